Source: an optimization exercise on an open RTL-to-GDS flow (aim: small area, a short achievable clock period and few clock cycles per item). Production flows keep margins and buffers that such runs may drop. At most, simulation tests tie the RTL to the original design; equivalence was not proved. The runs stand in the order in which they began. Some may have run side by side, so a run need not build on the results above it, and the first need not be the original design. Some runs may be left out. An edit can pass the tests and still lose a function that they never use. No functional check of the RTL was part of run 5.

<file path="flow/design.v">
`timescale 1ns / 1ps
package gita_pkg;
    localparam logic OP_DET = 1'b0;
    localparam logic OP_EOF = 1'b1;
    localparam logic CFG_IOU_THRESHOLD = 1'b0;
    localparam logic CFG_MAX_MISSED    = 1'b1;
    localparam int   IDENT_BITS  = 16;
    localparam int   MISS_BITS   = 9;
    localparam logic [7:0] IOU_THRESHOLD_RST = 8'd77;
    localparam logic [7:0] MAX_MISSED_RST    = 8'd8;
endpackage
`timescale 1ns / 1ps
module greedy_iou_track_association #(
    parameter int MAX_TRACKS = 16,
    parameter int COORD_BITS = 12
) (
    input  logic                  aclk,
    input  logic                  aresetn,
    input  logic                  cfg_we,
    input  logic                  cfg_idx,
    input  logic [7:0]            cfg_wdata,
    input  logic                  s_valid,
    output logic                  s_ready,
    input  logic                  s_op,
    input  logic [COORD_BITS-1:0] s_box_x,
    input  logic [COORD_BITS-1:0] s_box_y,
    input  logic [COORD_BITS-1:0] s_box_w,
    input  logic [COORD_BITS-1:0] s_box_h,
    output logic                  m_valid,
    input  logic                  m_ready,
    output logic [15:0]           m_trk_ident,
    output logic                  m_new_track,
    output logic                  m_table_full
);
    localparam int SW = (MAX_TRACKS > 1) ? $clog2(MAX_TRACKS) : 1;
    localparam int CW = COORD_BITS + 1;        
    localparam int AW = 2 * COORD_BITS;        
    localparam int UW = AW + 1;                
    localparam int MW = 2 * UW + 9;            
    localparam int BW = 4 * COORD_BITS;
    localparam logic [SW:0] LAST = (SW+1)'(MAX_TRACKS - 1);
    localparam logic [3:0] ST_IDLE  = 4'd0;
    localparam logic [3:0] ST_AREA  = 4'd1;
    localparam logic [3:0] ST_RD    = 4'd2;
    localparam logic [3:0] ST_INTER = 4'd3;
    localparam logic [3:0] ST_TAREA = 4'd4;
    localparam logic [3:0] ST_THR_L = 4'd5;
    localparam logic [3:0] ST_THR_R = 4'd6;
    localparam logic [3:0] ST_BST_L = 4'd7;
    localparam logic [3:0] ST_BST_R = 4'd8;
    localparam logic [3:0] ST_NEXT  = 4'd9;
    localparam logic [3:0] ST_DONE  = 4'd10;
    localparam logic [3:0] ST_AGE   = 4'd11;
    localparam logic [3:0] ST_OUT   = 4'd12;
    logic [3:0] state_reg, state_next;
    logic [SW:0] slot_reg;
    logic [MAX_TRACKS-1:0] valid_reg, used_reg;
    logic [BW-1:0] box_mem [MAX_TRACKS];
    logic [gita_pkg::MISS_BITS-1:0] miss_mem [MAX_TRACKS];
    logic [gita_pkg::IDENT_BITS-1:0] ident_mem [MAX_TRACKS];
    logic [gita_pkg::IDENT_BITS-1:0] next_ident_reg;
    logic [7:0] thr_reg, maxm_reg;
    logic [COORD_BITS-1:0] dx_reg, dy_reg, dw_reg, dh_reg;
    logic [BW-1:0] tbox_reg;
    logic [AW-1:0] area_reg, inter_reg, tarea_reg;
    logic [UW-1:0] uni_reg;
    logic [MW-1:0] lhs_reg, prod;
    logic [AW-1:0] best_inter_reg;
    logic [UW-1:0] best_union_reg;
    logic best_found_reg;
    logic [SW-1:0] best_slot_reg;
    logic [UW-1:0] mul_a;
    logic [UW+8-1:0] mul_b;
    logic [COORD_BITS-1:0] tx, ty, tw, th, ox, oy;
    logic [CW-1:0] sx, sy, ex, ey, e1x, e2x, e1y, e2y;
    logic [SW-1:0] si;
    logic slot_live, have_free;
    logic [SW-1:0] free_slot;
    assign si = slot_reg[SW-1:0];
    assign tx = tbox_reg[COORD_BITS-1:0];
    assign ty = tbox_reg[2*COORD_BITS-1:COORD_BITS];
    assign tw = tbox_reg[3*COORD_BITS-1:2*COORD_BITS];
    assign th = tbox_reg[4*COORD_BITS-1:3*COORD_BITS];
    assign slot_live = valid_reg[si] && !used_reg[si];
    always_comb begin
        sx  = (dx_reg > tx) ? CW'(dx_reg) : CW'(tx);
        sy  = (dy_reg > ty) ? CW'(dy_reg) : CW'(ty);
        e1x = CW'(dx_reg) + CW'(dw_reg);
        e2x = CW'(tx) + CW'(tw);
        e1y = CW'(dy_reg) + CW'(dh_reg);
        e2y = CW'(ty) + CW'(th);
        ex  = (e1x < e2x) ? e1x : e2x;
        ey  = (e1y < e2y) ? e1y : e2y;
        ox  = (ex > sx) ? COORD_BITS'(ex - sx) : '0;
        oy  = (ey > sy) ? COORD_BITS'(ey - sy) : '0;
    end
    always_comb begin
        have_free = 1'b0;
        free_slot = '0;
        for (int i = MAX_TRACKS - 1; i >= 0; i--) begin
            if (!valid_reg[i]) begin
                have_free = 1'b1;
                free_slot = SW'(i);
            end
        end
    end
    always_comb begin
        mul_a = '0;
        mul_b = '0;
        unique case (state_reg)
            ST_AREA:  begin mul_a = UW'(dw_reg); mul_b = (UW+8)'(dh_reg); end
            ST_INTER: begin mul_a = UW'(ox);     mul_b = (UW+8)'(oy);     end
            ST_TAREA: begin mul_a = UW'(tw);     mul_b = (UW+8)'(th);     end
            ST_THR_L: begin mul_a = UW'(inter_reg); mul_b = (UW+8)'(9'd256); end
            ST_THR_R: begin mul_a = uni_reg;     mul_b = (UW+8)'(thr_reg); end
            ST_BST_L: begin mul_a = UW'(inter_reg); mul_b = (UW+8)'(best_union_reg); end
            ST_BST_R: begin mul_a = uni_reg;     mul_b = (UW+8)'(best_inter_reg); end
            default:  begin mul_a = '0;          mul_b = '0;              end
        endcase
        prod = MW'(mul_a) * MW'(mul_b);
    end
    always_comb begin
        state_next = state_reg;
        unique case (state_reg)
            ST_IDLE:  if (s_valid) state_next = (s_op == gita_pkg::OP_EOF) ? ST_AGE : ST_AREA;
            ST_AREA:  state_next = ST_RD;
            ST_RD:    state_next = slot_live ? ST_INTER : ST_NEXT;
            ST_INTER: state_next = ST_TAREA;
            ST_TAREA: state_next = (inter_reg == '0) ? ST_NEXT : ST_THR_L;
            ST_THR_L: state_next = ST_THR_R;
            ST_THR_R: state_next = (lhs_reg > prod) ? ST_BST_L : ST_NEXT;
            ST_BST_L: state_next = ST_BST_R;
            ST_BST_R: state_next = ST_NEXT;
            ST_NEXT:  state_next = (slot_reg == LAST) ? ST_DONE : ST_RD;
            ST_DONE:  state_next = ST_OUT;
            ST_AGE:   if (slot_reg == LAST) state_next = ST_IDLE;
            ST_OUT:   if (m_ready) state_next = ST_IDLE;
            default:  state_next = ST_IDLE;
        endcase
    end
    assign s_ready = (state_reg == ST_IDLE);
    assign m_valid = (state_reg == ST_OUT);
    always_ff @(posedge aclk) begin
        if (!aresetn) begin
            state_reg      <= ST_IDLE;
            valid_reg      <= '0;
            used_reg       <= '0;
            next_ident_reg <= '0;
            thr_reg        <= gita_pkg::IOU_THRESHOLD_RST;
            maxm_reg       <= gita_pkg::MAX_MISSED_RST;
            slot_reg       <= '0;
        end else begin
            state_reg <= state_next;
            if (cfg_we) begin
                unique case (cfg_idx)
                    gita_pkg::CFG_IOU_THRESHOLD: thr_reg  <= cfg_wdata;
                    gita_pkg::CFG_MAX_MISSED:    maxm_reg <= cfg_wdata;
                    default: ;
                endcase
            end
            unique case (state_reg)
                ST_IDLE: slot_reg <= '0;
                ST_NEXT: slot_reg <= slot_reg + 1'b1;
                ST_AGE: begin
                    if (valid_reg[si] && !used_reg[si]) begin
                        if ((miss_mem[si] + 1'b1) > {1'b0, maxm_reg})
                            valid_reg[si] <= 1'b0;
                    end
                    used_reg[si] <= 1'b0;
                    slot_reg <= slot_reg + 1'b1;
                end
                ST_DONE: begin
                    if (best_found_reg) begin
                        used_reg[best_slot_reg] <= 1'b1;
                    end else if (have_free) begin
                        valid_reg[free_slot] <= 1'b1;
                        used_reg[free_slot]  <= 1'b1;
                        next_ident_reg       <= next_ident_reg + 1'b1;
                    end
                end
                default: ;
            endcase
        end
    end
    always_ff @(posedge aclk) begin
        unique case (state_reg)
            ST_IDLE: begin
                dx_reg <= s_box_x; dy_reg <= s_box_y;
                dw_reg <= s_box_w; dh_reg <= s_box_h;
                best_found_reg <= 1'b0;
                best_inter_reg <= '0;
                best_union_reg <= UW'(1);
                best_slot_reg  <= '0;
            end
            ST_AREA:  area_reg  <= AW'(prod);
            ST_RD:    tbox_reg  <= box_mem[si];
            ST_INTER: inter_reg <= AW'(prod);
            ST_TAREA: uni_reg   <= UW'(area_reg) + UW'(prod) - UW'(inter_reg);
            ST_THR_L: lhs_reg   <= prod;
            ST_BST_L: lhs_reg   <= prod;
            ST_BST_R: begin
                if (lhs_reg > prod) begin
                    best_found_reg <= 1'b1;
                    best_inter_reg <= inter_reg;
                    best_union_reg <= uni_reg;
                    best_slot_reg  <= si;
                end
            end
            ST_AGE: begin
                if (valid_reg[si] && !used_reg[si])
                    miss_mem[si] <= miss_mem[si] + 1'b1;
            end
            ST_DONE: begin
                m_new_track  <= 1'b0;
                m_table_full <= 1'b0;
                if (best_found_reg) begin
                    box_mem[best_slot_reg]  <= {dh_reg, dw_reg, dy_reg, dx_reg};
                    miss_mem[best_slot_reg] <= '0;
                    m_trk_ident <= ident_mem[best_slot_reg];
                end else if (have_free) begin
                    box_mem[free_slot]   <= {dh_reg, dw_reg, dy_reg, dx_reg};
                    miss_mem[free_slot]  <= '0;
                    ident_mem[free_slot] <= next_ident_reg;
                    m_trk_ident <= next_ident_reg;
                    m_new_track <= 1'b1;
                end else begin
                    m_trk_ident  <= '0;
                    m_table_full <= 1'b1;
                end
            end
            default: ;
        endcase
    end
endmodule
</file>
<file path="flow/run.sh">
#!/bin/bash
# synth_recipe.tcl (not shown) runs the flow's synth.tcl, then flattens the netlist and writes it again
# the make line also repeats each setting of config.mk as NAME=value (left out here)
make -C /OpenROAD-flow-scripts/flow DESIGN_CONFIG=/design/flow/config.mk WORK_HOME=/design/flow/orfs CLKGATE_MAP_FILE= SYNTH_SCRIPT=/design/flow/synth_recipe.tcl finish
</file>
<file path="flow/config.mk">
export PLATFORM = sky130hd
export DESIGN_NAME = greedy_iou_track_association
export DESIGN_NICKNAME = greedy_iou_track_association
export VERILOG_FILES = /design/flow/design.v
export SDC_FILE = /design/flow/constraint.sdc
export NUM_CORES = 4
export LEC_CHECK = 0
export CAP_MARGIN = 20
export CORE_MARGIN = 2
export CORE_UTILIZATION = 40
export SLEW_MARGIN = 20
</file>
<file path="flow/constraint.sdc">
create_clock -name core_clock -period 16.0 [get_ports {aclk}]
set_input_delay 3.2000 -clock core_clock [delete_from_list [all_inputs] [get_ports {aclk}]]
set_output_delay 3.2000 -clock core_clock [all_outputs]
set_load 0.01 [all_outputs]
</file>
==> results of run 1 <==
[cell families after synthesis]
kind of cell	share of synthesized area, %
muxes	9.88
and+or+nand+nor	7.14
buffers and inverters	4.71
DFF	52.2
AOI/OAI and AO/OA	5.64
xor gates and xnor gates	1.64
adders and majority gates	18.8
other	0.00430
[path summary, 6_finish.rpt]
kind,to,slack [ns],depth (start not counted),startpoint
min reg2reg,thr_reg[5],0.46,2,thr_reg[5]
max reg2reg,best_inter_reg[14],0.71,65,dy_reg[1]
min,thr_reg[5],0.46,2,thr_reg[5]
max,best_inter_reg[14],0.71,65,dy_reg[1]
[metrics by stage]
stage / cell area (sq um) / TNS (ns)
6_report: 98400 / 0
5_1_grt: 98400 / -5.24
4_1_cts: 98000 / 0
3_5_place_dp: 92700 / -15.75
3_3_place_gp: 92500 / 0
2_1_floorplan: 87200 / 0
[final cells by class]
class                      instances  area [sq um]  share of cell area, %
antenna                            4          10.0                 0.0102
timing repair buffer             326          2980                   3.03
clock inverter                    99          1050                   1.07
tap                             2854          3570                   3.63
inverter                         809          3040                   3.09
multi-input combinational       3662         38000                   38.6
clock buffer                     196          4220                   4.29
sequential                      1543         45500                   46.3
[worst max-delay path, delay by kind of cell, from the launching register on]
family / cells / cell delay, ns
fa+ha+maj: 12 / 4.99
simple gates: 13 / 2.08
buf+inv: 12 / 1.80
compound gates: 25 / 4.99
mux: 1 / 0.26
flops: 1 / 0.46
xor+xnor: 2 / 0.39
[cell usage in the layout, fill, tap and decap left out, types with 20 or more instances in the layout]
cell	count
sky130_fd_sc_hd__buf_4	221
sky130_fd_sc_hd__o211ai_1	31
sky130_fd_sc_hd__a21o_1	51
sky130_fd_sc_hd__a22o_1	51
sky130_fd_sc_hd__a211oi_1	20
sky130_fd_sc_hd__nand4_1	42
sky130_fd_sc_hd__clkinv_2	30
sky130_fd_sc_hd__nand3_1	57
sky130_fd_sc_hd__clkbuf_1	28
sky130_fd_sc_hd__nand2b_1	38
sky130_fd_sc_hd__nor2b_1	35
sky130_fd_sc_hd__mux4_2	366
sky130_fd_sc_hd__fa_1	558
sky130_fd_sc_hd__xor2_1	62
sky130_fd_sc_hd__xnor2_1	99
sky130_fd_sc_hd__inv_1	806
sky130_fd_sc_hd__dfxtp_1	74
sky130_fd_sc_hd__and2_1	104
sky130_fd_sc_hd__nand2_1	609
sky130_fd_sc_hd__a22oi_1	42
sky130_fd_sc_hd__o21ai_0	119
sky130_fd_sc_hd__clkdlybuf4s50_1	81
sky130_fd_sc_hd__clkbuf_16	161
sky130_fd_sc_hd__clkinv_1	29
sky130_fd_sc_hd__nor2_1	346
sky130_fd_sc_hd__edfxtp_1	1462
sky130_fd_sc_hd__o21a_1	38
sky130_fd_sc_hd__nor4_1	38
sky130_fd_sc_hd__o21bai_1	20
sky130_fd_sc_hd__a21oi_1	159
sky130_fd_sc_hd__ha_1	416
sky130_fd_sc_hd__a31oi_1	23
sky130_fd_sc_hd__mux2i_1	31
sky130_fd_sc_hd__nor3_1	35
[per-layer routing]
metal	up-vias	GRT usage [%]
li1	22900	-
met1	27800	31.9
met2	1909	36.0
met3	332	3.26
met4	6	6.09
met5	-	0
[timing repair]
item                                    4_1_cts  5_1_grt
cloned                                        0        1
resized for setup                             2       57
setup buffers                                 1        7
pin swaps                                     1        9
endpoints found under the setup margin       54       61
==> run notes, run 1 <==
run status complete, no violations; number of synthesized register bits 1543; final cell count without fillers 9493; Final setup violation count 0; Placement Rows 171; number of filler instances in the final layout about 19000; Max Cap Violations 0; setup skew after layout 0.0701 ns; insertion delay of the later-clocked pin in the worst-skew pair 0.82 ns; smallest setup slack after layout 0.705 ns; final cell utilization of the core 45.4%; drc violations 0; maximum number of pins on one net before global-route repair roughly 140; number of pins with negative max-slew slack in the final report 0; cell count after placement 9180; total wire length 249000 um; most repeated cell in the gate-level netlist after synthesis sky130_fd_sc_hd__edfxtp_1; register ranked first by flip-flop count box_mem; met1 wire length 107000 um; slowest stage delay, CP roughly 0.55 ns; Syn-to-layout area delta 12.9%; peak clock frequency supported by timing between 0.06 and 0.07 GHz; dominant cell type by area after synthesis sky130_fd_sc_hd__edfxtp_1; total grt overflow 0; leading cell types by total area after synthesis sky130_fd_sc_hd__edfxtp_1 50%, sky130_fd_sc_hd__fa_1 13%, sky130_fd_sc_hd__mux4_2 9.5%, sky130_fd_sc_hd__ha_1 6.0%, sky130_fd_sc_hd__inv_1 3.5%; combined global-route utilization of all metal layers 22.4%; Synth Area per Inst 13.9 sq um; root cell of the clock tree sky130_fd_sc_hd__clkbuf_16; worst setup timing slack at the placement stage -0.295 ns; routed length on met2 118000 um; DR top layer met5; Starting DRT DRC Count roughly 5700; slowest cell on the critical path sky130_fd_sc_hd__fa_1; I/O Pins 83; critical path type register to register; chip width 471 um; Worst Setup Start Kind register; maximum buffer depth of the clock tree 3; number of antenna violations at the first check in global routing 11; number of vias in the routed layout 53000; # nets final 7538; WP data required 16.53 ns; WL met3 between 15000 and 20000 um; Slew HR 21.8%; Largest register FFs between 700 and 800; HPWL after DPL approximately 170000 um; cell repeated most along the worst path sky130_fd_sc_hd__fa_1; total number of yosys warnings 1; global-route wire length before repair roughly 370000 um; share of final-layout standard cells stronger than drive strength 1 roughly 14%; clock tree from TritonCTS done; starting density of the core 40.2%; number of buffers added by the clock tree synthesis step roughly 160; cell area after synthesis 87200 sq um; top cell type's share of synthesized area 50.3%; worst min-delay path category register to register; number of buffers inserted by port buffering 82; slew of the pin with the lowest slew margin 1.17 ns; Final period util 95.6%; critical-path maximum fanout 27; instance count of the mapped netlist between 6000 and 7000; Seq/Total Area, Yosys 52.2%; post-layout min period around 15 ns; number of distinct library cells after synthesis 84; Post-synth ARST share 0%; routability congestion estimate from global placement about 0.96; nature of the critical path endpoint register; number of global-route vias before repair 54300; CTS Hold Bufs 0; core footprint 217000 sq um; number of sinks on the clock net 1543; dominant synthesized flop cell sky130_fd_sc_hd__edfxtp_1; routed wire length per instance 26.2 um; die extent in y 471 um; count of final hold-check violations 0; vias per std cell 5.58; depth of the CTS H-tree 4; clock slew at the register clock pins of the worst setup and hold paths 0.06 ns; number of iterations in the first detailed-routing pass 12; Worst Hold Slack 0.462 ns; number of enable-type register cells in the synthesized netlist between 1000 and 1500; Synth top cells by count 1462 x sky130_fd_sc_hd__edfxtp_1, 808 x sky130_fd_sc_hd__inv_1, 610 x sky130_fd_sc_hd__nand2_1; full die area 222000 sq um; Final ANT Viol Nets 0; endpoint arrival time on the critical path between 15 and 20 ns
Testbench counts, summed over its fixed seeds: cycles 269,680, items 4,500.
Power of run 1 is not shown: the default activity estimate is doubtful for this run.
==> run 2, diff against run 1 <==
==> flow/design.v (replaced) <==
`timescale 1ns / 1ps
package gita_pkg;
    localparam logic OP_DET = 1'b0;
    localparam logic OP_EOF = 1'b1;
    localparam logic CFG_IOU_THRESHOLD = 1'b0;
    localparam logic CFG_MAX_MISSED    = 1'b1;
    localparam int   IDENT_BITS  = 16;
    localparam int   MISS_BITS   = 9;
    localparam logic [7:0] IOU_THRESHOLD_RST = 8'd77;
    localparam logic [7:0] MAX_MISSED_RST    = 8'd8;
endpackage
`timescale 1ns / 1ps
module greedy_iou_track_association #(
    parameter int MAX_TRACKS = 16,
    parameter int COORD_BITS = 12
) (
    input  logic                  aclk,
    input  logic                  aresetn,
    input  logic                  cfg_we,
    input  logic                  cfg_idx,
    input  logic [7:0]            cfg_wdata,
    input  logic                  s_valid,
    output logic                  s_ready,
    input  logic                  s_op,
    input  logic [COORD_BITS-1:0] s_box_x,
    input  logic [COORD_BITS-1:0] s_box_y,
    input  logic [COORD_BITS-1:0] s_box_w,
    input  logic [COORD_BITS-1:0] s_box_h,
    output logic                  m_valid,
    input  logic                  m_ready,
    output logic [15:0]           m_trk_ident,
    output logic                  m_new_track,
    output logic                  m_table_full
);
    localparam int N  = MAX_TRACKS;
    localparam int SW = (N > 1) ? $clog2(N) : 1;
    localparam int CB = COORD_BITS;
    localparam int EB = CB + 1;           
    localparam int AW = 2 * CB;           
    localparam int UW = AW + 1;           
    localparam int PW = UW + 8;           
    localparam int SB = 2 * UW + 1;       
    localparam int MB = 8;                
    localparam logic [2:0] ST_IDLE = 3'd0;
    localparam logic [2:0] ST_FLT  = 3'd1;
    localparam logic [2:0] ST_RD   = 3'd2;
    localparam logic [2:0] ST_MUL  = 3'd3;
    localparam logic [2:0] ST_THR  = 3'd4;
    localparam logic [2:0] ST_XC   = 3'd5;
    localparam logic [2:0] ST_FIN  = 3'd6;
    localparam logic [2:0] ST_AGE  = 3'd7;
    logic [N-1:0]  valid_reg, used_reg, nz_reg;
    logic [CB-1:0] tx_mem [N];
    logic [CB-1:0] ty_mem [N];
    logic [EB-1:0] tex_mem [N];
    logic [EB-1:0] tey_mem [N];
    logic [15:0]   ident_mem [N];
    logic [MB-1:0] miss_mem [N];
    logic [15:0]   next_ident_reg;
    logic [7:0]    thr_reg, maxm_reg;
    logic [2:0] state_reg, state_next;
    logic       s_ready_reg;
    logic       accept, fin_ok;
    logic [CB-1:0] dx_reg, dy_reg, dw_reg, dh_reg;
    logic [EB-1:0] dex_reg, dey_reg;
    logic          dnz_reg;
    logic [AW-1:0] area_reg;
    logic [N-1:0]  mask_reg, mask_next, pick;
    logic [SW-1:0] pick_idx, cur_reg;
    logic [CB-1:0] ox_reg, oy_reg, tw_reg, th_reg;
    logic [AW-1:0] inter_reg;
    logic [UW-1:0] uni_reg;
    logic          best_found_reg;
    logic [SW-1:0] best_slot_reg;
    logic [AW-1:0] best_inter_reg;
    logic [UW-1:0] best_union_reg;
    logic [2:0]    xc_step_reg;
    logic signed [SB-1:0] xs_reg;
    logic          qualify, sure_better, sure_worse, need_xc;
    logic          have_free;
    logic [SW-1:0] free_slot;
    assign accept  = s_valid && s_ready_reg;
    assign s_ready = s_ready_reg;
    assign fin_ok  = !m_valid || m_ready;
    always_comb begin
        for (int i = 0; i < N; i++) begin
            mask_next[i] = valid_reg[i] && !used_reg[i] && nz_reg[i] && dnz_reg &&
                           (dex_reg > EB'(tx_mem[i])) && (tex_mem[i] > EB'(dx_reg)) &&
                           (dey_reg > EB'(ty_mem[i])) && (tey_mem[i] > EB'(dy_reg));
        end
    end
    always_comb begin
        pick = mask_reg & (~mask_reg + 1'b1);
        pick_idx = '0;
        for (int i = 0; i < N; i++) if (pick[i]) pick_idx |= SW'(i);
    end
    logic [CB-1:0] rx, ry;
    logic [EB-1:0] rex, rey, sx, sy, ex, ey;
    always_comb begin
        rx = '0; ry = '0; rex = '0; rey = '0;
        for (int i = 0; i < N; i++) begin
            rx  |= tx_mem[i]  & {CB{pick[i]}};
            ry  |= ty_mem[i]  & {CB{pick[i]}};
            rex |= tex_mem[i] & {EB{pick[i]}};
            rey |= tey_mem[i] & {EB{pick[i]}};
        end
        sx = (EB'(dx_reg) > EB'(rx)) ? EB'(dx_reg) : EB'(rx);
        sy = (EB'(dy_reg) > EB'(ry)) ? EB'(dy_reg) : EB'(ry);
        ex = (dex_reg < rex) ? dex_reg : rex;
        ey = (dey_reg < rey) ? dey_reg : rey;
    end
    always_comb begin
        have_free = 1'b0;
        free_slot = '0;
        for (int i = N - 1; i >= 0; i--) begin
            if (!valid_reg[i]) begin
                have_free = 1'b1;
                free_slot = SW'(i);
            end
        end
    end
    logic [CB-1:0] ma_a, ma_b;
    logic [AW-1:0] ma_p, mi_p;
    always_comb begin
        ma_a = (state_reg == ST_FLT) ? dw_reg : tw_reg;
        ma_b = (state_reg == ST_FLT) ? dh_reg : th_reg;
        ma_p = AW'(ma_a) * AW'(ma_b);
        mi_p = AW'(ox_reg) * AW'(oy_reg);
    end
    logic [UW-1:0] mu_a;
    logic [7:0]    mu_b;
    logic [PW-1:0] mu_p;
    always_comb begin
        mu_a = uni_reg;
        mu_b = thr_reg;
        if (state_reg == ST_XC) begin
            if (xc_step_reg[0] == 1'b0) begin
                mu_a = best_union_reg;
                unique case (xc_step_reg[2:1])
                    2'd0:    mu_b = inter_reg[23:16];
                    2'd1:    mu_b = inter_reg[15:8];
                    default: mu_b = inter_reg[7:0];
                endcase
            end else begin
                mu_a = uni_reg;
                unique case (xc_step_reg[2:1])
                    2'd0:    mu_b = best_inter_reg[23:16];
                    2'd1:    mu_b = best_inter_reg[15:8];
                    default: mu_b = best_inter_reg[7:0];
                endcase
            end
        end
        mu_p = PW'(mu_a) * PW'(mu_b);
    end
    always_comb begin
        qualify     = {inter_reg, 8'd0} > mu_p;
        sure_better = (inter_reg >= best_inter_reg) && (uni_reg <= best_union_reg) &&
                      ((inter_reg != best_inter_reg) || (uni_reg != best_union_reg));
        sure_worse  = (inter_reg <= best_inter_reg) && (uni_reg >= best_union_reg);
        need_xc     = best_found_reg && !sure_better && !sure_worse;
    end
    logic take_cur;
    always_comb begin
        take_cur = 1'b0;
        if (state_reg == ST_THR)
            take_cur = qualify && (!best_found_reg || sure_better);
        else if (state_reg == ST_XC && xc_step_reg == 3'd6)
            take_cur = (xs_reg > 0);
    end
    always_comb begin
        state_next = state_reg;
        unique case (state_reg)
            ST_IDLE, ST_FIN, ST_AGE: begin
                state_next = ST_IDLE;
                if (accept) state_next = (s_op == gita_pkg::OP_EOF) ? ST_AGE : ST_FLT;
            end
            ST_FLT: begin
                if (mask_next != '0) state_next = ST_RD;
                else if (fin_ok)     state_next = ST_FIN;
            end
            ST_RD:  state_next = ST_MUL;
            ST_MUL: state_next = ST_THR;
            ST_THR: begin
                if (qualify && need_xc) state_next = ST_XC;
                else if (mask_reg != '0) state_next = ST_RD;
                else if (fin_ok) state_next = ST_FIN;
            end
            ST_XC: begin
                if (xc_step_reg == 3'd6) begin
                    if (mask_reg != '0) state_next = ST_RD;
                    else if (fin_ok) state_next = ST_FIN;
                end
            end
            default: state_next = ST_IDLE;
        endcase
    end
    always_ff @(posedge aclk) begin
        if (!aresetn) begin
            state_reg      <= ST_IDLE;
            s_ready_reg    <= 1'b1;
            valid_reg      <= '0;
            used_reg       <= '0;
            next_ident_reg <= '0;
            thr_reg        <= gita_pkg::IOU_THRESHOLD_RST;
            maxm_reg       <= gita_pkg::MAX_MISSED_RST;
            m_valid        <= 1'b0;
        end else begin
            state_reg   <= state_next;
            s_ready_reg <= (state_next == ST_IDLE) || (state_next == ST_FIN) ||
                           (state_next == ST_AGE);
            if (cfg_we) begin
                unique case (cfg_idx)
                    gita_pkg::CFG_IOU_THRESHOLD: thr_reg  <= cfg_wdata;
                    gita_pkg::CFG_MAX_MISSED:    maxm_reg <= cfg_wdata;
                    default: ;
                endcase
            end
            if (m_valid && m_ready) m_valid <= 1'b0;
            unique case (state_reg)
                ST_AGE: begin
                    for (int i = 0; i < N; i++) begin
                        if (valid_reg[i] && !used_reg[i] && (miss_mem[i] >= maxm_reg))
                            valid_reg[i] <= 1'b0;
                    end
                    used_reg <= '0;
                end
                ST_FIN: begin
                    m_valid <= 1'b1;
                    if (best_found_reg) begin
                        used_reg[best_slot_reg] <= 1'b1;
                    end else if (have_free) begin
                        valid_reg[free_slot] <= 1'b1;
                        used_reg[free_slot]  <= 1'b1;
                        next_ident_reg       <= next_ident_reg + 1'b1;
                    end
                end
                default: ;
            endcase
        end
    end
    always_ff @(posedge aclk) begin
        if (s_ready_reg) begin
            dx_reg  <= s_box_x;
            dy_reg  <= s_box_y;
            dw_reg  <= s_box_w;
            dh_reg  <= s_box_h;
            dex_reg <= EB'(s_box_x) + EB'(s_box_w);
            dey_reg <= EB'(s_box_y) + EB'(s_box_h);
            dnz_reg <= (s_box_w != '0) && (s_box_h != '0);
        end
        unique case (state_reg)
            ST_FLT: begin
                mask_reg       <= mask_next;
                area_reg       <= ma_p;
                best_found_reg <= 1'b0;
                best_inter_reg <= '0;
                best_union_reg <= UW'(1);
                best_slot_reg  <= '0;
            end
            ST_RD: begin
                mask_reg <= mask_reg & ~pick;
                cur_reg  <= pick_idx;
                ox_reg   <= CB'(ex - sx);
                oy_reg   <= CB'(ey - sy);
                tw_reg   <= CB'(rex - EB'(rx));
                th_reg   <= CB'(rey - EB'(ry));
            end
            ST_MUL: begin
                inter_reg <= mi_p;
                uni_reg   <= UW'(area_reg) + UW'(ma_p) - UW'(mi_p);
            end
            ST_THR: begin
                xc_step_reg <= '0;
                xs_reg      <= '0;
            end
            ST_XC: begin
                if (xc_step_reg != 3'd6) begin
                    xc_step_reg <= xc_step_reg + 1'b1;
                    if (xc_step_reg[0] == 1'b0)
                        xs_reg <= (xs_reg <<< 8) + SB'(mu_p);
                    else
                        xs_reg <= xs_reg - SB'(mu_p);
                end
            end
            ST_AGE: begin
                for (int i = 0; i < N; i++) begin
                    if (valid_reg[i] && !used_reg[i])
                        miss_mem[i] <= miss_mem[i] + 1'b1;
                end
            end
            ST_FIN: begin
                m_new_track  <= 1'b0;
                m_table_full <= 1'b0;
                if (best_found_reg) begin
                    tx_mem[best_slot_reg]   <= dx_reg;
                    ty_mem[best_slot_reg]   <= dy_reg;
                    tex_mem[best_slot_reg]  <= dex_reg;
                    tey_mem[best_slot_reg]  <= dey_reg;
                    nz_reg[best_slot_reg]   <= dnz_reg;
                    miss_mem[best_slot_reg] <= '0;
                    m_trk_ident <= ident_mem[best_slot_reg];
                end else if (have_free) begin
                    tx_mem[free_slot]    <= dx_reg;
                    ty_mem[free_slot]    <= dy_reg;
                    tex_mem[free_slot]   <= dex_reg;
                    tey_mem[free_slot]   <= dey_reg;
                    nz_reg[free_slot]    <= dnz_reg;
                    miss_mem[free_slot]  <= '0;
                    ident_mem[free_slot] <= next_ident_reg;
                    m_trk_ident <= next_ident_reg;
                    m_new_track <= 1'b1;
                end else begin
                    m_trk_ident  <= '0;
                    m_table_full <= 1'b1;
                end
            end
            default: ;
        endcase
        if (take_cur) begin
            best_found_reg <= 1'b1;
            best_slot_reg  <= cur_reg;
            best_inter_reg <= inter_reg;
            best_union_reg <= uni_reg;
        end
    end
endmodule
==> run 2 against run 1 <==
- still clean on timing, DRC and antenna
- count of clock-buffer cells in the layout increased by 42
- die area increased by 25%
- sequential share of layout area decreased by 7.9 points
- first-iteration DRC count is 53% higher
- design area is 23% higher
- via count up 53%
- worst setup slack gained 3.4 ns
- final cell count rose by 46%
- critical path depth shrank 31
==> run notes, run 2 <==
core footprint 271000 sq um (+25%); root cell of the clock tree sky130_fd_sc_hd__clkbuf_16; number of distinct library cells after synthesis 99 (+18%); starting density of the core 40.2% (+0.044 points); critical path type register to register; Starting DRT DRC Count 8645 (+53%); number of antenna violations at the first check in global routing 16 (+5); drc violations 0 (unchanged); worst min-delay path category register to register; dominant synthesized flop cell sky130_fd_sc_hd__edfxtp_1; multiplexer area fraction after synthesis 2.96% (-6.9 points); combinational family with the most area after synthesis adder cells; slowest cell on the critical path sky130_fd_sc_hd__or4_1; total wire length 345000 um (+39%); run status complete, no violations; Sequential cell area 46500 sq um (+2.1%); Placement Rows 191 (+12%); total grt overflow 0 (unchanged); Final period util 74.1% (-21 points); Final ANT Viol Nets 0 (unchanged); register ranked first by flip-flop count ident_mem; die extent in y 526 um (+12%); number of sinks on the clock net 1615 (+4.7%); smallest setup slack after layout 4.14 ns (+3.43 ns); full die area 277000 sq um (+25%); number of vias in the routed layout 80900 (+53%); number of buffers added by the clock tree synthesis step 186 (+18%); number of enable-type register cells in the synthesized netlist 1413 (-3.4%); global-route wire length before repair 514000 um (+40%); Largest register FFs 256 (-67%); dominant cell type by area after synthesis sky130_fd_sc_hd__edfxtp_1; worst setup timing slack at the placement stage 3.85 ns (+4.15 ns); Final setup violation count 0 (unchanged); slew of the pin with the lowest slew margin 1.16 ns (-0.0171 ns); number of buffers inserted by port buffering 82 (unchanged); post-layout min period 11.86 ns (-3.43 ns); xor-xnor portion of the synthesized cell area 2.80% (+1.2 points); maximum number of pins on one net before global-route repair 85 (-38%); number of cell instances on the worst register-to-register path 34 (-48%); Synth Area per Inst 11.0 sq um (-21%); top cell type's share of synthesized area 38.9% (-11 points); count of final hold-check violations 0 (unchanged); clock slew at the register clock pins of the worst setup and hold paths 0.07 ns (about the same); multi-input gate area in the final layout 57600 sq um (+52%); total number of yosys warnings 1 (unchanged); HPWL after DPL 252000 um (+46%); critical-path maximum fanout 59 (+120%); Synth top cells by count 1413 x sky130_fd_sc_hd__edfxtp_1, 1369 x sky130_fd_sc_hd__ha_1, 1113 x sky130_fd_sc_hd__inv_1; instance count of the mapped netlist 9933 (+58%); vias per std cell 5.84 (+4.6%); setup repair bufs after CTS 0 (-1); worst hold stages 2 (unchanged); Crit path buffers/inverters 8 (-4); Setup TNS 0 ns (unchanged); min-delay src maxm_reg[1]; chip width 526 um (+12%); number of iterations in the first detailed-routing pass 9 (-3); setup skew after layout 0.104 ns (+0.0341 ns); CTS Hold Bufs 0 (unchanged); routed wire length per instance 24.9 um (-4.9%); cell area after synthesis 109000 sq um (+25%); worst-case register-to-register setup slack 4.14 ns (+3.43 ns); Syn-to-layout area delta 11.2%; Post-synth ARST share 0% (unchanged); number of instances resized during post-cts repair 0 (-2); number of filler instances in the final layout 25000 (+30%); kind of cell with the highest combined delay on the critical path compound AO/OA/AOI/OAI gates; leading cell types by total area after synthesis sky130_fd_sc_hd__edfxtp_1 39%, sky130_fd_sc_hd__ha_1 16%, sky130_fd_sc_hd__fa_1 6.8%, sky130_fd_sc_hd__inv_1 3.8%, sky130_fd_sc_hd__dfxtp_1 3.7%; I/O Pins 83 (unchanged); maximum buffer depth of the clock tree 4 (+1); simple-gate share of the synthesized area 12.3% (+5.2 points); nature of the critical path endpoint register; compound-gate portion of the synthesized area 12.0% (+6.3 points); Max Cap Violations 0 (unchanged); share of final-layout standard cells stronger than drive strength 1 6.73% (-7.8 points); Seq/Total Area, Yosys 42.6% (-9.6 points); # nets final 11900 (+58%); RSZ-0062 raised after global routing false; insertion delay of the later-clocked pin in the worst-skew pair 0.88 ns (+0.06 ns); Slew HR 22.3% (+0.55 points); combined global-route utilization of all metal layers 24.4% (+2.0 points); clock tree from TritonCTS done; Hold Path Sink maxm_reg[1]; number of synthesized register bits 1615 (+4.7%); number of pins with negative max-slew slack in the final report 0 (unchanged); RR Endpoint best_inter_reg[10]; slowest stage delay, CP 0.57 ns (+0.02 ns); most repeated cell in the gate-level netlist after synthesis sky130_fd_sc_hd__edfxtp_1; routability congestion estimate from global placement 0.969 (+1.5%); reg-to-reg startpoint xc_step_reg[0]; endpoint arrival time on the critical path 12.27 ns (-3.56 ns); peak clock frequency supported by timing 0.0843 GHz (+29%); number of global-route vias before repair 81000 (+49%); commonest non-fill, non-tap cell in the layout sky130_fd_sc_hd__edfxtp_1; WP data required 16.41 ns (-0.12 ns); depth of the CTS H-tree 4 (unchanged); post-synthesis share of cell area spent on full adders, half adders and majority gates 22.5% (+3.7 points); most used cells in the layout excluding fill and tap cells 1413 x sky130_fd_sc_hd__edfxtp_1, 1369 x sky130_fd_sc_hd__ha_1, 1111 x sky130_fd_sc_hd__inv_1, 772 x sky130_fd_sc_hd__nand2_1, 672 x sky130_fd_sc_hd__nor2_1; Worst Setup Start Kind register
run 2: cell count changes in the layout (fill, tap and decap cells not counted), moves of 132 or more:
cell / change
sky130_fd_sc_hd__ha_1: +953
sky130_fd_sc_hd__nor2_1: +326
sky130_fd_sc_hd__inv_1: +305
sky130_fd_sc_hd__mux4_2: -278
sky130_fd_sc_hd__o21ai_0: +250
sky130_fd_sc_hd__a21oi_1: +224
sky130_fd_sc_hd__fa_1: -188
sky130_fd_sc_hd__nand3_1: +178
sky130_fd_sc_hd__nand2_1: +163
sky130_fd_sc_hd__nor2b_1: +138
sky130_fd_sc_hd__a21o_1: +132
run 2: worst min-delay path, stage by stage (launching register included):
cell	delay [ns]
sky130_fd_sc_hd__dfxtp_1	0.31
sky130_fd_sc_hd__nand2_1	0.05
sky130_fd_sc_hd__a21oi_1	0.05
run 2: worst max-delay path by stage:
stage                         from                 end  slack, ns  cells past startpoint
floorplan           xc_step_reg[0]   best_inter_reg[0]       6.19                     32
global placement    xc_step_reg[0]   best_union_reg[3]       4.06                     34
detailed placement  xc_step_reg[0]   best_union_reg[3]       3.85                     34
CTS                 xc_step_reg[0]  best_inter_reg[10]       3.78                     34
global route        xc_step_reg[0]  best_inter_reg[10]       3.33                     34
finish              xc_step_reg[0]  best_inter_reg[10]       4.14                     34
run 2: final cells by class:
| cell class | instances | share of cell area, % |
|---|---|---|
| diodes | 4 | 0.00826 |
| clock buffers | 238 | 4.16 |
| clock inverters | 97 | 0.901 |
| inverters | 1115 | 3.45 |
| multi-input cells | 6936 | 47.6 |
| flip-flops and latches | 1615 | 38.3 |
| well taps | 3570 | 3.68 |
| repair buffers | 278 | 1.90 |
run 2: routing by layer:
metal	up-vias	global-route usage (%)	wire (um)
li1	36700	-	-
met1	40300	33.3	147000
met2	3222	38.6	156000
met3	603	3.80	26500
met4	4	10.1	15300
met5	-	0	27
run 2: through the flow:
step                      hold WS [ns]  cells  instance area, sq um  util (%)
after floorplan                  0.428   9933                109000         -
after global placement           0.441  13500                115000      42.5
after detailed placement         0.451  13500                115000      42.5
after CTS                        0.464  13800                121000      44.7
after global routing             0.484  13900                121000      44.7
final                            0.464  13900                121000      44.7
run 2: cells by family (layout without fill, tap and decap cells):
| kind of cell | Yosys count | count (layout) |
|---|---|---|
| AOI/OAI and AO/OA | 1896 | 1896 |
| xor gates and xnor gates | 349 | 349 |
| adders and majority gates | 1741 | 1741 |
| buffers and inverters | 1382 | 1728 |
| DFF | 1615 | 1615 |
| muxes | 206 | 206 |
| other | 0 | 4 |
| and+or+nand+nor | 2744 | 2744 |
Testbench counts for the RTL of run 2, summed over its fixed seeds: cycles 22,284, items 4,500.
Power of run 2 is not shown: default switching activity piles up to over one toggle a cycle in this logic, so the estimate is an artifact.
==> run 3, diff against run 2 <==
==> flow/design.v (replaced) <==
`timescale 1ns / 1ps
package gita_pkg;
    localparam logic OP_DET = 1'b0;
    localparam logic OP_EOF = 1'b1;
    localparam logic CFG_IOU_THRESHOLD = 1'b0;
    localparam logic CFG_MAX_MISSED    = 1'b1;
    localparam int   IDENT_BITS  = 16;
    localparam int   MISS_BITS   = 9;
    localparam logic [7:0] IOU_THRESHOLD_RST = 8'd77;
    localparam logic [7:0] MAX_MISSED_RST    = 8'd8;
endpackage
`timescale 1ns / 1ps
module greedy_iou_track_association #(
    parameter int MAX_TRACKS = 16,
    parameter int COORD_BITS = 12
) (
    input  logic                  aclk,
    input  logic                  aresetn,
    input  logic                  cfg_we,
    input  logic                  cfg_idx,
    input  logic [7:0]            cfg_wdata,
    input  logic                  s_valid,
    output logic                  s_ready,
    input  logic                  s_op,
    input  logic [COORD_BITS-1:0] s_box_x,
    input  logic [COORD_BITS-1:0] s_box_y,
    input  logic [COORD_BITS-1:0] s_box_w,
    input  logic [COORD_BITS-1:0] s_box_h,
    output logic                  m_valid,
    input  logic                  m_ready,
    output logic [15:0]           m_trk_ident,
    output logic                  m_new_track,
    output logic                  m_table_full
);
    localparam int N  = MAX_TRACKS;
    localparam int SW = (N > 1) ? $clog2(N) : 1;
    localparam int CB = COORD_BITS;
    localparam int EB = CB + 1;           
    localparam int AW = 2 * CB;           
    localparam int UW = AW + 1;           
    localparam int SB = 2 * UW + 1;       
    localparam int MB = 8;                
    localparam int FL = 6;                
    logic [N-1:0]  valid_reg, used_reg, nz_reg;
    logic [CB-1:0] tx_mem [N];
    logic [CB-1:0] ty_mem [N];
    logic [EB-1:0] tex_mem [N];
    logic [EB-1:0] tey_mem [N];
    logic [15:0]   ident_mem [N];
    logic [MB-1:0] miss_mem [N];
    logic [15:0]   next_ident_reg;
    logic [7:0]    thr_reg, maxm_reg;
    logic          b_full_reg, b_op_reg;
    logic [CB-1:0] b_x_reg, b_y_reg, b_w_reg, b_h_reg;
    logic [EB-1:0] b_ex, b_ey;
    logic          b_nz;
    logic          busy_reg;
    logic [CB-1:0] dx_reg, dy_reg;
    logic [EB-1:0] dex_reg, dey_reg;
    logic          dnz_reg;
    logic [AW-1:0] area_reg;
    logic [N-1:0]  mask_reg;
    logic [SW-1:0] pidx_reg;              
    logic          rv_reg, r_live_reg;
    logic [SW-1:0] r_idx_reg;
    logic [CB-1:0] ox_reg, oy_reg, tw_reg, th_reg;
    logic signed [EB:0] nox_reg;          
    logic          mv_reg, m_live_reg;
    logic [SW-1:0] m_idx_reg;
    logic [AW-1:0] inter_reg;
    logic [UW-1:0] uni_reg;
    logic          best_found_reg;
    logic [SW-1:0] best_slot_reg;
    logic [AW-1:0] best_inter_reg;
    logic [UW-1:0] best_union_reg;
    logic          xc_busy_reg;
    logic [2:0]    xc_step_reg;
    logic signed [SB-1:0] xs_reg;
    logic signed [8:0] bq_reg;            
    logic [AW-1:0] xi_reg;                
    logic [UW-1:0] xu_reg;
    logic [SW-1:0] xidx_reg;
    logic          sk_v_reg, sk_new_reg, sk_full_reg;
    logic [15:0]   sk_ident_reg;
    logic fin, start, accept, stall, t_go, xc_done;
    logic qualify, sure_better, sure_worse, need_xc, take_cur;
    assign fin     = busy_reg && (mask_reg == '0) && !rv_reg && !mv_reg && !xc_busy_reg &&
                     !sk_v_reg;
    assign start   = b_full_reg && (!busy_reg || fin);
    assign s_ready = !b_full_reg || start;
    assign accept  = s_valid && s_ready;
    logic          have_free;
    logic [SW-1:0] free_slot;
    always_comb begin
        have_free = 1'b0;
        free_slot = '0;
        for (int i = N - 1; i >= 0; i--) begin
            if (!valid_reg[i]) begin
                have_free = 1'b1;
                free_slot = SW'(i);
            end
        end
    end
    logic [SW-1:0] wr_slot;
    logic          wr_en, wr_new;
    logic [N-1:0]  wr_oh;
    always_comb begin
        wr_new  = !best_found_reg && have_free;
        wr_en   = fin && (best_found_reg || have_free);
        wr_slot = best_found_reg ? best_slot_reg : free_slot;
        wr_oh   = '0;
        wr_oh[wr_slot] = wr_en;
    end
    logic          age;
    logic [N-1:0]  used_post, age_hit, drop;
    always_comb begin
        age       = start && (b_op_reg == gita_pkg::OP_EOF);
        used_post = used_reg | wr_oh;
        for (int i = 0; i < N; i++) begin
            age_hit[i] = age && valid_reg[i] && !used_post[i];
            drop[i]    = age_hit[i] && (miss_mem[i] >= maxm_reg);
        end
    end
    logic [N-1:0] mask_next;
    always_comb begin
        b_ex = EB'(b_x_reg) + EB'(b_w_reg);
        b_ey = EB'(b_y_reg) + EB'(b_h_reg);
        b_nz = (b_w_reg != '0) && (b_h_reg != '0);
        for (int i = 0; i < N; i++) begin
            mask_next[i] = valid_reg[i] && !used_post[i] && nz_reg[i] && b_nz &&
                (b_ex[EB-1:FL] >= (EB-FL)'(tx_mem[i][CB-1:FL])) &&
                (tex_mem[i][EB-1:FL] >= (EB-FL)'(b_x_reg[CB-1:FL])) &&
                (b_ey[EB-1:FL] >= (EB-FL)'(ty_mem[i][CB-1:FL])) &&
                (tey_mem[i][EB-1:FL] >= (EB-FL)'(b_y_reg[CB-1:FL]));
        end
    end
    function automatic logic [SW-1:0] lowest(input logic [N-1:0] m);
        lowest = '0;
        for (int i = N - 1; i >= 0; i--) if (m[i]) lowest = SW'(i);
    endfunction
    logic [N-1:0]  pick, mask_rest;
    logic [CB-1:0] rx, ry;
    logic [EB-1:0] rex, rey, sx, sy, ex, ey;
    always_comb begin
        pick = '0;
        pick[pidx_reg] = 1'b1;
        mask_rest = mask_reg & ~pick;
        rx  = tx_mem[pidx_reg];
        ry  = ty_mem[pidx_reg];
        rex = tex_mem[pidx_reg];
        rey = tey_mem[pidx_reg];
        sx = (EB'(dx_reg) > EB'(rx)) ? EB'(dx_reg) : EB'(rx);
        sy = (EB'(dy_reg) > EB'(ry)) ? EB'(dy_reg) : EB'(ry);
        ex = (dex_reg < rex) ? dex_reg : rex;
        ey = (dey_reg < rey) ? dey_reg : rey;
    end
    logic signed [EB:0] nx, ny;
    always_comb begin
        nx = signed'({1'b0, sx}) - signed'({1'b0, ex});
        ny = signed'({1'b0, sy}) - signed'({1'b0, ey});
    end
    logic [AW-1:0] inter_p;
    logic [UW-1:0] uni_p;
    logic [CB-1:0] ta_a, ta_b;
    logic [AW-1:0] ta_c;
    always_comb begin
        ta_a    = rv_reg ? tw_reg : b_w_reg;
        ta_b    = rv_reg ? th_reg : b_h_reg;
        ta_c    = rv_reg ? area_reg : '0;
        inter_p = AW'(ox_reg) * AW'(oy_reg);
        uni_p   = UW'(signed'({1'b0, ta_c}) + signed'({1'b0, ta_a}) * signed'({1'b0, ta_b}) +
                      nox_reg * signed'({1'b0, oy_reg}));
    end
    logic [UW-1:0] mu_a;
    logic signed [SB-1:0] mu_z, mu_y;
    always_comb begin
        if (!xc_busy_reg) begin
            mu_a = uni_reg;
            mu_z = SB'({inter_reg - 1'b1, 8'hFF});
        end else if (xc_step_reg[0] == 1'b0) begin
            mu_a = best_union_reg;
            mu_z = xs_reg <<< 8;
        end else begin
            mu_a = xu_reg;
            mu_z = xs_reg;
        end
        mu_y = mu_z + signed'({1'b0, mu_a}) * bq_reg;
    end
    logic signed [8:0] bq_next;
    always_comb begin
        unique case (xc_step_reg)
            3'd0:    bq_next = -signed'({1'b0, best_inter_reg[23:16]});
            3'd1:    bq_next =  signed'({1'b0, xi_reg[15:8]});
            3'd2:    bq_next = -signed'({1'b0, best_inter_reg[15:8]});
            3'd3:    bq_next =  signed'({1'b0, xi_reg[7:0]});
            default: bq_next = -signed'({1'b0, best_inter_reg[7:0]});
        endcase
    end
    always_comb begin
        t_go        = mv_reg && m_live_reg && !xc_busy_reg;
        xc_done     = xc_busy_reg && (xc_step_reg == 3'd6);
        qualify     = !mu_y[SB-1];
        sure_better = (inter_reg >= best_inter_reg) && (uni_reg <= best_union_reg) &&
                      ((inter_reg != best_inter_reg) || (uni_reg != best_union_reg));
        sure_worse  = (inter_reg <= best_inter_reg) && (uni_reg >= best_union_reg);
        need_xc     = t_go && qualify && best_found_reg && !sure_better && !sure_worse;
        take_cur    = t_go && qualify && (!best_found_reg || sure_better);
        stall       = xc_busy_reg;
    end
    always_ff @(posedge aclk) begin
        if (!aresetn) begin
            valid_reg      <= '0;
            used_reg       <= '0;
            next_ident_reg <= '0;
            thr_reg        <= gita_pkg::IOU_THRESHOLD_RST;
            maxm_reg       <= gita_pkg::MAX_MISSED_RST;
            b_full_reg     <= 1'b0;
            busy_reg       <= 1'b0;
            mask_reg       <= '0;
            rv_reg         <= 1'b0;
            mv_reg         <= 1'b0;
            xc_busy_reg    <= 1'b0;
            m_valid        <= 1'b0;
            sk_v_reg       <= 1'b0;
        end else begin
            if (cfg_we) begin
                unique case (cfg_idx)
                    gita_pkg::CFG_IOU_THRESHOLD: thr_reg  <= cfg_wdata;
                    gita_pkg::CFG_MAX_MISSED:    maxm_reg <= cfg_wdata;
                    default: ;
                endcase
            end
            if (accept)     b_full_reg <= 1'b1;
            else if (start) b_full_reg <= 1'b0;
            for (int i = 0; i < N; i++) begin
                if (wr_oh[i]) valid_reg[i] <= 1'b1;
                else if (drop[i]) valid_reg[i] <= 1'b0;
            end
            used_reg <= age ? '0 : used_post;
            if (fin && wr_new) next_ident_reg <= next_ident_reg + 1'b1;
            if (start && (b_op_reg == gita_pkg::OP_DET)) begin
                busy_reg <= 1'b1;
                mask_reg <= mask_next;
                pidx_reg <= lowest(mask_next);
            end else begin
                if (fin) busy_reg <= 1'b0;
                if (!stall) begin
                    mask_reg <= mask_rest;
                    pidx_reg <= lowest(mask_rest);
                end
            end
            if (!stall) begin
                rv_reg <= (mask_reg != '0);
                mv_reg <= rv_reg;
            end
            if (need_xc)      xc_busy_reg <= 1'b1;
            else if (xc_done) xc_busy_reg <= 1'b0;
            if (m_valid && m_ready) begin
                if (sk_v_reg) begin
                    sk_v_reg <= fin;
                end else begin
                    m_valid <= fin;
                end
            end else if (fin) begin
                if (!m_valid) m_valid <= 1'b1;
                else sk_v_reg <= 1'b1;
            end
        end
    end
    logic [15:0] res_ident;
    logic        res_new, res_full;
    always_comb begin
        res_new  = 1'b0;
        res_full = 1'b0;
        if (best_found_reg) begin
            res_ident = ident_mem[best_slot_reg];
        end else if (have_free) begin
            res_ident = next_ident_reg;
            res_new   = 1'b1;
        end else begin
            res_ident = '0;
            res_full  = 1'b1;
        end
    end
    always_ff @(posedge aclk) begin
        if (accept) begin
            b_op_reg <= s_op;
            b_x_reg  <= s_box_x;
            b_y_reg  <= s_box_y;
            b_w_reg  <= s_box_w;
            b_h_reg  <= s_box_h;
        end
        if (start) begin
            dx_reg   <= b_x_reg;
            dy_reg   <= b_y_reg;
            dex_reg  <= b_ex;
            dey_reg  <= b_ey;
            dnz_reg  <= b_nz;
            area_reg <= AW'(uni_p);
            best_found_reg <= 1'b0;
            best_inter_reg <= '0;
            best_union_reg <= UW'(1);
            best_slot_reg  <= '0;
        end
        if (!stall) begin
            r_idx_reg  <= pidx_reg;
            r_live_reg <= nx[EB] && ny[EB];
            ox_reg     <= CB'(ex - sx);
            oy_reg     <= CB'(ey - sy);
            nox_reg    <= (mask_reg != '0) ? nx : '0;
            tw_reg     <= CB'(rex - EB'(rx));
            th_reg     <= CB'(rey - EB'(ry));
            m_idx_reg  <= r_idx_reg;
            m_live_reg <= r_live_reg;
            inter_reg  <= inter_p;
            uni_reg    <= uni_p;
        end
        if (!xc_busy_reg) begin
            xi_reg      <= inter_reg;
            xu_reg      <= uni_reg;
            xidx_reg    <= m_idx_reg;
            bq_reg      <= need_xc ? signed'({1'b0, inter_reg[23:16]}) : -signed'({1'b0, thr_reg});
            xc_step_reg <= '0;
            xs_reg      <= '0;
        end else if (!xc_done) begin
            xc_step_reg <= xc_step_reg + 1'b1;
            bq_reg      <= bq_next;
            xs_reg      <= mu_y;
        end else begin
            bq_reg      <= -signed'({1'b0, thr_reg});
        end
        if (take_cur) begin
            best_found_reg <= 1'b1;
            best_slot_reg  <= m_idx_reg;
            best_inter_reg <= inter_reg;
            best_union_reg <= uni_reg;
        end else if (xc_done && (xs_reg > 0)) begin
            best_slot_reg  <= xidx_reg;
            best_inter_reg <= xi_reg;
            best_union_reg <= xu_reg;
        end
        for (int i = 0; i < N; i++) begin
            if (wr_oh[i]) begin
                tx_mem[i]   <= dx_reg;
                ty_mem[i]   <= dy_reg;
                tex_mem[i]  <= dex_reg;
                tey_mem[i]  <= dey_reg;
                nz_reg[i]   <= dnz_reg;
                miss_mem[i] <= '0;
            end else if (age_hit[i]) begin
                miss_mem[i] <= miss_mem[i] + 1'b1;
            end
        end
        if (fin && wr_new) ident_mem[free_slot] <= next_ident_reg;
        if (m_valid && m_ready) begin
            if (sk_v_reg) begin
                m_trk_ident  <= sk_ident_reg;
                m_new_track  <= sk_new_reg;
                m_table_full <= sk_full_reg;
            end else begin
                m_trk_ident  <= res_ident;
                m_new_track  <= res_new;
                m_table_full <= res_full;
            end
            sk_ident_reg <= res_ident;
            sk_new_reg   <= res_new;
            sk_full_reg  <= res_full;
        end else if (!m_valid) begin
            m_trk_ident  <= res_ident;
            m_new_track  <= res_new;
            m_table_full <= res_full;
        end else if (fin) begin
            sk_ident_reg <= res_ident;
            sk_new_reg   <= res_new;
            sk_full_reg  <= res_full;
        end
    end
endmodule
==> run 3 against run 2 <==
- still clean
- worst hold slack worse by 0.066 ns
- maximum frequency up 16%
- clock skew down 0.011 ns
- core utilization about the same
- register-to-register slack better by 1.6 ns
- die area up 0.57%
- final cell count down 4.4%
- first-iteration DRC count down 9.1%
- via count down 7.1%
- global-route usage down 1.3 points
- critical path type unchanged
- largest cell class unchanged
==> run notes, run 3 <==
critical-path maximum fanout 67 (+14%); Final ANT Viol Nets 0 (unchanged); setup repair bufs after CTS 0 (unchanged); full die area 278000 sq um (+0.57%); chip width 528 um (+0.28%); number of sinks on the clock net 1746 (+8.1%); maximum number of pins on one net before global-route repair 144 (+69%); insertion delay of the later-clocked pin in the worst-skew pair 0.89 ns (about the same); Setup TNS 0 ns (unchanged); starting density of the core 40.2% (-0.087 points); routed wire length per instance 24.6 um (-1.1%); leading cell types by total area after synthesis sky130_fd_sc_hd__edfxtp_1 40%, sky130_fd_sc_hd__ha_1 12%, sky130_fd_sc_hd__fa_1 11%, sky130_fd_sc_hd__dfxtp_1 5.2%, sky130_fd_sc_hd__inv_1 3.7%; final cell utilization of the core 44.7% (about the same); vias per std cell 5.67 (-2.9%); slew of the pin with the lowest slew margin 1.25 ns (+0.0954 ns); die extent in y 528 um (+0.28%); count of final hold-check violations 0 (unchanged); Synth top cells by count 1463 x sky130_fd_sc_hd__edfxtp_1, 1070 x sky130_fd_sc_hd__inv_1, 1049 x sky130_fd_sc_hd__ha_1; critical path type register to register; endpoint arrival time on the critical path 10.67 ns (-1.60 ns); cell area after synthesis 110000 sq um (+0.57%); total grt overflow 0 (unchanged); number of filler instances in the final layout 24600 (-1.6%); global-route wire length before repair 487000 um (-5.3%); Max Cap Violations 0 (unchanged); clock tree from TritonCTS done; Synth Area per Inst 11.7 sq um (+6.6%); total wire length 326000 um (-5.4%); share of final-layout standard cells stronger than drive strength 1 7.41% (+0.67 points); nature of the critical path endpoint register; RSZ-0062 raised after global routing false; number of synthesized register bits 1746 (+8.1%); peak clock frequency supported by timing 0.0978 GHz (+16%); drc violations 0 (unchanged); I/O Pins 83 (unchanged); Seq/Total Area, Yosys 45.2% (+2.6 points); number of pins with negative max-slew slack in the final report 0 (unchanged); Largest register FFs 256 (unchanged); Final setup violation count 0 (unchanged); Slew HR 14.4% (-7.9 points); clock slew at the register clock pins of the worst setup and hold paths 0.06 ns (about the same); most used cells in the layout excluding fill and tap cells 1463 x sky130_fd_sc_hd__edfxtp_1, 1068 x sky130_fd_sc_hd__inv_1, 1049 x sky130_fd_sc_hd__ha_1, 759 x sky130_fd_sc_hd__nand2_1, 616 x sky130_fd_sc_hd__fa_1; number of buffers added by the clock tree synthesis step 204 (+9.7%); routability congestion estimate from global placement 0.907 (-6.3%); WP data required 16.44 ns (+0.03 ns); core footprint 273000 sq um (+0.79%); HPWL after DPL 226000 um (-10%); number of distinct library cells after synthesis 99 (unchanged); number of iterations in the first detailed-routing pass 8 (-1); number of global-route vias before repair 75800 (-6.4%); # nets final 11200 (-6.0%); number of buffers inserted by port buffering 82 (unchanged); Post-synth ARST share 0% (unchanged); run status complete, no violations; depth of the CTS H-tree 4 (unchanged); setup skew after layout 0.0936 ns (-0.0106 ns); Syn-to-layout area delta 11.4%; Worst Setup Start Kind register; Final period util 63.9% (-10 points); top cell type's share of synthesized area 40.1% (+1.1 points); register ranked first by flip-flop count ident_mem; root cell of the clock tree sky130_fd_sc_hd__clkbuf_16; instance count of the mapped netlist 9374 (-5.6%); number of instances resized during post-cts repair 0 (unchanged); worst min-delay path category register to register; most repeated cell in the gate-level netlist after synthesis sky130_fd_sc_hd__edfxtp_1; number of vias in the routed layout 75100 (-7.1%); dominant cell type by area after synthesis sky130_fd_sc_hd__edfxtp_1; dominant synthesized flop cell sky130_fd_sc_hd__edfxtp_1; CTS Hold Bufs 0 (unchanged); post-layout min period 10.23 ns (-1.64 ns); commonest non-fill, non-tap cell in the layout sky130_fd_sc_hd__edfxtp_1; number of enable-type register cells in the synthesized netlist 1463 (+3.5%); combined global-route utilization of all metal layers 23.1% (-1.3 points); Placement Rows 192 (+0.52%); Starting DRT DRC Count 7862 (-9.1%); maximum buffer depth of the clock tree 4 (unchanged); smallest setup slack after layout 5.77 ns (+1.64 ns); total number of yosys warnings 6 (+5); worst setup timing slack at the placement stage 5.91 ns (+2.06 ns); number of antenna violations at the first check in global routing 16 (unchanged)
==> run 3: cell count changes after synthesis, moves of 86 or more <==
| cell | before | now |
|---|---|---|
| sky130_fd_sc_hd__nand3_1 | 235 | 149 |
| sky130_fd_sc_hd__nor2_1 | 686 | 477 |
| sky130_fd_sc_hd__ha_1 | 1369 | 1049 |
| sky130_fd_sc_hd__o21a_1 | 137 | 47 |
| sky130_fd_sc_hd__a22o_1 | 22 | 135 |
| sky130_fd_sc_hd__a21o_1 | 183 | 302 |
| sky130_fd_sc_hd__a22oi_1 | 59 | 188 |
| sky130_fd_sc_hd__fa_1 | 370 | 616 |
| sky130_fd_sc_hd__and2_1 | 139 | 283 |
| sky130_fd_sc_hd__o21ai_0 | 369 | 246 |
==> run 3: area by class of cell <==
| type | count | area (sq um) | area share [%] |
|---|---|---|---|
| flip-flops and latches | 1746 | 49600 | 40.6 |
| repair buffers | 243 | 2040 | 1.67 |
| diodes | 4 | 10.0 | 0.00819 |
| inverters | 1071 | 4030 | 3.30 |
| clock inverters | 122 | 1470 | 1.20 |
| well taps | 3589 | 4490 | 3.68 |
| multi-input cells | 6227 | 55100 | 45.1 |
| clock buffers | 246 | 5410 | 4.43 |
==> run 3: worst paths after layout <==
check | startpoint | to | slack (ns) | depth (start not counted)
min | m_idx_reg[2] | xidx_reg[2] | 0.40 | 0
max reg2reg | xc_busy_reg | best_union_reg[4] | 5.77 | 25
min reg2reg | m_idx_reg[2] | xidx_reg[2] | 0.40 | 0
max | xc_busy_reg | best_union_reg[4] | 5.77 | 25
==> run 3: per-stage QoR <==
step / cell area, sq um / hold slack (ns) / cells
detailed placement: 115000 / 0.411 / 12900
floorplan: 110000 / 0.400 / 9374
finish: 122000 / 0.398 / 13200
global route: 122000 / 0.394 / 13200
CTS: 122000 / 0.392 / 13200
global placement: 115000 / 0.410 / 12900
==> run 3: critical path: stages (launching register included) <==
cell                        delay, ns
sky130_fd_sc_hd__dfxtp_4         0.61
sky130_fd_sc_hd__buf_4           0.50
sky130_fd_sc_hd__buf_4           0.67
sky130_fd_sc_hd__nor2_1          0.11
sky130_fd_sc_hd__a21oi_1         0.70
sky130_fd_sc_hd__nand2_1         0.19
sky130_fd_sc_hd__fa_1            0.59
sky130_fd_sc_hd__fa_1            0.44
sky130_fd_sc_hd__fa_1            0.51
sky130_fd_sc_hd__fa_1            0.49
sky130_fd_sc_hd__inv_1           0.05
sky130_fd_sc_hd__fa_1            0.43
sky130_fd_sc_hd__ha_1            0.35
sky130_fd_sc_hd__a21o_1          0.20
sky130_fd_sc_hd__a211oi_1        0.28
sky130_fd_sc_hd__o211ai_1        0.16
sky130_fd_sc_hd__a31oi_1         0.19
sky130_fd_sc_hd__o21ai_0         0.14
sky130_fd_sc_hd__a31oi_1         0.36
sky130_fd_sc_hd__o21ai_1         0.28
sky130_fd_sc_hd__mux2i_1         0.32
sky130_fd_sc_hd__nor2_2          0.11
sky130_fd_sc_hd__a2111oi_4       0.32
sky130_fd_sc_hd__buf_4           0.63
sky130_fd_sc_hd__nand2b_2        0.53
sky130_fd_sc_hd__buf_4           0.55
==> run 3: per-layer routing <==
layer | global-route usage (%) | part of all wire, %
met1 | 32.3 | 43
met2 | 36.4 | 45
met3 | 3.52 | 8.1
met4 | 8.07 | 3.7
met5 | 0 | 0.027
==> run 3: logic make-up (layout without fill, tap and decap cells) <==
family                   Yosys count  count (layout)  synth area share [%]
XOR/XNOR                         309             309                  2.47
AND/OR/NAND/NOR                 2355            2355                  10.5
flip-flops                      1746            1746                  45.2
adder cells (fa/ha/maj)         1665            1665                  23.2
AO/OA/AOI/OAI                   1641            1641                  10.5
buffers and inverters           1401            1682                  4.82
multiplexers                     257             257                  3.31
other                              0               4                     0
Testbench counts for the RTL of run 3, summed over its fixed seeds: cycles 15,400, items 4,500.
Power of run 3 is left out for the same reason.
==> run 4, diff against run 3 <==
==> flow/design.v (replaced) <==
`timescale 1ns / 1ps
package gita_pkg;
    localparam logic OP_DET = 1'b0;
    localparam logic OP_EOF = 1'b1;
    localparam logic CFG_IOU_THRESHOLD = 1'b0;
    localparam logic CFG_MAX_MISSED    = 1'b1;
    localparam int   IDENT_BITS  = 16;
    localparam int   MISS_BITS   = 9;
    localparam logic [7:0] IOU_THRESHOLD_RST = 8'd77;
    localparam logic [7:0] MAX_MISSED_RST    = 8'd8;
endpackage
`timescale 1ns / 1ps
module greedy_iou_track_association #(
    parameter int MAX_TRACKS = 16,
    parameter int COORD_BITS = 12
) (
    input  logic                  aclk,
    input  logic                  aresetn,
    input  logic                  cfg_we,
    input  logic                  cfg_idx,
    input  logic [7:0]            cfg_wdata,
    input  logic                  s_valid,
    output logic                  s_ready,
    input  logic                  s_op,
    input  logic [COORD_BITS-1:0] s_box_x,
    input  logic [COORD_BITS-1:0] s_box_y,
    input  logic [COORD_BITS-1:0] s_box_w,
    input  logic [COORD_BITS-1:0] s_box_h,
    output logic                  m_valid,
    input  logic                  m_ready,
    output logic [15:0]           m_trk_ident,
    output logic                  m_new_track,
    output logic                  m_table_full
);
    localparam int N  = MAX_TRACKS;
    localparam int SW = (N > 1) ? $clog2(N) : 1;
    localparam int CB = COORD_BITS;
    localparam int EB = CB + 1;           
    localparam int AW = 2 * CB;           
    localparam int UW = AW + 1;           
    localparam int SB = 2 * UW + 1;       
    localparam int MB = 8;                
    localparam int FL = 6;                
    localparam int BXW = 2 * CB + 2 * EB + 1;   
    logic [N-1:0]  valid_reg, used_reg, nz_reg;
    logic [CB-1:0] tx_mem [N];
    logic [CB-1:0] ty_mem [N];
    logic [EB-1:0] tex_mem [N];
    logic [EB-1:0] tey_mem [N];
    logic [15:0]   ident_mem [N];
    logic [MB-1:0] miss_mem [N];
    logic [15:0]   next_ident_reg;
    logic [7:0]    thr_reg, maxm_reg;
    logic          b_full_reg, b_op_reg;
    logic [CB-1:0] b_x_reg, b_y_reg, b_w_reg, b_h_reg;
    logic          r_busy_reg, r_first_reg;
    logic [CB-1:0] dx_reg, dy_reg;
    logic [EB-1:0] dex_reg, dey_reg;
    logic          dnz_reg;
    logic [AW-1:0] area_reg;
    logic [N-1:0]  mask_reg;
    logic [SW-1:0] pidx_reg;              
    logic          rv_reg, r_cand_reg, r_first_o_reg, r_last_reg, r_live_reg;
    logic [SW-1:0] r_idx_reg;
    logic [CB-1:0] ox_reg, oy_reg, tw_reg, th_reg;
    logic signed [EB:0] nox_reg;          
    logic [AW-1:0] r_area_reg;
    logic [BXW-1:0] r_box_reg;
    logic          mv_reg, m_cand_reg, m_first_reg, m_last_reg;
    logic [SW-1:0] m_idx_reg;
    logic [AW-1:0] inter_reg;
    logic [UW-1:0] uni_reg;
    logic [BXW-1:0] m_box_reg;
    logic          best_found_reg;
    logic [SW-1:0] best_slot_reg;
    logic [AW-1:0] best_inter_reg;
    logic [UW-1:0] best_union_reg;
    logic          xc_busy_reg, x_last_reg;
    logic [2:0]    xc_step_reg;
    logic signed [SB-1:0] xs_reg;
    logic signed [8:0] bq_reg;            
    logic [AW-1:0] xi_reg;                
    logic [UW-1:0] xu_reg;
    logic [SW-1:0] xidx_reg;
    logic          f_v_reg;
    logic [BXW-1:0] f_box_reg;
    logic          q1_v_reg, q2_v_reg;
    logic [17:0]   q1_reg, q2_reg;
    logic stall, q_block, t_go, xc_done, r_emit, r_last_emit;
    logic start_det, start_eof, start, accept;
    logic [N-1:0] pick, mask_rest;
    assign q_block = (m_valid && q1_v_reg && (q2_v_reg || f_v_reg)) ||
                     (q2_v_reg && f_v_reg && (m_valid || q1_v_reg));
    assign stall   = xc_busy_reg || q_block;
    always_comb begin
        pick = '0;
        pick[pidx_reg] = 1'b1;
        mask_rest = mask_reg & ~pick;
    end
    assign r_emit      = r_busy_reg && !stall;
    assign r_last_emit = r_emit && (mask_rest == '0);
    assign start_det = b_full_reg && (b_op_reg == gita_pkg::OP_DET) && !stall &&
                       (!r_busy_reg || r_last_emit);
    assign start_eof = b_full_reg && (b_op_reg == gita_pkg::OP_EOF) && !r_busy_reg &&
                       !rv_reg && !mv_reg && !xc_busy_reg;
    assign start   = start_det || start_eof;
    assign s_ready = !b_full_reg || start;
    assign accept  = s_valid && s_ready;
    logic          have_free;
    logic [SW-1:0] free_slot;
    always_comb begin
        have_free = 1'b0;
        free_slot = '0;
        for (int i = N - 1; i >= 0; i--) begin
            if (!valid_reg[i]) begin
                have_free = 1'b1;
                free_slot = SW'(i);
            end
        end
    end
    logic [SW-1:0] wr_slot;
    logic          wr_en, wr_new;
    logic [N-1:0]  wr_oh;
    always_comb begin
        wr_new  = f_v_reg && !best_found_reg && have_free;
        wr_en   = f_v_reg && (best_found_reg || have_free);
        wr_slot = best_found_reg ? best_slot_reg : free_slot;
        wr_oh   = '0;
        wr_oh[wr_slot] = wr_en;
    end
    logic [N-1:0]  used_post, age_hit, drop;
    always_comb begin
        used_post = used_reg | wr_oh;
        for (int i = 0; i < N; i++) begin
            age_hit[i] = start_eof && valid_reg[i] && !used_post[i];
            drop[i]    = age_hit[i] && (miss_mem[i] >= maxm_reg);
        end
    end
    logic [N-1:0]  mask_next;
    logic [EB-1:0] b_ex, b_ey;
    logic          b_nz;
    always_comb begin
        b_ex = EB'(b_x_reg) + EB'(b_w_reg);
        b_ey = EB'(b_y_reg) + EB'(b_h_reg);
        b_nz = (b_w_reg != '0) && (b_h_reg != '0);
        for (int i = 0; i < N; i++) begin
            mask_next[i] = valid_reg[i] && !used_post[i] && nz_reg[i] && b_nz &&
                (b_ex[EB-1:FL] >= (EB-FL)'(tx_mem[i][CB-1:FL])) &&
                (tex_mem[i][EB-1:FL] >= (EB-FL)'(b_x_reg[CB-1:FL])) &&
                (b_ey[EB-1:FL] >= (EB-FL)'(ty_mem[i][CB-1:FL])) &&
                (tey_mem[i][EB-1:FL] >= (EB-FL)'(b_y_reg[CB-1:FL]));
        end
    end
    function automatic logic [SW-1:0] lowest(input logic [N-1:0] m);
        lowest = '0;
        for (int i = N - 1; i >= 0; i--) if (m[i]) lowest = SW'(i);
    endfunction
    logic [CB-1:0] rx, ry;
    logic [EB-1:0] rex, rey, sx, sy, ex, ey;
    logic signed [EB:0] nx, ny;
    always_comb begin
        rx  = tx_mem[pidx_reg];
        ry  = ty_mem[pidx_reg];
        rex = tex_mem[pidx_reg];
        rey = tey_mem[pidx_reg];
        sx = (EB'(dx_reg) > EB'(rx)) ? EB'(dx_reg) : EB'(rx);
        sy = (EB'(dy_reg) > EB'(ry)) ? EB'(dy_reg) : EB'(ry);
        ex = (dex_reg < rex) ? dex_reg : rex;
        ey = (dey_reg < rey) ? dey_reg : rey;
        nx = signed'({1'b0, sx}) - signed'({1'b0, ex});
        ny = signed'({1'b0, sy}) - signed'({1'b0, ey});
    end
    logic [AW-1:0] inter_p;
    logic [UW-1:0] uni_p;
    always_comb begin
        inter_p = AW'(ox_reg) * AW'(oy_reg);
        uni_p   = UW'(signed'({1'b0, r_area_reg}) +
                      signed'({1'b0, tw_reg}) * signed'({1'b0, th_reg}) +
                      nox_reg * signed'({1'b0, oy_reg}));
    end
    logic [UW-1:0] mu_a;
    logic signed [SB-1:0] mu_z, mu_y;
    always_comb begin
        if (!xc_busy_reg) begin
            mu_a = uni_reg;
            mu_z = SB'({inter_reg - 1'b1, 8'hFF});
        end else if (xc_step_reg[0] == 1'b0) begin
            mu_a = best_union_reg;
            mu_z = xs_reg <<< 8;
        end else begin
            mu_a = xu_reg;
            mu_z = xs_reg;
        end
        mu_y = mu_z + signed'({1'b0, mu_a}) * bq_reg;
    end
    logic signed [8:0] bq_next;
    always_comb begin
        unique case (xc_step_reg)
            3'd0:    bq_next = -signed'({1'b0, best_inter_reg[23:16]});
            3'd1:    bq_next =  signed'({1'b0, xi_reg[15:8]});
            3'd2:    bq_next = -signed'({1'b0, best_inter_reg[15:8]});
            3'd3:    bq_next =  signed'({1'b0, xi_reg[7:0]});
            default: bq_next = -signed'({1'b0, best_inter_reg[7:0]});
        endcase
    end
    logic cand_ok, eff_found, qualify, sure_better, sure_worse, need_xc, take_cur;
    always_comb begin
        t_go        = mv_reg && !stall;
        xc_done     = xc_busy_reg && (xc_step_reg == 3'd6) && !q_block;
        cand_ok     = m_cand_reg && !used_reg[m_idx_reg] && !(wr_en && (wr_slot == m_idx_reg));
        eff_found   = best_found_reg && !m_first_reg;
        qualify     = !mu_y[SB-1];
        sure_better = (inter_reg >= best_inter_reg) && (uni_reg <= best_union_reg) &&
                      ((inter_reg != best_inter_reg) || (uni_reg != best_union_reg));
        sure_worse  = (inter_reg <= best_inter_reg) && (uni_reg >= best_union_reg);
        need_xc     = t_go && cand_ok && qualify && eff_found && !sure_better && !sure_worse;
        take_cur    = t_go && cand_ok && qualify && (!eff_found || sure_better);
    end
    logic pop;
    assign pop = m_valid && m_ready;
    always_ff @(posedge aclk) begin
        if (!aresetn) begin
            valid_reg      <= '0;
            used_reg       <= '0;
            next_ident_reg <= '0;
            thr_reg        <= gita_pkg::IOU_THRESHOLD_RST;
            maxm_reg       <= gita_pkg::MAX_MISSED_RST;
            b_full_reg     <= 1'b0;
            r_busy_reg     <= 1'b0;
            rv_reg         <= 1'b0;
            mv_reg         <= 1'b0;
            xc_busy_reg    <= 1'b0;
            f_v_reg        <= 1'b0;
            m_valid        <= 1'b0;
            q1_v_reg       <= 1'b0;
            q2_v_reg       <= 1'b0;
        end else begin
            if (cfg_we) begin
                unique case (cfg_idx)
                    gita_pkg::CFG_IOU_THRESHOLD: thr_reg  <= cfg_wdata;
                    gita_pkg::CFG_MAX_MISSED:    maxm_reg <= cfg_wdata;
                    default: ;
                endcase
            end
            if (accept)     b_full_reg <= 1'b1;
            else if (start) b_full_reg <= 1'b0;
            for (int i = 0; i < N; i++) begin
                if (wr_oh[i]) valid_reg[i] <= 1'b1;
                else if (drop[i]) valid_reg[i] <= 1'b0;
            end
            used_reg <= start_eof ? '0 : used_post;
            if (wr_new) next_ident_reg <= next_ident_reg + 1'b1;
            if (start_det)        r_busy_reg <= 1'b1;
            else if (r_last_emit) r_busy_reg <= 1'b0;
            if (!stall) begin
                rv_reg <= r_busy_reg;
                mv_reg <= rv_reg;
            end
            if (need_xc)      xc_busy_reg <= 1'b1;
            else if (xc_done) xc_busy_reg <= 1'b0;
            f_v_reg <= (t_go && m_last_reg && !need_xc) || (xc_done && x_last_reg);
            if (pop) begin
                m_valid  <= q1_v_reg || (f_v_reg && !q1_v_reg);
                q1_v_reg <= q2_v_reg || (f_v_reg && q1_v_reg && !q2_v_reg);
                q2_v_reg <= f_v_reg && q2_v_reg;
            end else if (f_v_reg) begin
                if (!m_valid)       m_valid  <= 1'b1;
                else if (!q1_v_reg) q1_v_reg <= 1'b1;
                else                q2_v_reg <= 1'b1;
            end
        end
    end
    logic [17:0] res;
    always_comb begin
        if (best_found_reg)  res = {ident_mem[best_slot_reg], 2'b00};
        else if (have_free)  res = {next_ident_reg, 2'b10};
        else                 res = {16'd0, 2'b01};
    end
    always_ff @(posedge aclk) begin
        if (accept) begin
            b_op_reg <= s_op;
            b_x_reg  <= s_box_x;
            b_y_reg  <= s_box_y;
            b_w_reg  <= s_box_w;
            b_h_reg  <= s_box_h;
        end
        if (start_det) begin
            dx_reg      <= b_x_reg;
            dy_reg      <= b_y_reg;
            dex_reg     <= b_ex;
            dey_reg     <= b_ey;
            dnz_reg     <= b_nz;
            area_reg    <= AW'(b_w_reg) * AW'(b_h_reg);
            mask_reg    <= mask_next & ~wr_oh;
            pidx_reg    <= lowest(mask_next & ~wr_oh);
            r_first_reg <= 1'b1;
        end else if (r_emit) begin
            mask_reg    <= mask_rest;
            pidx_reg    <= lowest(mask_rest);
            r_first_reg <= 1'b0;
        end
        if (!stall) begin
            r_cand_reg    <= (mask_reg != '0) && nx[EB] && ny[EB];
            r_first_o_reg <= r_first_reg;
            r_last_reg    <= (mask_rest == '0);
            r_idx_reg     <= pidx_reg;
            ox_reg        <= CB'(ex - sx);
            oy_reg        <= CB'(ey - sy);
            nox_reg       <= nx;
            tw_reg        <= CB'(rex - EB'(rx));
            th_reg        <= CB'(rey - EB'(ry));
            r_area_reg    <= area_reg;
            r_box_reg     <= {dnz_reg, dey_reg, dex_reg, dy_reg, dx_reg};
            m_cand_reg  <= r_cand_reg;
            m_first_reg <= r_first_o_reg;
            m_last_reg  <= r_last_reg;
            m_idx_reg   <= r_idx_reg;
            inter_reg   <= inter_p;
            uni_reg     <= uni_p;
            m_box_reg   <= r_box_reg;
        end
        if (t_go && m_last_reg) f_box_reg <= m_box_reg;
        if (!xc_busy_reg) begin
            xi_reg      <= inter_reg;
            xu_reg      <= uni_reg;
            xidx_reg    <= m_idx_reg;
            x_last_reg  <= m_last_reg;
            bq_reg      <= need_xc ? signed'({1'b0, inter_reg[23:16]}) : -signed'({1'b0, thr_reg});
            xc_step_reg <= '0;
            xs_reg      <= '0;
        end else if (xc_step_reg != 3'd6) begin
            xc_step_reg <= xc_step_reg + 1'b1;
            bq_reg      <= bq_next;
            xs_reg      <= mu_y;
        end else if (xc_done) begin
            bq_reg      <= -signed'({1'b0, thr_reg});
        end
        if (take_cur) begin
            best_found_reg <= 1'b1;
            best_slot_reg  <= m_idx_reg;
            best_inter_reg <= inter_reg;
            best_union_reg <= uni_reg;
        end else if (t_go && m_first_reg) begin
            best_found_reg <= 1'b0;
        end else if (xc_done && (xs_reg > 0)) begin
            best_slot_reg  <= xidx_reg;
            best_inter_reg <= xi_reg;
            best_union_reg <= xu_reg;
        end
        for (int i = 0; i < N; i++) begin
            if (wr_oh[i]) begin
                {nz_reg[i], tey_mem[i], tex_mem[i], ty_mem[i], tx_mem[i]} <= f_box_reg;
                miss_mem[i] <= '0;
            end else if (age_hit[i]) begin
                miss_mem[i] <= miss_mem[i] + 1'b1;
            end
        end
        if (wr_new) ident_mem[free_slot] <= next_ident_reg;
        if (pop) begin
            {m_trk_ident, m_new_track, m_table_full} <= q1_v_reg ? q1_reg : res;
            q1_reg <= q2_v_reg ? q2_reg : res;
            q2_reg <= res;
        end else if (f_v_reg) begin
            if (!m_valid)       {m_trk_ident, m_new_track, m_table_full} <= res;
            else if (!q1_v_reg) q1_reg <= res;
            else                q2_reg <= res;
        end
    end
endmodule
==> run 4 against run 3 <==
- still clean on timing, DRC and antenna
- first-iteration DRC count decreased by 5.3%
- synthesized cell count increased by 8.2%
- register-to-register slack improved by 0.57 ns
- routed wire length increased by 7.1%
- largest cell class unchanged
==> run notes, run 4 <==
busiest layer in global routing met2; Syn-to-layout area delta 10.8%; share of final-layout standard cells stronger than drive strength 1 7.77% (+0.37 points); depth of the CTS H-tree 4 (unchanged); I/O Pins 83 (unchanged); dominant synthesized flop cell sky130_fd_sc_hd__edfxtp_1; Hold Path Sink f_box_reg[45]; number of iterations in the first detailed-routing pass 8 (unchanged); number of cell instances on the worst register-to-register path 22 (-12%); dominant cell type by area after synthesis sky130_fd_sc_hd__edfxtp_1; number of buffers inserted by port buffering 82 (unchanged); slew of the pin with the lowest slew margin 1.22 ns (-0.0310 ns); met3 routing resource usage after global routing 3.17% (-0.35 points); endpoint arrival time on the critical path 10.14 ns (-0.53 ns); WP data required 16.48 ns (+0.04 ns); met1 global-route usage 29.3% (-3.1 points); number of enable-type register cells in the synthesized netlist 1687 (+15%); Synth Area per Inst 11.9 sq um (+1.8%); number of distinct library cells after synthesis 98 (-1.0%); number of buffers added by the clock tree synthesis step 210 (+2.9%); full die area 306000 sq um (+10%); cell area after synthesis 121000 sq um (+10%); slowest stage delay, CP 0.79 ns (+0.09 ns); commonest non-fill, non-tap cell in the layout sky130_fd_sc_hd__edfxtp_1; root cell of the clock tree sky130_fd_sc_hd__clkbuf_16; Final ANT Viol Nets 0 (unchanged); Placement Rows 201 (+4.7%); Starting DRT DRC Count 7444 (-5.3%); setup skew after layout 0.116 ns (+0.0221 ns); most used cells in the layout excluding fill and tap cells 1687 x sky130_fd_sc_hd__edfxtp_1, 1195 x sky130_fd_sc_hd__inv_1, 1110 x sky130_fd_sc_hd__ha_1, 895 x sky130_fd_sc_hd__nand2_1, 716 x sky130_fd_sc_hd__fa_1; HPWL after DPL 246000 um (+8.9%); cell repeated most along the worst path sky130_fd_sc_hd__fa_1; critical-path maximum fanout 58 (-13%); starting density of the core 40.2% (+0.071 points); Final period util 60.4% (-3.6 points); number of instances resized during post-cts repair 0 (unchanged); drc violations 0 (unchanged); Worst Setup Start Kind register; critical path type register to register; worst hold stages 0 (unchanged); # nets final 12100 (+8.1%); top cell type's share of synthesized area 41.9% (+1.9 points); instance count of the mapped netlist 10100 (+8.2%); Seq/Total Area, Yosys 46.3% (+1.0 points); number of synthesized register bits 1948 (+12%); Final setup violation count 0 (unchanged); chip width 554 um (+4.9%); number of pins with negative max-slew slack in the final report 0 (unchanged); register ranked first by flip-flop count ident_mem; run status complete, no violations; worst-case register-to-register setup slack 6.34 ns (+0.57 ns); count of final hold-check violations 0 (unchanged); number of sinks on the clock net 1948 (+12%); insertion delay of the later-clocked pin in the worst-skew pair 0.94 ns (+0.05 ns); combined global-route utilization of all metal layers 22.5% (-0.56 points); total number of yosys warnings 6 (unchanged); maximum buffer depth of the clock tree 4 (unchanged); setup repair bufs after CTS 0 (unchanged); number of filler instances in the final layout 27300 (+11%); Post-synth ARST share 0% (unchanged); Max Cap Violations 0 (unchanged); vias per std cell 5.58 (-1.5%); most repeated cell in the gate-level netlist after synthesis sky130_fd_sc_hd__edfxtp_1; Synth top cells by count 1687 x sky130_fd_sc_hd__edfxtp_1, 1196 x sky130_fd_sc_hd__inv_1, 1110 x sky130_fd_sc_hd__ha_1; routability congestion estimate from global placement 0.903 (-0.53%); Largest register FFs 256 (unchanged); nature of the critical path endpoint register; routed wire length per instance 24.3 um (-1.3%); core footprint 300000 sq um (+9.9%); total wire length 350000 um (+7.1%); number of vias in the routed layout 80300 (+6.9%); Slew HR 17.9% (+3.5 points); post-layout min period 9.66 ns (-0.569 ns); worst min-delay path category register to register; number of global-route vias before repair 82500 (+8.7%); GR met2 Demand/Resource 38.0% (+1.6 points); ordered list of cells on the worst path buf_4 > mux2i_1 > a21oi_1 > nand2_1 > fa_1 > fa_1 > fa_1 > fa_1 > inv_1 > fa_1 > ha_1 > and3_1 > nand4_1 > a21oi_1 > o211ai_1 > a21o_1 > a311oi_1 > o21ai_1 > nor3_4 > buf_4 > or2_2 > buf_4; reg-to-reg startpoint xc_step_reg[0]; total grt overflow 0 (unchanged); number of antenna violations at the first check in global routing 13 (-3); peak clock frequency supported by timing 0.104 GHz (+5.9%); RSZ-0062 raised after global routing false; clock slew at the register clock pins of the worst setup and hold paths 0.07 ns (about the same); Setup TNS 0 ns (unchanged); RR Endpoint best_union_reg[1]; leading cell types by total area after synthesis sky130_fd_sc_hd__edfxtp_1 42%, sky130_fd_sc_hd__fa_1 12%, sky130_fd_sc_hd__ha_1 11%, sky130_fd_sc_hd__dfxtp_1 4.3%, sky130_fd_sc_hd__inv_1 3.7%; maximum number of pins on one net before global-route repair 101 (-30%); CTS Hold Bufs 0 (unchanged); min-delay src m_box_reg[45]; global-route wire length before repair 526000 um (+8.1%); slowest cell on the critical path sky130_fd_sc_hd__buf_4; die extent in y 554 um (+4.9%); clock tree from TritonCTS done
run 4: worst max path at each step:
stage | end | start | depth (start not counted)
final | best_union_reg[1] | xc_step_reg[0] | 22
after global routing | best_inter_reg[6] | xc_step_reg[0] | 22
after CTS | best_inter_reg[6] | xc_step_reg[0] | 22
after detailed placement | best_union_reg[0] | xc_step_reg[0] | 22
after global placement | best_union_reg[1] | xc_step_reg[0] | 23
after floorplan | b_h_reg[0] | m_valid | 9
run 4: cell families after synthesis:
logic type | after synthesis | share of synthesized area, %
AND/OR/NAND/NOR | 2487 | 9.95
XOR/XNOR | 327 | 2.37
multiplexers | 311 | 3.58
buffers and inverters | 1561 | 4.88
AO/OA/AOI/OAI | 1680 | 9.59
adder cells (fa/ha/maj) | 1827 | 23.4
flip-flops | 1948 | 46.3
run 4: worst max-delay path, delay by kind of cell, from the launching register on:
family                     cells  cell delay (ns)
adders and majority gates      6             2.89
AOI/OAI and AO/OA              6             2.33
and+or+nand+nor                5             0.96
DFF                            1             0.68
buffers and inverters          4             2.09
muxes                          1             0.16
run 4: layer usage:
layer,share of wire [%],wire (um)
met1,41,144000
met2,48,168000
met3,6.6,23000
met4,4.2,14600
met5,0.0046,16
run 4: cell type report:
type | count | area, sq um | share of cell area [%]
sequential | 1948 | 55900 | 41.8
multi-input combinational | 6632 | 59400 | 44.4
timing repair buffer | 248 | 2080 | 1.56
tap | 3958 | 4950 | 3.70
inverter | 1201 | 4510 | 3.37
clock inverter | 123 | 1440 | 1.07
clock buffer | 255 | 5550 | 4.14
antenna | 11 | 27.5 | 0.0206
run 4: per-stage QoR:
step / hold slack (ns) / instance area (sq um) / util [%] / instances / worst slack (ns)
2_1_floorplan: 0.400 / 121000 / - / 10100 / 3.27
3_3_place_gp: 0.401 / 127000 / 42.2 / 14000 / 6.64
3_5_place_dp: 0.405 / 127000 / 42.2 / 14000 / 6.48
4_1_cts: 0.388 / 134000 / 44.6 / 14400 / 6.43
5_1_grt: 0.401 / 134000 / 44.6 / 14400 / 5.79
6_report: 0.393 / 134000 / 44.6 / 14400 / 6.34
Testbench counts for the RTL of run 4, summed over its fixed seeds: cycles 8,698, items 4,500.
Power of run 4 is left out for the same reason.
==> run 5, diff against run 4 <==
--- a/flow/design.v
+++ b/flow/design.v
@@ -60,6 +60,7 @@
     logic [AW-1:0] area_reg;
     logic [N-1:0]  mask_reg;
     logic [SW-1:0] pidx_reg;              
+    logic          single_reg;            
     logic          rv_reg, r_cand_reg, r_first_o_reg, r_last_reg, r_live_reg;
     logic [SW-1:0] r_idx_reg;
     logic [CB-1:0] ox_reg, oy_reg, tw_reg, th_reg;
@@ -76,9 +77,9 @@
     logic [AW-1:0] best_inter_reg;
     logic [UW-1:0] best_union_reg;
     logic          xc_busy_reg, x_last_reg;
-    logic [2:0]    xc_step_reg;
+    logic [1:0]    xc_step_reg;
     logic signed [SB-1:0] xs_reg;
-    logic signed [8:0] bq_reg;            
+    logic signed [8:0] nthr_reg;          
     logic [AW-1:0] xi_reg;                
     logic [UW-1:0] xu_reg;
     logic [SW-1:0] xidx_reg;
@@ -98,7 +99,7 @@
         mask_rest = mask_reg & ~pick;
     end
     assign r_emit      = r_busy_reg && !stall;
-    assign r_last_emit = r_emit && (mask_rest == '0);
+    assign r_last_emit = r_emit && single_reg;
     assign start_det = b_full_reg && (b_op_reg == gita_pkg::OP_DET) && !stall &&
                        (!r_busy_reg || r_last_emit);
     assign start_eof = b_full_reg && (b_op_reg == gita_pkg::OP_EOF) && !r_busy_reg &&
@@ -155,6 +156,9 @@
         lowest = '0;
         for (int i = N - 1; i >= 0; i--) if (m[i]) lowest = SW'(i);
     endfunction
+    function automatic logic one_or_none(input logic [N-1:0] m);
+        one_or_none = ((m & (m - 1'b1)) == '0);
+    endfunction
     logic [CB-1:0] rx, ry;
     logic [EB-1:0] rex, rey, sx, sy, ex, ey;
     logic signed [EB:0] nx, ny;
@@ -178,38 +182,28 @@
                       signed'({1'b0, tw_reg}) * signed'({1'b0, th_reg}) +
                       nox_reg * signed'({1'b0, oy_reg}));
     end
-    logic [UW-1:0] mu_a;
-    logic signed [SB-1:0] mu_z, mu_y;
+    logic signed [UW+9:0] th_y;
     always_comb begin
-        if (!xc_busy_reg) begin
-            mu_a = uni_reg;
-            mu_z = SB'({inter_reg - 1'b1, 8'hFF});
-        end else if (xc_step_reg[0] == 1'b0) begin
-            mu_a = best_union_reg;
-            mu_z = xs_reg <<< 8;
-        end else begin
-            mu_a = xu_reg;
-            mu_z = xs_reg;
-        end
-        mu_y = mu_z + signed'({1'b0, mu_a}) * bq_reg;
+        th_y = signed'({2'b00, inter_reg - 1'b1, 8'hFF}) + signed'({1'b0, uni_reg}) * nthr_reg;
     end
-    logic signed [8:0] bq_next;
+    logic [7:0] xc_ci, xc_bi;
+    logic signed [SB-1:0] xs_next;
     always_comb begin
         unique case (xc_step_reg)
-            3'd0:    bq_next = -signed'({1'b0, best_inter_reg[23:16]});
-            3'd1:    bq_next =  signed'({1'b0, xi_reg[15:8]});
-            3'd2:    bq_next = -signed'({1'b0, best_inter_reg[15:8]});
-            3'd3:    bq_next =  signed'({1'b0, xi_reg[7:0]});
-            default: bq_next = -signed'({1'b0, best_inter_reg[7:0]});
+            2'd0:    begin xc_ci = xi_reg[23:16]; xc_bi = best_inter_reg[23:16]; end
+            2'd1:    begin xc_ci = xi_reg[15:8];  xc_bi = best_inter_reg[15:8];  end
+            default: begin xc_ci = xi_reg[7:0];   xc_bi = best_inter_reg[7:0];   end
         endcase
+        xs_next = (xs_reg <<< 8) + signed'({1'b0, best_union_reg}) * signed'({1'b0, xc_ci})
+                                 - signed'({1'b0, xu_reg}) * signed'({1'b0, xc_bi});
     end
     logic cand_ok, eff_found, qualify, sure_better, sure_worse, need_xc, take_cur;
     always_comb begin
         t_go        = mv_reg && !stall;
-        xc_done     = xc_busy_reg && (xc_step_reg == 3'd6) && !q_block;
+        xc_done     = xc_busy_reg && (xc_step_reg == 2'd3) && !q_block;
         cand_ok     = m_cand_reg && !used_reg[m_idx_reg] && !(wr_en && (wr_slot == m_idx_reg));
         eff_found   = best_found_reg && !m_first_reg;
-        qualify     = !mu_y[SB-1];
+        qualify     = !th_y[UW+9];
         sure_better = (inter_reg >= best_inter_reg) && (uni_reg <= best_union_reg) &&
                       ((inter_reg != best_inter_reg) || (uni_reg != best_union_reg));
         sure_worse  = (inter_reg <= best_inter_reg) && (uni_reg >= best_union_reg);
@@ -224,6 +218,7 @@
             used_reg       <= '0;
             next_ident_reg <= '0;
             thr_reg        <= gita_pkg::IOU_THRESHOLD_RST;
+            nthr_reg       <= -signed'({1'b0, gita_pkg::IOU_THRESHOLD_RST});
             maxm_reg       <= gita_pkg::MAX_MISSED_RST;
             b_full_reg     <= 1'b0;
             r_busy_reg     <= 1'b0;
@@ -237,7 +232,10 @@
         end else begin
             if (cfg_we) begin
                 unique case (cfg_idx)
-                    gita_pkg::CFG_IOU_THRESHOLD: thr_reg  <= cfg_wdata;
+                    gita_pkg::CFG_IOU_THRESHOLD: begin
+                        thr_reg  <= cfg_wdata;
+                        nthr_reg <= -signed'({1'b0, cfg_wdata});
+                    end
                     gita_pkg::CFG_MAX_MISSED:    maxm_reg <= cfg_wdata;
                     default: ;
                 endcase
@@ -293,16 +291,18 @@
             area_reg    <= AW'(b_w_reg) * AW'(b_h_reg);
             mask_reg    <= mask_next & ~wr_oh;
             pidx_reg    <= lowest(mask_next & ~wr_oh);
+            single_reg  <= one_or_none(mask_next & ~wr_oh);
             r_first_reg <= 1'b1;
         end else if (r_emit) begin
             mask_reg    <= mask_rest;
             pidx_reg    <= lowest(mask_rest);
+            single_reg  <= one_or_none(mask_rest);
             r_first_reg <= 1'b0;
         end
         if (!stall) begin
             r_cand_reg    <= (mask_reg != '0) && nx[EB] && ny[EB];
             r_first_o_reg <= r_first_reg;
-            r_last_reg    <= (mask_rest == '0);
+            r_last_reg    <= single_reg;
             r_idx_reg     <= pidx_reg;
             ox_reg        <= CB'(ex - sx);
             oy_reg        <= CB'(ey - sy);
@@ -325,15 +325,11 @@
             xu_reg      <= uni_reg;
             xidx_reg    <= m_idx_reg;
             x_last_reg  <= m_last_reg;
-            bq_reg      <= need_xc ? signed'({1'b0, inter_reg[23:16]}) : -signed'({1'b0, thr_reg});
             xc_step_reg <= '0;
             xs_reg      <= '0;
-        end else if (xc_step_reg != 3'd6) begin
+        end else if (xc_step_reg != 2'd3) begin
             xc_step_reg <= xc_step_reg + 1'b1;
-            bq_reg      <= bq_next;
-            xs_reg      <= mu_y;
-        end else if (xc_done) begin
-            bq_reg      <= -signed'({1'b0, thr_reg});
+            xs_reg      <= xs_next;
         end
         if (take_cur) begin
             best_found_reg <= 1'b1;
==> flow/flow/run.sh (new file) <==
#!/bin/bash
# Standard ORFS layout (standard.sh, unchanged synthesis and steps),
# with repair_timing asked for extra setup margin so that the achieved
# period, not just the 16 ns constraint, is optimised. The SDC is unchanged.
set -euo pipefail
MARGIN=$(cat flow/setup_margin)
bash standard.sh SETUP_SLACK_MARGIN="$MARGIN" finish > orfs_make.log 2>&1
==> flow/flow/setup_margin (new file) <==
8.5
==> flow/standard.sh (new file) <==
#!/bin/bash
# synth_recipe.tcl (not shown) runs the flow's synth.tcl, then flattens the netlist and writes it again
# the make line also repeats each setting of config.mk as NAME=value (left out here)
make -C /OpenROAD-flow-scripts/flow DESIGN_CONFIG=/design/flow/config.mk WORK_HOME=/design/flow/orfs CLKGATE_MAP_FILE= SYNTH_SCRIPT=/design/flow/synth_recipe.tcl "${@:-finish}"
removed: flow/run.sh
==> run 5 against run 4 <==
- flip-flop and latch count decreased by 8
- first-iteration DRC count increased by 26%
- register-to-register slack improved by 0.62 ns
- count of clock-buffer cells in the layout decreased by 3
- synthesized cell count increased by 12%
- global-route usage increased by 0.79 points
- largest cell class unchanged
- routed wire length increased by 14%
==> run notes, run 5 <==
clock slew at the register clock pins of the worst setup and hold paths 0.07 ns (about the same); run status complete, no violations; top cell type's share of synthesized area 38.5% (-3.4 points); slowest cell on the critical path sky130_fd_sc_hd__fa_1; setup skew after layout 0.0790 ns (-0.0368 ns); slowest stage delay, CP 0.54 ns (-0.25 ns); area of all placed cells without fillers 149000 sq um (+11%); drc violations 0 (unchanged); dominant synthesized flop cell sky130_fd_sc_hd__edfxtp_1; dominant cell type by area after synthesis sky130_fd_sc_hd__edfxtp_1; share of final-layout standard cells stronger than drive strength 1 10.9% (+3.1 points); core footprint 327000 sq um (+8.8%); global-route wire length before repair 587000 um (+12%); number of pins with negative max-slew slack in the final report 0 (unchanged); number of cell instances on the worst register-to-register path 41 (+86%); Setup TNS 0 ns (unchanged); chip width 576 um (+4.1%); combined global-route utilization of all metal layers 23.3% (+0.79 points); number of global-route vias before repair 92400 (+12%); total wire length 398000 um (+14%); most repeated cell in the gate-level netlist after synthesis sky130_fd_sc_hd__edfxtp_1; HPWL after DPL 272000 um (+11%); Post-synth ARST share 0% (unchanged); Final ANT Viol Nets 0 (unchanged); Syn-to-layout area delta 13.7%; number of sinks on the clock net 1940 (-0.41%); instance count of the mapped netlist 11300 (+12%); commonest non-fill, non-tap cell in the layout sky130_fd_sc_hd__edfxtp_1; Worst Setup Start Kind register; root cell of the clock tree sky130_fd_sc_hd__clkbuf_16; min-delay src r_box_reg[19]; critical-path maximum fanout 6 (-90%); Synth Area per Inst 11.6 sq um (-2.8%); register ranked first by flip-flop count ident_mem; RR Endpoint xs_reg[49]; reg-to-reg startpoint xc_step_reg[0]; number of buffers inserted by port buffering 82 (unchanged); number of enable-type register cells in the synthesized netlist 1679 (-0.47%); I/O Pins 83 (unchanged); number of vias in the routed layout 90800 (+13%); insertion delay of the later-clocked pin in the worst-skew pair 0.91 ns (-0.03 ns); count of final hold-check violations 0 (unchanged); slew of the pin with the lowest slew margin 1.18 ns (-0.0444 ns); endpoint arrival time on the critical path 9.81 ns (-0.33 ns); Placement Rows 210 (+4.5%); maximum number of pins on one net before global-route repair 101 (unchanged); total number of yosys warnings 6 (unchanged); clock tree from TritonCTS done; instance area at placement 138000 sq um (+8.5%); Synth top cells by count 1679 x sky130_fd_sc_hd__edfxtp_1, 1477 x sky130_fd_sc_hd__inv_1, 1220 x sky130_fd_sc_hd__ha_1; Max Cap Violations 0 (unchanged); leading cell types by total area after synthesis sky130_fd_sc_hd__edfxtp_1 38%, sky130_fd_sc_hd__fa_1 16%, sky130_fd_sc_hd__ha_1 12%, sky130_fd_sc_hd__inv_1 4.2%, sky130_fd_sc_hd__dfxtp_1 4.0%; RSZ-0062 raised after global routing true; critical path type register to register; maximum buffer depth of the clock tree 4 (unchanged); routability congestion estimate from global placement 0.919 (+1.8%); worst min-delay path category register to register; depth of the CTS H-tree 4 (unchanged); number of distinct library cells after synthesis 86 (-12%); peak clock frequency supported by timing 0.111 GHz (+6.8%); Final period util 56.5% (-3.9 points); worst hold stages 0 (unchanged); number of antenna violations at the first check in global routing 19 (+6); Slew HR 21.5% (+3.6 points); most used cells in the layout excluding fill and tap cells 1679 x sky130_fd_sc_hd__edfxtp_1, 1457 x sky130_fd_sc_hd__inv_1, 1178 x sky130_fd_sc_hd__ha_1, 1058 x sky130_fd_sc_hd__nand2_1, 1012 x sky130_fd_sc_hd__fa_1; number of buffers added by the clock tree synthesis step 203 (-3.3%); WP data required 16.77 ns (+0.29 ns); post-layout min period 9.04 ns (-0.618 ns); die extent in y 576 um (+4.1%); Hold Path Sink m_box_reg[19]; starting density of the core 40.1% (-0.12 points); total grt overflow 0 (unchanged); number of synthesized register bits 1940 (-0.41%); Starting DRT DRC Count 9360 (+26%); Seq/Total Area, Yosys 42.5% (-3.8 points); nature of the critical path endpoint register; CTS Hold Bufs 0 (unchanged); cell area after synthesis 131000 sq um (+8.4%); routed wire length per instance 24.7 um (+1.5%); Largest register FFs 256 (unchanged); number of iterations in the first detailed-routing pass 8 (unchanged); cell repeated most along the worst path sky130_fd_sc_hd__fa_1; vias per std cell 5.62 (+0.74%); Final setup violation count 0 (unchanged); full die area 332000 sq um (+8.4%); worst-case register-to-register setup slack 6.96 ns (+0.62 ns); # nets final 13900 (+15%)
-- run 5: changes by cell type after synthesis, moves of 77 or more --
| cell | previous run | this run |
|---|---|---|
| sky130_fd_sc_hd__fa_1 | 716 | 1015 |
| sky130_fd_sc_hd__inv_1 | 1196 | 1477 |
| sky130_fd_sc_hd__nand2_1 | 896 | 1078 |
| sky130_fd_sc_hd__a21o_1 | 335 | 206 |
| sky130_fd_sc_hd__ha_1 | 1110 | 1220 |
| sky130_fd_sc_hd__nor2b_1 | 101 | 191 |
| sky130_fd_sc_hd__mux2i_1 | 120 | 41 |
| sky130_fd_sc_hd__o21ai_0 | 254 | 331 |
-- run 5: metal layers --
layer | share of wire (%) | track usage [%] | routed length (um) | up-vias
met5 | 0.015 | 0 | 60 | -
met4 | 3.8 | 7.95 | 15300 | 10
met3 | 8.7 | 3.74 | 34700 | 764
met2 | 46 | 37.8 | 184000 | 3879
met1 | 41 | 31.8 | 164000 | 46300
li1 | - | - | - | 39900
-- run 5: final cells by class --
cell class / instances / area, sq um
timing repair buffer: 509 / 5030
multi-input combinational: 7490 / 70600
inverter: 1479 / 5560
fill: 29300 / 178000
tap: 4346 / 5440
clock inverter: 116 / 1260
antenna: 7 / 17.5
clock buffer: 252 / 5400
sequential: 1940 / 55700
-- run 5: worst max-delay path: cells and delay by family, from the launching register on --
kind | cells | cell delay [ns]
xor+xnor | 2 | 0.29
flops | 1 | 0.37
simple gates | 6 | 1.20
buf+inv | 9 | 0.92
fa+ha+maj | 8 | 3.17
compound gates | 16 | 2.98
-- run 5: worst max path at each step --
| stage | end | slack [ns] | from | cells past startpoint |
|---|---|---|---|---|
| finish | xs_reg[49] | 6.96 | xc_step_reg[0] | 41 |
| global route | xs_reg[49] | 6.61 | xc_step_reg[1] | 40 |
| CTS | xs_reg[49] | 7.06 | xc_step_reg[0] | 40 |
| detailed placement | xs_reg[50] | 5.87 | xc_step_reg[0] | 37 |
| global placement | xs_reg[42] | 5.92 | xc_step_reg[1] | 37 |
| floorplan | s_ready | 7.06 | q1_v_reg | 7 |
-- run 5: cell families (layout without fill, tap and decap cells) --
family          after synthesis  after routing  share of synthesized area, %
compound gates             1743           1746                          9.05
xor+xnor                    385            385                          2.57
fa+ha+maj                  2242           2242                          27.2
buf+inv                    1890           2356                          5.43
flops                      1940           1940                          42.5
mux                         220            220                          2.59
other cells                   0              7                             0
simple gates               2890           2897                          10.7
-- run 5: what timing repair did --
action / CTS / global route
pin swaps: 97 / 82
setup buffers: 119 / 121
setup endpoints to repair: 179 / 155
gates cloned: 17 / 12
resized for setup: 266 / 159
-- run 5: metrics by stage --
step           hold slack, ns  utilization [%]  setup WS (ns)  instances
6_report                0.393             45.6           6.96      16100
3_5_place_dp            0.405             42.2           5.87      15500
5_1_grt                 0.394             45.6           6.61      16100
4_1_cts                 0.393             45.0           7.06      16000
3_3_place_gp            0.402             42.1           5.92      15500
2_1_floorplan           0.400                -           7.06      11300
Power of run 5 is left out for the same reason.
==> run 6, diff against run 5 <==
--- a/flow/design.v
+++ b/flow/design.v
@@ -51,7 +51,8 @@
     logic [MB-1:0] miss_mem [N];
     logic [15:0]   next_ident_reg;
     logic [7:0]    thr_reg, maxm_reg;
-    logic          b_full_reg, b_op_reg;
+    logic          b_full_reg;
+    logic [1:0]    e_cnt_reg;
     logic [CB-1:0] b_x_reg, b_y_reg, b_w_reg, b_h_reg;
     logic          r_busy_reg, r_first_reg;
     logic [CB-1:0] dx_reg, dy_reg;
@@ -77,8 +78,10 @@
     logic [AW-1:0] best_inter_reg;
     logic [UW-1:0] best_union_reg;
     logic          xc_busy_reg, x_last_reg;
-    logic [1:0]    xc_step_reg;
+    logic [2:0]    xc_step_reg;
     logic signed [SB-1:0] xs_reg;
+    localparam int XPW = UW + 8;          
+    logic [XPW-1:0] xp1_reg, xp2_reg;
     logic signed [8:0] nthr_reg;          
     logic [AW-1:0] xi_reg;                
     logic [UW-1:0] xu_reg;
@@ -88,7 +91,7 @@
     logic          q1_v_reg, q2_v_reg;
     logic [17:0]   q1_reg, q2_reg;
     logic stall, q_block, t_go, xc_done, r_emit, r_last_emit;
-    logic start_det, start_eof, start, accept;
+    logic start_det, start_eof, drained, accept;
     logic [N-1:0] pick, mask_rest;
     assign q_block = (m_valid && q1_v_reg && (q2_v_reg || f_v_reg)) ||
                      (q2_v_reg && f_v_reg && (m_valid || q1_v_reg));
@@ -100,12 +103,12 @@
     end
     assign r_emit      = r_busy_reg && !stall;
     assign r_last_emit = r_emit && single_reg;
-    assign start_det = b_full_reg && (b_op_reg == gita_pkg::OP_DET) && !stall &&
-                       (!r_busy_reg || r_last_emit);
-    assign start_eof = b_full_reg && (b_op_reg == gita_pkg::OP_EOF) && !r_busy_reg &&
-                       !rv_reg && !mv_reg && !xc_busy_reg;
-    assign start   = start_det || start_eof;
-    assign s_ready = !b_full_reg || start;
+    assign drained   = !r_busy_reg && !rv_reg && !mv_reg && !xc_busy_reg;
+    assign start_eof = (e_cnt_reg != 2'd0) && drained;
+    assign start_det = b_full_reg && !stall &&
+                       (((e_cnt_reg == 2'd0) && (!r_busy_reg || r_last_emit)) ||
+                        ((e_cnt_reg == 2'd1) && start_eof));
+    assign s_ready = (!b_full_reg || start_det) && ((e_cnt_reg != 2'd2) || start_eof);
     assign accept  = s_valid && s_ready;
     logic          have_free;
     logic [SW-1:0] free_slot;
@@ -137,19 +140,32 @@
             drop[i]    = age_hit[i] && (miss_mem[i] >= maxm_reg);
         end
     end
-    logic [N-1:0]  mask_next;
+    logic [N-1:0]  mask_next, s_cand;
     logic [EB-1:0] b_ex, b_ey;
-    logic          b_nz;
+    logic          b_nz, ovl_f;
+    logic [CB-1:0] f_x, f_y;
+    logic [EB-1:0] f_ex, f_ey;
+    logic          f_nz;
     always_comb begin
         b_ex = EB'(b_x_reg) + EB'(b_w_reg);
         b_ey = EB'(b_y_reg) + EB'(b_h_reg);
         b_nz = (b_w_reg != '0) && (b_h_reg != '0);
+        {f_nz, f_ey, f_ex, f_y, f_x} = f_box_reg;
+        ovl_f = f_nz &&
+                (b_ex[EB-1:FL] >= (EB-FL)'(f_x[CB-1:FL])) &&
+                (f_ex[EB-1:FL] >= (EB-FL)'(b_x_reg[CB-1:FL])) &&
+                (b_ey[EB-1:FL] >= (EB-FL)'(f_y[CB-1:FL])) &&
+                (f_ey[EB-1:FL] >= (EB-FL)'(b_y_reg[CB-1:FL]));
         for (int i = 0; i < N; i++) begin
-            mask_next[i] = valid_reg[i] && !used_post[i] && nz_reg[i] && b_nz &&
-                (b_ex[EB-1:FL] >= (EB-FL)'(tx_mem[i][CB-1:FL])) &&
-                (tex_mem[i][EB-1:FL] >= (EB-FL)'(b_x_reg[CB-1:FL])) &&
-                (b_ey[EB-1:FL] >= (EB-FL)'(ty_mem[i][CB-1:FL])) &&
-                (tey_mem[i][EB-1:FL] >= (EB-FL)'(b_y_reg[CB-1:FL]));
+            s_cand[i] = start_eof ? (wr_oh[i] || (valid_reg[i] && !drop[i]))
+                                  : (valid_reg[i] && !used_post[i]);
+            mask_next[i] = s_cand[i] && b_nz &&
+                ((start_eof && wr_oh[i]) ? ovl_f :
+                 (nz_reg[i] &&
+                  (b_ex[EB-1:FL] >= (EB-FL)'(tx_mem[i][CB-1:FL])) &&
+                  (tex_mem[i][EB-1:FL] >= (EB-FL)'(b_x_reg[CB-1:FL])) &&
+                  (b_ey[EB-1:FL] >= (EB-FL)'(ty_mem[i][CB-1:FL])) &&
+                  (tey_mem[i][EB-1:FL] >= (EB-FL)'(b_y_reg[CB-1:FL]))));
         end
     end
     function automatic logic [SW-1:0] lowest(input logic [N-1:0] m);
@@ -187,20 +203,17 @@
         th_y = signed'({2'b00, inter_reg - 1'b1, 8'hFF}) + signed'({1'b0, uni_reg}) * nthr_reg;
     end
     logic [7:0] xc_ci, xc_bi;
-    logic signed [SB-1:0] xs_next;
     always_comb begin
-        unique case (xc_step_reg)
+        unique case (xc_step_reg[1:0])
             2'd0:    begin xc_ci = xi_reg[23:16]; xc_bi = best_inter_reg[23:16]; end
             2'd1:    begin xc_ci = xi_reg[15:8];  xc_bi = best_inter_reg[15:8];  end
             default: begin xc_ci = xi_reg[7:0];   xc_bi = best_inter_reg[7:0];   end
         endcase
-        xs_next = (xs_reg <<< 8) + signed'({1'b0, best_union_reg}) * signed'({1'b0, xc_ci})
-                                 - signed'({1'b0, xu_reg}) * signed'({1'b0, xc_bi});
     end
     logic cand_ok, eff_found, qualify, sure_better, sure_worse, need_xc, take_cur;
     always_comb begin
         t_go        = mv_reg && !stall;
-        xc_done     = xc_busy_reg && (xc_step_reg == 2'd3) && !q_block;
+        xc_done     = xc_busy_reg && (xc_step_reg == 3'd4) && !q_block;
         cand_ok     = m_cand_reg && !used_reg[m_idx_reg] && !(wr_en && (wr_slot == m_idx_reg));
         eff_found   = best_found_reg && !m_first_reg;
         qualify     = !th_y[UW+9];
@@ -221,6 +234,7 @@
             nthr_reg       <= -signed'({1'b0, gita_pkg::IOU_THRESHOLD_RST});
             maxm_reg       <= gita_pkg::MAX_MISSED_RST;
             b_full_reg     <= 1'b0;
+            e_cnt_reg      <= 2'd0;
             r_busy_reg     <= 1'b0;
             rv_reg         <= 1'b0;
             mv_reg         <= 1'b0;
@@ -240,8 +254,9 @@
                     default: ;
                 endcase
             end
-            if (accept)     b_full_reg <= 1'b1;
-            else if (start) b_full_reg <= 1'b0;
+            if (accept && (s_op == gita_pkg::OP_DET)) b_full_reg <= 1'b1;
+            else if (start_det)                        b_full_reg <= 1'b0;
+            e_cnt_reg <= e_cnt_reg - 2'(start_eof) + 2'(accept && (s_op == gita_pkg::OP_EOF));
             for (int i = 0; i < N; i++) begin
                 if (wr_oh[i]) valid_reg[i] <= 1'b1;
                 else if (drop[i]) valid_reg[i] <= 1'b0;
@@ -276,7 +291,6 @@
     end
     always_ff @(posedge aclk) begin
         if (accept) begin
-            b_op_reg <= s_op;
             b_x_reg  <= s_box_x;
             b_y_reg  <= s_box_y;
             b_w_reg  <= s_box_w;
@@ -289,9 +303,9 @@
             dey_reg     <= b_ey;
             dnz_reg     <= b_nz;
             area_reg    <= AW'(b_w_reg) * AW'(b_h_reg);
-            mask_reg    <= mask_next & ~wr_oh;
-            pidx_reg    <= lowest(mask_next & ~wr_oh);
-            single_reg  <= one_or_none(mask_next & ~wr_oh);
+            mask_reg    <= mask_next;
+            pidx_reg    <= lowest(mask_next);
+            single_reg  <= one_or_none(mask_next);
             r_first_reg <= 1'b1;
         end else if (r_emit) begin
             mask_reg    <= mask_rest;
@@ -327,9 +341,12 @@
             x_last_reg  <= m_last_reg;
             xc_step_reg <= '0;
             xs_reg      <= '0;
-        end else if (xc_step_reg != 2'd3) begin
+        end else if (xc_step_reg != 3'd4) begin
             xc_step_reg <= xc_step_reg + 1'b1;
-            xs_reg      <= xs_next;
+            xp1_reg     <= XPW'(best_union_reg) * XPW'(xc_ci);
+            xp2_reg     <= XPW'(xu_reg) * XPW'(xc_bi);
+            if (xc_step_reg != 3'd0)
+                xs_reg <= (xs_reg <<< 8) + signed'(SB'(xp1_reg)) - signed'(SB'(xp2_reg));
         end
         if (take_cur) begin
             best_found_reg <= 1'b1;
==> flow/flow/setup_margin (replaced) <==
9
==> run 6 against run 5 <==
- largest cell class unchanged
- maximum frequency is 31% higher
- synthesized area increased by 2.5%
- sequential share of layout area up 0.63 points
- core utilization fell by 0.12 points
- still clean
- global-route usage rose by 0.41 points
- clock skew is 0.030 ns higher
- first-iteration DRC count decreased by 0.97%
==> run notes, run 6 <==
depth of the CTS H-tree 4 (unchanged); clock slew at the register clock pins of the worst setup and hold paths 0.06 ns (about the same); dominant cell type by area after synthesis sky130_fd_sc_hd__edfxtp_1; RSZ-0062 raised after global routing true; starting density of the core 40.2% (+0.12 points); worst hold stages 0 (unchanged); clock tree from TritonCTS done; register ranked first by flip-flop count ident_mem; cell count after placement 15800 (+2.1%); Sequential cell area 57700 sq um (+3.6%); final cell count without fillers 16500 (+2.1%); Worst Hold Slack 0.415 ns (+0.0217 ns); Post-synth ARST share 0% (unchanged); Hold Path Sink m_box_reg[27]; chip width 583 um (+1.2%); Final period util 43.2% (-13 points); Worst Setup Start Kind register; total number of yosys warnings 6 (unchanged); Synth top cells by count 1744 x sky130_fd_sc_hd__edfxtp_1, 1561 x sky130_fd_sc_hd__inv_1, 1246 x sky130_fd_sc_hd__ha_1; WP data required 16.77 ns (about the same); total grt overflow 0 (unchanged); vias per std cell 5.60 (-0.39%); commonest non-fill, non-tap cell in the layout sky130_fd_sc_hd__edfxtp_1; slowest cell on the critical path sky130_fd_sc_hd__edfxtp_1; number of buffers inserted by port buffering 82 (unchanged); worst-case register-to-register setup slack 9.09 ns (+2.13 ns); number of cell instances on the worst register-to-register path 32 (-22%); RR Endpoint r_cand_reg; core footprint 334000 sq um (+2.2%); # nets final 14200 (+2.1%); leading cell types by total area after synthesis sky130_fd_sc_hd__edfxtp_1 39%, sky130_fd_sc_hd__fa_1 15%, sky130_fd_sc_hd__ha_1 12%, sky130_fd_sc_hd__inv_1 4.4%, sky130_fd_sc_hd__dfxtp_1 3.9%; Synth Area per Inst 11.6 sq um (about the same); dominant synthesized flop cell sky130_fd_sc_hd__edfxtp_1; routed wire length per instance 25.1 um (+1.8%); number of distinct library cells after synthesis 95 (+10%); critical-path maximum fanout 19 (+13); drc violations 0 (unchanged); cell area after synthesis 134000 sq um (+2.5%); I/O Pins 83 (unchanged); endpoint arrival time on the critical path 7.67 ns (-2.14 ns); number of buffers added by the clock tree synthesis step 218 (+7.4%); Seq/Total Area, Yosys 43.0% (+0.47 points); top cell type's share of synthesized area 39.0% (+0.52 points); count of final hold-check violations 0 (unchanged); smallest setup slack after layout 9.09 ns (+2.13 ns); global-route wire length before repair 606000 um (+3.2%); number of global-route vias before repair 93600 (+1.3%); routability congestion estimate from global placement 0.935 (+1.7%); number of enable-type register cells in the synthesized netlist 1744 (+3.9%); HPWL after DPL 286000 um (+5.2%); root cell of the clock tree sky130_fd_sc_hd__clkbuf_16; Syn-to-layout area delta 13.1%; share of final-layout standard cells stronger than drive strength 1 9.64% (-1.3 points); most used cells in the layout excluding fill and tap cells 1744 x sky130_fd_sc_hd__edfxtp_1, 1546 x sky130_fd_sc_hd__inv_1, 1232 x sky130_fd_sc_hd__ha_1, 1032 x sky130_fd_sc_hd__nand2_1, 1011 x sky130_fd_sc_hd__fa_1; post-layout min period 6.91 ns (-2.13 ns); cell repeated most along the worst path sky130_fd_sc_hd__o21a_1; setup skew after layout 0.109 ns (+0.0302 ns); nature of the critical path endpoint register; multi-input gate area in the final layout 70400 sq um (-0.38%); number of iterations in the first detailed-routing pass 8 (unchanged); Setup TNS 0 ns (unchanged); combined global-route utilization of all metal layers 23.7% (+0.41 points); run status complete, no violations; maximum buffer depth of the clock tree 4 (unchanged); number of antenna violations at the first check in global routing 18 (-1); number of filler instances in the final layout 30100 (+2.8%); Max Cap Violations 0 (unchanged); Slew HR 15.9% (-5.6 points); Placement Rows 212 (+0.95%); reg-to-reg startpoint pidx_reg[1]; peak clock frequency supported by timing 0.145 GHz (+31%); insertion delay of the later-clocked pin in the worst-skew pair 0.92 ns (about the same); Starting DRT DRC Count 9269 (-0.97%); full die area 340000 sq um (+2.5%); slew of the pin with the lowest slew margin 1.25 ns (+0.0726 ns); total wire length 414000 um (+3.9%); Final ANT Viol Nets 0 (unchanged); die extent in y 583 um (+1.2%); slowest stage delay, CP 0.55 ns (about the same); Largest register FFs 256 (unchanged); number of synthesized register bits 2008 (+3.5%); worst min-delay path category register to register; maximum number of pins on one net before global-route repair 80 (-21%); CTS Hold Bufs 0 (unchanged); instance count of the mapped netlist 11600 (+2.5%); number of vias in the routed layout 92300 (+1.7%); worst setup timing slack at the placement stage 7.29 ns (+1.42 ns); number of pins with negative max-slew slack in the final report 0 (unchanged); critical path type register to register; most repeated cell in the gate-level netlist after synthesis sky130_fd_sc_hd__edfxtp_1; min-delay src r_box_reg[27]; number of sinks on the clock net 2008 (+3.5%); Final setup violation count 0 (unchanged)
## run 6: changes by cell type in the layout (fill, tap and decap cells not counted), moves of 29 or more
cell / change
sky130_fd_sc_hd__nor2_1: +137
sky130_fd_sc_hd__inv_1: +89
sky130_fd_sc_hd__a21o_1: +70
sky130_fd_sc_hd__edfxtp_1: +65
sky130_fd_sc_hd__ha_1: +54
sky130_fd_sc_hd__buf_4: -40
sky130_fd_sc_hd__nor2b_1: -34
sky130_fd_sc_hd__a22oi_1: +30
sky130_fd_sc_hd__o21ai_0: -29
## run 6: layout make-up
class	instances	area share (%)
multi-input cells	7610	46.3
repair buffers	484	3.28
flip-flops and latches	2008	38.0
clock buffers	268	3.83
well taps	4387	3.62
diodes	12	0.0198
clock inverters	136	1.03
inverters	1566	3.90
## run 6: worst max path at each step
stage,start,endpoint,slack (ns)
floorplan,f_v_reg,s_ready,6.87
global placement,pidx_reg[1],r_cand_reg,7.23
detailed placement,pidx_reg[0],r_cand_reg,7.29
CTS,xc_step_reg[0],xp2_reg[32],8.92
global route,pidx_reg[1],r_cand_reg,8.83
finish,pidx_reg[1],r_cand_reg,9.09
## run 6: timing repair
action	4_1_cts	5_1_grt
resized for setup	151	170
gates cloned	10	13
pin swaps	10	54
setup buffers	103	105
endpoints found under the hold margin	0	0
setup endpoints to repair	179	145
## run 6: per-layer routing
metal / GRT usage [%] / routed length, um / vias up
li1: - / - / 40800
met3: 3.49 / 33100 / 768
met2: 38.4 / 192000 / 3809
met5: 0 / 8 / -
met1: 32.4 / 172000 / 46900
met4: 8.73 / 16700 / 2
## run 6: critical path, delay by kind of cell (launching register included)
family / cells / cell delay [ns]
AO/OA/AOI/OAI: 17 / 3.21
adder cells (fa/ha/maj): 3 / 0.96
buffers and inverters: 6 / 1.12
flip-flops: 1 / 0.55
AND/OR/NAND/NOR: 6 / 0.89
## run 6: kinds of logic after synthesis
group	Yosys count	synth area share [%]
AO/OA/AOI/OAI	1825	9.42
buffers and inverters	1976	5.55
adder cells (fa/ha/maj)	2262	26.8
flip-flops	2008	43.0
XOR/XNOR	363	2.37
multiplexers	222	2.54
AND/OR/NAND/NOR	2935	10.4
## run 6: through the flow
step / utilization (%) / area [sq um]
after floorplan: - / 134000
after global placement: 42.1 / 141000
after detailed placement: 42.2 / 141000
after CTS: 44.9 / 150000
after global routing: 45.5 / 152000
final: 45.5 / 152000
Testbench counts for the RTL of run 6, summed over its fixed seeds: cycles 7,992, items 4,500.
Power of run 6 is left out for the same reason.
==> run 7, diff against run 6 <==
--- a/flow/config.mk
+++ b/flow/config.mk
@@ -7,5 +7,5 @@
 export LEC_CHECK = 0
 export CAP_MARGIN = 20
 export CORE_MARGIN = 2
-export CORE_UTILIZATION = 40
+export CORE_UTILIZATION = 60
 export SLEW_MARGIN = 20
==> run 7 against run 6 <==
- synthesized area did not move
- sequential share of layout area rose by 0.52 points
- register-to-register slack got worse by 0.05 ns
- via count rose by 1.2%
- critical path depth rose by 2
- flip-flop and latch count did not move
- worst setup slack got worse by 0.047 ns
- design area fell by 1.3%
- first-iteration DRC count rose by 9.1%
- critical path type unchanged
==> run notes, run 7 <==
run status complete, no violations; Synth top cells by count 1744 x sky130_fd_sc_hd__edfxtp_1, 1561 x sky130_fd_sc_hd__inv_1, 1246 x sky130_fd_sc_hd__ha_1; worst min-delay path category register to register; core footprint 222000 sq um (-33%); most repeated cell in the gate-level netlist after synthesis sky130_fd_sc_hd__edfxtp_1; number of distinct library cells after synthesis 95 (unchanged); endpoint arrival time on the critical path 7.65 ns (-0.02 ns); critical path type register to register; insertion delay of the later-clocked pin in the worst-skew pair 0.93 ns (about the same); total wire length 405000 um (-2.2%); # nets final 14200 (-0.0070%); number of pins with negative max-slew slack in the final report 0 (unchanged); number of synthesized register bits 2008 (unchanged); critical-path maximum fanout 20 (+1); total grt overflow 0 (unchanged); clock tree from TritonCTS done; Final ANT Viol Nets 0 (unchanged); commonest non-fill, non-tap cell in the layout sky130_fd_sc_hd__edfxtp_1; Starting DRT DRC Count 10100 (+9.1%); routed wire length per instance 26.9 um (+7.1%); HPWL after DPL 279000 um (-2.2%); Post-synth ARST share 0% (unchanged); Synth Area per Inst 11.6 sq um (unchanged); drc violations 0 (unchanged); leading cell types by total area after synthesis sky130_fd_sc_hd__edfxtp_1 39%, sky130_fd_sc_hd__fa_1 15%, sky130_fd_sc_hd__ha_1 12%, sky130_fd_sc_hd__inv_1 4.4%, sky130_fd_sc_hd__dfxtp_1 3.9%; worst-case register-to-register setup slack 9.05 ns (-0.05 ns); total number of yosys warnings 6 (unchanged); Final setup violation count 0 (unchanged); most used cells in the layout excluding fill and tap cells 1744 x sky130_fd_sc_hd__edfxtp_1, 1540 x sky130_fd_sc_hd__inv_1, 1227 x sky130_fd_sc_hd__ha_1, 1030 x sky130_fd_sc_hd__nand2_1, 1013 x sky130_fd_sc_hd__fa_1; vias per std cell 6.20 (+11%); dominant cell type by area after synthesis sky130_fd_sc_hd__edfxtp_1; maximum number of pins on one net before global-route repair 71 (-11%); count of final hold-check violations 0 (unchanged); peak clock frequency supported by timing 0.144 GHz (-0.68%); share of final-layout standard cells stronger than drive strength 1 9.66% (+0.022 points); dominant synthesized flop cell sky130_fd_sc_hd__edfxtp_1; number of buffers added by the clock tree synthesis step 211 (-3.2%); number of antenna violations at the first check in global routing 13 (-5); Final period util 43.5% (+0.30 points); nature of the critical path endpoint register; CTS Hold Bufs 0 (unchanged); Max Cap Violations 0 (unchanged); number of vias in the routed layout 93400 (+1.2%); slowest cell on the critical path sky130_fd_sc_hd__edfxtp_1; Seq/Total Area, Yosys 43.0% (unchanged); I/O Pins 83 (unchanged); instance count of the mapped netlist 11600 (unchanged); Worst Setup Start Kind register; clock slew at the register clock pins of the worst setup and hold paths 0.07 ns (about the same); slowest stage delay, CP 0.48 ns (-0.07 ns); full die area 228000 sq um (-33%); Placement Rows 173 (-18%); routability congestion estimate from global placement 0.930 (-0.51%); post-layout min period 6.95 ns (+0.0474 ns); register ranked first by flip-flop count ident_mem; Setup TNS 0 ns (unchanged); global-route wire length before repair 597000 um (-1.3%); number of buffers inserted by port buffering 82 (unchanged); cell area after synthesis 134000 sq um (unchanged); starting density of the core 60.4% (+20 points); Largest register FFs 256 (unchanged); RSZ-0062 raised after global routing true; number of iterations in the first detailed-routing pass 7 (-1); top cell type's share of synthesized area 39.0% (unchanged); maximum buffer depth of the clock tree 3 (-1); chip width 477 um (-18%); slew of the pin with the lowest slew margin 1.47 ns (+0.217 ns); combined global-route utilization of all metal layers 35.0% (+11 points); setup skew after layout 0.105 ns (-0.00393 ns); die extent in y 477 um (-18%); depth of the CTS H-tree 4 (unchanged); number of global-route vias before repair 94900 (+1.4%); number of enable-type register cells in the synthesized netlist 1744 (unchanged); Syn-to-layout area delta 11.6%; number of sinks on the clock net 2008 (unchanged); Slew HR 1.99% (-14 points); WP data required 16.70 ns (-0.07 ns); root cell of the clock tree sky130_fd_sc_hd__clkbuf_16; cell repeated most along the worst path sky130_fd_sc_hd__o21a_1
run 7: repair_timing:
| item | CTS | global route |
|---|---|---|
| gates cloned | 7 | 17 |
| endpoints found under the setup margin | 181 | 150 |
| setup buffers | 118 | 106 |
| gates resized for setup | 139 | 191 |
| pin swaps | 12 | 62 |
run 7: path summary, 6_finish.rpt:
path,from,endpoint,cells after the start
setup / recovery,pidx_reg[0],r_cand_reg,34
hold / removal,m_box_reg[32],f_box_reg[32],0
setup reg to reg,pidx_reg[0],r_cand_reg,34
hold reg to reg,m_box_reg[32],f_box_reg[32],0
run 7: stage by stage:
stage                     setup slack, ns  hold slack (ns)  instances  util [%]  area, sq um
after global routing                 8.82            0.379      15000      67.4       150000
after CTS                            8.93            0.374      14900      66.5       148000
after floorplan                      6.87            0.400      11600         -       134000
after global placement               7.15            0.401      14400      62.4       139000
after detailed placement             7.03            0.405      14400      62.4       139000
final                                9.05            0.376      15100      67.4       150000
run 7: metal layers:
metal	up-vias	share of wire (%)	track usage [%]
met5	-	0.0084	0
met4	8	5.1	15.5
met3	923	8.5	5.63
met2	4467	48	58.0
met1	47100	39	45.6
li1	40800	-	-
run 7: cell type report:
type / instances / area [sq um]
Antenna cell: 10 / 25.0
Multi-Input combinational cell: 7614 / 70500
Fill cell: 16600 / 72500
Clock buffer: 262 / 5650
Timing Repair Buffer: 486 / 4690
Tap cell: 2975 / 3720
Clock inverter: 129 / 1620
Sequential cell: 2008 / 57700
Inverter: 1566 / 5900
run 7: worst max-delay path, delay by kind of cell, from the launching register on:
| kind | cells | cell delay (ns) |
|---|---|---|
| AOI/OAI and AO/OA | 18 | 3.34 |
| adders and majority gates | 3 | 0.78 |
| buffers and inverters | 7 | 1.11 |
| DFF | 1 | 0.48 |
| muxes | 1 | 0.30 |
| and+or+nand+nor | 5 | 0.74 |
run 7: kinds of logic (layout without fill, tap and decap cells):
logic type / count (synthesis) / in the layout / share of synthesized area (%)
simple gates: 2935 / 2942 / 10.4
fa+ha+maj: 2262 / 2262 / 26.8
flops: 2008 / 2008 / 43.0
buf+inv: 1976 / 2443 / 5.55
compound gates: 1825 / 1825 / 9.42
xor+xnor: 363 / 363 / 2.37
mux: 222 / 222 / 2.54
other cells: 0 / 10 / 0
Power of run 7 is left out for the same reason.
==> run 8, diff against run 7 <==
--- a/flow/design.v
+++ b/flow/design.v
@@ -54,6 +54,8 @@
     logic          b_full_reg;
     logic [1:0]    e_cnt_reg;
     logic [CB-1:0] b_x_reg, b_y_reg, b_w_reg, b_h_reg;
+    logic [EB-1:0] b_ex, b_ey;            
+    logic          b_nz;
     logic          r_busy_reg, r_first_reg;
     logic [CB-1:0] dx_reg, dy_reg;
     logic [EB-1:0] dex_reg, dey_reg;
@@ -82,12 +84,17 @@
     logic signed [SB-1:0] xs_reg;
     localparam int XPW = UW + 8;          
     logic [XPW-1:0] xp1_reg, xp2_reg;
+    logic          xp_v_reg;              
     logic signed [8:0] nthr_reg;          
     logic [AW-1:0] xi_reg;                
     logic [UW-1:0] xu_reg;
     logic [SW-1:0] xidx_reg;
     logic          f_v_reg;
     logic [BXW-1:0] f_box_reg;
+    logic          c_pend_reg;            
+    logic [N-1:0]  drop_prev_reg;         
+    logic          pc_fix_reg;            
+    logic          pc_ovl_reg;            
     logic          q1_v_reg, q2_v_reg;
     logic [17:0]   q1_reg, q2_reg;
     logic stall, q_block, t_go, xc_done, r_emit, r_last_emit;
@@ -101,10 +108,16 @@
         pick[pidx_reg] = 1'b1;
         mask_rest = mask_reg & ~pick;
     end
+    logic [N-1:0] mask_left;
     assign r_emit      = r_busy_reg && !stall;
-    assign r_last_emit = r_emit && single_reg;
-    assign drained   = !r_busy_reg && !rv_reg && !mv_reg && !xc_busy_reg;
-    assign start_eof = (e_cnt_reg != 2'd0) && drained;
+    assign mask_left   = (r_emit ? mask_rest : mask_reg) | (pc_add ? pc_bit : '0);
+    assign r_last_emit = r_emit && single_reg && !pc_add;
+    logic start_eof_e, pc_add;
+    logic [N-1:0] pc_bit;
+    assign drained     = !r_busy_reg && !rv_reg && !mv_reg && !xc_busy_reg;
+    assign start_eof_e = (e_cnt_reg != 2'd0) && !c_pend_reg && !r_busy_reg && !rv_reg &&
+                         t_go && m_last_reg;
+    assign start_eof   = ((e_cnt_reg != 2'd0) && !c_pend_reg && drained) || start_eof_e;
     assign start_det = b_full_reg && !stall &&
                        (((e_cnt_reg == 2'd0) && (!r_busy_reg || r_last_emit)) ||
                         ((e_cnt_reg == 2'd1) && start_eof));
@@ -112,11 +125,13 @@
     assign accept  = s_valid && s_ready;
     logic          have_free;
     logic [SW-1:0] free_slot;
+    logic [N-1:0]  valid_pre;             
     always_comb begin
+        valid_pre = valid_reg | (c_pend_reg ? drop_prev_reg : '0);
         have_free = 1'b0;
         free_slot = '0;
         for (int i = N - 1; i >= 0; i--) begin
-            if (!valid_reg[i]) begin
+            if (!valid_pre[i]) begin
                 have_free = 1'b1;
                 free_slot = SW'(i);
             end
@@ -131,36 +146,44 @@
         wr_slot = best_found_reg ? best_slot_reg : free_slot;
         wr_oh   = '0;
         wr_oh[wr_slot] = wr_en;
+        pc_bit  = '0;
+        pc_bit[wr_slot] = 1'b1;
+        pc_add  = c_pend_reg && pc_fix_reg && pc_ovl_reg && wr_en && !mask_reg[wr_slot];
     end
     logic [N-1:0]  used_post, age_hit, drop;
     always_comb begin
-        used_post = used_reg | wr_oh;
+        used_post = used_reg | (c_pend_reg ? '0 : wr_oh);
         for (int i = 0; i < N; i++) begin
             age_hit[i] = start_eof && valid_reg[i] && !used_post[i];
             drop[i]    = age_hit[i] && (miss_mem[i] >= maxm_reg);
         end
     end
     logic [N-1:0]  mask_next, s_cand;
-    logic [EB-1:0] b_ex, b_ey;
-    logic          b_nz, ovl_f;
+    logic          ovl_f, ovl_c;
+    logic [CB-1:0] c_x, c_y;
+    logic [EB-1:0] c_ex, c_ey;
+    logic          c_nz;
     logic [CB-1:0] f_x, f_y;
     logic [EB-1:0] f_ex, f_ey;
     logic          f_nz;
     always_comb begin
-        b_ex = EB'(b_x_reg) + EB'(b_w_reg);
-        b_ey = EB'(b_y_reg) + EB'(b_h_reg);
-        b_nz = (b_w_reg != '0) && (b_h_reg != '0);
         {f_nz, f_ey, f_ex, f_y, f_x} = f_box_reg;
         ovl_f = f_nz &&
                 (b_ex[EB-1:FL] >= (EB-FL)'(f_x[CB-1:FL])) &&
                 (f_ex[EB-1:FL] >= (EB-FL)'(b_x_reg[CB-1:FL])) &&
                 (b_ey[EB-1:FL] >= (EB-FL)'(f_y[CB-1:FL])) &&
                 (f_ey[EB-1:FL] >= (EB-FL)'(b_y_reg[CB-1:FL]));
+        {c_nz, c_ey, c_ex, c_y, c_x} = m_box_reg;
+        ovl_c = c_nz &&
+                (b_ex[EB-1:FL] >= (EB-FL)'(c_x[CB-1:FL])) &&
+                (c_ex[EB-1:FL] >= (EB-FL)'(b_x_reg[CB-1:FL])) &&
+                (b_ey[EB-1:FL] >= (EB-FL)'(c_y[CB-1:FL])) &&
+                (c_ey[EB-1:FL] >= (EB-FL)'(b_y_reg[CB-1:FL]));
         for (int i = 0; i < N; i++) begin
             s_cand[i] = start_eof ? (wr_oh[i] || (valid_reg[i] && !drop[i]))
-                                  : (valid_reg[i] && !used_post[i]);
+                                  : ((valid_reg[i] || wr_oh[i]) && !used_post[i]);
             mask_next[i] = s_cand[i] && b_nz &&
-                ((start_eof && wr_oh[i]) ? ovl_f :
+                (wr_oh[i] ? ovl_f :
                  (nz_reg[i] &&
                   (b_ex[EB-1:FL] >= (EB-FL)'(tx_mem[i][CB-1:FL])) &&
                   (tex_mem[i][EB-1:FL] >= (EB-FL)'(b_x_reg[CB-1:FL])) &&
@@ -178,11 +201,17 @@
     logic [CB-1:0] rx, ry;
     logic [EB-1:0] rex, rey, sx, sy, ex, ey;
     logic signed [EB:0] nx, ny;
+    logic r_fwd;
     always_comb begin
-        rx  = tx_mem[pidx_reg];
-        ry  = ty_mem[pidx_reg];
-        rex = tex_mem[pidx_reg];
-        rey = tey_mem[pidx_reg];
+        r_fwd = c_pend_reg && wr_en && (wr_slot == pidx_reg);
+        if (r_fwd) begin
+            {rey, rex, ry, rx} = f_box_reg[BXW-2:0];
+        end else begin
+            rx  = tx_mem[pidx_reg];
+            ry  = ty_mem[pidx_reg];
+            rex = tex_mem[pidx_reg];
+            rey = tey_mem[pidx_reg];
+        end
         sx = (EB'(dx_reg) > EB'(rx)) ? EB'(dx_reg) : EB'(rx);
         sy = (EB'(dy_reg) > EB'(ry)) ? EB'(dy_reg) : EB'(ry);
         ex = (dex_reg < rex) ? dex_reg : rex;
@@ -203,7 +232,9 @@
         th_y = signed'({2'b00, inter_reg - 1'b1, 8'hFF}) + signed'({1'b0, uni_reg}) * nthr_reg;
     end
     logic [7:0] xc_ci, xc_bi;
+    logic signed [SB-1:0] xs_fin;
     always_comb begin
+        xs_fin = (xs_reg <<< 8) + signed'(SB'(xp1_reg)) - signed'(SB'(xp2_reg));
         unique case (xc_step_reg[1:0])
             2'd0:    begin xc_ci = xi_reg[23:16]; xc_bi = best_inter_reg[23:16]; end
             2'd1:    begin xc_ci = xi_reg[15:8];  xc_bi = best_inter_reg[15:8];  end
@@ -213,15 +244,19 @@
     logic cand_ok, eff_found, qualify, sure_better, sure_worse, need_xc, take_cur;
     always_comb begin
         t_go        = mv_reg && !stall;
-        xc_done     = xc_busy_reg && (xc_step_reg == 3'd4) && !q_block;
-        cand_ok     = m_cand_reg && !used_reg[m_idx_reg] && !(wr_en && (wr_slot == m_idx_reg));
+        xc_done     = xc_busy_reg && (xc_step_reg == 3'd3) && !q_block;
+        cand_ok     = m_cand_reg && !used_reg[m_idx_reg] &&
+                      !(wr_en && !c_pend_reg && (wr_slot == m_idx_reg));
         eff_found   = best_found_reg && !m_first_reg;
         qualify     = !th_y[UW+9];
         sure_better = (inter_reg >= best_inter_reg) && (uni_reg <= best_union_reg) &&
                       ((inter_reg != best_inter_reg) || (uni_reg != best_union_reg));
         sure_worse  = (inter_reg <= best_inter_reg) && (uni_reg >= best_union_reg);
         need_xc     = t_go && cand_ok && qualify && eff_found && !sure_better && !sure_worse;
-        take_cur    = t_go && cand_ok && qualify && (!eff_found || sure_better);
+        take_cur    = t_go && cand_ok && qualify &&
+                      (!eff_found || sure_better ||
+                       ((inter_reg == best_inter_reg) && (uni_reg == best_union_reg) &&
+                        (m_idx_reg < best_slot_reg)));
     end
     logic pop;
     assign pop = m_valid && m_ready;
@@ -234,6 +269,7 @@
             nthr_reg       <= -signed'({1'b0, gita_pkg::IOU_THRESHOLD_RST});
             maxm_reg       <= gita_pkg::MAX_MISSED_RST;
             b_full_reg     <= 1'b0;
+            c_pend_reg     <= 1'b0;
             e_cnt_reg      <= 2'd0;
             r_busy_reg     <= 1'b0;
             rv_reg         <= 1'b0;
@@ -262,6 +298,8 @@
                 else if (drop[i]) valid_reg[i] <= 1'b0;
             end
             used_reg <= start_eof ? '0 : used_post;
+            if (start_eof_e) c_pend_reg <= 1'b1;
+            else if (f_v_reg) c_pend_reg <= 1'b0;
             if (wr_new) next_ident_reg <= next_ident_reg + 1'b1;
             if (start_det)        r_busy_reg <= 1'b1;
             else if (r_last_emit) r_busy_reg <= 1'b0;
@@ -290,13 +328,19 @@
         else                 res = {16'd0, 2'b01};
     end
     always_ff @(posedge aclk) begin
-        if (accept) begin
+        if (s_ready) begin
             b_x_reg  <= s_box_x;
             b_y_reg  <= s_box_y;
             b_w_reg  <= s_box_w;
             b_h_reg  <= s_box_h;
+            b_ex     <= EB'(s_box_x) + EB'(s_box_w);
+            b_ey     <= EB'(s_box_y) + EB'(s_box_h);
+            b_nz     <= (s_box_w != '0) && (s_box_h != '0);
         end
+        if (start_eof_e) drop_prev_reg <= drop;
         if (start_det) begin
+            pc_fix_reg  <= start_eof_e;
+            pc_ovl_reg  <= ovl_c;
             dx_reg      <= b_x_reg;
             dy_reg      <= b_y_reg;
             dex_reg     <= b_ex;
@@ -307,16 +351,16 @@
             pidx_reg    <= lowest(mask_next);
             single_reg  <= one_or_none(mask_next);
             r_first_reg <= 1'b1;
-        end else if (r_emit) begin
-            mask_reg    <= mask_rest;
-            pidx_reg    <= lowest(mask_rest);
-            single_reg  <= one_or_none(mask_rest);
-            r_first_reg <= 1'b0;
+        end else if (r_emit || pc_add) begin
+            mask_reg    <= mask_left;
+            pidx_reg    <= lowest(mask_left);
+            single_reg  <= one_or_none(mask_left);
+            if (r_emit) r_first_reg <= 1'b0;
         end
         if (!stall) begin
             r_cand_reg    <= (mask_reg != '0) && nx[EB] && ny[EB];
             r_first_o_reg <= r_first_reg;
-            r_last_reg    <= single_reg;
+            r_last_reg    <= single_reg && !pc_add;
             r_idx_reg     <= pidx_reg;
             ox_reg        <= CB'(ex - sx);
             oy_reg        <= CB'(ey - sy);
@@ -339,14 +383,15 @@
             xu_reg      <= uni_reg;
             xidx_reg    <= m_idx_reg;
             x_last_reg  <= m_last_reg;
-            xc_step_reg <= '0;
+            xc_step_reg <= ((inter_reg[23:16] == '0) && (best_inter_reg[23:16] == '0)) ? 3'd1 : 3'd0;
             xs_reg      <= '0;
-        end else if (xc_step_reg != 3'd4) begin
+            xp_v_reg    <= 1'b0;
+        end else if (xc_step_reg != 3'd3) begin
             xc_step_reg <= xc_step_reg + 1'b1;
             xp1_reg     <= XPW'(best_union_reg) * XPW'(xc_ci);
             xp2_reg     <= XPW'(xu_reg) * XPW'(xc_bi);
-            if (xc_step_reg != 3'd0)
-                xs_reg <= (xs_reg <<< 8) + signed'(SB'(xp1_reg)) - signed'(SB'(xp2_reg));
+            xp_v_reg    <= 1'b1;
+            if (xp_v_reg) xs_reg <= xs_fin;
         end
         if (take_cur) begin
             best_found_reg <= 1'b1;
@@ -355,7 +400,7 @@
             best_union_reg <= uni_reg;
         end else if (t_go && m_first_reg) begin
             best_found_reg <= 1'b0;
-        end else if (xc_done && (xs_reg > 0)) begin
+        end else if (xc_done && ((xs_fin > 0) || ((xs_fin == 0) && (xidx_reg < best_slot_reg)))) begin
             best_slot_reg  <= xidx_reg;
             best_inter_reg <= xi_reg;
             best_union_reg <= xu_reg;
--- a/flow/config.mk
+++ b/flow/config.mk
@@ -7,5 +7,5 @@
 export LEC_CHECK = 0
 export CAP_MARGIN = 20
 export CORE_MARGIN = 2
-export CORE_UTILIZATION = 60
+export CORE_UTILIZATION = 65
 export SLEW_MARGIN = 20
==> run 8 against run 7 <==
- flip-flop and latch count grew 39
- design area rose by 4.4%
- final cell count up 1.8%
- via count is 4.9% higher
- critical endpoint is now s_ready
- synthesized area grew 2.9%
- maximum frequency down 8.2%
- clock skew decreased by 0.015 ns
==> run notes, run 8 <==
Syn-to-layout area delta 13.2%; starting density of the core 65.2% (+4.9 points); depth of the CTS H-tree 4 (unchanged); maximum buffer depth of the clock tree 3 (unchanged); routed wire length per instance 26.8 um (-0.47%); critical path type register to primary output; full die area 216000 sq um (-5.0%); worst hold stages 0 (unchanged); Hold Path Sink dx_reg[5]; setup skew after layout 0.0905 ns (-0.0147 ns); worst-case register-to-register setup slack 8.73 ns (-0.32 ns); number of filler instances in the final layout 14000 (-15%); slew of the pin with the lowest slew margin 1.24 ns (-0.222 ns); number of vias in the routed layout 97900 (+4.9%); clock tree from TritonCTS done; Starting DRT DRC Count 11200 (+11%); worst setup timing slack at the placement stage 6.87 ns (-0.157 ns); Synth Area per Inst 11.6 sq um (-0.17%); run status complete, no violations; maximum number of pins on one net before global-route repair 87 (+23%); Worst Setup Start Kind register; HPWL after DPL 279000 um (about the same); Seq/Total Area, Yosys 42.7% (-0.29 points); dominant cell type by area after synthesis sky130_fd_sc_hd__edfxtp_1; worst min-delay path category register to register; clock slew at the register clock pins of the worst setup and hold paths 0.06 ns (about the same); slowest cell on the critical path sky130_fd_sc_hd__mux4_2; number of iterations in the first detailed-routing pass 8 (+1); root cell of the clock tree sky130_fd_sc_hd__clkbuf_16; top cell type's share of synthesized area 39.0% (-0.050 points); # nets final 14700 (+3.2%); post-layout min period 7.57 ns (+0.621 ns); endpoint arrival time on the critical path 4.37 ns (-3.28 ns); insertion delay of the later-clocked pin in the worst-skew pair 0.92 ns (about the same); RSZ-0062 raised after global routing true; RR Endpoint r_cand_reg; instance count of the mapped netlist 11900 (+3.1%); Slew HR 17.1% (+15 points); cell repeated most along the worst path sky130_fd_sc_hd__buf_6; CTS Hold Bufs 0 (unchanged); number of sinks on the clock net 2047 (+1.9%); drc violations 0 (unchanged); number of cell instances on the worst register-to-register path 36 (+5.9%); min-delay src b_x_reg[5]; count of final hold-check violations 0 (unchanged); Setup TNS 0 ns (unchanged); WP data required 12.80 ns (-3.90 ns); cell area after synthesis 138000 sq um (+2.9%); number of enable-type register cells in the synthesized netlist 1792 (+2.8%); reg-to-reg startpoint pidx_reg[2]; peak clock frequency supported by timing 0.132 GHz (-8.2%); number of antenna violations at the first check in global routing 10 (-3); total wire length 410000 um (+1.4%); total grt overflow 0 (unchanged); Largest register FFs 256 (unchanged); most used cells in the layout excluding fill and tap cells 1792 x sky130_fd_sc_hd__edfxtp_1, 1544 x sky130_fd_sc_hd__inv_1, 1216 x sky130_fd_sc_hd__ha_1, 1036 x sky130_fd_sc_hd__nand2_1, 1003 x sky130_fd_sc_hd__fa_1; share of final-layout standard cells stronger than drive strength 1 12.4% (+2.7 points); nature of the critical path endpoint primary output; most repeated cell in the gate-level netlist after synthesis sky130_fd_sc_hd__edfxtp_1; Final ANT Viol Nets 0 (unchanged); dominant synthesized flop cell sky130_fd_sc_hd__edfxtp_1; Final period util 47.3% (+3.9 points); number of buffers added by the clock tree synthesis step 212 (+0.47%); ordered list of cells on the worst path buf_6 > buf_16 > a2111o_1 > a21o_1 > nand4_4 > nand2_8 > inv_12 > mux4_2 > a311oi_2 > o21ai_2 > buf_6 > and2_4 > a21boi_4 > a21bo_4 > nand2_2 > o21a_4 > buf_6; number of distinct library cells after synthesis 120 (+26%); commonest non-fill, non-tap cell in the layout sky130_fd_sc_hd__edfxtp_1; routability congestion estimate from global placement 0.967 (+4.0%); Post-synth ARST share 0% (unchanged); I/O Pins 83 (unchanged); total number of yosys warnings 6 (unchanged); number of synthesized register bits 2047 (+1.9%); register ranked first by flip-flop count ident_mem; Synth top cells by count 1792 x sky130_fd_sc_hd__edfxtp_1, 1580 x sky130_fd_sc_hd__inv_1, 1271 x sky130_fd_sc_hd__ha_1; Max Cap Violations 0 (unchanged); combined global-route utilization of all metal layers 37.6% (+2.6 points); core footprint 212000 sq um (-4.8%); leading cell types by total area after synthesis sky130_fd_sc_hd__edfxtp_1 39%, sky130_fd_sc_hd__fa_1 15%, sky130_fd_sc_hd__ha_1 12%, sky130_fd_sc_hd__inv_1 4.3%, sky130_fd_sc_hd__dfxtp_1 3.7%; global-route wire length before repair 611000 um (+2.3%); number of global-route vias before repair 100000 (+5.5%); smallest setup slack after layout 8.43 ns (-0.621 ns); chip width 465 um (-2.5%); number of buffers inserted by port buffering 82 (unchanged); slowest stage delay, CP 0.49 ns (about the same); number of pins with negative max-slew slack in the final report 0 (unchanged); vias per std cell 6.39 (+3.0%); Placement Rows 169 (-2.3%); die extent in y 465 um (-2.5%); Final setup violation count 0 (unchanged); critical-path maximum fanout 5 (-75%)
[run 8: how the worst max path moves through the flow]
stage | from | end | slack [ns]
floorplan | q1_v_reg | s_ready | 5.43
global placement | c_pend_reg | oy_reg[11] | 6.63
detailed placement | c_pend_reg | oy_reg[11] | 6.87
CTS | c_pend_reg | s_ready | 8.45
global route | c_pend_reg | s_ready | 8.28
finish | c_pend_reg | s_ready | 8.43
[run 8: area by class of cell]
class                           instances  area [sq um]  area share, %
Multi-Input combinational cell       7866         74000           47.4
Sequential cell                      2047         58900           37.7
Timing Repair Buffer                  596          6240           3.99
Inverter                             1587          6010           3.84
Clock buffer                          262          5620           3.60
Tap cell                             2821          3530           2.26
Clock inverter                        140          1910           1.22
Antenna cell                            9          22.5         0.0144
[run 8: kinds of logic (layout without fill, tap and decap cells)]
family                     Yosys count  count (layout)  share of synthesized area [%]
DFF                               2047            2047                           42.7
AOI/OAI and AO/OA                 1995            1996                           9.99
and+or+nand+nor                   2950            2957                           10.4
buffers and inverters             2040            2585                           5.60
other                                0               9                              0
adders and majority gates         2288            2288                           26.2
xor gates and xnor gates           378             378                           2.40
muxes                              247             247                           2.68
[run 8: through the flow]
| stage | instance area, sq um | hold WS, ns | cells | util, % |
|---|---|---|---|---|
| CTS | 153000 | 0.409 | 15200 | 72.4 |
| global route | 156000 | 0.411 | 15300 | 73.8 |
| floorplan | 138000 | 0.400 | 11900 | - |
| detailed placement | 142000 | 0.405 | 14600 | 67.2 |
| finish | 156000 | 0.410 | 15300 | 73.9 |
| global placement | 142000 | 0.401 | 14600 | 67.2 |
[run 8: worst max-delay path: cells and delay by family (launching register included)]
kind / cells / cell delay, ns
AOI/OAI and AO/OA: 7 / 1.52
muxes: 1 / 0.49
DFF: 1 / 0.38
and+or+nand+nor: 4 / 0.43
buffers and inverters: 5 / 0.59
[run 8: layer usage]
| layer | vias to the layer above | wire length [um] | track usage [%] |
|---|---|---|---|
| li1 | 42300 | - | - |
| met2 | 5412 | 194000 | 61.3 |
| met4 | 0 | 24100 | 18.3 |
| met3 | 1285 | 39800 | 6.75 |
| met5 | - | 0 | 0 |
| met1 | 48900 | 153000 | 48.9 |
[run 8: repair_timing]
action | CTS | global route
resized for setup | 305 | 350
cloned | 28 | 14
endpoints found under the setup margin | 195 | 107
setup buffers | 183 | 136
endpoints found under the hold margin | 0 | 0
pin swaps | 106 | 204
Testbench counts for the RTL of run 8, summed over its fixed seeds: cycles 7,289, items 4,500.
Power of run 8 is left out for the same reason.
==> run 9, diff against run 8 <==
--- a/flow/design.v
+++ b/flow/design.v
@@ -67,7 +67,6 @@
     logic          rv_reg, r_cand_reg, r_first_o_reg, r_last_reg, r_live_reg;
     logic [SW-1:0] r_idx_reg;
     logic [CB-1:0] ox_reg, oy_reg, tw_reg, th_reg;
-    logic signed [EB:0] nox_reg;          
     logic [AW-1:0] r_area_reg;
     logic [BXW-1:0] r_box_reg;
     logic          mv_reg, m_cand_reg, m_first_reg, m_last_reg;
@@ -98,11 +97,12 @@
     logic          q1_v_reg, q2_v_reg;
     logic [17:0]   q1_reg, q2_reg;
     logic stall, q_block, t_go, xc_done, r_emit, r_last_emit;
+    logic stall_reg;                      
+    logic m_valid_n, q1_v_n, q2_v_n, xc_busy_n, pop;
     logic start_det, start_eof, drained, accept;
     logic [N-1:0] pick, mask_rest;
-    assign q_block = (m_valid && q1_v_reg && (q2_v_reg || f_v_reg)) ||
-                     (q2_v_reg && f_v_reg && (m_valid || q1_v_reg));
-    assign stall   = xc_busy_reg || q_block;
+    assign q_block = (m_valid && q1_v_reg) || q2_v_reg;
+    assign stall   = stall_reg;              
     always_comb begin
         pick = '0;
         pick[pidx_reg] = 1'b1;
@@ -111,7 +111,9 @@
     logic [N-1:0] mask_left;
     assign r_emit      = r_busy_reg && !stall;
     assign mask_left   = (r_emit ? mask_rest : mask_reg) | (pc_add ? pc_bit : '0);
-    assign r_last_emit = r_emit && single_reg && !pc_add;
+    logic pc_maybe;
+    assign pc_maybe    = c_pend_reg && pc_fix_reg && pc_ovl_reg;
+    assign r_last_emit = r_emit && single_reg && !pc_maybe;
     logic start_eof_e, pc_add;
     logic [N-1:0] pc_bit;
     assign drained     = !r_busy_reg && !rv_reg && !mv_reg && !xc_busy_reg;
@@ -121,7 +123,7 @@
     assign start_det = b_full_reg && !stall &&
                        (((e_cnt_reg == 2'd0) && (!r_busy_reg || r_last_emit)) ||
                         ((e_cnt_reg == 2'd1) && start_eof));
-    assign s_ready = (!b_full_reg || start_det) && ((e_cnt_reg != 2'd2) || start_eof);
+    assign s_ready = (!b_full_reg || start_det) && (e_cnt_reg != 2'd2);
     assign accept  = s_valid && s_ready;
     logic          have_free;
     logic [SW-1:0] free_slot;
@@ -199,8 +201,9 @@
         one_or_none = ((m & (m - 1'b1)) == '0);
     endfunction
     logic [CB-1:0] rx, ry;
-    logic [EB-1:0] rex, rey, sx, sy, ex, ey;
-    logic signed [EB:0] nx, ny;
+    logic [EB-1:0] rex, rey;
+    logic [CB-1:0] r_ox, r_oy;
+    logic          r_live;
     logic r_fwd;
     always_comb begin
         r_fwd = c_pend_reg && wr_en && (wr_slot == pidx_reg);
@@ -212,12 +215,12 @@
             rex = tex_mem[pidx_reg];
             rey = tey_mem[pidx_reg];
         end
-        sx = (EB'(dx_reg) > EB'(rx)) ? EB'(dx_reg) : EB'(rx);
-        sy = (EB'(dy_reg) > EB'(ry)) ? EB'(dy_reg) : EB'(ry);
-        ex = (dex_reg < rex) ? dex_reg : rex;
-        ey = (dey_reg < rey) ? dey_reg : rey;
-        nx = signed'({1'b0, sx}) - signed'({1'b0, ex});
-        ny = signed'({1'b0, sy}) - signed'({1'b0, ey});
+        r_ox = (dex_reg < rex) ? ((EB'(dx_reg) > EB'(rx)) ? CB'(dex_reg - EB'(dx_reg)) : CB'(dex_reg - EB'(rx)))
+                               : ((EB'(dx_reg) > EB'(rx)) ? CB'(rex - EB'(dx_reg))     : CB'(rex - EB'(rx)));
+        r_oy = (dey_reg < rey) ? ((EB'(dy_reg) > EB'(ry)) ? CB'(dey_reg - EB'(dy_reg)) : CB'(dey_reg - EB'(ry)))
+                               : ((EB'(dy_reg) > EB'(ry)) ? CB'(rey - EB'(dy_reg))     : CB'(rey - EB'(ry)));
+        r_live = dnz_reg && (dex_reg > EB'(rx)) && (rex > EB'(dx_reg)) &&
+                 (dey_reg > EB'(ry)) && (rey > EB'(dy_reg));
     end
     logic [AW-1:0] inter_p;
     logic [UW-1:0] uni_p;
@@ -225,7 +228,8 @@
         inter_p = AW'(ox_reg) * AW'(oy_reg);
         uni_p   = UW'(signed'({1'b0, r_area_reg}) +
                       signed'({1'b0, tw_reg}) * signed'({1'b0, th_reg}) +
-                      nox_reg * signed'({1'b0, oy_reg}));
+                      signed'(~{1'b0, ox_reg}) * signed'({1'b0, oy_reg}) +
+                      signed'({1'b0, oy_reg}));
     end
     logic signed [UW+9:0] th_y;
     always_comb begin
@@ -258,8 +262,22 @@
                        ((inter_reg == best_inter_reg) && (uni_reg == best_union_reg) &&
                         (m_idx_reg < best_slot_reg)));
     end
-    logic pop;
     assign pop = m_valid && m_ready;
+    always_comb begin
+        m_valid_n = m_valid;
+        q1_v_n    = q1_v_reg;
+        q2_v_n    = q2_v_reg;
+        if (pop) begin
+            m_valid_n = q1_v_reg || f_v_reg;
+            q1_v_n    = q2_v_reg || (f_v_reg && q1_v_reg);
+            q2_v_n    = f_v_reg && q2_v_reg;
+        end else if (f_v_reg) begin
+            if (!m_valid)       m_valid_n = 1'b1;
+            else if (!q1_v_reg) q1_v_n    = 1'b1;
+            else                q2_v_n    = 1'b1;
+        end
+        xc_busy_n = need_xc || (xc_busy_reg && !xc_done);
+    end
     always_ff @(posedge aclk) begin
         if (!aresetn) begin
             valid_reg      <= '0;
@@ -275,6 +293,7 @@
             rv_reg         <= 1'b0;
             mv_reg         <= 1'b0;
             xc_busy_reg    <= 1'b0;
+            stall_reg      <= 1'b0;
             f_v_reg        <= 1'b0;
             m_valid        <= 1'b0;
             q1_v_reg       <= 1'b0;
@@ -307,18 +326,12 @@
                 rv_reg <= r_busy_reg;
                 mv_reg <= rv_reg;
             end
-            if (need_xc)      xc_busy_reg <= 1'b1;
-            else if (xc_done) xc_busy_reg <= 1'b0;
+            xc_busy_reg <= xc_busy_n;
+            stall_reg   <= xc_busy_n || (m_valid_n && q1_v_n) || q2_v_n;
             f_v_reg <= (t_go && m_last_reg && !need_xc) || (xc_done && x_last_reg);
-            if (pop) begin
-                m_valid  <= q1_v_reg || (f_v_reg && !q1_v_reg);
-                q1_v_reg <= q2_v_reg || (f_v_reg && q1_v_reg && !q2_v_reg);
-                q2_v_reg <= f_v_reg && q2_v_reg;
-            end else if (f_v_reg) begin
-                if (!m_valid)       m_valid  <= 1'b1;
-                else if (!q1_v_reg) q1_v_reg <= 1'b1;
-                else                q2_v_reg <= 1'b1;
-            end
+            m_valid  <= m_valid_n;
+            q1_v_reg <= q1_v_n;
+            q2_v_reg <= q2_v_n;
         end
     end
     logic [17:0] res;
@@ -340,7 +353,7 @@
         if (start_eof_e) drop_prev_reg <= drop;
         if (start_det) begin
             pc_fix_reg  <= start_eof_e;
-            pc_ovl_reg  <= ovl_c;
+            pc_ovl_reg  <= ovl_c && b_nz;
             dx_reg      <= b_x_reg;
             dy_reg      <= b_y_reg;
             dex_reg     <= b_ex;
@@ -358,13 +371,12 @@
             if (r_emit) r_first_reg <= 1'b0;
         end
         if (!stall) begin
-            r_cand_reg    <= (mask_reg != '0) && nx[EB] && ny[EB];
+            r_cand_reg    <= (mask_reg != '0) && r_live;
             r_first_o_reg <= r_first_reg;
-            r_last_reg    <= single_reg && !pc_add;
+            r_last_reg    <= single_reg && !pc_maybe;
             r_idx_reg     <= pidx_reg;
-            ox_reg        <= CB'(ex - sx);
-            oy_reg        <= CB'(ey - sy);
-            nox_reg       <= nx;
+            ox_reg        <= r_ox;
+            oy_reg        <= r_oy;
             tw_reg        <= CB'(rex - EB'(rx));
             th_reg        <= CB'(rey - EB'(ry));
             r_area_reg    <= area_reg;
==> run 9 against run 8 <==
- non-clock buffer count fell by 56
- critical path depth is 5 higher
- design area down 0.31%
- final cell count increased by 1.8%
- flip-flop and latch count decreased by 12
- die area is 1.0% higher
- register-to-register slack better by 0.25 ns
- via count rose by 2.4%
- global-route usage rose by 1.4 points
- sequential share of layout area decreased by 0.098 points
- synthesized cell count increased by 2.6%
==> run notes, run 9 <==
maximum number of pins on one net before global-route repair 179 (+110%); total number of yosys warnings 6 (unchanged); register ranked first by flip-flop count ident_mem; worst setup path end uni_reg[22]; worst min-delay path category register to register; count of final hold-check violations 0 (unchanged); number of global-route vias before repair 101000 (+1.0%); instance area at placement 144000 sq um (+1.3%); clock tree from TritonCTS done; slowest stage delay, CP 0.56 ns (+0.07 ns); slowest cell on the critical path sky130_fd_sc_hd__fa_1; combined global-route utilization of all metal layers 39.0% (+1.4 points); top cell type's share of synthesized area 38.3% (-0.68 points); root cell of the clock tree sky130_fd_sc_hd__clkbuf_16; number of iterations in the first detailed-routing pass 9 (+1); most repeated cell in the gate-level netlist after synthesis sky130_fd_sc_hd__edfxtp_1; # nets final 15000 (+2.1%); worst-case register-to-register setup slack 8.98 ns (+0.25 ns); I/O Pins 83 (unchanged); number of pins with negative max-slew slack in the final report 0 (unchanged); vias per std cell 6.43 (+0.61%); ordered list of cells on the worst path buf_12 > buf_4 > nand2b_1 > fa_1 > fa_1 > inv_1 > ha_1 > fa_1 > inv_1 > fa_1 > fa_1 > inv_1 > fa_1 > ha_1 > o21a_1 > o31ai_4 > a21oi_2 > a41oi_2 > a211oi_2 > a41oi_2 > nor2b_4 > xnor2_4; global-route wire length before repair 632000 um (+3.4%); Syn-to-layout area delta 11.7%; Final ANT Viol Nets 0 (unchanged); drc violations 0 (unchanged); Worst Setup SP ox_reg[8]; starting density of the core 65.2% (about the same); endpoint arrival time on the critical path 7.55 ns (+3.18 ns); Final period util 43.9% (-3.5 points); Placement Rows 170 (+0.59%); slew of the pin with the lowest slew margin 1.23 ns (-0.0115 ns); RSZ-0062 raised after global routing true; insertion delay of the later-clocked pin in the worst-skew pair 0.93 ns (about the same); number of enable-type register cells in the synthesized netlist 1779 (-0.73%); number of vias in the routed layout 100000 (+2.4%); routed wire length per instance 27.6 um (+3.2%); cell area after synthesis 140000 sq um (+1.0%); share of final-layout standard cells stronger than drive strength 1 10.4% (-1.9 points); Slew HR 17.8% (+0.77 points); Setup TNS 0 ns (unchanged); critical-path maximum fanout 5 (unchanged); dominant synthesized flop cell sky130_fd_sc_hd__edfxtp_1; CTS Hold Bufs 0 (unchanged); Synth top cells by count 1779 x sky130_fd_sc_hd__edfxtp_1, 1640 x sky130_fd_sc_hd__inv_1, 1305 x sky130_fd_sc_hd__ha_1; routed length on met2 200000 um (+3.1%); number of cell instances on the worst register-to-register path 22 (-39%); number of antenna violations at the first check in global routing 19 (+9); met1 wire length 154000 um (+0.44%); depth of the CTS H-tree 4 (unchanged); most used cells in the layout excluding fill and tap cells 1779 x sky130_fd_sc_hd__edfxtp_1, 1621 x sky130_fd_sc_hd__inv_1, 1278 x sky130_fd_sc_hd__ha_1, 1013 x sky130_fd_sc_hd__fa_1, 983 x sky130_fd_sc_hd__nand2_1; Max Cap Violations 0 (unchanged); HPWL after DPL 299000 um (+7.1%); maximum buffer depth of the clock tree 3 (unchanged); critical path type register to register; routability congestion estimate from global placement 0.995 (+2.9%); run status complete, no violations; WP data required 16.53 ns (+3.73 ns); instance count of the mapped netlist 12300 (+2.6%); Crit path buffers/inverters 5 (unchanged); WL met3 42600 um (+6.9%); full die area 218000 sq um (+1.0%); cell repeated most along the worst path sky130_fd_sc_hd__fa_1; leading cell types by total area after synthesis sky130_fd_sc_hd__edfxtp_1 38%, sky130_fd_sc_hd__fa_1 15%, sky130_fd_sc_hd__ha_1 12%, sky130_fd_sc_hd__inv_1 4.4%, sky130_fd_sc_hd__dfxtp_1 3.7%; Worst Setup Start Kind register; RR Endpoint uni_reg[22]; Final setup violation count 0 (unchanged); total grt overflow 0 (unchanged); number of synthesized register bits 2035 (-0.59%); commonest non-fill, non-tap cell in the layout sky130_fd_sc_hd__edfxtp_1; die extent in y 467 um (+0.52%); dominant cell type by area after synthesis sky130_fd_sc_hd__edfxtp_1; Starting DRT DRC Count 11200 (-0.14%); Largest register FFs 256 (unchanged); number of cells on the critical path 22 (+5); number of buffers added by the clock tree synthesis step 206 (-2.8%); number of distinct library cells after synthesis 117 (-2.5%); Post-synth ARST share 0% (unchanged); post-layout min period 7.02 ns (-0.555 ns); peak clock frequency supported by timing 0.142 GHz (+7.9%); number of buffers inserted by port buffering 82 (unchanged); DR top layer met5; nature of the critical path endpoint register; kind of cell with the highest combined delay on the critical path adder cells; Synth Area per Inst 11.4 sq um (-1.5%); clock slew at the register clock pins of the worst setup and hold paths 0.06 ns (about the same); number of sinks on the clock net 2035 (-0.59%); chip width 467 um (+0.52%); final cell utilization of the core 72.8% (-1.0 points); Seq/Total Area, Yosys 42.0% (-0.71 points); core footprint 214000 sq um (+1.1%); reg-to-reg startpoint ox_reg[8]; setup skew after layout 0.113 ns (+0.0228 ns); total wire length 431000 um (+5.0%); area of all placed cells without fillers 156000 sq um (-0.31%)
## run 9: cell types whose count changed after synthesis, sizes merged, moves of 44 or more
cell / previous run / this run
nor2: 596 / 664
o21ai: 306 / 380
nand2b: 190 / 298
nand3: 97 / 179
inv: 1582 / 1644
a21o: 330 / 262
nand2: 1053 / 997
and2: 350 / 283
nor3: 91 / 135
mux2i: 41 / 88
## run 9: area by class of cell
class | instances | area [sq um]
inverter | 1649 | 6250
timing repair inverter | 1 | 7.51
tap | 2838 | 3550
clock buffer | 261 | 5470
clock inverter | 126 | 1430
timing repair buffer | 540 | 5380
fill | 14700 | 58200
multi-input combinational | 8143 | 75100
sequential | 2035 | 58600
antenna | 6 | 15.0
## run 9: how the worst min path moves through the flow
stage	startpoint	to	slack (ns)	depth (start not counted)
after CTS	r_box_reg[46]	m_box_reg[46]	0.41	0
after global placement	r_box_reg[10]	m_box_reg[10]	0.40	0
after floorplan	b_ex[0]	dex_reg[0]	0.40	0
after detailed placement	b_ex[3]	dex_reg[3]	0.40	0
after global routing	r_box_reg[46]	m_box_reg[46]	0.41	0
final	r_box_reg[8]	m_box_reg[8]	0.41	0
## run 9: layer usage
metal	track usage, %	vias to the layer above
met4	25.9	20
li1	-	43400
met3	7.83	1431
met2	62.4	5688
met1	48.4	49700
met5	0	-
## run 9: through the flow
step                hold slack, ns  instances  setup slack (ns)
global placement             0.402      14900              7.65
finish                       0.413      15600              8.98
floorplan                    0.400      12300              8.49
global route                 0.411      15600              8.84
CTS                          0.405      15400              8.94
detailed placement           0.405      14900              7.49
## run 9: cell families (layout without fill, tap and decap cells)
group / after synthesis / count (layout) / synth area share [%]
other cells: 0 / 6 / 0
flops: 2035 / 2035 / 42.0
simple gates: 3111 / 3119 / 10.9
mux: 265 / 265 / 2.75
compound gates: 2064 / 2064 / 10.1
xor+xnor: 364 / 364 / 2.31
fa+ha+maj: 2331 / 2331 / 26.4
buf+inv: 2080 / 2577 / 5.63
## run 9: timing repair
item / CTS / global route
setup buffers: 67 / 164
gates cloned: 10 / 24
gates resized for setup: 236 / 259
pin swaps: 24 / 126
setup endpoints to repair: 173 / 102
Testbench counts for the RTL of run 9, summed over its fixed seeds: cycles 7,297, items 4,500.
Power of run 9 is left out for the same reason.
==> run 10, diff against run 9 <==
--- a/flow/design.v
+++ b/flow/design.v
@@ -54,7 +54,7 @@
     logic          b_full_reg;
     logic [1:0]    e_cnt_reg;
     logic [CB-1:0] b_x_reg, b_y_reg, b_w_reg, b_h_reg;
-    logic [EB-1:0] b_ex, b_ey;            
+    logic [EB-1:0] b_ex, b_ey;
     logic          b_nz;
     logic          r_busy_reg, r_first_reg;
     logic [CB-1:0] dx_reg, dy_reg;
@@ -169,6 +169,9 @@
     logic [EB-1:0] f_ex, f_ey;
     logic          f_nz;
     always_comb begin
+        b_ex = EB'(b_x_reg) + EB'(b_w_reg);
+        b_ey = EB'(b_y_reg) + EB'(b_h_reg);
+        b_nz = (b_w_reg != '0) && (b_h_reg != '0);
         {f_nz, f_ey, f_ex, f_y, f_x} = f_box_reg;
         ovl_f = f_nz &&
                 (b_ex[EB-1:FL] >= (EB-FL)'(f_x[CB-1:FL])) &&
@@ -346,9 +349,6 @@
             b_y_reg  <= s_box_y;
             b_w_reg  <= s_box_w;
             b_h_reg  <= s_box_h;
-            b_ex     <= EB'(s_box_x) + EB'(s_box_w);
-            b_ey     <= EB'(s_box_y) + EB'(s_box_h);
-            b_nz     <= (s_box_w != '0) && (s_box_h != '0);
         end
         if (start_eof_e) drop_prev_reg <= drop;
         if (start_det) begin
==> run 10 against run 9 <==
- still clean on timing, DRC and antenna
- sequential share of layout area fell by 0.45 points
- die area decreased by 1.0%
- global-route usage is 1.1 points lower
- routed wire length decreased by 3.4%
- critical path depth increased by 3
- final cell count fell by 0.57%
- count of clock-buffer cells in the layout decreased by 4
- core utilization increased by 0.65 points
- first-iteration DRC count decreased by 5.3%
- critical endpoint is now best_inter_reg[14]
==> run notes, run 10 <==
Setup TNS 0 ns (unchanged); xor-xnor portion of the synthesized cell area 2.42% (+0.10 points); share of final-layout standard cells stronger than drive strength 1 11.4% (+1.0 points); full die area 216000 sq um (-1.0%); worst-case register-to-register setup slack 8.73 ns (-0.25 ns); number of synthesized register bits 2008 (-1.3%); register ranked first by flip-flop count ident_mem; Slew HR 21.6% (+3.8 points); nature of the critical path endpoint register; dominant cell type by area after synthesis sky130_fd_sc_hd__edfxtp_1; slew of the pin with the lowest slew margin 1.18 ns (-0.0571 ns); CTS Hold Bufs 0 (unchanged); critical path type register to register; depth of the CTS H-tree 4 (unchanged); Post-synth ARST share 0% (unchanged); global-route wire length before repair 618000 um (-2.1%); Syn-to-layout area delta 12.6%; worst min-delay path category register to register; count of final hold-check violations 0 (unchanged); number of enable-type register cells in the synthesized netlist 1752 (-1.5%); Largest register FFs 256 (unchanged); drc violations 0 (unchanged); Placement Rows 169 (-0.59%); worst setup timing slack at the placement stage 6.65 ns (-0.837 ns); maximum buffer depth of the clock tree 3 (unchanged); Final period util 45.4% (+1.6 points); vias per std cell 6.39 (-0.52%); number of global-route vias before repair 101000 (+0.17%); critical-path maximum fanout 7 (+2); insertion delay of the later-clocked pin in the worst-skew pair 0.91 ns (-0.02 ns); HPWL after DPL 282000 um (-5.9%); number of pins with negative max-slew slack in the final report 0 (unchanged); worst hold stages 0 (unchanged); Worst Setup Start Kind register; chip width 465 um (-0.51%); number of vias in the routed layout 99100 (-1.1%); combined global-route utilization of all metal layers 38.0% (-1.1 points); simple-gate share of the synthesized area 10.6% (-0.21 points); routed wire length per instance 26.9 um (-2.8%); Worst Hold Slack 0.334 ns (-0.0786 ns); Final ANT Viol Nets 0 (unchanged); run status complete, no violations; number of filler instances in the final layout 14300 (-3.1%); Seq/Total Area, Yosys 41.8% (-0.15 points); number of buffers inserted by port buffering 82 (unchanged); most repeated cell in the gate-level netlist after synthesis sky130_fd_sc_hd__edfxtp_1; combinational family with the most area after synthesis adder cells; number of iterations in the first detailed-routing pass 7 (-2); Synth top cells by count 1752 x sky130_fd_sc_hd__edfxtp_1, 1621 x sky130_fd_sc_hd__inv_1, 1305 x sky130_fd_sc_hd__ha_1; Synth Area per Inst 11.4 sq um (-0.12%); peak clock frequency supported by timing 0.138 GHz (-3.4%); number of antenna violations at the first check in global routing 13 (-6); multiplexer area fraction after synthesis 2.91% (+0.16 points); number of cell instances on the worst register-to-register path 25 (+14%); most used cells in the layout excluding fill and tap cells 1752 x sky130_fd_sc_hd__edfxtp_1, 1592 x sky130_fd_sc_hd__inv_1, 1273 x sky130_fd_sc_hd__ha_1, 1044 x sky130_fd_sc_hd__nand2_1, 1012 x sky130_fd_sc_hd__fa_1; Final setup violation count 0 (unchanged); instance count of the mapped netlist 12100 (-0.91%); smallest setup slack after layout 8.73 ns (-0.249 ns); clock tree from TritonCTS done; final cell utilization of the core 73.5% (+0.65 points); endpoint arrival time on the critical path 7.88 ns (+0.33 ns); core footprint 212000 sq um (-1.1%); multi-input gate area in the final layout 74700 sq um (-0.57%); leading cell types by total area after synthesis sky130_fd_sc_hd__edfxtp_1 38%, sky130_fd_sc_hd__fa_1 15%, sky130_fd_sc_hd__ha_1 12%, sky130_fd_sc_hd__inv_1 4.4%, sky130_fd_sc_hd__dfxtp_1 3.7%; Sequential cell area 57800 sq um (-1.4%); number of buffers added by the clock tree synthesis step 209 (+1.5%); # nets final 14900 (-0.51%); post-synthesis share of cell area spent on full adders, half adders and majority gates 26.7% (+0.28 points); starting density of the core 65.2% (about the same); die extent in y 465 um (-0.51%); I/O Pins 83 (unchanged); cell area after synthesis 138000 sq um (-1.0%); clock slew at the register clock pins of the worst setup and hold paths 0.07 ns (about the same); total number of yosys warnings 6 (unchanged); total grt overflow 0 (unchanged); setup skew after layout 0.103 ns (-0.0106 ns); number of sinks on the clock net 2008 (-1.3%); commonest non-fill, non-tap cell in the layout sky130_fd_sc_hd__edfxtp_1; top cell type's share of synthesized area 38.1% (-0.19 points); Starting DRT DRC Count 10600 (-5.3%); routability congestion estimate from global placement 0.968 (-2.7%); number of distinct library cells after synthesis 101 (-14%); Max Cap Violations 0 (unchanged); maximum number of pins on one net before global-route repair 156 (-13%); dominant synthesized flop cell sky130_fd_sc_hd__edfxtp_1; WP data required 16.61 ns (+0.08 ns); root cell of the clock tree sky130_fd_sc_hd__clkbuf_16; post-layout min period 7.27 ns (+0.249 ns); compound-gate portion of the synthesized area 9.89% (-0.23 points); RSZ-0062 raised after global routing true; total wire length 416000 um (-3.4%)
[run 10: cell types whose count changed after synthesis, moves of 23 or more]
| cell | delta |
|---|---|
| sky130_fd_sc_hd__nand2_1 | +63 |
| sky130_fd_sc_hd__nor2_1 | -51 |
| sky130_fd_sc_hd__o21ai_0 | -50 |
| sky130_fd_sc_hd__a22oi_1 | +45 |
| sky130_fd_sc_hd__a21oi_1 | +44 |
| sky130_fd_sc_hd__nor3_1 | -39 |
| sky130_fd_sc_hd__nor2b_1 | -29 |
| sky130_fd_sc_hd__edfxtp_1 | -27 |
| sky130_fd_sc_hd__buf_1 | +23 |
| sky130_fd_sc_hd__nand3_1 | -23 |
[run 10: per-layer routing]
layer	global-route usage [%]	vias to the layer above	part of all wire [%]
met2	62.2	5442	47
met5	0	-	0.018
li1	-	43000	-
met1	48.9	49500	37
met3	7.13	1258	9.7
met4	18.4	12	6.0
[run 10: cell families (layout without fill, tap and decap cells)]
family                     Yosys count  count (layout)
AOI/OAI and AO/OA                 2020            2020
xor gates and xnor gates           380             380
adders and majority gates         2332            2332
buffers and inverters             2079            2622
DFF                               2008            2008
muxes                              280             280
other                                0               6
and+or+nand+nor                   3039            3041
[run 10: final timing paths]
check	startpoint	end
hold / removal	r_box_reg[29]	m_box_reg[29]
setup reg to reg	inter_reg[4]	best_inter_reg[14]
setup / recovery	inter_reg[4]	best_inter_reg[14]
hold reg to reg	r_box_reg[29]	m_box_reg[29]
[run 10: worst max-delay path, stage by stage, from the launching register on]
cell,delay (ns)
sky130_fd_sc_hd__edfxtp_1,0.40
sky130_fd_sc_hd__or4_4,0.56
sky130_fd_sc_hd__nor4_4,0.30
sky130_fd_sc_hd__nand3_2,0.13
sky130_fd_sc_hd__or3_4,0.36
sky130_fd_sc_hd__nor2_4,0.11
sky130_fd_sc_hd__xor2_1,0.17
sky130_fd_sc_hd__ha_1,0.26
sky130_fd_sc_hd__fa_1,0.47
sky130_fd_sc_hd__fa_1,0.58
sky130_fd_sc_hd__ha_4,0.22
sky130_fd_sc_hd__a21o_1,0.15
sky130_fd_sc_hd__a21o_1,0.19
sky130_fd_sc_hd__a211oi_4,0.37
sky130_fd_sc_hd__o311ai_4,0.18
sky130_fd_sc_hd__mux2i_2,0.20
sky130_fd_sc_hd__o21ai_4,0.37
sky130_fd_sc_hd__a31oi_4,0.07
sky130_fd_sc_hd__nor2b_4,0.22
sky130_fd_sc_hd__nor4_4,0.18
sky130_fd_sc_hd__nand4_1,0.13
sky130_fd_sc_hd__or4_4,0.46
sky130_fd_sc_hd__a2111oi_4,0.30
sky130_fd_sc_hd__a31oi_4,0.20
sky130_fd_sc_hd__buf_12,0.20
sky130_fd_sc_hd__clkbuf_16,0.19
[run 10: area by class of cell]
cell class                      count  share of cell area [%]
Clock buffer                      257                    3.56
Timing Repair Buffer              602                    4.01
Sequential cell                  2008                    37.2
Tap cell                         2821                    2.27
Clock inverter                    138                   0.993
Antenna cell                        6                 0.00965
Multi-Input combinational cell   8053                    48.0
Inverter                         1623                    3.95
Timing Repair inverter              2                 0.00644
[run 10: what timing repair did]
action                     4_1_cts  5_1_grt
cloned                          17       18
pin swaps                       51      167
setup buffers                  155      156
resized for setup              271      285
setup endpoints to repair      183      148
[run 10: through the flow]
step / std cells / instance area (sq um)
after floorplan: 12100 / 138000
after global placement: 14800 / 143000
after detailed placement: 14800 / 143000
after CTS: 15300 / 153000
after global routing: 15500 / 156000
final: 15500 / 156000
Testbench counts for the RTL of run 10, summed over its fixed seeds: cycles 7,297, items 4,500.
Power of run 10 is left out for the same reason.
==> run 11, diff against run 10 <==
--- a/flow/design.v
+++ b/flow/design.v
@@ -54,7 +54,7 @@
     logic          b_full_reg;
     logic [1:0]    e_cnt_reg;
     logic [CB-1:0] b_x_reg, b_y_reg, b_w_reg, b_h_reg;
-    logic [EB-1:0] b_ex, b_ey;
+    logic [EB-1:0] b_ex, b_ey;            
     logic          b_nz;
     logic          r_busy_reg, r_first_reg;
     logic [CB-1:0] dx_reg, dy_reg;
@@ -169,9 +169,6 @@
     logic [EB-1:0] f_ex, f_ey;
     logic          f_nz;
     always_comb begin
-        b_ex = EB'(b_x_reg) + EB'(b_w_reg);
-        b_ey = EB'(b_y_reg) + EB'(b_h_reg);
-        b_nz = (b_w_reg != '0) && (b_h_reg != '0);
         {f_nz, f_ey, f_ex, f_y, f_x} = f_box_reg;
         ovl_f = f_nz &&
                 (b_ex[EB-1:FL] >= (EB-FL)'(f_x[CB-1:FL])) &&
@@ -349,6 +346,9 @@
             b_y_reg  <= s_box_y;
             b_w_reg  <= s_box_w;
             b_h_reg  <= s_box_h;
+            b_ex     <= EB'(s_box_x) + EB'(s_box_w);
+            b_ey     <= EB'(s_box_y) + EB'(s_box_h);
+            b_nz     <= (s_box_w != '0) && (s_box_h != '0);
         end
         if (start_eof_e) drop_prev_reg <= drop;
         if (start_det) begin
--- a/flow/config.mk
+++ b/flow/config.mk
@@ -8,4 +8,6 @@
 export CAP_MARGIN = 20
 export CORE_MARGIN = 2
 export CORE_UTILIZATION = 65
+export CTS_CLUSTER_DIAMETER = 100
+export CTS_CLUSTER_SIZE = 20
 export SLEW_MARGIN = 20
==> run 11 against run 10 <==
- count of clock-buffer cells in the layout shrank 98
- core utilization is 2.4 points lower
- critical path depth shrank 3
- flip-flop and latch count up 27
- critical path type unchanged
- register-to-register slack gained 0.26 ns
- synthesized cell count up 0.92%
==> run notes, run 11 <==
run status complete, no violations; most repeated cell in the gate-level netlist after synthesis sky130_fd_sc_hd__edfxtp_1; number of iterations in the first detailed-routing pass 9 (+2); WP data required 16.60 ns (about the same); number of synthesized register bits 2035 (+1.3%); worst min-delay path category register to register; routability congestion estimate from global placement 0.995 (+2.8%); full die area 218000 sq um (+1.0%); maximum number of pins on one net before global-route repair 179 (+15%); combinational family with the most area after synthesis adder cells; worst-case register-to-register setup slack 9.00 ns (+0.26 ns); post-layout min period 7.00 ns (-0.265 ns); Worst Setup Start Kind register; slew of the pin with the lowest slew margin 1.22 ns (+0.0463 ns); number of vias in the routed layout 99000 (-0.18%); number of pins with negative max-slew slack in the final report 0 (unchanged); drc violations 0 (unchanged); total number of yosys warnings 6 (unchanged); clock slew at the register clock pins of the worst setup and hold paths 0.09 ns (+0.02 ns); Final period util 43.8% (-1.7 points); Max Cap Violations 0 (unchanged); Setup TNS 0 ns (unchanged); number of cell instances on the worst register-to-register path 22 (-12%); Worst Hold Slack 0.417 ns (+0.0826 ns); reg-to-reg startpoint ox_reg[8]; Seq/Total Area, Yosys 42.0% (+0.15 points); endpoint arrival time on the critical path 7.61 ns (-0.27 ns); peak clock frequency supported by timing 0.143 GHz (+3.8%); number of filler instances in the final layout 15200 (+6.3%); chip width 467 um (+0.52%); cell area after synthesis 140000 sq um (+1.0%); number of sinks on the clock net 2035 (+1.3%); register ranked first by flip-flop count ident_mem; Slew HR 18.6% (-3.1 points); instance count of the mapped netlist 12300 (+0.92%); compound-gate portion of the synthesized area 10.1% (+0.23 points); met1 wire length 152000 um (-1.4%); dominant cell type by area after synthesis sky130_fd_sc_hd__edfxtp_1; starting density of the core 65.2% (about the same); Syn-to-layout area delta 9.03%; post-synthesis share of cell area spent on full adders, half adders and majority gates 26.4% (-0.28 points); Final ANT Viol Nets 0 (unchanged); # nets final 14900 (-0.18%); critical path type register to register; maximum buffer depth of the clock tree 3 (unchanged); Placement Rows 170 (+0.59%); number of distinct library cells after synthesis 117 (+16%); number of buffers inserted by port buffering 82 (unchanged); routed wire length per instance 27.6 um (+2.9%); commonest non-fill, non-tap cell in the layout sky130_fd_sc_hd__edfxtp_1; die extent in y 467 um (+0.52%); insertion delay of the later-clocked pin in the worst-skew pair 0.90 ns (about the same); number of buffers added by the clock tree synthesis step 119 (-43%); Final setup violation count 0 (unchanged); core footprint 214000 sq um (+1.1%); combined global-route utilization of all metal layers 38.5% (+0.58 points); top cell type's share of synthesized area 38.3% (+0.19 points); worst hold stages 0 (unchanged); instance area at placement 144000 sq um (+1.1%); RR Endpoint uni_reg[22]; xor-xnor portion of the synthesized cell area 2.31% (-0.10 points); Sequential cell area 58600 sq um (+1.4%); min-delay src r_box_reg[43]; simple-gate share of the synthesized area 10.9% (+0.21 points); Largest register FFs 256 (unchanged); total grt overflow 0 (unchanged); depth of the CTS H-tree 3 (-1); dominant synthesized flop cell sky130_fd_sc_hd__edfxtp_1; global-route wire length before repair 625000 um (+1.0%); total wire length 425000 um (+2.1%); count of final hold-check violations 0 (unchanged); slowest stage delay, CP 0.56 ns (-0.02 ns); routed length on met2 197000 um (about the same); Hold Path Sink m_box_reg[43]; multiplexer area fraction after synthesis 2.75% (-0.16 points); Synth Area per Inst 11.4 sq um (+0.12%); share of final-layout standard cells stronger than drive strength 1 9.14% (-2.3 points); DR top layer met5; cell repeated most along the worst path sky130_fd_sc_hd__fa_1; Synth top cells by count 1779 x sky130_fd_sc_hd__edfxtp_1, 1640 x sky130_fd_sc_hd__inv_1, 1305 x sky130_fd_sc_hd__ha_1; smallest setup slack after layout 9.00 ns (+0.265 ns); number of global-route vias before repair 99800 (-1.5%); Starting DRT DRC Count 11600 (+9.5%); number of enable-type register cells in the synthesized netlist 1779 (+1.5%); HPWL after DPL 299000 um (+6.2%); worst setup timing slack at the placement stage 7.49 ns (+0.837 ns); multi-input gate area in the final layout 75000 sq um (+0.40%); area of all placed cells without fillers 152000 sq um (-2.2%); nature of the critical path endpoint register; critical-path maximum fanout 7 (unchanged); WL met3 41200 um (+1.8%); most used cells in the layout excluding fill and tap cells 1779 x sky130_fd_sc_hd__edfxtp_1, 1624 x sky130_fd_sc_hd__inv_1, 1280 x sky130_fd_sc_hd__ha_1, 1013 x sky130_fd_sc_hd__fa_1, 983 x sky130_fd_sc_hd__nand2_1; number of antenna violations at the first check in global routing 20 (+7); root cell of the clock tree sky130_fd_sc_hd__clkbuf_16; I/O Pins 83 (unchanged); vias per std cell 6.43 (+0.65%); setup skew after layout 0.138 ns (+0.0356 ns); RSZ-0062 raised after global routing true; slowest cell on the critical path sky130_fd_sc_hd__fa_1; leading cell types by total area after synthesis sky130_fd_sc_hd__edfxtp_1 38%, sky130_fd_sc_hd__fa_1 15%, sky130_fd_sc_hd__ha_1 12%, sky130_fd_sc_hd__inv_1 4.4%, sky130_fd_sc_hd__dfxtp_1 3.7%; ordered list of cells on the worst path buf_12 > buf_4 > nand2b_1 > fa_1 > fa_1 > inv_1 > ha_1 > fa_1 > inv_1 > fa_1 > fa_1 > inv_1 > fa_1 > ha_1 > o21a_1 > o31ai_4 > a21oi_2 > a41oi_2 > a211oi_2 > a41oi_2 > nor2b_4 > xnor2_4; clock tree from TritonCTS done; Post-synth ARST share 0% (unchanged)
[run 11: worst max path at each step]
stage                               to  slack [ns]  cells after the start      startpoint
floorplan                      s_ready        8.49                     11       stall_reg
global placement    best_inter_reg[13]        7.65                     24     nthr_reg[7]
detailed placement  best_inter_reg[12]        7.49                     24     nthr_reg[7]
CTS                        xp2_reg[31]        8.96                     26  xc_step_reg[0]
global route               uni_reg[22]        8.88                     26       ox_reg[5]
finish                     uni_reg[22]        9.00                     22       ox_reg[8]
[run 11: cell families (layout without fill, tap and decap cells)]
group | after synthesis | in the layout
other | 0 | 9
flip-flops | 2035 | 2035
XOR/XNOR | 364 | 364
buffers and inverters | 2080 | 2361
multiplexers | 265 | 265
adder cells (fa/ha/maj) | 2331 | 2331
AO/OA/AOI/OAI | 2064 | 2064
AND/OR/NAND/NOR | 3111 | 3116
[run 11: per-layer routing]
metal  vias to the layer above  global-route usage [%]
met5                         -                       0
met4                        14                    25.7
met3                      1358                    6.86
met2                      5400                    61.8
met1                     49200                    48.1
li1                      43000                       -
[run 11: worst max-delay path: cells and delay by family, from the launching register on]
kind	cells	cell delay (ns)
AOI/OAI and AO/OA	6	1.46
xor gates and xnor gates	1	0.21
adders and majority gates	8	3.65
buffers and inverters	5	0.54
DFF	1	0.46
and+or+nand+nor	2	0.44
[run 11: cell type report]
type	count	share of cell area (%)
repair buffers	525	3.41
well taps	2838	2.33
clock buffers	159	2.06
repair inverters	2	0.00987
clock inverters	26	0.262
diodes	9	0.0148
multi-input cells	8140	49.3
inverters	1649	4.10
flip-flops and latches	2035	38.5
[run 11: metrics by stage]
stage          util, %  std cells
4_1_cts           69.8      15200
2_1_floorplan        -      12300
6_report          71.1      15400
5_1_grt           71.1      15400
3_3_place_gp      67.3      14900
3_5_place_dp      67.4      14900
[run 11: timing repair]
action                                  CTS  global route
setup buffers                            63           156
pin swaps                                24           131
endpoints found under the setup margin  173            92
cloned                                   11            19
hold buffers                              0             0
resized for setup                       243           229
Testbench counts for the RTL of run 11, summed over its fixed seeds: cycles 7,297, items 4,500.
Power of run 11 is left out for the same reason.

-- static timing again, ports no longer ideal --
Ports are ideal in the flow. The routed layouts listed here were re-timed in OpenROAD.
Step 1 (the two cells are an assumption about what drives the block):
set clk [get_ports {aclk}]
set_driving_cell -lib_cell sky130_fd_sc_hd__clkbuf_16 $clk
set_driving_cell -lib_cell sky130_fd_sc_hd__buf_2 [delete_from_list [all_inputs] $clk]
Step 2 times the ports against the registers' clock, not the clock port: input delays grow and output delays shrink by t, the midpoint of the rising clock arrivals with the driver on.
Slacks: ideal ports / drivers / drivers and shift; pairs: ideal ports / drivers.
run	t (ns)	setup slack, ns	worst slew at a driven data input, ns
run 1	0.881	0.705 / 0.705 / 0.705	0.10
run 2	0.933	4.138 / 4.138 / 4.138	0.19
run 3	0.933	5.773 / 5.773 / 5.773	0.11
run 4	0.978	6.342 / 6.342 / 6.342	0.15
run 5	0.964	6.960 / 6.960 / 6.960	0.14
run 6	0.976	9.095 / 9.095 / 9.095	0.19
run 7	0.963	9.048 / 9.036 / 9.048	0.14
run 8	0.965	8.427 / 8.343 / 8.732	0.14
run 9	0.967	8.982 / 8.982 / 8.982	0.06
run 10	0.959	8.733 / 8.733 / 8.733	0.08
run 11	0.929	8.997 / 8.997 / 8.997	0.06
After both steps setup and hold are still met in every run listed.
